What follows belongs to an exercise in optimizing a design on an open flow for small area, a short achievable clock period and few clock cycles; a production flow would make more cautious choices. Where RTL was checked, it was by simulation tests only, not by an equivalence proof against the original. Order is by start time. A run may have started before the one above it ended, and the first run may already hold edits. Some runs may be left out. An edit can pass the tests and still lose a function that they never use. No functional check of the RTL was part of runs 4, 8 to 10 and 13. No activity file was given, so power comes from the tool's default toggle rates.

$ cat flow/run.sh
#!/bin/bash
# synth_recipe.tcl (not shown) runs the flow's synth.tcl, then flattens the netlist and writes it again
# the make line also repeats each setting of config.mk as NAME=value (left out here)
make -C /OpenROAD-flow-scripts/flow DESIGN_CONFIG=/design/flow/config.mk WORK_HOME=/design/flow/orfs CLKGATE_MAP_FILE= SYNTH_SCRIPT=/design/flow/synth_recipe.tcl finish
$ cat flow/config.mk
export PLATFORM = sky130hd
export DESIGN_NAME = i2c_master_transfer_sequencer
export DESIGN_NICKNAME = i2c_master_transfer_sequencer
export VERILOG_FILES = /design/flow/design.v
export SDC_FILE = /design/flow/constraint.sdc
export NUM_CORES = 4
export LEC_CHECK = 0
export CAP_MARGIN = 20
export CORE_MARGIN = 2
export CORE_UTILIZATION = 40
export SLEW_MARGIN = 20
$ cat flow/constraint.sdc
create_clock -name core_clock -period 5.5 [get_ports {clk_i}]
set_input_delay 1.1000 -clock core_clock [delete_from_list [all_inputs] [get_ports {clk_i}]]
set_output_delay 1.1000 -clock core_clock [all_outputs]
set_load 0.01 [all_outputs]
$ cat flow/design.v
`default_nettype none
package i2cms_pkg;
  localparam int unsigned BUFFER_BYTES_DEF = 32;
  localparam int unsigned MODE_W   = 3;
  localparam int unsigned ADDR_W   = 7;
  localparam int unsigned COUNT_W  = 8;
  localparam int unsigned INDEX_W  = 5;
  localparam int unsigned BYTE_W   = 8;
  localparam int unsigned STATUS_W = 4;
  localparam int unsigned RC_W     = 3;
  localparam int unsigned ACT_W    = 4;
  localparam int unsigned PHASE_W  = 3;
  localparam int unsigned AVAIL_W  = 6;
  typedef enum logic [MODE_W-1:0] {
    MODE_STAGE    = 3'd0,
    MODE_REQ_WR   = 3'd1,
    MODE_REQ_RD   = 3'd2,
    MODE_EVENT    = 3'd3,
    MODE_READ_BUF = 3'd4
  } mode_e;
  typedef enum logic [STATUS_W-1:0] {
    ST_START      = 4'd0,
    ST_REP_START  = 4'd1,
    ST_MT_SLA_ACK = 4'd2,
    ST_MT_DAT_ACK = 4'd3,
    ST_MT_SLA_NAK = 4'd4,
    ST_MT_DAT_NAK = 4'd5,
    ST_ARB_LOST   = 4'd6,
    ST_MR_DAT_ACK = 4'd7,
    ST_MR_SLA_ACK = 4'd8,
    ST_MR_DAT_NAK = 4'd9,
    ST_MR_SLA_NAK = 4'd10,
    ST_NO_INFO    = 4'd11,
    ST_BUS_ERROR  = 4'd12
  } status_e;
  typedef enum logic [ACT_W-1:0] {
    ACT_NONE          = 4'd0,
    ACT_START         = 4'd1,
    ACT_SEND          = 4'd2,
    ACT_ACK           = 4'd3,
    ACT_NACK          = 4'd4,
    ACT_STOP          = 4'd5,
    ACT_STOP_START    = 4'd6,
    ACT_RELEASE       = 4'd7,
    ACT_RELEASE_START = 4'd8
  } action_e;
  typedef enum logic [RC_W-1:0] {
    RC_OK        = 3'd0,
    RC_TOO_LONG  = 3'd1,
    RC_ADDR_NACK = 3'd2,
    RC_DATA_NACK = 3'd3,
    RC_OTHER     = 3'd4
  } rc_e;
  typedef enum logic [PHASE_W-1:0] {
    PH_READY = 3'd0,
    PH_TX    = 3'd1,
    PH_RX    = 3'd2,
    PH_WPEND = 3'd3,
    PH_RPEND = 3'd4
  } phase_e;
  typedef struct packed {
    logic load_in;
    logic fetch;
    logic exec;
    logic copy_step;
    logic load_out;
  } cmd_t;
  typedef struct packed {
    logic copy_start;
    logic copy_last;
  } stat_t;
endpackage
`default_nettype wire
`default_nettype none
module i2cms_ctrl (
  input  wire logic             clk_i,
  input  wire logic             rst_ni,
  input  wire logic             in_valid_i,
  output logic                  in_ready_o,
  output logic                  out_valid_o,
  input  wire logic             out_ready_i,
  input  wire i2cms_pkg::stat_t stat_i,
  output i2cms_pkg::cmd_t       cmd_o
);
  typedef enum logic [2:0] {
    S_IDLE,
    S_FETCH,
    S_EXEC,
    S_COPY,
    S_DRAIN,
    S_RESULT
  } state_e;
  state_e state_q;
  logic   out_valid_q;
  logic   out_free;
  assign out_free    = !out_valid_q || out_ready_i;
  assign in_ready_o  = (state_q == S_IDLE);
  assign out_valid_o = out_valid_q;
  always_comb begin
    cmd_o           = '0;
    cmd_o.load_in   = (state_q == S_IDLE) && in_valid_i;
    cmd_o.fetch     = (state_q == S_FETCH);
    cmd_o.exec      = (state_q == S_EXEC);
    cmd_o.copy_step = (state_q == S_COPY);
    cmd_o.load_out  = (state_q == S_RESULT) && out_free;
  end
  always_ff @(posedge clk_i or negedge rst_ni) begin
    if (!rst_ni) begin
      state_q     <= S_IDLE;
      out_valid_q <= 1'b0;
    end else begin
      if (cmd_o.load_out) begin
        out_valid_q <= 1'b1;
      end else if (out_ready_i) begin
        out_valid_q <= 1'b0;
      end
      case (state_q)
        S_IDLE: begin
          if (in_valid_i) state_q <= S_FETCH;
        end
        S_FETCH: begin
          state_q <= S_EXEC;
        end
        S_EXEC: begin
          state_q <= stat_i.copy_start ? S_COPY : S_RESULT;
        end
        S_COPY: begin
          if (stat_i.copy_last) state_q <= S_DRAIN;
        end
        S_DRAIN: begin
          state_q <= S_RESULT;
        end
        S_RESULT: begin
          if (out_free) state_q <= S_IDLE;
        end
        default: begin
          state_q <= S_IDLE;
        end
      endcase
    end
  end
endmodule
`default_nettype wire
`default_nettype none
module i2cms_datapath #(
  parameter int unsigned BUFFER_BYTES = i2cms_pkg::BUFFER_BYTES_DEF
) (
  input  wire logic                             clk_i,
  input  wire logic                             rst_ni,
  input  wire i2cms_pkg::cmd_t                  cmd_i,
  output i2cms_pkg::stat_t                      stat_o,
  input  wire logic [i2cms_pkg::MODE_W-1:0]     mode_i,
  input  wire logic [i2cms_pkg::ADDR_W-1:0]     target_address_i,
  input  wire logic [i2cms_pkg::COUNT_W-1:0]    byte_count_i,
  input  wire logic [i2cms_pkg::INDEX_W-1:0]    byte_index_i,
  input  wire logic [i2cms_pkg::BYTE_W-1:0]     data_byte_i,
  input  wire logic [i2cms_pkg::STATUS_W-1:0]   bus_status_i,
  output logic      [i2cms_pkg::RC_W-1:0]       return_code_o,
  output logic      [i2cms_pkg::ACT_W-1:0]      bus_action_o,
  output logic      [i2cms_pkg::BYTE_W-1:0]     bus_byte_o,
  output logic      [i2cms_pkg::PHASE_W-1:0]    driver_state_o,
  output logic      [i2cms_pkg::AVAIL_W-1:0]    bytes_available_o,
  output logic      [i2cms_pkg::BYTE_W-1:0]     buffer_byte_o
);
  localparam int unsigned IDX_W = (BUFFER_BYTES > 1) ? $clog2(BUFFER_BYTES) : 1;
  localparam int unsigned CNT_W = $clog2(BUFFER_BYTES + 1);
  localparam logic [i2cms_pkg::COUNT_W-1:0] BUF_LIM = i2cms_pkg::COUNT_W'(BUFFER_BYTES);
  logic [i2cms_pkg::MODE_W-1:0]   mode_q;
  logic [i2cms_pkg::ADDR_W-1:0]   addr_q;
  logic [i2cms_pkg::COUNT_W-1:0]  count_q;
  logic [i2cms_pkg::INDEX_W-1:0]  index_q;
  logic [i2cms_pkg::BYTE_W-1:0]   data_q;
  logic [i2cms_pkg::STATUS_W-1:0] status_q;
  i2cms_pkg::phase_e            phase_q, phase_d;
  i2cms_pkg::rc_e               err_q, err_d;
  logic [CNT_W-1:0]             pos_q, pos_d;
  logic [CNT_W-1:0]             lim_q, lim_d;
  logic [i2cms_pkg::BYTE_W-1:0] awd_q, awd_d;
  logic [i2cms_pkg::ADDR_W-1:0] pw_addr_q, pw_addr_d;
  logic [CNT_W-1:0]             pw_cnt_q, pw_cnt_d;
  logic [i2cms_pkg::ADDR_W-1:0] pr_addr_q, pr_addr_d;
  logic [CNT_W-1:0]             pr_cnt_q, pr_cnt_d;
  logic [i2cms_pkg::BYTE_W-1:0] stg_mem  [BUFFER_BYTES];
  logic [i2cms_pkg::BYTE_W-1:0] xfer_mem [BUFFER_BYTES];
  logic [i2cms_pkg::BYTE_W-1:0] xfer_rd_q;
  logic [i2cms_pkg::BYTE_W-1:0] stg_rd_q;
  logic [IDX_W-1:0]             rd_addr;
  logic [IDX_W-1:0] copy_idx_q;
  logic [CNT_W-1:0] copy_n_q;
  logic             cwr_q;
  logic [IDX_W-1:0] cwr_addr_q;
  i2cms_pkg::rc_e                rc_d, res_rc_q;
  i2cms_pkg::action_e            act_d, res_act_q;
  logic [i2cms_pkg::BYTE_W-1:0]  byte_d, res_byte_q;
  logic [i2cms_pkg::AVAIL_W-1:0] avail_d, res_avail_q;
  logic [i2cms_pkg::BYTE_W-1:0]  bufb_d, res_bufb_q;
  i2cms_pkg::phase_e             res_phase_q;
  logic [i2cms_pkg::RC_W-1:0]    rc_oq;
  logic [i2cms_pkg::ACT_W-1:0]   act_oq;
  logic [i2cms_pkg::BYTE_W-1:0]  byte_oq;
  logic [i2cms_pkg::PHASE_W-1:0] phase_oq;
  logic [i2cms_pkg::AVAIL_W-1:0] avail_oq;
  logic [i2cms_pkg::BYTE_W-1:0]  bufb_oq;
  logic               take_we;
  logic               stg_we;
  logic               launch_w;
  logic               launch_r;
  logic               fin;
  i2cms_pkg::action_e fin_plain;
  i2cms_pkg::action_e fin_start;
  logic               idx_ok;
  logic               pos_ok;
  logic               is_wr;
  logic [i2cms_pkg::COUNT_W-1:0] pos8;
  assign idx_ok = i2cms_pkg::COUNT_W'(index_q) < BUF_LIM;
  assign pos8   = i2cms_pkg::COUNT_W'(pos_q);
  assign pos_ok = pos8 < BUF_LIM;
  assign is_wr  = (mode_q == i2cms_pkg::MODE_REQ_WR);
  assign rd_addr = (mode_q == i2cms_pkg::MODE_READ_BUF)
                   ? IDX_W'(index_q) : IDX_W'(pos_q);
  always_comb begin
    phase_d   = phase_q;
    err_d     = err_q;
    pos_d     = pos_q;
    lim_d     = lim_q;
    awd_d     = awd_q;
    pw_addr_d = pw_addr_q;
    pw_cnt_d  = pw_cnt_q;
    pr_addr_d = pr_addr_q;
    pr_cnt_d  = pr_cnt_q;
    rc_d      = i2cms_pkg::RC_OK;
    act_d     = i2cms_pkg::ACT_NONE;
    byte_d    = '0;
    avail_d   = '0;
    bufb_d    = '0;
    take_we   = 1'b0;
    stg_we    = 1'b0;
    launch_w  = 1'b0;
    launch_r  = 1'b0;
    fin       = 1'b0;
    fin_plain = i2cms_pkg::ACT_STOP;
    fin_start = i2cms_pkg::ACT_STOP_START;
    case (mode_q)
      i2cms_pkg::MODE_STAGE: begin
        stg_we = idx_ok;
      end
      i2cms_pkg::MODE_REQ_WR, i2cms_pkg::MODE_REQ_RD: begin
        if (count_q > BUF_LIM) begin
          rc_d = i2cms_pkg::RC_TOO_LONG;
        end else begin
          if (is_wr) begin
            pw_addr_d = addr_q;
            pw_cnt_d  = CNT_W'(count_q);
          end else begin
            pr_addr_d = addr_q;
            pr_cnt_d  = CNT_W'(count_q);
          end
          if (phase_q == i2cms_pkg::PH_READY) begin
            launch_w = is_wr;
            launch_r = !is_wr;
            act_d    = i2cms_pkg::ACT_START;
          end else begin
            phase_d = is_wr ? i2cms_pkg::PH_WPEND : i2cms_pkg::PH_RPEND;
            rc_d    = err_q;
          end
        end
      end
      i2cms_pkg::MODE_EVENT: begin
        case (status_q)
          i2cms_pkg::ST_START, i2cms_pkg::ST_REP_START: begin
            act_d  = i2cms_pkg::ACT_SEND;
            byte_d = awd_q;
          end
          i2cms_pkg::ST_MT_SLA_ACK, i2cms_pkg::ST_MT_DAT_ACK: begin
            if ((pos_q < lim_q) && pos_ok) begin
              act_d  = i2cms_pkg::ACT_SEND;
              byte_d = xfer_rd_q;
              pos_d  = pos_q + CNT_W'(1);
            end else begin
              fin = 1'b1;
            end
          end
          i2cms_pkg::ST_MT_SLA_NAK: begin
            err_d = i2cms_pkg::RC_ADDR_NACK;
            fin   = 1'b1;
          end
          i2cms_pkg::ST_MT_DAT_NAK: begin
            err_d = i2cms_pkg::RC_DATA_NACK;
            fin   = 1'b1;
          end
          i2cms_pkg::ST_ARB_LOST: begin
            err_d     = i2cms_pkg::RC_OTHER;
            fin       = 1'b1;
            fin_plain = i2cms_pkg::ACT_RELEASE;
            fin_start = i2cms_pkg::ACT_RELEASE_START;
          end
          i2cms_pkg::ST_MR_DAT_ACK, i2cms_pkg::ST_MR_SLA_ACK: begin
            if ((status_q == i2cms_pkg::ST_MR_DAT_ACK) && pos_ok) begin
              take_we = 1'b1;
              pos_d   = pos_q + CNT_W'(1);
            end
            act_d = (pos_d < lim_q) ? i2cms_pkg::ACT_ACK : i2cms_pkg::ACT_NACK;
          end
          i2cms_pkg::ST_MR_DAT_NAK, i2cms_pkg::ST_MR_SLA_NAK: begin
            if ((status_q == i2cms_pkg::ST_MR_DAT_NAK) && pos_ok) begin
              take_we = 1'b1;
              pos_d   = pos_q + CNT_W'(1);
            end
            fin = 1'b1;
          end
          i2cms_pkg::ST_BUS_ERROR: begin
            err_d = i2cms_pkg::RC_OTHER;
            fin   = 1'b1;
          end
          default: begin
            act_d = i2cms_pkg::ACT_NONE;
          end
        endcase
      end
      i2cms_pkg::MODE_READ_BUF: begin
        avail_d = (pos8 < count_q) ? i2cms_pkg::AVAIL_W'(pos8)
                                   : i2cms_pkg::AVAIL_W'(count_q);
        bufb_d  = idx_ok ? xfer_rd_q : '0;
      end
      default: begin
        rc_d = i2cms_pkg::RC_OK;
      end
    endcase
    if (fin) begin
      if (phase_q == i2cms_pkg::PH_WPEND) begin
        launch_w = 1'b1;
        act_d    = fin_start;
      end else if (phase_q == i2cms_pkg::PH_RPEND) begin
        launch_r = 1'b1;
        act_d    = fin_start;
      end else begin
        phase_d = i2cms_pkg::PH_READY;
        act_d   = fin_plain;
      end
    end
    if (launch_w) begin
      phase_d = i2cms_pkg::PH_TX;
      err_d   = i2cms_pkg::RC_OK;
      pos_d   = '0;
      lim_d   = pw_cnt_d;
      awd_d   = {pw_addr_d, 1'b0};
    end
    if (launch_r) begin
      phase_d = i2cms_pkg::PH_RX;
      err_d   = i2cms_pkg::RC_OK;
      pos_d   = '0;
      lim_d   = (pr_cnt_d == '0) ? '0 : (pr_cnt_d - CNT_W'(1));
      awd_d   = {pr_addr_d, 1'b1};
    end
    if (mode_q == i2cms_pkg::MODE_EVENT) begin
      rc_d = err_d;
    end
  end
  assign stat_o.copy_start = launch_w && (pw_cnt_d != '0);
  assign stat_o.copy_last  = (CNT_W'(copy_idx_q) + CNT_W'(1)) == copy_n_q;
  always_ff @(posedge clk_i) begin
    if (cmd_i.load_in) begin
      mode_q   <= mode_i;
      addr_q   <= target_address_i;
      count_q  <= byte_count_i;
      index_q  <= byte_index_i;
      data_q   <= data_byte_i;
      status_q <= bus_status_i;
    end
  end
  always_ff @(posedge clk_i or negedge rst_ni) begin
    if (!rst_ni) begin
      phase_q   <= i2cms_pkg::PH_READY;
      err_q     <= i2cms_pkg::RC_OK;
      pos_q     <= '0;
      lim_q     <= '0;
      awd_q     <= '0;
      pw_addr_q <= '0;
      pw_cnt_q  <= '0;
      pr_addr_q <= '0;
      pr_cnt_q  <= '0;
    end else if (cmd_i.exec) begin
      phase_q   <= phase_d;
      err_q     <= err_d;
      pos_q     <= pos_d;
      lim_q     <= lim_d;
      awd_q     <= awd_d;
      pw_addr_q <= pw_addr_d;
      pw_cnt_q  <= pw_cnt_d;
      pr_addr_q <= pr_addr_d;
      pr_cnt_q  <= pr_cnt_d;
    end
  end
  always_ff @(posedge clk_i or negedge rst_ni) begin
    if (!rst_ni) begin
      cwr_q <= 1'b0;
    end else begin
      cwr_q <= cmd_i.copy_step;
    end
  end
  always_ff @(posedge clk_i) begin
    if (cmd_i.exec) begin
      copy_idx_q <= '0;
      copy_n_q   <= pw_cnt_d;
    end else if (cmd_i.copy_step) begin
      copy_idx_q <= copy_idx_q + IDX_W'(1);
    end
    if (cmd_i.copy_step) begin
      stg_rd_q   <= stg_mem[copy_idx_q];
      cwr_addr_q <= copy_idx_q;
    end
  end
  always_ff @(posedge clk_i) begin
    if (cmd_i.exec && stg_we) begin
      stg_mem[IDX_W'(index_q)] <= data_q;
    end
  end
  always_ff @(posedge clk_i) begin
    if (cwr_q) begin
      xfer_mem[cwr_addr_q] <= stg_rd_q;
    end else if (cmd_i.exec && take_we) begin
      xfer_mem[IDX_W'(pos_q)] <= data_q;
    end
    if (cmd_i.fetch) begin
      xfer_rd_q <= xfer_mem[rd_addr];
    end
  end
  always_ff @(posedge clk_i) begin
    if (cmd_i.exec) begin
      res_rc_q    <= rc_d;
      res_act_q   <= act_d;
      res_byte_q  <= byte_d;
      res_avail_q <= avail_d;
      res_bufb_q  <= bufb_d;
      res_phase_q <= phase_d;
    end
    if (cmd_i.load_out) begin
      rc_oq    <= res_rc_q;
      act_oq   <= res_act_q;
      byte_oq  <= res_byte_q;
      phase_oq <= res_phase_q;
      avail_oq <= res_avail_q;
      bufb_oq  <= res_bufb_q;
    end
  end
  assign return_code_o     = rc_oq;
  assign bus_action_o      = act_oq;
  assign bus_byte_o        = byte_oq;
  assign driver_state_o    = phase_oq;
  assign bytes_available_o = avail_oq;
  assign buffer_byte_o     = bufb_oq;
endmodule
`default_nettype wire
`default_nettype none
module i2c_master_transfer_sequencer #(
  parameter int unsigned BUFFER_BYTES = i2cms_pkg::BUFFER_BYTES_DEF
) (
  input  wire logic                             clk_i,
  input  wire logic                             rst_ni,
  input  wire logic                             in_valid_i,
  output logic                                  in_ready_o,
  input  wire logic [i2cms_pkg::MODE_W-1:0]     mode_i,
  input  wire logic [i2cms_pkg::ADDR_W-1:0]     target_address_i,
  input  wire logic [i2cms_pkg::COUNT_W-1:0]    byte_count_i,
  input  wire logic [i2cms_pkg::INDEX_W-1:0]    byte_index_i,
  input  wire logic [i2cms_pkg::BYTE_W-1:0]     data_byte_i,
  input  wire logic [i2cms_pkg::STATUS_W-1:0]   bus_status_i,
  output logic                                  out_valid_o,
  input  wire logic                             out_ready_i,
  output logic      [i2cms_pkg::RC_W-1:0]       return_code_o,
  output logic      [i2cms_pkg::ACT_W-1:0]      bus_action_o,
  output logic      [i2cms_pkg::BYTE_W-1:0]     bus_byte_o,
  output logic      [i2cms_pkg::PHASE_W-1:0]    driver_state_o,
  output logic      [i2cms_pkg::AVAIL_W-1:0]    bytes_available_o,
  output logic      [i2cms_pkg::BYTE_W-1:0]     buffer_byte_o
);
  i2cms_pkg::cmd_t  cmd;
  i2cms_pkg::stat_t stat;
  i2cms_ctrl u_ctrl (
    .clk_i       (clk_i),
    .rst_ni      (rst_ni),
    .in_valid_i  (in_valid_i),
    .in_ready_o  (in_ready_o),
    .out_valid_o (out_valid_o),
    .out_ready_i (out_ready_i),
    .stat_i      (stat),
    .cmd_o       (cmd)
  );
  i2cms_datapath #(
    .BUFFER_BYTES (BUFFER_BYTES)
  ) u_datapath (
    .clk_i             (clk_i),
    .rst_ni            (rst_ni),
    .cmd_i             (cmd),
    .stat_o            (stat),
    .mode_i            (mode_i),
    .target_address_i  (target_address_i),
    .byte_count_i      (byte_count_i),
    .byte_index_i      (byte_index_i),
    .data_byte_i       (data_byte_i),
    .bus_status_i      (bus_status_i),
    .return_code_o     (return_code_o),
    .bus_action_o      (bus_action_o),
    .bus_byte_o        (bus_byte_o),
    .driver_state_o    (driver_state_o),
    .bytes_available_o (bytes_available_o),
    .buffer_byte_o     (buffer_byte_o)
  );
endmodule
`default_nettype wire
==> results of run 1 <==
-- sequential cells by signal (all words and copies together), names as in the netlist, 8 cells and up --
register               count
u_datapath.bufb_oq         8
u_datapath.count_q         8
u_datapath.xfer_rd_q       8
u_datapath.data_q          8
u_datapath.res_byte_q      8
u_datapath.stg_mem       256
u_datapath.stg_rd_q        8
u_datapath.awd_q           8
u_datapath.xfer_mem      256
u_datapath.res_bufb_q      8
u_datapath.byte_oq         8
-- placed cells by master (no fill, tap or decap), types with 17 or more instances in the layout --
master	count
clkinv_1	17
mux4_2	86
mux2_2	33
buf_4	22
dfrtp_1	57
clkdlybuf4s50_1	71
nor3_1	17
nor2_1	116
a21oi_1	36
edfxtp_1	638
o21ai_0	56
nand3_1	39
o22ai_1	35
mux2i_1	127
a22oi_1	25
clkbuf_16	76
nand2_1	131
ha_1	19
inv_1	29
-- critical path, delay by kind of cell (launching register included) --
kind	cells	cell delay [ns]
and+or+nand+nor	6	2.24
DFF	1	0.48
buffers and inverters	3	0.81
-- per-stage QoR --
step	total power [uW]	utilization	hold WS (ns)
2_1_floorplan	8352	-	0.4003
3_3_place_gp	9307	0.4272	0.4027
3_5_place_dp	9343	0.4272	0.4045
4_1_cts	14180	0.4603	0.4190
5_1_grt	14600	0.4607	0.4258
6_report	14060	0.4607	0.4182
-- per-layer routing --
metal	wire [um]	share of wire
met1	29070	0.44
met2	32020	0.48
met4	1811	0.027
met3	3602	0.054
met5	13	0.00020
-- worst paths after layout --
path / start / depth (start not counted) / endpoint / slack, ns
worst max-delay path: u_ctrl.state_q[0] / 9 / u_datapath.stg_mem[10][2] / 1.55
worst min-delay path: u_datapath.res_rc_q[0] / 0 / u_datapath.rc_oq[0] / 0.42
worst max register to register: u_ctrl.state_q[0] / 9 / u_datapath.stg_mem[10][2] / 1.55
worst min register to register: u_datapath.res_rc_q[0] / 0 / u_datapath.rc_oq[0] / 0.42
max in group asynchronous: rst_ni / 2 / u_datapath.pos_q[4] / 4.35
min in group asynchronous: rst_ni / 2 / u_datapath.pw_addr_q[5] / 0.65
-- area by class of cell --
| class | count | area (sq um) | share of cell area |
|---|---|---|---|
| clock buffer | 86 | 1939 | 0.05908 |
| antenna | 1 | 2.502 | 0.00007624 |
| timing repair buffer | 96 | 915.9 | 0.02790 |
| clock inverter | 49 | 416.7 | 0.01269 |
| multi-input combinational | 929 | 7551 | 0.2300 |
| inverter | 31 | 116.4 | 0.003545 |
| tap | 950 | 1189 | 0.03621 |
| sequential | 700 | 20690 | 0.6304 |
-- power by group through the flow --
stage               Clock [uW]  Combinational (uW)  Sequential (uW)
floorplan                    0                1590             6760
global placement             0                2330             6980
detailed placement           0                2360             6990
CTS                       4940                2370             6880
global route              5140                2540             6930
finish                    4840                2340             6880
-- cell families (layout without fill, tap and decap cells) --
kind of cell,count (synthesis),count (layout),share of synthesized area
and+or+nand+nor,408,408,0.06815
AOI/OAI and AO/OA,237,237,0.05389
muxes,249,249,0.1265
adders and majority gates,19,19,0.008284
DFF,700,700,0.7208
other,0,1,0
xor gates and xnor gates,16,16,0.004883
buffers and inverters,112,262,0.01744
==> out/qor.yml, run 1 <==
timing:
  final.period_utilization: 0.7182
  finalSetupViolCount: 0
  slew_viol_final: 0
  rsz0062_at_grt: "no"
  timing.final.hold_violations: 0
  shortest_clock_period_the_worst_path_allows_after_layout_ns: 3.950
  max_slew_margin: 0.2512
  worst_slew_pin_slew_ns: 1.118
  finalClockSkew_ns: 0.03250
  fin_setup_tns_ns: 0
  final.setup.worst_slack_ns: 1.550
  fmaxAchievable_mhz: 253.2
cts:
  post_cts.resized_instances: 0
  holdBufCountCts: 0
  post-cts-setup-buffers: 0
  htree_num_levels: 3
  tritoncts.num_buffers: 74
  clkSinkCount: 700
  cts-root-buf: "clkbuf_16"
  worst_skew_pair.late_latency_ns: 0.63
  cts.clk_slew.worst_paths_ns: 0.06
  worst_case_clock_buffer_depth: 3
  tritoncts: "built"
synthesis:
  synth_warnings: 2
  synth_top_cells_by_count: "638 x edfxtp_1, 131 x nand2_1, 127 x mux2i_1, 116 x nor2_1, 86 x mux4_2"
  synth.most_common_cell: "edfxtp_1"
  synth_nets: 1799
  register_bit_total_from_synthesis: 700
  synth_area_leaders: "edfxtp_1 67%, mux4_2 6.7%, dfrtp_1 5.0%, mux2i_1 4.4%, nand2_1 1.7%"
  yosysSeqAreaShare: 0.7208
  post_synth_num_cell_types: 80
  ys.flop_type: "edfxtp_1"
  yosysTopAreaCellShare: 0.6676
  asyncSetResetFlopFracSynth: 0.08143
  syn_inst: 1741
  synthesis.area_per_instance_sq_um: 16.48
  yosysTopAreaCell: "edfxtp_1"
  number_of_flops_mapped_to_enable_cells_by_yosys: 638
  syn_area_sq_um: 28700
floorplan:
  core_area_sq_um: 71240
  floorplan.die_area_sq_um: 73900
  floorplan.initialDensity: 0.4028
  fp.dieH_um: 271.8
  die_width_um: 271.8
  placementRows: 98
  ioPinCount: 73
placed_design:
  routabilityCongestion: 0.8770
  numPlacedInstances: 2705
  post-dp-hpwl_um: 42880
  placedInstanceArea_sq_um: 30440
  place_ws_ns: 1.479
  port_buffers: 72
pwr:
  power_per_cell_area_nw_per_um2: 428.4
  internal_power_uw: 10190
  share_comb_of_total_power: 0.166
  ir_drop_mv: 0.1948
  power.share.sequential: 0.489
  power_dissipated_by_switching_net_loads_uw: 3870
  clkPwrFrac: 0.344
  power.static_leakage_uw: 0.01148
  p_sw_frac: 0.2752
grt:
  groute.usage.overall: 0.1812
  gr-max-usage-layer: "met2"
  grtUsageMet2: 0.2946
  number_of_antenna_violations_at_the_first_check_in_global_routing: 1
  gr-usage-met1: 0.2496
  grt_use_met3: 0.03033
  grt_overflow: 0
  first_global_vias: 15970
  maximum_number_of_pins_on_one_net_before_global_route_repair: 73
  first_pass_grt_wire_length_um: 101200
detailed_routing:
  drt-vias-per-instance: 5.543
  route.final.wire_length_um: 66520
  dr.first_iter.drc_count: 1443
  average_wire_per_standard_cell_um: 23.40
  dr_total_vias: 15750
  total_drc_errors_in_the_routed_layout: 0
  drtAntennaViolNets: 0
  detailedRoute.firstPassIterationCount: 5
worst_setup_path:
  critical-path-top-cell-by-count: "nand2_1"
  worstPathCellList: "nor2_1 -> nand2_1 -> buf_4 -> inv_2 -> buf_4 -> nand2_1 -> nor3_1 -> nand2_1 -> nor2_1"
  critical-path-slowest-cell: "nor3_1"
  critPathLaunchType: "register"
  arrival_ns: 4.18
  cp-end-kind: "register"
  timing.critical_path.fanout_max: 49
  timing.critical_path.slowest_cell_delay_ns: 0.74
  worst_path_class_setup: "register to register"
  worst-endpoint-required_ns: 5.73
finish:
  areaGrowthSynthToFinish_pct: 14.38
  num-nets-final: 1890
  final_cell_count_no_fill: 2842
  post_route_cells_drive_above_1_share: 0.1481
  finalInstanceArea_sq_um: 32820
  final.fill_count: 6027
hold_path:
  hold_path.class: "register to register"
outcome:
  run_status: "no timing/DRC/antenna violations"
flow_run:
  timing.max_cap.violations: 0
Testbench counts, summed over its fixed seeds: cycles 80,170.
==> run 2: changes to the inputs <==
==> flow/design.v (replaced) <==
`default_nettype none
package i2cms_pkg;
  localparam int unsigned BUFFER_BYTES_DEF = 32;
  localparam int unsigned MODE_W   = 3;
  localparam int unsigned ADDR_W   = 7;
  localparam int unsigned COUNT_W  = 8;
  localparam int unsigned INDEX_W  = 5;
  localparam int unsigned BYTE_W   = 8;
  localparam int unsigned STATUS_W = 4;
  localparam int unsigned RC_W     = 3;
  localparam int unsigned ACT_W    = 4;
  localparam int unsigned PHASE_W  = 3;
  localparam int unsigned AVAIL_W  = 6;
  typedef enum logic [MODE_W-1:0] {
    MODE_STAGE    = 3'd0,
    MODE_REQ_WR   = 3'd1,
    MODE_REQ_RD   = 3'd2,
    MODE_EVENT    = 3'd3,
    MODE_READ_BUF = 3'd4
  } mode_e;
  typedef enum logic [STATUS_W-1:0] {
    ST_START      = 4'd0,
    ST_REP_START  = 4'd1,
    ST_MT_SLA_ACK = 4'd2,
    ST_MT_DAT_ACK = 4'd3,
    ST_MT_SLA_NAK = 4'd4,
    ST_MT_DAT_NAK = 4'd5,
    ST_ARB_LOST   = 4'd6,
    ST_MR_DAT_ACK = 4'd7,
    ST_MR_SLA_ACK = 4'd8,
    ST_MR_DAT_NAK = 4'd9,
    ST_MR_SLA_NAK = 4'd10,
    ST_NO_INFO    = 4'd11,
    ST_BUS_ERROR  = 4'd12
  } status_e;
  typedef enum logic [ACT_W-1:0] {
    ACT_NONE          = 4'd0,
    ACT_START         = 4'd1,
    ACT_SEND          = 4'd2,
    ACT_ACK           = 4'd3,
    ACT_NACK          = 4'd4,
    ACT_STOP          = 4'd5,
    ACT_STOP_START    = 4'd6,
    ACT_RELEASE       = 4'd7,
    ACT_RELEASE_START = 4'd8
  } action_e;
  typedef enum logic [RC_W-1:0] {
    RC_OK        = 3'd0,
    RC_TOO_LONG  = 3'd1,
    RC_ADDR_NACK = 3'd2,
    RC_DATA_NACK = 3'd3,
    RC_OTHER     = 3'd4
  } rc_e;
  typedef enum logic [PHASE_W-1:0] {
    PH_READY = 3'd0,
    PH_TX    = 3'd1,
    PH_RX    = 3'd2,
    PH_WPEND = 3'd3,
    PH_RPEND = 3'd4
  } phase_e;
  typedef struct packed {
    logic load_in;
    logic fetch;
    logic exec;
    logic copy_step;
    logic load_out;
  } cmd_t;
  typedef struct packed {
    logic copy_start;
    logic copy_last;
  } stat_t;
endpackage
`default_nettype wire
`default_nettype none
module i2c_master_transfer_sequencer (
  input  wire logic       clk_i,
  input  wire logic       rst_ni,
  input  wire logic       in_valid_i,
  output logic            in_ready_o,
  input  wire logic [2:0] mode_i,
  input  wire logic [6:0] target_address_i,
  input  wire logic [7:0] byte_count_i,
  input  wire logic [4:0] byte_index_i,
  input  wire logic [7:0] data_byte_i,
  input  wire logic [3:0] bus_status_i,
  output logic            out_valid_o,
  input  wire logic       out_ready_i,
  output logic      [2:0] return_code_o,
  output logic      [3:0] bus_action_o,
  output logic      [7:0] bus_byte_o,
  output logic      [2:0] driver_state_o,
  output logic      [5:0] bytes_available_o,
  output logic      [7:0] buffer_byte_o
);
  localparam logic [2:0] PH_READY = 3'd0, PH_TX = 3'd1, PH_RX = 3'd2,
                         PH_WPEND = 3'd3, PH_RPEND = 3'd4;
  localparam logic [3:0] A_NONE = 4'd0, A_START = 4'd1, A_SEND = 4'd2,
                         A_ACK = 4'd3, A_NACK = 4'd4, A_STOP = 4'd5,
                         A_STOP_START = 4'd6, A_RELEASE = 4'd7,
                         A_RELEASE_START = 4'd8;
  localparam logic [2:0] RC_OK = 3'd0, RC_TOO_LONG = 3'd1, RC_ADDR_NACK = 3'd2,
                         RC_DATA_NACK = 3'd3, RC_OTHER = 3'd4;
  logic iv_q;       
  logic ov_q;       
  logic sv_q;       
  logic rdy_q;      
  logic exec;       
  logic out_free;
  assign exec     = iv_q & ~sv_q;
  assign out_free = ~ov_q | out_ready_i;
  assign in_ready_o  = rdy_q;
  assign out_valid_o = ov_q;
  logic iv_d, sv_d;
  always_comb begin
    iv_d = rdy_q ? in_valid_i : iv_q;
    sv_d = out_free ? 1'b0 : (sv_q | exec);
  end
  always_ff @(posedge clk_i or negedge rst_ni) begin
    if (!rst_ni) begin
      iv_q  <= 1'b0;
      ov_q  <= 1'b0;
      sv_q  <= 1'b0;
      rdy_q <= 1'b0;
    end else begin
      iv_q  <= iv_d;
      sv_q  <= sv_d;
      if (out_free) ov_q <= sv_q | exec;
      rdy_q <= ~(iv_d & sv_d);
    end
  end
  logic [2:0] m_q;
  logic [6:0] a_q;
  logic [7:0] c_q;
  logic [4:0] x_q;
  logic [7:0] d_q;
  logic [3:0] s_q;
  always_ff @(posedge clk_i) begin
    if (rdy_q) begin
      m_q <= mode_i;
      a_q <= target_address_i;
      c_q <= byte_count_i;
      x_q <= byte_index_i;
      d_q <= data_byte_i;
      s_q <= bus_status_i;
    end
  end
  logic [2:0] ph_q, ph_d;
  logic [2:0] err_q, err_d;
  logic [5:0] pos_q, pos_d;
  logic [5:0] lim_q, lim_d;
  logic [7:0] awd_q, awd_d;
  logic [6:0] wa_q, wa_d;
  logic [5:0] wc_q, wc_d;
  logic [6:0] ra_q, ra_d;
  logic [4:0] rl_q, rl_d;      
  logic [7:0] stg [32];
  logic [7:0] xf  [32];
  logic [2:0] rc_d;
  logic [3:0] act_d;
  logic [7:0] byte_d;
  logic [5:0] avail_d;
  logic [7:0] bufb_d;
  logic       stg_we, take, launch_w, launch_r, fin;
  logic [3:0] fin_plain, fin_start;
  logic       too_long, is_wr, lt;
  logic [7:0] xf_rd;
  logic [4:0] rd_addr;
  assign rd_addr = (m_q == 3'd4) ? x_q : pos_q[4:0];
  assign xf_rd   = xf[rd_addr];
  assign too_long = (c_q > 8'd32);
  assign is_wr    = (m_q == 3'd1);
  assign lt       = (pos_q < lim_q);
  always_comb begin
    ph_d      = ph_q;
    err_d     = err_q;
    pos_d     = pos_q;
    lim_d     = lim_q;
    awd_d     = awd_q;
    wa_d      = wa_q;
    wc_d      = wc_q;
    ra_d      = ra_q;
    rl_d      = rl_q;
    rc_d      = RC_OK;
    act_d     = A_NONE;
    byte_d    = 8'd0;
    avail_d   = 6'd0;
    bufb_d    = 8'd0;
    stg_we    = 1'b0;
    take      = 1'b0;
    launch_w  = 1'b0;
    launch_r  = 1'b0;
    fin       = 1'b0;
    fin_plain = A_STOP;
    fin_start = A_STOP_START;
    case (m_q)
      3'd0: stg_we = 1'b1;
      3'd1, 3'd2: begin
        if (too_long) begin
          rc_d = RC_TOO_LONG;
        end else begin
          if (is_wr) begin
            wa_d = a_q;
            wc_d = c_q[5:0];
          end else begin
            ra_d = a_q;
            rl_d = (c_q[5:0] == 6'd0) ? 5'd0 : 5'(c_q[5:0] - 6'd1);
          end
          if (ph_q == PH_READY) begin
            launch_w = is_wr;
            launch_r = ~is_wr;
            act_d    = A_START;
          end else begin
            ph_d = is_wr ? PH_WPEND : PH_RPEND;
            rc_d = err_q;
          end
        end
      end
      3'd3: begin
        case (s_q)
          4'd0, 4'd1: begin
            act_d  = A_SEND;
            byte_d = awd_q;
          end
          4'd2, 4'd3: begin
            if (lt) begin
              act_d  = A_SEND;
              byte_d = xf_rd;
              pos_d  = pos_q + 6'd1;
            end else begin
              fin = 1'b1;
            end
          end
          4'd4: begin err_d = RC_ADDR_NACK; fin = 1'b1; end
          4'd5: begin err_d = RC_DATA_NACK; fin = 1'b1; end
          4'd6: begin
            err_d     = RC_OTHER;
            fin       = 1'b1;
            fin_plain = A_RELEASE;
            fin_start = A_RELEASE_START;
          end
          4'd7, 4'd8: begin
            if (s_q == 4'd7 && !pos_q[5]) begin
              take  = 1'b1;
              pos_d = pos_q + 6'd1;
            end
            act_d = (pos_d < lim_q) ? A_ACK : A_NACK;
          end
          4'd9, 4'd10: begin
            if (s_q == 4'd9 && !pos_q[5]) begin
              take  = 1'b1;
              pos_d = pos_q + 6'd1;
            end
            fin = 1'b1;
          end
          4'd12: begin err_d = RC_OTHER; fin = 1'b1; end
          default: act_d = A_NONE;
        endcase
      end
      3'd4: begin
        avail_d = ({2'b00, pos_q} < c_q) ? pos_q : c_q[5:0];
        bufb_d  = xf_rd;
      end
      default: ;
    endcase
    if (fin) begin
      if (ph_q == PH_WPEND) begin
        launch_w = 1'b1;
        act_d    = fin_start;
      end else if (ph_q == PH_RPEND) begin
        launch_r = 1'b1;
        act_d    = fin_start;
      end else begin
        ph_d  = PH_READY;
        act_d = fin_plain;
      end
    end
    if (launch_w) begin
      ph_d  = PH_TX;
      err_d = RC_OK;
      pos_d = 6'd0;
      lim_d = wc_d;
      awd_d = {wa_d, 1'b0};
    end
    if (launch_r) begin
      ph_d  = PH_RX;
      err_d = RC_OK;
      pos_d = 6'd0;
      lim_d = {1'b0, rl_d};
      awd_d = {ra_d, 1'b1};
    end
    if (m_q == 3'd3) rc_d = err_d;
  end
  always_ff @(posedge clk_i or negedge rst_ni) begin
    if (!rst_ni) begin
      ph_q  <= PH_READY;
      err_q <= RC_OK;
      pos_q <= 6'd0;
      lim_q <= 6'd0;
      awd_q <= 8'd0;
      wa_q  <= 7'd0;
      wc_q  <= 6'd0;
      ra_q  <= 7'd0;
      rl_q  <= 5'd0;
    end else if (exec) begin
      ph_q  <= ph_d;
      err_q <= err_d;
      pos_q <= pos_d;
      lim_q <= lim_d;
      awd_q <= awd_d;
      wa_q  <= wa_d;
      wc_q  <= wc_d;
      ra_q  <= ra_d;
      rl_q  <= rl_d;
    end
  end
  always_ff @(posedge clk_i) begin
    for (int i = 0; i < 32; i++) begin
      if (exec && stg_we && x_q == 5'(i)) stg[i] <= d_q;
    end
  end
  always_ff @(posedge clk_i) begin
    for (int i = 0; i < 32; i++) begin
      if (exec && launch_w && 6'(i) < wc_d) xf[i] <= stg[i];
      else if (exec && take && pos_q[4:0] == 5'(i)) xf[i] <= d_q;
    end
  end
  logic [31:0] res_d, sk_q, o_q;
  assign res_d = {rc_d, act_d, byte_d, ph_d, avail_d, bufb_d};
  always_ff @(posedge clk_i) begin
    if (exec && !out_free) sk_q <= res_d;
    if (out_free) o_q <= sv_q ? sk_q : res_d;
  end
  assign {return_code_o, bus_action_o, bus_byte_o, driver_state_o,
          bytes_available_o, buffer_byte_o} = o_q;
endmodule
`default_nettype wire
==> out/qor.yml, run 2 <==
grt:
  groute.usage.overall: 0.2899
  first_pass_grt_wire_length_um: 159600
  grt_overflow: 0
  first_global_vias: 20500
  number_of_antenna_violations_at_the_first_check_in_global_routing: 5
  maximum_number_of_pins_on_one_net_before_global_route_repair: 65
detailed_routing:
  average_wire_per_standard_cell_um: 33.70
  route.final.wire_length_um: 114600
  drtAntennaViolNets: 0
  total_drc_errors_in_the_routed_layout: 0
  dr_total_vias: 21090
  dr.first_iter.drc_count: 2673
  drt-vias-per-instance: 6.199
  detailedRoute.firstPassIterationCount: 8
cts:
  cts-root-buf: "clkbuf_16"
  tritoncts: "built"
  holdBufCountCts: 0
  tritoncts.num_buffers: 73
  worst_skew_pair.late_latency_ns: 0.63
  post-cts-setup-buffers: 0
  clkSinkCount: 666
  post_cts.resized_instances: 0
  worst_case_clock_buffer_depth: 3
  cts.clk_slew.worst_paths_ns: 0.06
  htree_num_levels: 3
timing:
  timing.final.hold_violations: 0
  fmaxAchievable_mhz: 211.3
  finalClockSkew_ns: 0.02585
  fin_setup_tns_ns: 0
  final.period_utilization: 0.8605
  finalSetupViolCount: 0
  slew_viol_final: 0
  max_slew_margin: 0.1227
  worst_slew_pin_slew_ns: 1.304
  shortest_clock_period_the_worst_path_allows_after_layout_ns: 4.733
  rsz0062_at_grt: "no"
finish:
  final.fill_count: 6664
  fin_util: 0.4647
  layout.cells.most_common_list: "611 x edfxtp_1, 295 x mux2_2, 121 x nand2_1"
  post_route_cells_drive_above_1_share: 0.2375
  num-nets-final: 2376
  areaGrowthSynthToFinish_pct: 14.95
  finalInstanceArea_sq_um: 35300
  layout_commonest_cell: "edfxtp_1"
  largest_registers: "stg x256, xf x256"
floorplan:
  floorplan.initialDensity: 0.4043
  ioPinCount: 73
  core_area_sq_um: 75950
  placementRows: 101
  floorplan.die_area_sq_um: 79000
  fp.dieH_um: 281.1
  die_width_um: 281.1
worst_setup_path:
  critPathLaunchType: "register"
  timing.critical_path.slowest_cell_delay_ns: 0.72
  critical-path-slowest-cell: "o21ai_1"
  cp-end-kind: "register"
  worst-endpoint-required_ns: 5.75
  worst_path_class_setup: "register to register"
  timing.critical_path.fanout_max: 28
  arrival_ns: 4.99
  worstPathCellList: "inv_1 -> ha_1 -> or4b_4 -> a2111oi_4 -> nand2_2 -> buf_4 -> o21ai_1 -> nand2_1 -> a21oi_4 -> o21bai_1"
synthesis:
  syn_area_sq_um: 30710
  synthesis.area_per_instance_sq_um: 13.92
  synth.most_common_cell: "edfxtp_1"
  number_of_flops_mapped_to_enable_cells_by_yosys: 611
  register_bit_total_from_synthesis: 666
  yosysSeqAreaShare: 0.6424
  post_synth_num_cell_types: 88
  yosysTopAreaCellShare: 0.5975
  asyncSetResetFlopFracSynth: 0.08258
  synth_warnings: 3
  ys.flop_type: "edfxtp_1"
  synth_nets: 2267
  synth_area_leaders: "edfxtp_1 60%, mux2_2 11%, dfrtp_1 4.5%, o21ai_0 1.5%, nand2_1 1.5%"
  yosysTopAreaCell: "edfxtp_1"
  syn_inst: 2206
  synth_top_cells_by_count: "611 x edfxtp_1, 295 x mux2_2, 121 x nand2_1, 112 x nor2_1, 107 x clkbuf_1"
pwr:
  internal_power_uw: 9307
  share_comb_of_total_power: 0.176
  p_sw_frac: 0.2879
  power_per_cell_area_nw_per_um2: 370.3
  ir_drop_mv: 0.2588
  power.static_leakage_uw: 0.01177
  clkPwrFrac: 0.367
  power.total_uw: 13070
  power_dissipated_by_switching_net_loads_uw: 3763
  power.share.sequential: 0.456
hold_path:
  hold_path.class: "register to register"
placed_design:
  post-dp-hpwl_um: 81980
  routabilityCongestion: 1.055
  port_buffers: 72
  placedInstanceArea_sq_um: 32970
flow_run:
  timing.max_cap.violations: 0
outcome:
  run_status: "no timing/DRC/antenna violations"
-- run 2: changes by cell type after synthesis, sizes merged, moves of 42 or more --
cell    delta
clkbuf    +56
mux2     +268
mux2i     -87
mux4      -86
nand3     +42
o21ai     +48
-- run 2: worst paths after layout --
path	slack, ns	depth (start not counted)	start	to
max	0.77	10	c_q[1]	xf[4][7]
min	0.48	1	lim_q[5]	lim_q[5]
max reg2reg	0.77	10	c_q[1]	xf[4][7]
min reg2reg	0.48	1	lim_q[5]	lim_q[5]
max in group asynchronous	4.36	2	rst_ni	err_q[0]
min in group asynchronous	0.59	2	rst_ni	ov_q
-- run 2: kinds of logic after synthesis --
| family | Yosys count | share of synthesized area |
|---|---|---|
| xor gates and xnor gates | 5 | 0.001426 |
| adders and majority gates | 22 | 0.008964 |
| muxes | 344 | 0.1244 |
| buffers and inverters | 167 | 0.02209 |
| DFF | 666 | 0.6424 |
| AOI/OAI and AO/OA | 390 | 0.09311 |
| and+or+nand+nor | 612 | 0.1076 |
-- run 2: final cells by class --
class	count	area [sq um]	share of cell area
Antenna cell	1	2.502	0.00007090
Clock buffer	93	1964	0.05566
Clock inverter	38	357.8	0.01014
Tap cell	1030	1289	0.03651
Inverter	33	123.9	0.003510
Sequential cell	666	19730	0.5589
Timing Repair Buffer	168	1471	0.04169
Multi-Input combinational cell	1373	10360	0.2936
-- run 2: critical path, delay by kind of cell (launching register included) --
kind / cells / cell delay [ns]
flops: 1 / 0.45
fa+ha+maj: 1 / 0.23
simple gates: 3 / 1.14
compound gates: 4 / 2.11
buf+inv: 2 / 0.44
-- run 2: layer usage --
metal,up-vias,GRT usage,share of wire
li1,8848,-,-
met1,10810,0.3901,0.42
met2,1111,0.4443,0.44
met3,317,0.05520,0.075
met4,6,0.1558,0.062
met5,-,0,0.00034
-- run 2: per-stage QoR --
step           std cells  hold slack (ns)  setup WS, ns
2_1_floorplan       2206           0.4489         1.663
3_3_place_gp        3268           0.4646        0.9603
3_5_place_dp        3269           0.4707        0.8733
4_1_cts             3400           0.4841        0.8756
5_1_grt             3401           0.5161        0.6395
6_report            3402           0.4787        0.7673
-- run 2: power groups by stage --
stage	clock network (uW)	registers, uW	logic, uW
3_5_place_dp	0	6070	2240
6_report	4800	5970	2300
4_1_cts	4880	5970	2250
5_1_grt	5070	5980	2390
3_3_place_gp	0	6060	2230
2_1_floorplan	0	6000	1210
Testbench counts for the RTL of run 2, summed over its fixed seeds: cycles 19,019.
==> run 3: changes to the inputs <==
--- a/flow/config.mk
+++ b/flow/config.mk
@@ -5,7 +5,9 @@
 export SDC_FILE = /design/flow/constraint.sdc
 export NUM_CORES = 4
 export LEC_CHECK = 0
+export ABC_CLOCK_PERIOD_IN_PS = 2500
 export CAP_MARGIN = 20
 export CORE_MARGIN = 2
 export CORE_UTILIZATION = 40
+export SETUP_SLACK_MARGIN = 3.0
 export SLEW_MARGIN = 20
==> out/qor.yml, run 3 <==
detailed_routing:
  route.final.wire_length_um: 128700
  dr.first_iter.drc_count: 2524
  drtAntennaViolNets: 0
  met3_length_um: 9921
  dr.max_layer_used: "met5"
  dr_total_vias: 22600
  detailedRoute.firstPassIterationCount: 6
  drt-vias-per-instance: 6.158
  average_wire_per_standard_cell_um: 35.08
  total_drc_errors_in_the_routed_layout: 0
  met2WireLength_um: 57580
  drt-met1-wl_um: 52190
finish:
  post_route_cells_drive_above_1_share: 0.4407
  fin_util: 0.5514
  num-nets-final: 2643
  seq_area_sq_um: 19740
  areaGrowthSynthToFinish_pct: 36.38
  largest_registers: "stg x256, xf x256"
  layout.cells.most_common_list: "611 x edfxtp_1, 206 x buf_4, 159 x mux2_2"
  multi_input_comb_area_sq_um: 13650
  final.fill_count: 6082
  layout_commonest_cell: "edfxtp_1"
worst_setup_path:
  timing.critical_path.fanout_max: 4
  regToRegStartpoint: "m_q[0]"
  crit-reg2reg-capture: "o_q[23]"
  arrival_ns: 3.91
  crit_start: "m_q[0]"
  worst-r2r-cell-count: 11
  worstPathCellList: "buf_6 -> or3b_4 -> buf_12 -> buf_6 -> mux2i_4 -> and2_4 -> a222oi_1 -> nand4_1 -> buf_6 -> o211ai_1 -> a21oi_1"
  critical-path-top-cell-by-count: "buf_6"
  worst_path_class_setup: "register to register"
  critical-path-slowest-cell: "a222oi_1"
  timing.critical_path.slowest_cell_delay_ns: 0.96
  cp-end-kind: "register"
  worst-endpoint-required_ns: 5.87
  critPathLaunchType: "register"
  setup.reg_to_reg.worst_slack_ns: 1.96
cts:
  htree_num_levels: 3
  worst_case_clock_buffer_depth: 3
  tritoncts.num_buffers: 74
  tritoncts: "built"
  holdBufCountCts: 0
  clkSinkCount: 666
  worst_skew_pair.late_latency_ns: 0.64
  cts-root-buf: "clkbuf_16"
  cts.clk_slew.worst_paths_ns: 0.06
synthesis:
  syn_inst: 2206
  synth_nets: 2267
  synth.most_common_cell: "edfxtp_1"
  yosysTopAreaCellShare: 0.5975
  synth_area_leaders: "edfxtp_1 60%, mux2_2 11%, dfrtp_1 4.5%, o21ai_0 1.5%, nand2_1 1.5%"
  ys.flop_type: "edfxtp_1"
  synth_warnings: 3
  register_bit_total_from_synthesis: 666
  yosysTopAreaCell: "edfxtp_1"
  number_of_flops_mapped_to_enable_cells_by_yosys: 611
  synth_top_cells_by_count: "611 x edfxtp_1, 295 x mux2_2, 121 x nand2_1, 112 x nor2_1, 107 x clkbuf_1"
  asyncSetResetFlopFracSynth: 0.08258
  post_synth_num_cell_types: 88
  synthesis.area_per_instance_sq_um: 13.92
  syn_area_sq_um: 30710
  yosysSeqAreaShare: 0.6424
floorplan:
  placementRows: 101
  fp.dieH_um: 281.1
  ioPinCount: 73
  floorplan.initialDensity: 0.4043
  floorplan.die_area_sq_um: 79000
  core_area_sq_um: 75950
  die_width_um: 281.1
timing:
  finalClockSkew_ns: 0.02816
  final.period_utilization: 0.6432
  finalSetupViolCount: 0
  timing.final.hold_violations: 0
  worst_slew_pin_slew_ns: 1.125
  fmaxAchievable_mhz: 282.7
  fin_setup_tns_ns: 0
  shortest_clock_period_the_worst_path_allows_after_layout_ns: 3.538
  max_slew_margin: 0.2500
  hold-worst-slack_ns: 0.4729
  rsz0062_at_grt: "yes"
  slew_viol_final: 0
grt:
  maximum_number_of_pins_on_one_net_before_global_route_repair: 65
  first_pass_grt_wire_length_um: 175600
  number_of_antenna_violations_at_the_first_check_in_global_routing: 4
  groute.usage.overall: 0.3242
  first_global_vias: 22010
  grt_overflow: 0
pwr:
  ir_drop_mv: 0.2728
  power_per_cell_area_nw_per_um2: 344.1
  power.static_leakage_uw: 0.01459
placed_design:
  port_buffers: 72
  routabilityCongestion: 1.055
  post-dp-hpwl_um: 87050
flow_run:
  timing.max_cap.violations: 0
outcome:
  run_status: "no timing/DRC/antenna violations"
hold_path:
  hold_end: "lim_q[5]"
  worstHoldStart: "lim_q[5]"
  worstHoldPathCells: 1
  hold_path.class: "register to register"
-- run 3: worst max-delay path: cells and delay by family, from the launching register on --
family,cells,cell delay (ns)
and+or+nand+nor,3,0.86
DFF,1,0.38
AOI/OAI and AO/OA,3,1.20
buffers and inverters,4,0.63
muxes,1,0.19
-- run 3: stage by stage --
step | worst slack (ns) | area (sq um) | cells | power [uW]
after floorplan | 2.043 | 31840 | 2206 | 7367
after global routing | 1.877 | 41880 | 3669 | 14780
after detailed placement | 0.8754 | 33730 | 3253 | 8434
after global placement | 1.065 | 33730 | 3253 | 8419
after CTS | 1.920 | 40860 | 3620 | 14140
final | 1.962 | 41880 | 3670 | 14410
-- run 3: area by class of cell --
type,count,area share
Sequential cell,666,0.4713
Clock buffer,96,0.04795
Multi-Input combinational cell,1380,0.3259
Clock inverter,37,0.008425
Inverter,33,0.003167
Antenna cell,1,0.00005975
Tap cell,1030,0.03077
Timing Repair Buffer,427,0.1124
-- run 3: how the worst max path moves through the flow --
stage                endpoint  slack [ns]  cells past startpoint
finish                o_q[23]        1.96                     11
global route         xf[9][5]        1.88                     12
CTS                 xf[24][2]        1.92                     12
detailed placement    o_q[18]        0.88                      8
global placement    xf[30][3]        1.06                     11
floorplan            xf[8][0]        2.04                     12
-- run 3: cells by family after synthesis --
group	count (synthesis)	synth area share
flops	666	0.6424
simple gates	612	0.1076
fa+ha+maj	22	0.008964
compound gates	390	0.09311
mux	344	0.1244
xor+xnor	5	0.001426
buf+inv	167	0.02209
-- run 3: repair_timing --
action	4_1_cts	5_1_grt
cloned	17	2
gates resized for setup	556	119
endpoints found under the setup margin	947	893
pin swaps	129	55
setup buffers	217	47
-- run 3: routing by layer --
layer	track usage	vias to the layer above
met2	0.4983	1171
li1	-	9427
met1	0.4295	11650
met3	0.06276	344
met5	0	-
met4	0.1866	4
-- run 3: where the power goes --
group	internal, uW	total (uW)	switching (uW)
registers	5770	5950	179
logic	1480	3600	2120
clock network	2830	4860	2040
total	10100	14400	4330
==> run 4: changes to the inputs <==
==> flow/design.v (replaced) <==
`default_nettype none
package i2cms_pkg;
  localparam int unsigned BUFFER_BYTES_DEF = 32;
  localparam int unsigned MODE_W   = 3;
  localparam int unsigned ADDR_W   = 7;
  localparam int unsigned COUNT_W  = 8;
  localparam int unsigned INDEX_W  = 5;
  localparam int unsigned BYTE_W   = 8;
  localparam int unsigned STATUS_W = 4;
  localparam int unsigned RC_W     = 3;
  localparam int unsigned ACT_W    = 4;
  localparam int unsigned PHASE_W  = 3;
  localparam int unsigned AVAIL_W  = 6;
  typedef enum logic [MODE_W-1:0] {
    MODE_STAGE    = 3'd0,
    MODE_REQ_WR   = 3'd1,
    MODE_REQ_RD   = 3'd2,
    MODE_EVENT    = 3'd3,
    MODE_READ_BUF = 3'd4
  } mode_e;
  typedef enum logic [STATUS_W-1:0] {
    ST_START      = 4'd0,
    ST_REP_START  = 4'd1,
    ST_MT_SLA_ACK = 4'd2,
    ST_MT_DAT_ACK = 4'd3,
    ST_MT_SLA_NAK = 4'd4,
    ST_MT_DAT_NAK = 4'd5,
    ST_ARB_LOST   = 4'd6,
    ST_MR_DAT_ACK = 4'd7,
    ST_MR_SLA_ACK = 4'd8,
    ST_MR_DAT_NAK = 4'd9,
    ST_MR_SLA_NAK = 4'd10,
    ST_NO_INFO    = 4'd11,
    ST_BUS_ERROR  = 4'd12
  } status_e;
  typedef enum logic [ACT_W-1:0] {
    ACT_NONE          = 4'd0,
    ACT_START         = 4'd1,
    ACT_SEND          = 4'd2,
    ACT_ACK           = 4'd3,
    ACT_NACK          = 4'd4,
    ACT_STOP          = 4'd5,
    ACT_STOP_START    = 4'd6,
    ACT_RELEASE       = 4'd7,
    ACT_RELEASE_START = 4'd8
  } action_e;
  typedef enum logic [RC_W-1:0] {
    RC_OK        = 3'd0,
    RC_TOO_LONG  = 3'd1,
    RC_ADDR_NACK = 3'd2,
    RC_DATA_NACK = 3'd3,
    RC_OTHER     = 3'd4
  } rc_e;
  typedef enum logic [PHASE_W-1:0] {
    PH_READY = 3'd0,
    PH_TX    = 3'd1,
    PH_RX    = 3'd2,
    PH_WPEND = 3'd3,
    PH_RPEND = 3'd4
  } phase_e;
  typedef struct packed {
    logic load_in;
    logic fetch;
    logic exec;
    logic copy_step;
    logic load_out;
  } cmd_t;
  typedef struct packed {
    logic copy_start;
    logic copy_last;
  } stat_t;
endpackage
`default_nettype wire
`default_nettype none
module i2c_master_transfer_sequencer (
  input  wire logic       clk_i,
  input  wire logic       rst_ni,
  input  wire logic       in_valid_i,
  output logic            in_ready_o,
  input  wire logic [2:0] mode_i,
  input  wire logic [6:0] target_address_i,
  input  wire logic [7:0] byte_count_i,
  input  wire logic [4:0] byte_index_i,
  input  wire logic [7:0] data_byte_i,
  input  wire logic [3:0] bus_status_i,
  output logic            out_valid_o,
  input  wire logic       out_ready_i,
  output logic      [2:0] return_code_o,
  output logic      [3:0] bus_action_o,
  output logic      [7:0] bus_byte_o,
  output logic      [2:0] driver_state_o,
  output logic      [5:0] bytes_available_o,
  output logic      [7:0] buffer_byte_o
);
  localparam logic [3:0] A_NONE = 4'd0, A_START = 4'd1, A_SEND = 4'd2,
                         A_ACK = 4'd3, A_NACK = 4'd4, A_STOP = 4'd5,
                         A_STOP_START = 4'd6, A_RELEASE = 4'd7,
                         A_RELEASE_START = 4'd8;
  logic iv_q;       
  logic ov_q;       
  logic sv_q;       
  logic rdy_q;      
  logic exec;       
  logic out_free;
  assign exec     = iv_q & ~sv_q;
  assign out_free = ~ov_q | out_ready_i;
  assign in_ready_o  = rdy_q;
  assign out_valid_o = ov_q;
  logic iv_d, sv_d;
  always_comb begin
    iv_d = rdy_q ? in_valid_i : iv_q;
    sv_d = out_free ? 1'b0 : (sv_q | exec);
  end
  always_ff @(posedge clk_i or negedge rst_ni) begin
    if (!rst_ni) begin
      iv_q  <= 1'b0;
      ov_q  <= 1'b0;
      sv_q  <= 1'b0;
      rdy_q <= 1'b0;
    end else begin
      iv_q  <= iv_d;
      sv_q  <= sv_d;
      if (out_free) ov_q <= sv_q | exec;
      rdy_q <= ~(iv_d & sv_d);
    end
  end
  logic [6:0] a_q;
  logic [7:0] c_q;
  logic [4:0] x_q;
  logic [7:0] d_q;
  logic       k_stg, k_wr, k_rd, k_tl, k_ev, k_rb;    
  logic       e_awd, e_tx, e_rx, e_fin, e_take, e_rel, e_set;  
  logic [2:0] e_err;
  logic       in_tl;
  logic       in_ev;
  assign in_tl = (byte_count_i > 8'd32);
  assign in_ev = (mode_i == 3'd3);
  always_ff @(posedge clk_i) begin
    if (rdy_q) begin
      a_q    <= target_address_i;
      c_q    <= byte_count_i;
      x_q    <= byte_index_i;
      d_q    <= data_byte_i;
      k_stg  <= (mode_i == 3'd0);
      k_wr   <= (mode_i == 3'd1) & ~in_tl;
      k_rd   <= (mode_i == 3'd2) & ~in_tl;
      k_tl   <= ((mode_i == 3'd1) | (mode_i == 3'd2)) & in_tl;
      k_ev   <= in_ev;
      k_rb   <= (mode_i == 3'd4);
      e_awd  <= in_ev & (bus_status_i <= 4'd1);
      e_tx   <= in_ev & ((bus_status_i == 4'd2) | (bus_status_i == 4'd3));
      e_rx   <= in_ev & ((bus_status_i == 4'd7) | (bus_status_i == 4'd8));
      e_fin  <= in_ev & ((bus_status_i == 4'd4) | (bus_status_i == 4'd5) |
                         (bus_status_i == 4'd6) | (bus_status_i == 4'd9) |
                         (bus_status_i == 4'd10) | (bus_status_i == 4'd12));
      e_take <= in_ev & ((bus_status_i == 4'd7) | (bus_status_i == 4'd9));
      e_rel  <= (bus_status_i == 4'd6);
      e_set  <= in_ev & ((bus_status_i == 4'd4) | (bus_status_i == 4'd5) |
                         (bus_status_i == 4'd6) | (bus_status_i == 4'd12));
      e_err  <= (bus_status_i == 4'd4) ? 3'd2 :
                (bus_status_i == 4'd5) ? 3'd3 : 3'd4;
    end
  end
  logic       p_tx, p_rx, p_wp, p_rp;    
  logic [2:0] err_q;
  logic [5:0] pos_q;
  logic [6:0] rem_q;                     
  logic [7:0] awd_q;
  logic [6:0] wa_q;
  logic [5:0] wc_q;
  logic [6:0] ra_q;
  logic [4:0] rl_q;                      
  logic [7:0] stg [32];
  logic [7:0] xf  [32];
  logic       p_rdy;
  logic       lt, lt1;                   
  logic       take, step, fin, lw, lr, lw_req, lw_fin;
  logic [4:0] rl_in;
  logic [4:0] rd_addr;
  logic [7:0] xf_rd;
  assign p_rdy  = ~(p_tx | p_rx | p_wp | p_rp);
  assign lt     = ~rem_q[6] & (rem_q[5:0] != 6'd0);
  assign lt1    = ~rem_q[6] & (rem_q[5:1] != 5'd0);
  assign rl_in  = (c_q[5:0] == 6'd0) ? 5'd0 : 5'(c_q[5:0] - 6'd1);
  assign take   = e_take & ~pos_q[5];
  assign step   = (e_tx & lt) | take;
  assign fin    = e_fin | (e_tx & ~lt);
  assign lw_req = k_wr & p_rdy;
  assign lw_fin = fin & p_wp;
  assign lw     = lw_req | lw_fin;
  assign lr     = (k_rd & p_rdy) | (fin & p_rp);
  assign rd_addr = k_rb ? x_q : pos_q[4:0];
  assign xf_rd   = xf[rd_addr];
  logic       n_tx, n_rx, n_wp, n_rp;
  logic [2:0] n_err;
  logic [5:0] n_pos;
  logic [6:0] n_rem;
  logic [7:0] n_awd;
  logic [6:0] n_wa;
  logic [5:0] n_wc;
  logic [6:0] n_ra;
  logic [4:0] n_rl;
  always_comb begin
    n_wa = k_wr ? a_q : wa_q;
    n_wc = k_wr ? c_q[5:0] : wc_q;
    n_ra = k_rd ? a_q : ra_q;
    n_rl = k_rd ? rl_in : rl_q;
    n_tx = p_tx; n_rx = p_rx; n_wp = p_wp; n_rp = p_rp;
    n_err = e_set ? e_err : err_q;
    n_pos = step ? pos_q + 6'd1 : pos_q;
    n_rem = step ? rem_q - 7'd1 : rem_q;
    n_awd = awd_q;
    if ((k_wr | k_rd) & ~p_rdy) begin
      n_tx = 1'b0; n_rx = 1'b0; n_wp = k_wr; n_rp = k_rd;
    end
    if (fin & ~p_wp & ~p_rp) begin
      n_tx = 1'b0; n_rx = 1'b0;
    end
    if (lw) begin
      n_tx = 1'b1; n_rx = 1'b0; n_wp = 1'b0; n_rp = 1'b0;
      n_err = 3'd0;
      n_pos = 6'd0;
      n_rem = {1'b0, n_wc};
      n_awd = {n_wa, 1'b0};
    end
    if (lr) begin
      n_tx = 1'b0; n_rx = 1'b1; n_wp = 1'b0; n_rp = 1'b0;
      n_err = 3'd0;
      n_pos = 6'd0;
      n_rem = {2'b00, n_rl};
      n_awd = {n_ra, 1'b1};
    end
  end
  always_ff @(posedge clk_i or negedge rst_ni) begin
    if (!rst_ni) begin
      p_tx  <= 1'b0;
      p_rx  <= 1'b0;
      p_wp  <= 1'b0;
      p_rp  <= 1'b0;
      err_q <= 3'd0;
      pos_q <= 6'd0;
      rem_q <= 7'd0;
      awd_q <= 8'd0;
      wa_q  <= 7'd0;
      wc_q  <= 6'd0;
      ra_q  <= 7'd0;
      rl_q  <= 5'd0;
    end else if (exec) begin
      p_tx  <= n_tx;
      p_rx  <= n_rx;
      p_wp  <= n_wp;
      p_rp  <= n_rp;
      err_q <= n_err;
      pos_q <= n_pos;
      rem_q <= n_rem;
      awd_q <= n_awd;
      wa_q  <= n_wa;
      wc_q  <= n_wc;
      ra_q  <= n_ra;
      rl_q  <= n_rl;
    end
  end
  always_ff @(posedge clk_i) begin
    for (int i = 0; i < 32; i++) begin
      if (exec && k_stg && x_q == 5'(i)) stg[i] <= d_q;
    end
  end
  logic [31:0] cp_en, tk_en;
  always_comb begin
    for (int i = 0; i < 32; i++) begin
      cp_en[i] = exec & ((lw_req & (6'(i) < c_q[5:0])) | (lw_fin & (6'(i) < wc_q)));
      tk_en[i] = exec & take & (pos_q[4:0] == 5'(i));
    end
  end
  always_ff @(posedge clk_i) begin
    for (int i = 0; i < 32; i++) begin
      if (cp_en[i]) xf[i] <= stg[i];
      else if (tk_en[i]) xf[i] <= d_q;
    end
  end
  logic [2:0] rc_d;
  logic [3:0] act_d;
  logic [7:0] byte_d;
  logic [2:0] ph_d;
  logic [5:0] avail_d;
  logic [7:0] bufb_d;
  always_comb begin
    rc_d = 3'd0;
    if (k_tl) rc_d = 3'd1;
    else if ((k_wr | k_rd) & ~p_rdy) rc_d = err_q;
    else if (k_ev) rc_d = (lw | lr) ? 3'd0 : n_err;
    act_d = A_NONE;
    if ((k_wr | k_rd) & p_rdy) act_d = A_START;
    if (e_awd | (e_tx & lt)) act_d = A_SEND;
    if (e_rx) act_d = (take ? lt1 : lt) ? A_ACK : A_NACK;
    if (fin) begin
      if (p_wp | p_rp) act_d = e_rel ? A_RELEASE_START : A_STOP_START;
      else             act_d = e_rel ? A_RELEASE : A_STOP;
    end
    byte_d = e_awd ? awd_q : ((e_tx & lt) ? xf_rd : 8'd0);
    ph_d = n_tx ? 3'd1 : n_rx ? 3'd2 : n_wp ? 3'd3 : n_rp ? 3'd4 : 3'd0;
    avail_d = 6'd0;
    bufb_d  = 8'd0;
    if (k_rb) begin
      avail_d = ({2'b00, pos_q} < c_q) ? pos_q : c_q[5:0];
      bufb_d  = xf_rd;
    end
  end
  logic [31:0] res_d, sk_q, o_q;
  assign res_d = {rc_d, act_d, byte_d, ph_d, avail_d, bufb_d};
  always_ff @(posedge clk_i) begin
    if (exec && !out_free) sk_q <= res_d;
    if (out_free) o_q <= sv_q ? sk_q : res_d;
  end
  assign {return_code_o, bus_action_o, bus_byte_o, driver_state_o,
          bytes_available_o, buffer_byte_o} = o_q;
endmodule
`default_nettype wire
==> out/qor.yml, run 4 <==
finish:
  largest_registers: "stg x256, xf x256"
  layout_commonest_cell: "edfxtp_1"
  num-nets-final: 2467
  areaGrowthSynthToFinish_pct: 31.28
  layout.cells.most_common_list: "620 x edfxtp_1, 212 x mux2_2, 178 x buf_4"
  final_cell_count_no_fill: 3437
  post_route_cells_drive_above_1_share: 0.4117
  antenna-diode-count: 0
detailed_routing:
  detailedRoute.firstPassIterationCount: 5
  total_drc_errors_in_the_routed_layout: 0
  average_wire_per_standard_cell_um: 32.99
  dr_total_vias: 21540
  route.final.wire_length_um: 113400
  drt-vias-per-instance: 6.267
  dr.first_iter.drc_count: 2702
  drtAntennaViolNets: 0
worst_setup_path:
  timing.critical_path.fanout_max: 5
  worst_path_class_setup: "register to register"
  worst-endpoint-required_ns: 5.87
  cp-end-kind: "register"
  timing.critical_path.slowest_cell_delay_ns: 0.65
  timing.critical_path.max_delay_family: "compound AO/OA/AOI/OAI gates"
  worstPathCellList: "buf_6 -> and3b_4 -> or2_4 -> buf_12 -> a222oi_1 -> o22ai_1 -> or3_4 -> o31ai_4 -> o21ai_1"
  arrival_ns: 3.62
  setup.reg_to_reg.worst_slack_ns: 2.25
  critPathLaunchType: "register"
  critical-path-slowest-cell: "a222oi_1"
  crit_path_buf_inv_count: 2
placed_design:
  numPlacedInstances: 3046
  post-dp-hpwl_um: 70260
  port_buffers: 72
  routabilityCongestion: 1.037
cts:
  cts.clk_slew.worst_paths_ns: 0.06
  tritoncts: "built"
  clkSinkCount: 677
  tritoncts.num_buffers: 73
  cts-root-buf: "clkbuf_16"
  worst_skew_pair.late_latency_ns: 0.63
  holdBufCountCts: 0
  worst_case_clock_buffer_depth: 3
  htree_num_levels: 3
timing:
  max_slew_margin: 0.3520
  finalClockSkew_ns: 0.01997
  finalSetupViolCount: 0
  rsz0062_at_grt: "yes"
  final.period_utilization: 0.5910
  timing.final.hold_violations: 0
  shortest_clock_period_the_worst_path_allows_after_layout_ns: 3.251
  fmaxAchievable_mhz: 307.6
  slew_viol_final: 0
  hold-worst-slack_ns: 0.4815
  worst_slew_pin_slew_ns: 0.9720
  fin_setup_tns_ns: 0
synthesis:
  yosysTopAreaCellShare: 0.6199
  post_synth_num_cell_types: 91
  syn_area_sq_um: 30030
  synth_area_leaders: "edfxtp_1 62%, mux2_2 11%, dfrtp_1 4.7%, nand3_1 1.8%, nand2_1 1.6%"
  synth.most_common_cell: "edfxtp_1"
  asyncSetResetFlopFracSynth: 0.08419
  syn_inst: 2107
  register_bit_total_from_synthesis: 677
  synth_nets: 2161
  synth_warnings: 3
  synth_top_cells_by_count: "620 x edfxtp_1, 281 x mux2_2, 130 x nand2_1, 123 x nor2_1, 107 x nand3_1"
  yosysSeqAreaShare: 0.6674
  yosysTopAreaCell: "edfxtp_1"
  synthesis.area_per_instance_sq_um: 14.25
  ys.flop_type: "edfxtp_1"
  number_of_flops_mapped_to_enable_cells_by_yosys: 620
floorplan:
  floorplan.die_area_sq_um: 77290
  core_area_sq_um: 74450
  die_width_um: 278.0
  floorplan.initialDensity: 0.4034
  fp.dieH_um: 278.0
  placementRows: 100
  ioPinCount: 73
grt:
  grt_overflow: 0
  maximum_number_of_pins_on_one_net_before_global_route_repair: 65
  number_of_antenna_violations_at_the_first_check_in_global_routing: 1
  groute.usage.overall: 0.2807
  first_pass_grt_wire_length_um: 153700
  first_global_vias: 19920
pwr:
  power_per_cell_area_nw_per_um2: 400.7
  ir_drop_mv: 0.2263
  power.total_uw: 15800
  power.static_leakage_uw: 0.01375
flow_run:
  timing.max_cap.violations: 0
outcome:
  run_status: "no timing/DRC/antenna violations"
hold_path:
  hold_path.class: "register to register"
run 4: cell types whose count changed after synthesis, moves of 14 or more:
cell and change:
nor3_1 -34, o221ai_1 +29, nand3_1 +26, mux2i_1 -24, o21ai_0 -23, nor4_1 -21
buf_2 +19, o21bai_1 -18, nand4_1 -17, clkbuf_1 -15, a22oi_1 +14, mux2_2 -14
nand2b_1 -14
run 4: metrics by stage:
step | worst slack, ns | util | instance area, sq um
6_report | 2.249 | 0.5296 | 39420
5_1_grt | 2.305 | 0.5296 | 39420
4_1_cts | 2.290 | 0.5013 | 37320
3_5_place_dp | 1.253 | 0.4272 | 31800
3_3_place_gp | 0.9802 | 0.4265 | 31750
2_1_floorplan | 2.871 | - | 30180
run 4: worst min-delay path: stages, from the launching register on:
cell and delay (ns):
dfrtp_1 0.34, nand2_1 0.05, o31ai_1 0.06
run 4: timing repair:
item / 4_1_cts / 5_1_grt
pin swaps: 76 / 104
setup buffers: 157 / 78
resized for setup: 417 / 271
endpoints found under the setup margin: 907 / 682
cloned: 13 / 13
hold endpoints to repair: 0 / 0
run 4: power breakdown:
part / internal, uW / switching, uW / leakage (uW)
Sequential: 6130 / 435 / 0.00642
Clock: 2660 / 2040 / 0.00111
Combinational: 1930 / 2600 / 0.00622
Total: 10700 / 5080 / 0.0137
run 4: layer usage:
metal | vias to the layer above | wire, um | global-route usage
li1 | 8892 | - | -
met1 | 11030 | 45900 | 0.3864
met2 | 1266 | 50070 | 0.4279
met3 | 350 | 9968 | 0.05364
met4 | 0 | 7466 | 0.1367
met5 | - | 0 | 0
run 4: path summary, 6_finish.rpt:
path                             to  startpoint  cells after the start
max                          o_q[2]        k_rb                      9
min                         rl_q[0]     rl_q[0]                      2
max reg2reg                  o_q[2]        k_rb                      9
min reg2reg                 rl_q[0]     rl_q[0]                      2
max in group asynchronous  pos_q[3]      rst_ni                      2
min in group asynchronous   ra_q[0]      rst_ni                      2
run 4: logic make-up (layout without fill, tap and decap cells):
logic type | after synthesis | in the layout | share of synthesized area
flip-flops | 677 | 677 | 0.6674
AND/OR/NAND/NOR | 517 | 528 | 0.08745
AO/OA/AOI/OAI | 408 | 413 | 0.09854
multiplexers | 300 | 300 | 0.1117
buffers and inverters | 179 | 524 | 0.02537
adder cells (fa/ha/maj) | 15 | 15 | 0.006249
XOR/XNOR | 11 | 11 | 0.003208
run 4: layout make-up:
| class | count | area [sq um] |
|---|---|---|
| clock buffer | 95 | 1983 |
| inverter | 35 | 141.4 |
| tap | 969 | 1212 |
| sequential | 677 | 20060 |
| fill | 5982 | 35020 |
| multi-input combinational | 1267 | 12040 |
| clock inverter | 35 | 272.8 |
| timing repair buffer | 359 | 3712 |
==> run 5: changes to the inputs <==
--- a/flow/design.v
+++ b/flow/design.v
@@ -170,17 +170,15 @@
   logic [5:0] wc_q;
   logic [6:0] ra_q;
   logic [4:0] rl_q;                      
+  logic       lt, lt1;                   
+  logic [4:0] rda_q;                     
   logic [7:0] stg [32];
   logic [7:0] xf  [32];
   logic       p_rdy;
-  logic       lt, lt1;                   
   logic       take, step, fin, lw, lr, lw_req, lw_fin;
   logic [4:0] rl_in;
-  logic [4:0] rd_addr;
   logic [7:0] xf_rd;
   assign p_rdy  = ~(p_tx | p_rx | p_wp | p_rp);
-  assign lt     = ~rem_q[6] & (rem_q[5:0] != 6'd0);
-  assign lt1    = ~rem_q[6] & (rem_q[5:1] != 5'd0);
   assign rl_in  = (c_q[5:0] == 6'd0) ? 5'd0 : 5'(c_q[5:0] - 6'd1);
   assign take   = e_take & ~pos_q[5];
   assign step   = (e_tx & lt) | take;
@@ -189,8 +187,7 @@
   assign lw_fin = fin & p_wp;
   assign lw     = lw_req | lw_fin;
   assign lr     = (k_rd & p_rdy) | (fin & p_rp);
-  assign rd_addr = k_rb ? x_q : pos_q[4:0];
-  assign xf_rd   = xf[rd_addr];
+  assign xf_rd   = xf[rda_q];
   logic       n_tx, n_rx, n_wp, n_rp;
   logic [2:0] n_err;
   logic [5:0] n_pos;
@@ -231,8 +228,37 @@
       n_awd = {n_ra, 1'b1};
     end
   end
+  logic n_lt, n_lt1, n_wc_nz, n_wc_gt1;
+  always_comb begin
+    n_wc_nz  = (n_wc != 6'd0);
+    n_wc_gt1 = (n_wc[5:1] != 5'd0);
+    if (lw) begin
+      n_lt  = n_wc_nz;
+      n_lt1 = n_wc_gt1;
+    end else if (lr) begin
+      n_lt  = (n_rl != 5'd0);
+      n_lt1 = (n_rl[4:1] != 4'd0);
+    end else if (step) begin
+      n_lt  = lt1;
+      n_lt1 = ~rem_q[6] & (rem_q[5:0] > 6'd2);
+    end else begin
+      n_lt  = lt;
+      n_lt1 = lt1;
+    end
+  end
+  logic [5:0] pos_e;
+  assign pos_e = exec ? n_pos : pos_q;
+  always_ff @(posedge clk_i or negedge rst_ni) begin
+    if (!rst_ni) begin
+      rda_q <= 5'd0;
+    end else if (rdy_q) begin
+      rda_q <= (mode_i == 3'd4) ? byte_index_i : pos_e[4:0];
+    end
+  end
   always_ff @(posedge clk_i or negedge rst_ni) begin
     if (!rst_ni) begin
+      lt    <= 1'b0;
+      lt1   <= 1'b0;
       p_tx  <= 1'b0;
       p_rx  <= 1'b0;
       p_wp  <= 1'b0;
@@ -246,6 +272,8 @@
       ra_q  <= 7'd0;
       rl_q  <= 5'd0;
     end else if (exec) begin
+      lt    <= n_lt;
+      lt1   <= n_lt1;
       p_tx  <= n_tx;
       p_rx  <= n_rx;
       p_wp  <= n_wp;
@@ -265,17 +293,18 @@
       if (exec && k_stg && x_q == 5'(i)) stg[i] <= d_q;
     end
   end
-  logic [31:0] cp_en, tk_en;
+  logic [31:0] cp_en, tk_en, hd_en;
   always_comb begin
     for (int i = 0; i < 32; i++) begin
       cp_en[i] = exec & ((lw_req & (6'(i) < c_q[5:0])) | (lw_fin & (6'(i) < wc_q)));
-      tk_en[i] = exec & take & (pos_q[4:0] == 5'(i));
+      tk_en[i] = exec & take & (rda_q == 5'(i)) & ~cp_en[i];
+      hd_en[i] = ~(cp_en[i] | tk_en[i]);
     end
   end
   always_ff @(posedge clk_i) begin
     for (int i = 0; i < 32; i++) begin
-      if (cp_en[i]) xf[i] <= stg[i];
-      else if (tk_en[i]) xf[i] <= d_q;
+      xf[i] <= ({8{cp_en[i]}} & stg[i]) | ({8{tk_en[i]}} & d_q) |
+               ({8{hd_en[i]}} & xf[i]);
     end
   end
   logic [2:0] rc_d;
@@ -306,11 +335,17 @@
       bufb_d  = xf_rd;
     end
   end
-  logic [31:0] res_d, sk_q, o_q;
+  logic [31:0] res_d, o_q;
+  logic [18:0] sk_d, sk_q;
+  logic [31:0] sk_x;
   assign res_d = {rc_d, act_d, byte_d, ph_d, avail_d, bufb_d};
+  assign sk_d  = {k_rb, ph_d, (k_rb ? bufb_d : byte_d),
+                  (k_rb ? {1'b0, avail_d} : {rc_d, act_d})};
+  assign sk_x  = sk_q[18] ? {7'd0, 8'd0, sk_q[17:15], sk_q[5:0], sk_q[14:7]}
+                          : {sk_q[6:0], sk_q[14:7], sk_q[17:15], 6'd0, 8'd0};
   always_ff @(posedge clk_i) begin
-    if (exec && !out_free) sk_q <= res_d;
-    if (out_free) o_q <= sv_q ? sk_q : res_d;
+    if (exec && !out_free) sk_q <= sk_d;
+    if (out_free) o_q <= sv_q ? sk_x : res_d;
   end
   assign {return_code_o, bus_action_o, bus_byte_o, driver_state_o,
           bytes_available_o, buffer_byte_o} = o_q;
==> out/qor.yml, run 5 <==
timing:
  finalClockSkew_ns: 0.02012
  final.period_utilization: 0.4978
  fin_setup_tns_ns: 0
  timing.final.hold_violations: 0
  finalSetupViolCount: 0
  max_slew_margin: 0.1369
  rsz0062_at_grt: "yes"
  slew_viol_final: 0
  final.setup.worst_slack_ns: 2.762
  shortest_clock_period_the_worst_path_allows_after_layout_ns: 2.738
  worst_slew_pin_slew_ns: 1.295
  fmaxAchievable_mhz: 365.3
finish:
  layout.cells.most_common_list: "351 x edfxtp_1, 256 x dfxtp_1, 180 x nand2_1"
  post_route_cells_drive_above_1_share: 0.2359
  areaGrowthSynthToFinish_pct: 26.11
  num-nets-final: 2716
  largest_registers: "stg x256, xf x256, o_q x32"
  layout_commonest_cell: "edfxtp_1"
pwr:
  power.static_leakage_uw: 0.01428
  power_per_cell_area_nw_per_um2: 497.0
  ir_drop_mv: 0.2825
worst_setup_path:
  arrival_ns: 3.12
  cp-end-kind: "register"
  critPathLaunchType: "register"
  timing.critical_path.slowest_cell_delay_ns: 0.59
  regToRegStartpoint: "rda_q[3]"
  critical-path-top-cell-by-count: "buf_6"
  worstPathCellList: "buf_12 -> buf_6 -> nand3b_1 -> buf_6 -> nor3_4 -> a2111oi_4 -> o2111ai_2 -> o32a_1 -> a22o_1"
  crit-reg2reg-capture: "o_q[3]"
  worst_path_class_setup: "register to register"
  critical-path-slowest-cell: "dfrtp_4"
  worst-endpoint-required_ns: 5.88
  worst-r2r-cell-count: 9
  timing.critical_path.fanout_max: 7
  setup.reg_to_reg.worst_slack_ns: 2.76
synthesis:
  ys.flop_type: "edfxtp_1"
  synth.most_common_cell: "edfxtp_1"
  yosysTopAreaCell: "edfxtp_1"
  synth_top_cells_by_count: "351 x edfxtp_1, 256 x dfxtp_1, 186 x nand2_1, 127 x nor2_1, 118 x inv_1"
  synth_nets: 2518
  synth_warnings: 3
  yosysTopAreaCellShare: 0.3663
  synth_area_leaders: "edfxtp_1 37%, dfxtp_1 18%, dfrtp_1 5.6%, a22o_1 3.5%, a222oi_1 2.5%"
  register_bit_total_from_synthesis: 671
  syn_area_sq_um: 28780
  asyncSetResetFlopFracSynth: 0.09538
  post_synth_num_cell_types: 97
  yosysSeqAreaShare: 0.6000
  number_of_flops_mapped_to_enable_cells_by_yosys: 351
  synthesis.area_per_instance_sq_um: 11.67
  syn_inst: 2467
floorplan:
  floorplan.initialDensity: 0.4033
  die_width_um: 272.2
  placementRows: 98
  fp.dieH_um: 272.2
  ioPinCount: 73
  core_area_sq_um: 71360
  floorplan.die_area_sq_um: 74110
grt:
  groute.usage.overall: 0.3005
  first_global_vias: 21910
  first_pass_grt_wire_length_um: 161200
  maximum_number_of_pins_on_one_net_before_global_route_repair: 65
  number_of_antenna_violations_at_the_first_check_in_global_routing: 4
  grt_overflow: 0
cts:
  clkSinkCount: 671
  htree_num_levels: 3
  cts-root-buf: "clkbuf_16"
  cts.clk_slew.worst_paths_ns: 0.07
  tritoncts.num_buffers: 73
  tritoncts: "built"
  holdBufCountCts: 0
  worst_case_clock_buffer_depth: 3
  worst_skew_pair.late_latency_ns: 0.63
detailed_routing:
  dr_total_vias: 23250
  drtAntennaViolNets: 0
  drt-met1-wl_um: 46360
  route.final.wire_length_um: 113900
  average_wire_per_standard_cell_um: 30.98
  drt-vias-per-instance: 6.323
  dr.max_layer_used: "met5"
  dr.first_iter.drc_count: 3038
  met3_length_um: 9378
  total_drc_errors_in_the_routed_layout: 0
  detailedRoute.firstPassIterationCount: 9
  met2WireLength_um: 51370
placed_design:
  routabilityCongestion: 1.009
  port_buffers: 72
  place_ws_ns: 1.749
  post-dp-hpwl_um: 77270
hold_path:
  worstHoldPathCells: 2
  hold_path.class: "register to register"
  worstHoldStart: "xf[17][5]"
  hold_end: "xf[17][5]"
flow_run:
  timing.max_cap.violations: 0
outcome:
  run_status: "no timing/DRC/antenna violations"
run 5: metrics by stage:
stage | cell area (sq um) | hold WS, ns | util | total power (uW) | instances
after floorplan | 28790 | 0.4109 | - | 9682 | 2467
after global placement | 30380 | 0.4271 | 0.4257 | 11660 | 3377
after detailed placement | 30380 | 0.4314 | 0.4257 | 11720 | 3377
after CTS | 35140 | 0.4387 | 0.4924 | 17500 | 3616
after global routing | 36290 | 0.4620 | 0.5085 | 18550 | 3676
final | 36290 | 0.4390 | 0.5086 | 18040 | 3677
run 5: final cells by class:
cell class                 count  area [sq um]
clock inverter                35         382.9
fill                        6273         35070
multi-input combinational   1515         12080
clock buffer                 101          2057
tap                          950          1189
timing repair buffer         286          2845
antenna                        1         2.502
inverter                     118         447.9
sequential                   671         17290
run 5: metal layers:
| layer | vias to the layer above | global-route usage |
|---|---|---|
| met5 | - | 0 |
| li1 | 9965 | - |
| met3 | 301 | 0.05387 |
| met2 | 1260 | 0.4716 |
| met1 | 11720 | 0.4014 |
| met4 | 4 | 0.1486 |
run 5: cell families after synthesis:
logic type	Yosys count	share of synthesized area
xor gates and xnor gates	10	0.003043
muxes	62	0.02317
buffers and inverters	283	0.04083
AOI/OAI and AO/OA	760	0.2065
and+or+nand+nor	669	0.1213
adders and majority gates	12	0.005217
DFF	671	0.6000
run 5: repair_timing:
action,CTS,global route
gates cloned,8,1
resized for setup,339,126
setup buffers,95,59
hold endpoints to repair,0,0
setup endpoints to repair,546,459
pin swaps,61,70
run 5: report_power, final:
| part | switching (uW) | internal [uW] | total [uW] |
|---|---|---|---|
| logic | 2850 | 2200 | 5050 |
| clock network | 2060 | 2930 | 4990 |
| registers | 1480 | 6520 | 8000 |
| total | 6390 | 11600 | 18000 |
run 5: how the worst max path moves through the flow:
stage | startpoint | end | slack (ns) | cells after the start
global route | rda_q[2] | sk_q[13] | 2.77 | 8
global placement | rda_q[4] | o_q[3] | 1.69 | 7
CTS | sv_q | stg[6][4] | 2.84 | 5
detailed placement | rda_q[4] | sk_q[11] | 1.75 | 6
finish | rda_q[3] | o_q[3] | 2.76 | 9
floorplan | out_ready_i | sk_q[0] | 3.09 | 2
run 5: worst max-delay path, delay by kind of cell (launching register included):
kind | cells | cell delay [ns]
flops | 1 | 0.59
buf+inv | 3 | 0.46
simple gates | 2 | 0.22
compound gates | 4 | 1.20
Testbench counts for the RTL of run 5, summed over its fixed seeds: cycles 19,019.
==> run 6: changes to the inputs <==
--- a/flow/config.mk
+++ b/flow/config.mk
@@ -5,9 +5,10 @@
 export SDC_FILE = /design/flow/constraint.sdc
 export NUM_CORES = 4
 export LEC_CHECK = 0
-export ABC_CLOCK_PERIOD_IN_PS = 2500
+export ABC_CLOCK_PERIOD_IN_PS = 2400
 export CAP_MARGIN = 20
 export CORE_MARGIN = 2
-export CORE_UTILIZATION = 40
-export SETUP_SLACK_MARGIN = 3.0
+export CORE_UTILIZATION = 60
+export SETUP_SLACK_MARGIN = 3.1
 export SLEW_MARGIN = 20
+export TNS_END_PERCENT = 20
==> out/qor.yml, run 6 <==
outcome:
  run_status: "no timing/DRC/antenna violations"
pwr:
  p_sw_frac: 0.3590
  internal_power_uw: 11170
  power_dissipated_by_switching_net_loads_uw: 6257
  clkPwrFrac: 0.254
  power.static_leakage_uw: 0.01399
  share_comb_of_total_power: 0.287
  power_per_cell_area_nw_per_um2: 492.3
  ir_drop_mv: 0.3961
  power.share.sequential: 0.458
worst_setup_path:
  crit_start: "rda_q[2]"
  critical-path-top-cell-by-count: "buf_6"
  regToRegStartpoint: "rda_q[2]"
  critPathLaunchType: "register"
  worst_path_class_setup: "register to register"
  worst-endpoint-required_ns: 5.88
  critical-path-slowest-cell: "dfrtp_4"
  arrival_ns: 3.13
  timing.critical_path.slowest_cell_delay_ns: 0.57
  worstPathCellList: "buf_6 -> nor3b_4 -> buf_6 -> buf_4 -> a32oi_1 -> nand4_1 -> o32a_1 -> a22o_1"
  setup.reg_to_reg.worst_slack_ns: 2.74
  timing.critical_path.fanout_max: 7
  cp-end-kind: "register"
hold_path:
  worstHoldStart: "xf[17][4]"
  hold_path.class: "register to register"
timing:
  fmaxAchievable_mhz: 362.9
  timing.final.hold_violations: 0
  finalClockSkew_ns: 0.02336
  final.setup.worst_slack_ns: 2.744
  rsz0062_at_grt: "yes"
  final.period_utilization: 0.5010
  max_slew_margin: 0.2589
  finalSetupViolCount: 0
  shortest_clock_period_the_worst_path_allows_after_layout_ns: 2.756
  fin_setup_tns_ns: 0
  slew_viol_final: 0
  worst_slew_pin_slew_ns: 1.109
placed_design:
  routabilityCongestion: 1.062
  place_ws_ns: 1.731
  port_buffers: 72
  post-dp-hpwl_um: 70870
finish:
  largest_registers: "stg x256, xf x256, o_q x32"
  num-nets-final: 2715
  layout_commonest_cell: "edfxtp_1"
  layout.cells.most_common_list: "351 x edfxtp_1, 256 x dfxtp_1, 178 x nand2_1"
  areaGrowthSynthToFinish_pct: 23.03
  post_route_cells_drive_above_1_share: 0.2295
detailed_routing:
  met3_length_um: 13260
  average_wire_per_standard_cell_um: 32.54
  detailedRoute.firstPassIterationCount: 10
  route.final.wire_length_um: 108500
  drt-vias-per-instance: 7.147
  dr.max_layer_used: "met5"
  total_drc_errors_in_the_routed_layout: 0
  met2WireLength_um: 46080
  drtAntennaViolNets: 0
  dr.first_iter.drc_count: 4179
  drt-met1-wl_um: 39850
  dr_total_vias: 23840
floorplan:
  die_width_um: 223.0
  ioPinCount: 73
  fp.dieH_um: 223.0
  core_area_sq_um: 47550
  placementRows: 80
  floorplan.initialDensity: 0.6053
  floorplan.die_area_sq_um: 49730
cts:
  cts-root-buf: "clkbuf_16"
  tritoncts.num_buffers: 68
  htree_num_levels: 3
  holdBufCountCts: 0
  tritoncts: "built"
  clkSinkCount: 671
  worst_case_clock_buffer_depth: 3
  cts.clk_slew.worst_paths_ns: 0.06
  worst_skew_pair.late_latency_ns: 0.63
synthesis:
  register_bit_total_from_synthesis: 671
  synth_area_leaders: "edfxtp_1 37%, dfxtp_1 18%, dfrtp_1 5.6%, a22o_1 3.5%, a222oi_1 2.5%"
  synth_nets: 2518
  synth_warnings: 3
  ys.flop_type: "edfxtp_1"
  post_synth_num_cell_types: 97
  yosysSeqAreaShare: 0.6000
  syn_area_sq_um: 28780
  synth.most_common_cell: "edfxtp_1"
  number_of_flops_mapped_to_enable_cells_by_yosys: 351
  syn_inst: 2467
  synth_top_cells_by_count: "351 x edfxtp_1, 256 x dfxtp_1, 186 x nand2_1, 127 x nor2_1, 118 x inv_1"
  asyncSetResetFlopFracSynth: 0.09538
  synthesis.area_per_instance_sq_um: 11.67
  yosysTopAreaCell: "edfxtp_1"
  yosysTopAreaCellShare: 0.3663
grt:
  grt_overflow: 0
  first_pass_grt_wire_length_um: 154400
  maximum_number_of_pins_on_one_net_before_global_route_repair: 65
  groute.usage.overall: 0.4299
  first_global_vias: 22190
  number_of_antenna_violations_at_the_first_check_in_global_routing: 4
flow_run:
  timing.max_cap.violations: 0
## run 6: cell families after synthesis
logic type	Yosys count	synth area share
AOI/OAI and AO/OA	760	0.2065
xor gates and xnor gates	10	0.003043
adders and majority gates	12	0.005217
buffers and inverters	283	0.04083
DFF	671	0.6000
muxes	62	0.02317
and+or+nand+nor	669	0.1213
## run 6: stage by stage
step	power (uW)	instance area, sq um	cells	hold slack, ns	util
detailed placement	11540	29850	3025	0.4322	0.6277
finish	17430	35410	3335	0.4376	0.7447
CTS	16920	34560	3277	0.4401	0.7270
global route	17870	35400	3334	0.4604	0.7446
global placement	11410	29840	3025	0.4274	0.6276
floorplan	9682	28790	2467	0.4109	-
## run 6: routing by layer
metal | global-route usage | vias to the layer above
met1 | 0.5565 | 11620
met3 | 0.1255 | 518
li1 | - | 9945
met5 | 0 | -
met2 | 0.6322 | 1752
met4 | 0.2836 | 4
## run 6: area by class of cell
class	count	area, sq um
Inverter	118	442.9
Clock buffer	95	1874
Fill cell	3125	12140
Multi-Input combinational cell	1513	11940
Antenna cell	1	2.502
Tap cell	615	769.5
Timing Repair Buffer	292	2824
Clock inverter	30	254.0
Sequential cell	671	17300
## run 6: path summary, 6_finish.rpt
check | endpoint | cells after the start
min reg2reg | xf[17][4] | 2
max in group asynchronous | rda_q[0] | 2
max | sk_q[7] | 8
min in group asynchronous | pos_q[2] | 1
min | xf[17][4] | 2
max reg2reg | sk_q[7] | 8
## run 6: power groups by stage
stage                     logic, uW  clock network [uW]  registers (uW)
after CTS                      4620                4440            7860
after global placement         3440                   0            7970
after floorplan                2580                   0            7110
after detailed placement       3550                   0            7980
after global routing           5250                4650            7970
final                          5010                4430            7990
## run 6: timing repair
item	in CTS	in global routing
endpoints found under the setup margin	645	595
setup buffers	121	56
pin swaps	71	46
hold endpoints to repair	0	0
resized for setup	326	80
gates cloned	6	1
## run 6: worst max-delay path, delay by kind of cell (launching register included)
kind / cells / cell delay [ns]
compound gates: 3 / 1.13
buf+inv: 3 / 0.45
flops: 1 / 0.57
simple gates: 2 / 0.34
==> run 7: changes to the inputs <==
--- a/flow/config.mk
+++ b/flow/config.mk
@@ -5,10 +5,10 @@
 export SDC_FILE = /design/flow/constraint.sdc
 export NUM_CORES = 4
 export LEC_CHECK = 0
-export ABC_CLOCK_PERIOD_IN_PS = 2400
+export ABC_CLOCK_PERIOD_IN_PS = 2100
 export CAP_MARGIN = 20
 export CORE_MARGIN = 2
 export CORE_UTILIZATION = 60
-export SETUP_SLACK_MARGIN = 3.1
+export SETUP_SLACK_MARGIN = 3.4
 export SLEW_MARGIN = 20
-export TNS_END_PERCENT = 20
+export TNS_END_PERCENT = 10
==> out/qor.yml, run 7 <==
hold_path:
  worstHoldStart: "xf[17][5]"
  worstHoldPathCells: 2
  hold_path.class: "register to register"
  hold_end: "xf[17][5]"
pwr:
  power_dissipated_by_switching_net_loads_uw: 6200
  p_sw_frac: 0.3537
  share_comb_of_total_power: 0.279
  power_per_cell_area_nw_per_um2: 501.2
  clkPwrFrac: 0.266
  internal_power_uw: 11330
  power.share.sequential: 0.455
  power.static_leakage_uw: 0.01381
  power.total_uw: 17530
  ir_drop_mv: 0.3766
grt:
  first_global_vias: 22110
  grt_overflow: 0
  maximum_number_of_pins_on_one_net_before_global_route_repair: 65
  number_of_antenna_violations_at_the_first_check_in_global_routing: 2
  groute.usage.overall: 0.4220
  first_pass_grt_wire_length_um: 152000
worst_setup_path:
  setup.reg_to_reg.worst_slack_ns: 2.68
  regToRegStartpoint: "rda_q[0]"
  crit_start: "rda_q[0]"
  worst-endpoint-required_ns: 5.99
  cp-end-kind: "register"
  crit-reg2reg-capture: "o_q[6]"
  worst_path_class_setup: "register to register"
  arrival_ns: 3.32
  worst-r2r-cell-count: 9
  critPathLaunchType: "register"
  timing.critical_path.fanout_max: 9
floorplan:
  placementRows: 80
  die_width_um: 223.0
  floorplan.initialDensity: 0.6053
  fp.dieH_um: 223.0
  ioPinCount: 73
  core_area_sq_um: 47550
  floorplan.die_area_sq_um: 49730
synthesis:
  synth_warnings: 3
  yosysTopAreaCell: "edfxtp_1"
  synth_nets: 2518
  syn_area_sq_um: 28780
  asyncSetResetFlopFracSynth: 0.09538
  yosysTopAreaCellShare: 0.3663
  number_of_flops_mapped_to_enable_cells_by_yosys: 351
  synthesis.area_per_instance_sq_um: 11.67
  synth.most_common_cell: "edfxtp_1"
  register_bit_total_from_synthesis: 671
  syn_inst: 2467
  synth_area_leaders: "edfxtp_1 37%, dfxtp_1 18%, dfrtp_1 5.6%, a22o_1 3.5%, a222oi_1 2.5%"
  yosysSeqAreaShare: 0.6000
  post_synth_num_cell_types: 97
  synth_top_cells_by_count: "351 x edfxtp_1, 256 x dfxtp_1, 186 x nand2_1, 127 x nor2_1, 118 x inv_1"
  ys.flop_type: "edfxtp_1"
cts:
  worst_skew_pair.late_latency_ns: 0.64
  htree_num_levels: 3
  tritoncts.num_buffers: 69
  cts.clk_slew.worst_paths_ns: 0.06
  cts-root-buf: "clkbuf_16"
  holdBufCountCts: 0
  clkSinkCount: 671
  tritoncts: "built"
  worst_case_clock_buffer_depth: 3
finish:
  finalInstanceArea_sq_um: 34970
  post_route_cells_drive_above_1_share: 0.2138
  num-nets-final: 2674
  largest_registers: "stg x256, xf x256, o_q x32"
  multi_input_comb_area_sq_um: 11770
  seq_area_sq_um: 17300
  layout.cells.most_common_list: "351 x edfxtp_1, 256 x dfxtp_1, 176 x nand2_1"
  final.fill_count: 3172
  areaGrowthSynthToFinish_pct: 21.53
  fin_util: 0.7356
  layout_commonest_cell: "edfxtp_1"
detailed_routing:
  average_wire_per_standard_cell_um: 32.53
  drtAntennaViolNets: 0
  route.final.wire_length_um: 107200
  total_drc_errors_in_the_routed_layout: 0
  detailedRoute.firstPassIterationCount: 9
  dr.first_iter.drc_count: 3841
  drt-vias-per-instance: 7.181
  dr_total_vias: 23670
timing:
  rsz0062_at_grt: "yes"
  finalSetupViolCount: 0
  shortest_clock_period_the_worst_path_allows_after_layout_ns: 2.824
  final.setup.worst_slack_ns: 2.676
  fin_setup_tns_ns: 0
  worst_slew_pin_slew_ns: 1.057
  finalClockSkew_ns: 0.03099
  max_slew_margin: 0.2933
  final.period_utilization: 0.5135
  fmaxAchievable_mhz: 354.1
  slew_viol_final: 0
  timing.final.hold_violations: 0
placed_design:
  place_ws_ns: 1.641
  post-dp-hpwl_um: 70180
  port_buffers: 72
  routabilityCongestion: 1.085
  placedInstanceArea_sq_um: 29890
flow_run:
  timing.max_cap.violations: 0
outcome:
  run_status: "no timing/DRC/antenna violations"
-- run 7: cell types whose count changed in the layout (fill, tap and decap cells not counted), sizes merged --
cell / before / now
buf: 217 / 176
clkbuf: 97 / 102
clkinv: 24 / 19
bufinv: 1 / 5
bufbuf: 2 / 0
clkdlybuf4s50: 69 / 70
dlygate4sd2: 2 / 1
-- run 7: worst max-delay path by stage --
stage / endpoint / slack (ns) / cells after the start
floorplan: sk_q[0] / 3.15 / 8
global placement: xf[9][7] / 1.74 / 6
detailed placement: xf[31][0] / 1.64 / 6
CTS: o_q[1] / 2.79 / 8
global route: sk_q[7] / 2.69 / 8
finish: o_q[6] / 2.68 / 9
-- run 7: layout make-up --
| cell class | count | share of cell area |
|---|---|---|
| inverters | 118 | 0.01274 |
| clock buffers | 99 | 0.05435 |
| diodes | 1 | 0.00007155 |
| multi-input cells | 1513 | 0.3364 |
| repair buffers | 250 | 0.06991 |
| clock inverters | 29 | 0.009731 |
| well taps | 615 | 0.02200 |
| flip-flops and latches | 671 | 0.4948 |
-- run 7: stage by stage --
stage               std cells  hold WS, ns
floorplan                2467       0.4109
global placement         3030       0.4277
detailed placement       3030       0.4339
CTS                      3248       0.4433
global route             3295       0.4634
finish                   3296       0.4465
-- run 7: layer usage --
layer / GRT usage / up-vias / wire length (um)
met3: 0.1242 / 435 / 13980
li1: - / 9864 / -
met5: 0 / - / 0
met1: 0.5526 / 11550 / 39110
met4: 0.2475 / 0 / 8361
met2: 0.6270 / 1815 / 45770
-- run 7: critical path, stage by stage (launching register included) --
cell and delay, ns:
dfrtp_4 0.58, buf_4 0.18, buf_12 0.12, nor3b_4 0.44, buf_4 0.24, and3_1 0.26, nor4_1 0.10, o311a_1 0.22
a31oi_2 0.33, a22o_1 0.20
-- run 7: timing repair --
action                     CTS  global route
gates cloned                 1             4
pin swaps                   31            42
setup endpoints to repair  678           667
gates resized for setup    246           115
setup buffers               89            43
-- run 7: kinds of logic after synthesis --
logic type,after synthesis,share of synthesized area
fa+ha+maj,12,0.005217
xor+xnor,10,0.003043
mux,62,0.02317
flops,671,0.6000
buf+inv,283,0.04083
compound gates,760,0.2065
simple gates,669,0.1213
-- run 7: power by group through the flow --
| stage | Combinational (uW) | Sequential (uW) | Clock, uW |
|---|---|---|---|
| after global placement | 3450 | 7960 | 0 |
| after CTS | 4290 | 7850 | 4680 |
| final | 4890 | 7980 | 4660 |
| after global routing | 5130 | 7960 | 4880 |
| after floorplan | 2580 | 7110 | 0 |
| after detailed placement | 3560 | 7970 | 0 |
==> run 8: changes to the inputs <==
--- a/flow/design.v
+++ b/flow/design.v
@@ -102,14 +102,14 @@
   logic rdy_q;      
   logic exec;       
   logic out_free;
-  assign exec     = iv_q & ~sv_q;
+  assign exec     = ~sv_q;
   assign out_free = ~ov_q | out_ready_i;
   assign in_ready_o  = rdy_q;
   assign out_valid_o = ov_q;
   logic iv_d, sv_d;
   always_comb begin
     iv_d = rdy_q ? in_valid_i : iv_q;
-    sv_d = out_free ? 1'b0 : (sv_q | exec);
+    sv_d = out_free ? 1'b0 : (sv_q | iv_q);
   end
   always_ff @(posedge clk_i or negedge rst_ni) begin
     if (!rst_ni) begin
@@ -120,33 +120,37 @@
     end else begin
       iv_q  <= iv_d;
       sv_q  <= sv_d;
-      if (out_free) ov_q <= sv_q | exec;
+      if (out_free) ov_q <= sv_q | iv_q;
       rdy_q <= ~(iv_d & sv_d);
     end
   end
   logic [6:0] a_q;
   logic [7:0] c_q;
-  logic [4:0] x_q;
+  logic [7:0] xs_hi;                                   
+  logic [3:0] xs_lo;
   logic [7:0] d_q;
   logic       k_stg, k_wr, k_rd, k_tl, k_ev, k_rb;    
   logic       e_awd, e_tx, e_rx, e_fin, e_take, e_rel, e_set;  
   logic [2:0] e_err;
   logic       in_tl;
   logic       in_ev;
-  assign in_tl = (byte_count_i > 8'd32);
-  assign in_ev = (mode_i == 3'd3);
+  logic       in_stg;
+  assign in_tl  = (byte_count_i > 8'd32);
+  assign in_ev  = in_valid_i & (mode_i == 3'd3);
+  assign in_stg = in_valid_i & (mode_i == 3'd0);
   always_ff @(posedge clk_i) begin
     if (rdy_q) begin
       a_q    <= target_address_i;
       c_q    <= byte_count_i;
-      x_q    <= byte_index_i;
+      for (int g = 0; g < 8; g++) xs_hi[g] <= in_stg & (byte_index_i[4:2] == 3'(g));
+      for (int g = 0; g < 4; g++) xs_lo[g] <= (byte_index_i[1:0] == 2'(g));
       d_q    <= data_byte_i;
-      k_stg  <= (mode_i == 3'd0);
-      k_wr   <= (mode_i == 3'd1) & ~in_tl;
-      k_rd   <= (mode_i == 3'd2) & ~in_tl;
-      k_tl   <= ((mode_i == 3'd1) | (mode_i == 3'd2)) & in_tl;
+      k_stg  <= in_stg;
+      k_wr   <= in_valid_i & (mode_i == 3'd1) & ~in_tl;
+      k_rd   <= in_valid_i & (mode_i == 3'd2) & ~in_tl;
+      k_tl   <= in_valid_i & ((mode_i == 3'd1) | (mode_i == 3'd2)) & in_tl;
       k_ev   <= in_ev;
-      k_rb   <= (mode_i == 3'd4);
+      k_rb   <= in_valid_i & (mode_i == 3'd4);
       e_awd  <= in_ev & (bus_status_i <= 4'd1);
       e_tx   <= in_ev & ((bus_status_i == 4'd2) | (bus_status_i == 4'd3));
       e_rx   <= in_ev & ((bus_status_i == 4'd7) | (bus_status_i == 4'd8));
@@ -290,7 +294,7 @@
   end
   always_ff @(posedge clk_i) begin
     for (int i = 0; i < 32; i++) begin
-      if (exec && k_stg && x_q == 5'(i)) stg[i] <= d_q;
+      if (exec && xs_hi[i/4] && xs_lo[i%4]) stg[i] <= d_q;
     end
   end
   logic [31:0] cp_en, tk_en, hd_en;
@@ -344,7 +348,7 @@
   assign sk_x  = sk_q[18] ? {7'd0, 8'd0, sk_q[17:15], sk_q[5:0], sk_q[14:7]}
                           : {sk_q[6:0], sk_q[14:7], sk_q[17:15], 6'd0, 8'd0};
   always_ff @(posedge clk_i) begin
-    if (exec && !out_free) sk_q <= sk_d;
+    if (iv_q && exec && !out_free) sk_q <= sk_d;
     if (out_free) o_q <= sv_q ? sk_x : res_d;
   end
   assign {return_code_o, bus_action_o, bus_byte_o, driver_state_o,
--- a/flow/config.mk
+++ b/flow/config.mk
@@ -5,10 +5,10 @@
 export SDC_FILE = /design/flow/constraint.sdc
 export NUM_CORES = 4
 export LEC_CHECK = 0
-export ABC_CLOCK_PERIOD_IN_PS = 2100
+export ABC_CLOCK_PERIOD_IN_PS = 2400
 export CAP_MARGIN = 20
 export CORE_MARGIN = 2
 export CORE_UTILIZATION = 60
-export SETUP_SLACK_MARGIN = 3.4
+export SETUP_SLACK_MARGIN = 3.1
 export SLEW_MARGIN = 20
-export TNS_END_PERCENT = 10
+export TNS_END_PERCENT = 20
==> out/qor.yml, run 8 <==
synthesis:
  synth_top_cells_by_count: "357 x edfxtp_1, 256 x dfxtp_1, 161 x nand2_1, 152 x nor2_1, 142 x a22o_1"
  post_synth_num_cell_types: 104
  synth.most_common_cell: "edfxtp_1"
  syn_inst: 2473
  syn_area_sq_um: 29250
  ys.flop_type: "edfxtp_1"
  synth_nets: 2524
  asyncSetResetFlopFracSynth: 0.09453
  yosysSeqAreaShare: 0.5966
  synth_warnings: 3
  yosysTopAreaCellShare: 0.3666
  synthesis.area_per_instance_sq_um: 11.83
  register_bit_total_from_synthesis: 677
  synth_area_leaders: "edfxtp_1 37%, dfxtp_1 18%, dfrtp_1 5.5%, a22o_1 4.3%, a21o_1 3.2%"
  yosysTopAreaCell: "edfxtp_1"
  number_of_flops_mapped_to_enable_cells_by_yosys: 357
finish:
  largest_registers: "stg x256, xf x256, o_q x32"
  layout.cells.most_common_list: "357 x edfxtp_1, 256 x dfxtp_1, 155 x nand2_1"
  layout_commonest_cell: "edfxtp_1"
  post_route_cells_drive_above_1_share: 0.2280
  areaGrowthSynthToFinish_pct: 22.65
  final.fill_count: 3040
  num-nets-final: 2704
detailed_routing:
  met2WireLength_um: 47050
  dr.first_iter.drc_count: 4135
  route.final.wire_length_um: 111700
  drt-met1-wl_um: 42980
  dr.max_layer_used: "met5"
  total_drc_errors_in_the_routed_layout: 0
  average_wire_per_standard_cell_um: 33.57
  drt-vias-per-instance: 7.282
  met3_length_um: 15870
  dr_total_vias: 24230
  detailedRoute.firstPassIterationCount: 8
  drtAntennaViolNets: 0
floorplan:
  floorplan.die_area_sq_um: 50520
  placementRows: 80
  ioPinCount: 73
  die_width_um: 224.8
  floorplan.initialDensity: 0.6100
  fp.dieH_um: 224.8
  core_area_sq_um: 47950
worst_setup_path:
  arrival_ns: 2.97
  worst_path_class_setup: "register to register"
  crit-reg2reg-capture: "stg[21][6]"
  critPathLaunchType: "register"
  timing.critical_path.fanout_max: 13
  cp-end-kind: "register"
  crit_start: "sv_q"
  regToRegStartpoint: "sv_q"
  worst_setup_path_end: "stg[21][6]"
  worst-r2r-cell-count: 3
  setup.reg_to_reg.worst_slack_ns: 2.81
  worst-endpoint-required_ns: 5.78
timing:
  shortest_clock_period_the_worst_path_allows_after_layout_ns: 2.690
  final.setup.worst_slack_ns: 2.810
  final.period_utilization: 0.4891
  timing.final.hold_violations: 0
  fin_setup_tns_ns: 0
  max_slew_margin: 0.2321
  worst_slew_pin_slew_ns: 1.150
  slew_viol_final: 0
  finalClockSkew_ns: 0.03047
  fmaxAchievable_mhz: 371.7
  finalSetupViolCount: 0
  rsz0062_at_grt: "yes"
cts:
  holdBufCountCts: 0
  cts-root-buf: "clkbuf_16"
  worst_case_clock_buffer_depth: 3
  cts.clk_slew.worst_paths_ns: 0.06
  htree_num_levels: 3
  tritoncts.num_buffers: 69
  worst_skew_pair.late_latency_ns: 0.64
  clkSinkCount: 677
  tritoncts: "built"
pwr:
  internal_power_uw: 11600
  ir_drop_mv: 0.3859
  p_sw_frac: 0.3608
  clkPwrFrac: 0.255
  power.static_leakage_uw: 0.01415
  share_comb_of_total_power: 0.294
  power_dissipated_by_switching_net_loads_uw: 6547
  power_per_cell_area_nw_per_um2: 505.8
  power.share.sequential: 0.451
grt:
  groute.usage.overall: 0.4315
  number_of_antenna_violations_at_the_first_check_in_global_routing: 11
  first_pass_grt_wire_length_um: 155400
  grt_overflow: 0
  maximum_number_of_pins_on_one_net_before_global_route_repair: 63
  first_global_vias: 22000
outcome:
  run_status: "no timing/DRC/antenna violations"
placed_design:
  port_buffers: 72
  routabilityCongestion: 1.038
  place_ws_ns: 1.799
  post-dp-hpwl_um: 74960
hold_path:
  hold_path.class: "register to register"
flow_run:
  timing.max_cap.violations: 0
run 8: cell types whose count changed in the layout (fill, tap and decap cells not counted), moves of 19 or more:
cell,previous run,this run
a222oi_1,72,32
and2_1,16,42
o21ai_0,78,44
nand2_1,176,155
a221o_1,43,78
a21o_1,96,126
nor2_1,81,129
a22oi_1,71,44
a22o_1,113,141
inv_1,115,72
buf_4,131,150
run 8: stage by stage:
step                      hold WS (ns)  std cells  area, sq um  utilization  total power (uW)
after floorplan                 0.4072       2473        29280            -              9991
after global placement          0.4173       3041        30380       0.6336             11910
after detailed placement        0.4167       3042        30390       0.6339             12040
after CTS                       0.4417       3265        34770       0.7251             17400
after global routing            0.4506       3326        35870       0.7481             18530
final                           0.4416       3327        35870       0.7481             18140
run 8: cell type report:
cell class | count | area (sq um) | area share
diodes | 2 | 5.005 | 0.0001395
multi-input cells | 1558 | 12420 | 0.3461
clock inverters | 34 | 366.6 | 0.01022
repair buffers | 270 | 2679 | 0.07468
inverters | 77 | 299.0 | 0.008337
clock buffers | 94 | 1862 | 0.05190
flip-flops and latches | 677 | 17470 | 0.4871
well taps | 615 | 769.5 | 0.02145
run 8: how the worst min path moves through the flow:
stage / startpoint / to / slack (ns) / cells after the start
3_3_place_gp: stg[3][5] / xf[3][5] / 0.42 / 2
2_1_floorplan: xf[16][2] / xf[16][2] / 0.41 / 2
3_5_place_dp: stg[3][5] / xf[3][5] / 0.42 / 2
4_1_cts: stg[3][3] / xf[3][3] / 0.44 / 2
5_1_grt: stg[3][3] / xf[3][3] / 0.45 / 2
6_report: stg[3][3] / xf[3][3] / 0.44 / 2
run 8: power groups by stage:
stage	registers [uW]	logic (uW)	clock network [uW]
after detailed placement	8090	3950	0
final	8170	5330	4640
after floorplan	7200	2790	0
after global placement	8090	3820	0
after CTS	8010	4760	4630
after global routing	8140	5540	4850
run 8: critical path, cell delays in order (launching register included):
cell and delay, ns:
dfrtp_4 0.65, nor2b_1 0.95, buf_4 0.30, and2_1 0.40
run 8: cell families (layout without fill, tap and decap cells):
family / Yosys count / count (layout) / synth area share
compound gates: 736 / 737 / 0.2020
simple gates: 732 / 733 / 0.1330
flops: 677 / 677 / 0.5966
buf+inv: 240 / 475 / 0.03504
mux: 67 / 67 / 0.02558
fa+ha+maj: 12 / 12 / 0.005134
xor+xnor: 9 / 9 / 0.002695
other cells: 0 / 2 / 0
run 8: repair_timing:
item,CTS,global route
gates cloned,3,6
resized for setup,310,115
pin swaps,35,55
setup buffers,92,54
endpoints found under the setup margin,450,516
run 8: routing by layer:
| metal | GRT usage | vias up |
|---|---|---|
| met5 | 0 | - |
| met4 | 0.1671 | 8 |
| met3 | 0.1240 | 358 |
| met2 | 0.6254 | 1909 |
| met1 | 0.6161 | 11990 |
| li1 | - | 9962 |
==> run 9: changes to the inputs <==
--- a/flow/config.mk
+++ b/flow/config.mk
@@ -9,6 +9,7 @@
 export CAP_MARGIN = 20
 export CORE_MARGIN = 2
 export CORE_UTILIZATION = 60
+export CTS_BUF_LIST = sky130_fd_sc_hd__clkbuf_8
 export SETUP_SLACK_MARGIN = 3.1
 export SLEW_MARGIN = 20
 export TNS_END_PERCENT = 20
==> out/qor.yml, run 9 <==
floorplan:
  floorplan.die_area_sq_um: 50520
  fp.dieH_um: 224.8
  core_area_sq_um: 47950
  placementRows: 80
  floorplan.initialDensity: 0.6100
  ioPinCount: 73
  die_width_um: 224.8
synthesis:
  synth_area_leaders: "edfxtp_1 37%, dfxtp_1 18%, dfrtp_1 5.5%, a22o_1 4.3%, a21o_1 3.2%"
  yosysSeqAreaShare: 0.5966
  synth_top_cells_by_count: "357 x edfxtp_1, 256 x dfxtp_1, 161 x nand2_1, 152 x nor2_1, 142 x a22o_1"
  synthesis.area_per_instance_sq_um: 11.83
  synth_warnings: 3
  asyncSetResetFlopFracSynth: 0.09453
  ys.flop_type: "edfxtp_1"
  syn_inst: 2473
  synth.most_common_cell: "edfxtp_1"
  synth_nets: 2524
  yosysTopAreaCellShare: 0.3666
  yosysTopAreaCell: "edfxtp_1"
  post_synth_num_cell_types: 104
  register_bit_total_from_synthesis: 677
  number_of_flops_mapped_to_enable_cells_by_yosys: 357
  syn_area_sq_um: 29250
detailed_routing:
  total_drc_errors_in_the_routed_layout: 0
  dr.first_iter.drc_count: 3940
  detailedRoute.firstPassIterationCount: 8
  average_wire_per_standard_cell_um: 32.11
  drtAntennaViolNets: 0
  drt-vias-per-instance: 7.085
  route.final.wire_length_um: 109700
  dr_total_vias: 24210
finish:
  final_cell_count_no_fill: 3417
  layout.cells.most_common_list: "357 x edfxtp_1, 256 x dfxtp_1, 171 x buf_4"
  areaGrowthSynthToFinish_pct: 22.38
  largest_registers: "stg x256, xf x256, o_q x32"
  final.fill_count: 3045
  num-nets-final: 2756
  layout_commonest_cell: "edfxtp_1"
  post_route_cells_drive_above_1_share: 0.2469
cts:
  holdBufCountCts: 0
  clkSinkCount: 677
  tritoncts: "built"
  cts-root-buf: "clkbuf_8"
  tritoncts.num_buffers: 102
  worst_case_clock_buffer_depth: 3
  htree_num_levels: 3
  worst_skew_pair.late_latency_ns: 0.75
  cts.clk_slew.worst_paths_ns: 0.06
worst_setup_path:
  arrival_ns: 3.05
  worst_path_class_setup: "register to register"
  timing.critical_path.fanout_max: 13
  cp-end-kind: "register"
  worst-endpoint-required_ns: 5.87
  critPathLaunchType: "register"
flow_run:
  timing.max_cap.violations: 0
timing:
  finalClockSkew_ns: 0.04681
  shortest_clock_period_the_worst_path_allows_after_layout_ns: 2.683
  final.period_utilization: 0.4878
  timing.final.hold_violations: 0
  slew_viol_final: 0
  fmaxAchievable_mhz: 372.8
  finalSetupViolCount: 0
  rsz0062_at_grt: "yes"
  final.setup.worst_slack_ns: 2.817
  worst_slew_pin_slew_ns: 1.150
  max_slew_margin: 0.2298
  fin_setup_tns_ns: 0
placed_design:
  post-dp-hpwl_um: 74960
  numPlacedInstances: 3042
  port_buffers: 72
  place_ws_ns: 1.799
  routabilityCongestion: 1.038
grt:
  number_of_antenna_violations_at_the_first_check_in_global_routing: 11
  first_global_vias: 22460
  groute.usage.overall: 0.4308
  grt_overflow: 0
  maximum_number_of_pins_on_one_net_before_global_route_repair: 63
  first_pass_grt_wire_length_um: 155900
hold_path:
  hold_path.class: "input port to async pin"
pwr:
  power.total_uw: 17470
  power_per_cell_area_nw_per_um2: 488.2
  power.static_leakage_uw: 0.01439
  ir_drop_mv: 0.3182
outcome:
  run_status: "no timing/DRC/antenna violations"
[run 9: stage by stage]
stage	utilization	hold slack (ns)	instance area, sq um
after detailed placement	0.6339	0.4167	30390
after CTS	0.7334	0.3743	35160
after global routing	0.7461	0.4299	35770
final	0.7465	0.3951	35790
after global placement	0.6336	0.4173	30380
after floorplan	-	0.4072	29280
[run 9: final cells by class]
| class | instances | area (sq um) | share of cell area |
|---|---|---|---|
| clock buffers | 113 | 1555 | 0.04345 |
| multi-input cells | 1558 | 12450 | 0.3478 |
| diodes | 11 | 27.53 | 0.0007691 |
| clock inverters | 77 | 420.4 | 0.01175 |
| flip-flops and latches | 677 | 17480 | 0.4883 |
| well taps | 615 | 769.5 | 0.02150 |
| repair buffers | 289 | 2794 | 0.07806 |
| inverters | 77 | 301.5 | 0.008425 |
[run 9: timing repair]
item | CTS | global route
pin swaps | 61 | 25
endpoints found under the setup margin | 449 | 458
setup buffers | 129 | 36
resized for setup | 403 | 61
gates cloned | 7 | 2
[run 9: worst max-delay path: stages (launching register included)]
cell     delay [ns]
dfrtp_4        0.65
nor2b_1        0.95
buf_4          0.30
and2_1         0.39
[run 9: path summary, 6_finish.rpt]
path                           start  slack, ns         end  cells after the start
hold / removal                rst_ni       0.40    err_q[0]                      1
hold reg to reg            stg[3][0]       0.42    xf[3][0]                      2
max in group asynchronous     rst_ni       4.01    rda_q[2]                      2
setup reg to reg                sv_q       2.82  stg[25][1]                      3
setup / recovery                sv_q       2.82  stg[25][1]                      3
min in group core_clock    stg[3][0]       0.42    xf[3][0]                      2
[run 9: routing by layer]
| metal | wire, um | GRT usage | vias up |
|---|---|---|---|
| met5 | 41 | 0 | - |
| met4 | 5659 | 0.1944 | 6 |
| met3 | 15260 | 0.1241 | 347 |
| met2 | 45780 | 0.6087 | 1866 |
| met1 | 42970 | 0.6171 | 11930 |
| li1 | - | - | 10060 |
[run 9: cells by family after synthesis]
family,count (synthesis),synth area share
fa+ha+maj,12,0.005134
simple gates,732,0.1330
buf+inv,240,0.03504
mux,67,0.02558
compound gates,736,0.2020
flops,677,0.5966
xor+xnor,9,0.002695
[run 9: report_power, final]
part	total, uW	switching [uW]	internal (uW)
sequential	8180	1570	6610
combinational	5280	2920	2360
clock	4010	1970	2040
==> run 10: changes to the inputs <==
--- a/flow/design.v
+++ b/flow/design.v
@@ -101,8 +101,9 @@
   logic sv_q;       
   logic rdy_q;      
   logic exec;       
+  logic ex_q;       
   logic out_free;
-  assign exec     = ~sv_q;
+  assign exec     = ex_q;
   assign out_free = ~ov_q | out_ready_i;
   assign in_ready_o  = rdy_q;
   assign out_valid_o = ov_q;
@@ -117,11 +118,13 @@
       ov_q  <= 1'b0;
       sv_q  <= 1'b0;
       rdy_q <= 1'b0;
+      ex_q  <= 1'b1;
     end else begin
       iv_q  <= iv_d;
       sv_q  <= sv_d;
       if (out_free) ov_q <= sv_q | iv_q;
       rdy_q <= ~(iv_d & sv_d);
+      ex_q  <= ~sv_d;
     end
   end
   logic [6:0] a_q;
@@ -176,6 +179,7 @@
   logic [4:0] rl_q;                      
   logic       lt, lt1;                   
   logic [4:0] rda_q;                     
+  logic [4:0] rdn_q;                     
   logic [7:0] stg [32];
   logic [7:0] xf  [32];
   logic       p_rdy;
@@ -191,7 +195,9 @@
   assign lw_fin = fin & p_wp;
   assign lw     = lw_req | lw_fin;
   assign lr     = (k_rd & p_rdy) | (fin & p_rp);
-  assign xf_rd   = xf[rda_q];
+  logic [7:0] xf_hi;
+  assign xf_hi   = xf[~rdn_q];
+  assign xf_rd   = {xf_hi[7:4], xf[rda_q][3:0]};
   logic       n_tx, n_rx, n_wp, n_rp;
   logic [2:0] n_err;
   logic [5:0] n_pos;
@@ -252,11 +258,12 @@
   end
   logic [5:0] pos_e;
   assign pos_e = exec ? n_pos : pos_q;
-  always_ff @(posedge clk_i or negedge rst_ni) begin
-    if (!rst_ni) begin
-      rda_q <= 5'd0;
-    end else if (rdy_q) begin
-      rda_q <= (mode_i == 3'd4) ? byte_index_i : pos_e[4:0];
+  logic [4:0] rda_d;
+  assign rda_d = (mode_i == 3'd4) ? byte_index_i : pos_e[4:0];
+  always_ff @(posedge clk_i) begin
+    if (rdy_q) begin
+      rda_q <= rda_d;
+      rdn_q <= ~rda_d;
     end
   end
   always_ff @(posedge clk_i or negedge rst_ni) begin
--- a/flow/config.mk
+++ b/flow/config.mk
@@ -9,7 +9,6 @@
 export CAP_MARGIN = 20
 export CORE_MARGIN = 2
 export CORE_UTILIZATION = 60
-export CTS_BUF_LIST = sky130_fd_sc_hd__clkbuf_8
 export SETUP_SLACK_MARGIN = 3.1
 export SLEW_MARGIN = 20
 export TNS_END_PERCENT = 20
==> out/qor.yml, run 10 <==
floorplan:
  floorplan.initialDensity: 0.6066
  fp.dieH_um: 226.2
  placementRows: 81
  core_area_sq_um: 48850
  floorplan.die_area_sq_um: 51180
  die_width_um: 226.2
  ioPinCount: 73
worst_setup_path:
  timing.critical_path.max_delay_family: "simple AND/OR/NAND/NOR gates"
  cp-end-kind: "register"
  setup.reg_to_reg.worst_slack_ns: 2.70
  critical-path-top-cell-by-count: "buf_12"
  timing.critical_path.slowest_cell_delay_ns: 0.59
  critical-path-slowest-cell: "nor4_1"
  worst-r2r-cell-count: 8
  arrival_ns: 3.15
  critPathLaunchType: "register"
  regToRegStartpoint: "rdn_q[4]"
  timing.critical_path.fanout_max: 7
  worstPathCellList: "buf_12 -> buf_12 -> and3_1 -> o211ai_1 -> nand4_1 -> nor4_1 -> a31o_2 -> o21ai_0"
  crit_path_buf_inv_count: 2
  worst-endpoint-required_ns: 5.85
  crit-reg2reg-capture: "o_q[6]"
  worst_path_class_setup: "register to register"
synthesis:
  synth_xor_area_frac: 0.002660
  ys.flop_type: "edfxtp_1"
  register_bit_total_from_synthesis: 683
  asyncSetResetFlopFracSynth: 0.08785
  synthSimpleGateAreaFrac: 0.1537
  synth_warnings: 3
  area_fraction_in_compound_gates_after_synthesis: 0.1791
  post_synth_mux_area_share: 0.02918
  yosysTopAreaCell: "edfxtp_1"
  synth_top_cells_by_count: "367 x edfxtp_1, 256 x dfxtp_1, 253 x nand2_1, 130 x nor2_1, 124 x o21ai_0"
  synth.most_common_cell: "edfxtp_1"
  synth_area_leaders: "edfxtp_1 37%, dfxtp_1 17%, dfrtp_1 5.0%, a221o_1 3.2%, nand2_1 3.2%"
  main_combinational_cell_family_by_area_after_synthesis: "compound AO/OA/AOI/OAI gates"
  post_synth_num_cell_types: 95
  number_of_flops_mapped_to_enable_cells_by_yosys: 367
  synth_nets: 2690
  synthesis.area_per_instance_sq_um: 11.23
  synthAdderAreaFrac: 0.005067
  syn_area_sq_um: 29630
  yosysTopAreaCellShare: 0.3719
  syn_inst: 2639
  yosysSeqAreaShare: 0.5956
timing:
  max_slew_margin: 0.2815
  timing.final.hold_violations: 0
  worst_slew_pin_slew_ns: 1.076
  finalSetupViolCount: 0
  fmaxAchievable_mhz: 356.8
  final.period_utilization: 0.5096
  slew_viol_final: 0
  finalClockSkew_ns: 0.02169
  shortest_clock_period_the_worst_path_allows_after_layout_ns: 2.803
  fin_setup_tns_ns: 0
  rsz0062_at_grt: "yes"
cts:
  htree_num_levels: 3
  cts-root-buf: "clkbuf_16"
  worst_skew_pair.late_latency_ns: 0.63
  cts.clk_slew.worst_paths_ns: 0.06
  holdBufCountCts: 0
  worst_case_clock_buffer_depth: 3
  tritoncts.num_buffers: 69
  tritoncts: "built"
  clkSinkCount: 683
placed_design:
  port_buffers: 72
  routabilityCongestion: 1.051
  post-dp-hpwl_um: 76060
finish:
  layout.cells.most_common_list: "367 x edfxtp_1, 256 x dfxtp_1, 243 x nand2_1"
  num-nets-final: 2853
  layout_commonest_cell: "edfxtp_1"
  fin_util: 0.7398
  final.fill_count: 3307
  post_route_cells_drive_above_1_share: 0.2022
  areaGrowthSynthToFinish_pct: 21.97
  largest_registers: "stg x256, xf x256, o_q x32"
hold_path:
  hold_end: "xf[1][0]"
  worstHoldStart: "xf[1][0]"
  hold_path.class: "register to register"
  worstHoldPathCells: 2
grt:
  first_global_vias: 22890
  grt_overflow: 0
  number_of_antenna_violations_at_the_first_check_in_global_routing: 9
  maximum_number_of_pins_on_one_net_before_global_route_repair: 62
  groute.usage.overall: 0.4318
  first_pass_grt_wire_length_um: 158400
pwr:
  power.static_leakage_uw: 0.01397
  ir_drop_mv: 0.4300
  p_sw_frac: 0.3667
  internal_power_uw: 11930
  power_per_cell_area_nw_per_um2: 521.2
  power.share.sequential: 0.438
  clkPwrFrac: 0.262
  share_comb_of_total_power: 0.301
  power_dissipated_by_switching_net_loads_uw: 6908
flow_run:
  timing.max_cap.violations: 0
detailed_routing:
  drtAntennaViolNets: 0
  drt-vias-per-instance: 7.180
  average_wire_per_standard_cell_um: 32.18
  detailedRoute.firstPassIterationCount: 7
  route.final.wire_length_um: 113700
  dr.first_iter.drc_count: 3915
  total_drc_errors_in_the_routed_layout: 0
  dr_total_vias: 25370
outcome:
  run_status: "no timing/DRC/antenna violations"
## run 10: repair_timing
action | in CTS | in global routing
pin swaps | 36 | 39
endpoints found under the setup margin | 372 | 365
cloned | 2 | 7
setup buffers | 82 | 57
gates resized for setup | 240 | 126
endpoints found under the hold margin | 0 | 0
## run 10: through the flow
stage	setup slack (ns)	area (sq um)	instances	hold slack (ns)	total power, uW
2_1_floorplan	2.989	29650	2639	0.4072	10200
3_5_place_dp	1.816	30820	3247	0.4359	12440
5_1_grt	2.775	36120	3524	0.4662	19250
4_1_cts	2.830	34950	3459	0.4463	18030
6_report	2.697	36140	3533	0.4498	18840
3_3_place_gp	1.857	30810	3247	0.4252	12290
## run 10: worst register-to-register path, cell delays in order, from the launching register on
cell and delay [ns]:
edfxtp_1 0.43, buf_12 0.16, buf_12 0.15, and3_1 0.24
o211ai_1 0.28, nand4_1 0.16, nor4_1 0.60, a31o_2 0.38
o21ai_0 0.13
## run 10: how the worst max path moves through the flow
stage / slack (ns) / end / cells past startpoint / start
global placement: 1.86 / xf[17][0] / 7 / rda_q[1]
finish: 2.70 / o_q[6] / 8 / rdn_q[4]
CTS: 2.83 / sk_q[9] / 8 / rda_q[0]
floorplan: 2.99 / sk_q[0] / 8 / c_q[1]
detailed placement: 1.82 / xf[17][0] / 7 / rda_q[1]
global route: 2.78 / sk_q[13] / 8 / rdn_q[4]
## run 10: power groups by stage
stage	Combinational [uW]	Clock [uW]	Sequential (uW)
2_1_floorplan	2910	0	7280
3_3_place_gp	4140	0	8150
3_5_place_dp	4270	0	8170
4_1_cts	5050	4910	8060
5_1_grt	5910	5120	8220
6_report	5670	4930	8240
## run 10: routing by layer
layer  wire [um]  part of all wire  global-route usage  vias up
met3       16460              0.14              0.1296      408
met4        6513             0.057              0.2018        8
met5          57           0.00050                   0        -
met1       42820              0.38              0.6029    12450
li1            -                 -                   -    10430
met2       47850              0.42              0.6180     2073
## run 10: logic make-up after synthesis
| logic type | count (synthesis) |
|---|---|
| DFF | 683 |
| muxes | 82 |
| and+or+nand+nor | 884 |
| adders and majority gates | 12 |
| AOI/OAI and AO/OA | 712 |
| buffers and inverters | 257 |
| xor gates and xnor gates | 9 |
## run 10: layout make-up
class	instances	area (sq um)	area share
flip-flops and latches	683	17660	0.4886
multi-input cells	1701	12400	0.3432
repair buffers	261	2544	0.07038
clock buffers	99	1951	0.05397
well taps	664	830.8	0.02299
clock inverters	29	401.6	0.01111
inverters	86	327.8	0.009070
diodes	10	25.02	0.0006924
==> run 11: changes to the inputs <==
--- a/flow/design.v
+++ b/flow/design.v
@@ -101,9 +101,8 @@
   logic sv_q;       
   logic rdy_q;      
   logic exec;       
-  logic ex_q;       
   logic out_free;
-  assign exec     = ex_q;
+  assign exec     = iv_q & ~sv_q;
   assign out_free = ~ov_q | out_ready_i;
   assign in_ready_o  = rdy_q;
   assign out_valid_o = ov_q;
@@ -118,13 +117,11 @@
       ov_q  <= 1'b0;
       sv_q  <= 1'b0;
       rdy_q <= 1'b0;
-      ex_q  <= 1'b1;
     end else begin
       iv_q  <= iv_d;
       sv_q  <= sv_d;
       if (out_free) ov_q <= sv_q | iv_q;
       rdy_q <= ~(iv_d & sv_d);
-      ex_q  <= ~sv_d;
     end
   end
   logic [6:0] a_q;
@@ -173,21 +170,19 @@
   logic [5:0] pos_q;
   logic [6:0] rem_q;                     
   logic [7:0] awd_q;
-  logic [6:0] wa_q;
-  logic [5:0] wc_q;
-  logic [6:0] ra_q;
-  logic [4:0] rl_q;                      
+  logic [6:0] pa_q;                      
+  logic [5:0] pc_q;                      
   logic       lt, lt1;                   
   logic [4:0] rda_q;                     
-  logic [4:0] rdn_q;                     
   logic [7:0] stg [32];
   logic [7:0] xf  [32];
   logic       p_rdy;
   logic       take, step, fin, lw, lr, lw_req, lw_fin;
-  logic [4:0] rl_in;
+  logic [4:0] rl_in, rl_pc;
   logic [7:0] xf_rd;
   assign p_rdy  = ~(p_tx | p_rx | p_wp | p_rp);
   assign rl_in  = (c_q[5:0] == 6'd0) ? 5'd0 : 5'(c_q[5:0] - 6'd1);
+  assign rl_pc  = (pc_q == 6'd0) ? 5'd0 : 5'(pc_q - 6'd1);
   assign take   = e_take & ~pos_q[5];
   assign step   = (e_tx & lt) | take;
   assign fin    = e_fin | (e_tx & ~lt);
@@ -195,9 +190,7 @@
   assign lw_fin = fin & p_wp;
   assign lw     = lw_req | lw_fin;
   assign lr     = (k_rd & p_rdy) | (fin & p_rp);
-  logic [7:0] xf_hi;
-  assign xf_hi   = xf[~rdn_q];
-  assign xf_rd   = {xf_hi[7:4], xf[rda_q][3:0]};
+  assign xf_rd   = xf[rda_q];
   logic       n_tx, n_rx, n_wp, n_rp;
   logic [2:0] n_err;
   logic [5:0] n_pos;
@@ -207,17 +200,19 @@
   logic [5:0] n_wc;
   logic [6:0] n_ra;
   logic [4:0] n_rl;
+  logic       pend;
+  assign pend = (k_wr | k_rd) & ~p_rdy;
   always_comb begin
-    n_wa = k_wr ? a_q : wa_q;
-    n_wc = k_wr ? c_q[5:0] : wc_q;
-    n_ra = k_rd ? a_q : ra_q;
-    n_rl = k_rd ? rl_in : rl_q;
+    n_wa = k_wr ? a_q : pa_q;
+    n_wc = k_wr ? c_q[5:0] : pc_q;
+    n_ra = k_rd ? a_q : pa_q;
+    n_rl = k_rd ? rl_in : rl_pc;
     n_tx = p_tx; n_rx = p_rx; n_wp = p_wp; n_rp = p_rp;
     n_err = e_set ? e_err : err_q;
     n_pos = step ? pos_q + 6'd1 : pos_q;
     n_rem = step ? rem_q - 7'd1 : rem_q;
     n_awd = awd_q;
-    if ((k_wr | k_rd) & ~p_rdy) begin
+    if (pend) begin
       n_tx = 1'b0; n_rx = 1'b0; n_wp = k_wr; n_rp = k_rd;
     end
     if (fin & ~p_wp & ~p_rp) begin
@@ -258,12 +253,11 @@
   end
   logic [5:0] pos_e;
   assign pos_e = exec ? n_pos : pos_q;
-  logic [4:0] rda_d;
-  assign rda_d = (mode_i == 3'd4) ? byte_index_i : pos_e[4:0];
-  always_ff @(posedge clk_i) begin
-    if (rdy_q) begin
-      rda_q <= rda_d;
-      rdn_q <= ~rda_d;
+  always_ff @(posedge clk_i or negedge rst_ni) begin
+    if (!rst_ni) begin
+      rda_q <= 5'd0;
+    end else if (rdy_q) begin
+      rda_q <= (mode_i == 3'd4) ? byte_index_i : pos_e[4:0];
     end
   end
   always_ff @(posedge clk_i or negedge rst_ni) begin
@@ -278,10 +272,6 @@
       pos_q <= 6'd0;
       rem_q <= 7'd0;
       awd_q <= 8'd0;
-      wa_q  <= 7'd0;
-      wc_q  <= 6'd0;
-      ra_q  <= 7'd0;
-      rl_q  <= 5'd0;
     end else if (exec) begin
       lt    <= n_lt;
       lt1   <= n_lt1;
@@ -293,10 +283,12 @@
       pos_q <= n_pos;
       rem_q <= n_rem;
       awd_q <= n_awd;
-      wa_q  <= n_wa;
-      wc_q  <= n_wc;
-      ra_q  <= n_ra;
-      rl_q  <= n_rl;
+    end
+  end
+  always_ff @(posedge clk_i) begin
+    if (exec && pend) begin
+      pa_q <= a_q;
+      pc_q <= c_q[5:0];
     end
   end
   always_ff @(posedge clk_i) begin
@@ -307,7 +299,7 @@
   logic [31:0] cp_en, tk_en, hd_en;
   always_comb begin
     for (int i = 0; i < 32; i++) begin
-      cp_en[i] = exec & ((lw_req & (6'(i) < c_q[5:0])) | (lw_fin & (6'(i) < wc_q)));
+      cp_en[i] = exec & ((lw_req & (6'(i) < c_q[5:0])) | (lw_fin & (6'(i) < pc_q)));
       tk_en[i] = exec & take & (rda_q == 5'(i)) & ~cp_en[i];
       hd_en[i] = ~(cp_en[i] | tk_en[i]);
     end
--- a/flow/config.mk
+++ b/flow/config.mk
@@ -9,6 +9,7 @@
 export CAP_MARGIN = 20
 export CORE_MARGIN = 2
 export CORE_UTILIZATION = 60
+export CTS_BUF_LIST = sky130_fd_sc_hd__clkbuf_8
 export SETUP_SLACK_MARGIN = 3.1
 export SLEW_MARGIN = 20
 export TNS_END_PERCENT = 20
==> out/qor.yml, run 11 <==
floorplan:
  floorplan.initialDensity: 0.6056
  fp.dieH_um: 220.3
  ioPinCount: 73
  floorplan.die_area_sq_um: 48540
  core_area_sq_um: 46360
  placementRows: 79
  die_width_um: 220.3
cts:
  worst_case_clock_buffer_depth: 3
  cts.clk_slew.worst_paths_ns: 0.06
  clkSinkCount: 665
  holdBufCountCts: 0
  htree_num_levels: 3
  tritoncts.num_buffers: 104
  worst_skew_pair.late_latency_ns: 0.74
  cts-root-buf: "clkbuf_8"
  tritoncts: "built"
synthesis:
  syn_inst: 2423
  asyncSetResetFlopFracSynth: 0.05865
  main_combinational_cell_family_by_area_after_synthesis: "compound AO/OA/AOI/OAI gates"
  ys.flop_type: "edfxtp_1"
  yosysTopAreaCell: "edfxtp_1"
  post_synth_mux_area_share: 0.01600
  synthAdderAreaFrac: 0.006239
  yosysTopAreaCellShare: 0.3958
  number_of_flops_mapped_to_enable_cells_by_yosys: 370
  yosysSeqAreaShare: 0.6131
  synth.most_common_cell: "edfxtp_1"
  post_synth_num_cell_types: 78
  area_fraction_in_compound_gates_after_synthesis: 0.1962
  synthesis.area_per_instance_sq_um: 11.59
  synth_area_leaders: "edfxtp_1 40%, dfxtp_1 18%, dfrtp_1 3.5%, a22o_1 3.3%, a21o_1 2.4%"
  syn_area_sq_um: 28070
  synth_nets: 2476
  synth_xor_area_frac: 0.002808
  synth_top_cells_by_count: "370 x edfxtp_1, 256 x dfxtp_1, 165 x nand2_1, 128 x clkbuf_1, 126 x nor2_1"
  synthSimpleGateAreaFrac: 0.1285
  synth_warnings: 3
  register_bit_total_from_synthesis: 665
worst_setup_path:
  arrival_ns: 3.20
  critPathLaunchType: "register"
  critical-path-slowest-cell: "dfrtp_4"
  cp-end-kind: "register"
  worst_path_class_setup: "register to register"
  worstPathCellList: "buf_4 -> nor3b_2 -> buf_6 -> and2_4 -> a32oi_1 -> o2111ai_2 -> o32a_1 -> a22o_1"
  timing.critical_path.max_delay_family: "compound AO/OA/AOI/OAI gates"
  crit_path_buf_inv_count: 2
  timing.critical_path.fanout_max: 12
  timing.critical_path.slowest_cell_delay_ns: 0.50
  worst-endpoint-required_ns: 5.97
timing:
  finalSetupViolCount: 0
  final.period_utilization: 0.4959
  max_slew_margin: 0.2479
  worst_slew_pin_slew_ns: 1.126
  slew_viol_final: 0
  fin_setup_tns_ns: 0
  finalClockSkew_ns: 0.05120
  timing.final.hold_violations: 0
  rsz0062_at_grt: "yes"
  shortest_clock_period_the_worst_path_allows_after_layout_ns: 2.728
  fmaxAchievable_mhz: 366.6
finish:
  layout_commonest_cell: "edfxtp_1"
  areaGrowthSynthToFinish_pct: 21.93
  layout.cells.most_common_list: "370 x edfxtp_1, 256 x dfxtp_1, 161 x inv_1"
  finalInstanceArea_sq_um: 34230
  largest_registers: "stg x256, xf x256, o_q x32"
  final.fill_count: 3209
  num-nets-final: 2680
  post_route_cells_drive_above_1_share: 0.2067
detailed_routing:
  dr.first_iter.drc_count: 3555
  drtAntennaViolNets: 0
  average_wire_per_standard_cell_um: 31.19
  dr_total_vias: 23400
  detailedRoute.firstPassIterationCount: 8
  route.final.wire_length_um: 104000
  drt-vias-per-instance: 7.016
  total_drc_errors_in_the_routed_layout: 0
pwr:
  ir_drop_mv: 0.4083
  power.total_uw: 16310
  power_per_cell_area_nw_per_um2: 476.4
  power.static_leakage_uw: 0.01385
hold_path:
  hold_path.class: "register to register"
placed_design:
  post-dp-hpwl_um: 68800
  placedInstanceArea_sq_um: 29370
  port_buffers: 72
  routabilityCongestion: 1.064
grt:
  grt_use_met3: 0.1346
  first_pass_grt_wire_length_um: 148700
  grtUsageMet2: 0.6212
  number_of_antenna_violations_at_the_first_check_in_global_routing: 7
  gr-max-usage-layer: "met2"
  groute.usage.overall: 0.4276
  first_global_vias: 21590
  grt_overflow: 0
  maximum_number_of_pins_on_one_net_before_global_route_repair: 81
  gr-usage-met1: 0.5819
outcome:
  run_status: "no timing/DRC/antenna violations"
flow_run:
  timing.max_cap.violations: 0
[run 11: worst min-delay path: stages (launching register included)]
cell      delay, ns
edfxtp_1       0.32
a22oi_1        0.06
o21ai_0        0.06
[run 11: final cells by class]
class,instances,area [sq um],area share
sequential,665,17230,0.5034
multi-input combinational,1485,11230,0.3282
timing repair buffer,253,2426,0.07088
clock buffer,122,1679,0.04905
tap,607,759.5,0.02219
inverter,118,446.7,0.01305
clock inverter,76,431.7,0.01261
antenna,9,22.52,0.0006579
[run 11: report_power, final]
group / total (uW) / switching (uW) / internal (uW)
logic: 4340 / 2510 / 1840
registers: 7790 / 1330 / 6460
clock network: 4170 / 1960 / 2210
total: 16300 / 5800 / 10500
[run 11: stage by stage]
stage | setup WS, ns | hold slack (ns) | std cells | util
floorplan | 2.981 | 0.4072 | 2423 | -
global placement | 1.424 | 0.4281 | 2989 | 0.6332
detailed placement | 1.745 | 0.4342 | 2990 | 0.6336
CTS | 2.869 | 0.4485 | 3297 | 0.7265
global route | 2.785 | 0.4529 | 3327 | 0.7380
finish | 2.772 | 0.4337 | 3335 | 0.7384
[run 11: worst paths after layout]
kind,startpoint,to,slack (ns),depth (start not counted)
max,rda_q[3],o_q[1],2.77,8
min,stg[9][5],xf[9][5],0.43,2
max reg2reg,rda_q[3],o_q[1],2.77,8
min reg2reg,stg[9][5],xf[9][5],0.43,2
max in group asynchronous,rst_ni,rda_q[0],4.20,1
min in group asynchronous,rst_ni,rem_q[1],0.53,1
[run 11: what timing repair did]
action                                  CTS  global route
resized for setup                       322            71
setup buffers                           104            29
gates cloned                              5             0
endpoints found under the setup margin  464           385
pin swaps                                57            20
[run 11: layer usage]
metal | routed length [um] | vias up
met4 | 6127 | 9
li1 | - | 9831
met5 | 141 | -
met2 | 44330 | 1703
met3 | 13990 | 315
met1 | 39440 | 11540
[run 11: cells by family (layout without fill, tap and decap cells)]
| group | Yosys count | after routing |
|---|---|---|
| adders and majority gates | 14 | 14 |
| buffers and inverters | 274 | 569 |
| and+or+nand+nor | 706 | 707 |
| xor gates and xnor gates | 9 | 9 |
| AOI/OAI and AO/OA | 712 | 712 |
| muxes | 43 | 43 |
| DFF | 665 | 665 |
| other | 0 | 9 |
Testbench counts for the RTL of run 11, summed over its fixed seeds: cycles 19,019.
==> run 12: changes to the inputs <==
--- a/flow/config.mk
+++ b/flow/config.mk
@@ -9,7 +9,6 @@
 export CAP_MARGIN = 20
 export CORE_MARGIN = 2
 export CORE_UTILIZATION = 60
-export CTS_BUF_LIST = sky130_fd_sc_hd__clkbuf_8
 export SETUP_SLACK_MARGIN = 3.1
 export SLEW_MARGIN = 20
 export TNS_END_PERCENT = 20
==> out/qor.yml, run 12 <==
synthesis:
  syn_area_sq_um: 28070
  yosysTopAreaCellShare: 0.3958
  ys.flop_type: "edfxtp_1"
  asyncSetResetFlopFracSynth: 0.05865
  number_of_flops_mapped_to_enable_cells_by_yosys: 370
  synth_nets: 2476
  synth_warnings: 3
  post_synth_num_cell_types: 78
  synthesis.area_per_instance_sq_um: 11.59
  synth.most_common_cell: "edfxtp_1"
  yosysTopAreaCell: "edfxtp_1"
  register_bit_total_from_synthesis: 665
  synth_top_cells_by_count: "370 x edfxtp_1, 256 x dfxtp_1, 165 x nand2_1, 128 x clkbuf_1, 126 x nor2_1"
  yosysSeqAreaShare: 0.6131
  synth_area_leaders: "edfxtp_1 40%, dfxtp_1 18%, dfrtp_1 3.5%, a22o_1 3.3%, a21o_1 2.4%"
  syn_inst: 2423
worst_setup_path:
  cp-end-kind: "register"
  timing.critical_path.slowest_cell_delay_ns: 0.58
  timing.critical_path.fanout_max: 23
  worstPathCellList: "nor3b_4 -> buf_12 -> and3_1 -> a2111oi_4 -> nand3_2 -> or4_4 -> a32o_1"
  regToRegStartpoint: "rda_q[3]"
  critical-path-slowest-cell: "or4_4"
  worst-endpoint-required_ns: 5.88
  setup.reg_to_reg.worst_slack_ns: 2.78
  crit_path_buf_inv_count: 1
  crit_start: "rda_q[3]"
  arrival_ns: 3.10
  timing.critical_path.max_delay_family: "simple AND/OR/NAND/NOR gates"
  worst_path_class_setup: "register to register"
  critPathLaunchType: "register"
floorplan:
  core_area_sq_um: 46360
  floorplan.initialDensity: 0.6056
  fp.dieH_um: 220.3
  die_width_um: 220.3
  floorplan.die_area_sq_um: 48540
  ioPinCount: 73
  placementRows: 79
cts:
  worst_skew_pair.late_latency_ns: 0.63
  tritoncts: "built"
  cts.clk_slew.worst_paths_ns: 0.07
  htree_num_levels: 3
  worst_case_clock_buffer_depth: 3
  cts-root-buf: "clkbuf_16"
  clkSinkCount: 665
  tritoncts.num_buffers: 68
timing:
  rsz0062_at_grt: "yes"
  fin_setup_tns_ns: 0
  final.setup.worst_slack_ns: 2.784
  final.period_utilization: 0.4938
  hold-worst-slack_ns: 0.4496
  finalSetupViolCount: 0
  slew_viol_final: 0
  fmaxAchievable_mhz: 368.2
  finalClockSkew_ns: 0.02611
  shortest_clock_period_the_worst_path_allows_after_layout_ns: 2.716
  max_slew_margin: 0.2634
  timing.final.hold_violations: 0
  worst_slew_pin_slew_ns: 1.103
grt:
  gr-usage-met1: 0.5823
  grt_overflow: 0
  first_global_vias: 21710
  grtUsageMet2: 0.6396
  maximum_number_of_pins_on_one_net_before_global_route_repair: 81
  first_pass_grt_wire_length_um: 149600
  groute.usage.overall: 0.4291
  grt_use_met3: 0.1167
  number_of_antenna_violations_at_the_first_check_in_global_routing: 7
  gr-max-usage-layer: "met2"
placed_design:
  post-dp-hpwl_um: 68800
  port_buffers: 72
  routabilityCongestion: 1.064
  numPlacedInstances: 2990
  place_ws_ns: 1.745
pwr:
  power.total_uw: 16930
  power_per_cell_area_nw_per_um2: 488.5
  power.static_leakage_uw: 0.01376
  ir_drop_mv: 0.5034
detailed_routing:
  drt-vias-per-instance: 7.165
  detailedRoute.firstPassIterationCount: 11
  drtAntennaViolNets: 0
  average_wire_per_standard_cell_um: 32.02
  dr_total_vias: 23490
  route.final.wire_length_um: 105000
  dr.first_iter.drc_count: 3575
  total_drc_errors_in_the_routed_layout: 0
hold_path:
  worstHoldStart: "stg[15][6]"
  hold_path.class: "register to register"
finish:
  post_route_cells_drive_above_1_share: 0.2128
  layout_commonest_cell: "edfxtp_1"
  layout.cells.most_common_list: "370 x edfxtp_1, 256 x dfxtp_1, 157 x nand2_1"
  final_cell_count_no_fill: 3278
  num-nets-final: 2658
  areaGrowthSynthToFinish_pct: 23.48
  largest_registers: "stg x256, xf x256, o_q x32"
  final.fill_count: 3009
flow_run:
  timing.max_cap.violations: 0
outcome:
  run_status: "no timing/DRC/antenna violations"
==> run 12: cell counts after synthesis <==
No cell type changed its count.
==> run 12: through the flow <==
| step | util | cell area [sq um] |
|---|---|---|
| final | 0.7478 | 34670 |
| after global routing | 0.7472 | 34640 |
| after CTS | 0.7342 | 34040 |
| after detailed placement | 0.6336 | 29370 |
| after global placement | 0.6332 | 29350 |
| after floorplan | - | 28100 |
==> run 12: final timing paths <==
path / depth (start not counted) / end
hold reg to reg: 2 / xf[15][6]
setup reg to reg: 7 / sk_q[12]
setup / recovery: 7 / sk_q[12]
max in group asynchronous: 1 / rda_q[3]
min in group asynchronous: 1 / rem_q[2]
hold / removal: 2 / xf[15][6]
==> run 12: per-layer routing <==
metal / vias up / share of wire
met2: 1786 / 0.43
met3: 379 / 0.13
met1: 11540 / 0.37
li1: 9781 / -
met4: 4 / 0.062
met5: - / 0.00021
==> run 12: repair_timing <==
item | in CTS | in global routing
gates cloned | 2 | 1
endpoints found under the setup margin | 497 | 367
hold buffers | 0 | 0
resized for setup | 333 | 78
pin swaps | 68 | 37
setup buffers | 115 | 34
==> run 12: layout make-up <==
type                       instances  area (sq um)  share of cell area
timing repair buffer             266          2506             0.07229
inverter                         118         450.4             0.01299
clock buffer                      93          2001             0.05771
tap                              607         759.5             0.02191
antenna                           11         27.53           0.0007941
clock inverter                    32         330.3            0.009529
sequential                       665         17230              0.4970
multi-input combinational       1486         11360              0.3277
==> run 12: report_power, final <==
part	internal, uW	switching, uW
Sequential	6460	1330
Combinational	1840	2530
Clock	2800	1970
Total	11100	5830
==> run 12: worst reg2reg max path: stages (launching register included) <==
cell	delay, ns
dfrtp_4	0.55
nor3b_4	0.20
buf_12	0.17
and3_1	0.23
a2111oi_4	0.31
nand3_2	0.19
or4_4	0.59
a32o_1	0.25
==> run 12: cell families (layout without fill, tap and decap cells) <==
| group | after synthesis | count (layout) | synth area share |
|---|---|---|---|
| buffers and inverters | 274 | 509 | 0.03721 |
| DFF | 665 | 665 | 0.6131 |
| other | 0 | 11 | 0 |
| muxes | 43 | 43 | 0.01600 |
| adders and majority gates | 14 | 14 | 0.006239 |
| and+or+nand+nor | 706 | 707 | 0.1285 |
| xor gates and xnor gates | 9 | 9 | 0.002808 |
| AOI/OAI and AO/OA | 712 | 713 | 0.1962 |
==> run 13: changes to the inputs <==
--- a/flow/design.v
+++ b/flow/design.v
@@ -125,13 +125,13 @@
     end
   end
   logic [6:0] a_q;
-  logic [7:0] c_q;
-  logic [7:0] xs_hi;                                   
-  logic [3:0] xs_lo;
+  logic [5:0] c_q;
+  logic       c_hi;                                    
+  logic [4:0] x_q;
   logic [7:0] d_q;
   logic       k_stg, k_wr, k_rd, k_tl, k_ev, k_rb;    
   logic       e_awd, e_tx, e_rx, e_fin, e_take, e_rel, e_set;  
-  logic [2:0] e_err;
+  logic       e_na, e_nd;                              
   logic       in_tl;
   logic       in_ev;
   logic       in_stg;
@@ -141,9 +141,9 @@
   always_ff @(posedge clk_i) begin
     if (rdy_q) begin
       a_q    <= target_address_i;
-      c_q    <= byte_count_i;
-      for (int g = 0; g < 8; g++) xs_hi[g] <= in_stg & (byte_index_i[4:2] == 3'(g));
-      for (int g = 0; g < 4; g++) xs_lo[g] <= (byte_index_i[1:0] == 2'(g));
+      c_q    <= byte_count_i[5:0];
+      c_hi   <= (byte_count_i[7:6] != 2'd0);
+      x_q    <= byte_index_i;
       d_q    <= data_byte_i;
       k_stg  <= in_stg;
       k_wr   <= in_valid_i & (mode_i == 3'd1) & ~in_tl;
@@ -161,8 +161,8 @@
       e_rel  <= (bus_status_i == 4'd6);
       e_set  <= in_ev & ((bus_status_i == 4'd4) | (bus_status_i == 4'd5) |
                          (bus_status_i == 4'd6) | (bus_status_i == 4'd12));
-      e_err  <= (bus_status_i == 4'd4) ? 3'd2 :
-                (bus_status_i == 4'd5) ? 3'd3 : 3'd4;
+      e_na   <= (bus_status_i == 4'd4);
+      e_nd   <= (bus_status_i == 4'd5);
     end
   end
   logic       p_tx, p_rx, p_wp, p_rp;    
@@ -181,7 +181,7 @@
   logic [4:0] rl_in, rl_pc;
   logic [7:0] xf_rd;
   assign p_rdy  = ~(p_tx | p_rx | p_wp | p_rp);
-  assign rl_in  = (c_q[5:0] == 6'd0) ? 5'd0 : 5'(c_q[5:0] - 6'd1);
+  assign rl_in  = (c_q == 6'd0) ? 5'd0 : 5'(c_q - 6'd1);
   assign rl_pc  = (pc_q == 6'd0) ? 5'd0 : 5'(pc_q - 6'd1);
   assign take   = e_take & ~pos_q[5];
   assign step   = (e_tx & lt) | take;
@@ -204,11 +204,11 @@
   assign pend = (k_wr | k_rd) & ~p_rdy;
   always_comb begin
     n_wa = k_wr ? a_q : pa_q;
-    n_wc = k_wr ? c_q[5:0] : pc_q;
+    n_wc = k_wr ? c_q : pc_q;
     n_ra = k_rd ? a_q : pa_q;
     n_rl = k_rd ? rl_in : rl_pc;
     n_tx = p_tx; n_rx = p_rx; n_wp = p_wp; n_rp = p_rp;
-    n_err = e_set ? e_err : err_q;
+    n_err = e_set ? (e_na ? 3'd2 : e_nd ? 3'd3 : 3'd4) : err_q;
     n_pos = step ? pos_q + 6'd1 : pos_q;
     n_rem = step ? rem_q - 7'd1 : rem_q;
     n_awd = awd_q;
@@ -288,18 +288,18 @@
   always_ff @(posedge clk_i) begin
     if (exec && pend) begin
       pa_q <= a_q;
-      pc_q <= c_q[5:0];
+      pc_q <= c_q;
     end
   end
   always_ff @(posedge clk_i) begin
     for (int i = 0; i < 32; i++) begin
-      if (exec && xs_hi[i/4] && xs_lo[i%4]) stg[i] <= d_q;
+      if (exec && k_stg && x_q == 5'(i)) stg[i] <= d_q;
     end
   end
   logic [31:0] cp_en, tk_en, hd_en;
   always_comb begin
     for (int i = 0; i < 32; i++) begin
-      cp_en[i] = exec & ((lw_req & (6'(i) < c_q[5:0])) | (lw_fin & (6'(i) < pc_q)));
+      cp_en[i] = exec & ((lw_req & (6'(i) < c_q)) | (lw_fin & (6'(i) < pc_q)));
       tk_en[i] = exec & take & (rda_q == 5'(i)) & ~cp_en[i];
       hd_en[i] = ~(cp_en[i] | tk_en[i]);
     end
@@ -334,7 +334,7 @@
     avail_d = 6'd0;
     bufb_d  = 8'd0;
     if (k_rb) begin
-      avail_d = ({2'b00, pos_q} < c_q) ? pos_q : c_q[5:0];
+      avail_d = (c_hi || (pos_q < c_q)) ? pos_q : c_q;
       bufb_d  = xf_rd;
     end
   end
--- a/flow/config.mk
+++ b/flow/config.mk
@@ -9,6 +9,7 @@
 export CAP_MARGIN = 20
 export CORE_MARGIN = 2
 export CORE_UTILIZATION = 60
+export CTS_BUF_LIST = sky130_fd_sc_hd__clkbuf_8
 export SETUP_SLACK_MARGIN = 3.1
 export SLEW_MARGIN = 20
 export TNS_END_PERCENT = 20
==> out/qor.yml, run 13 <==
timing:
  shortest_clock_period_the_worst_path_allows_after_layout_ns: 2.890
  finalClockSkew_ns: 0.03350
  rsz0062_at_grt: "yes"
  fin_setup_tns_ns: 0
  timing.final.hold_violations: 0
  finalSetupViolCount: 0
  max_slew_margin: 0.1206
  worst_slew_pin_slew_ns: 1.319
  final.period_utilization: 0.5255
  slew_viol_final: 0
  fmaxAchievable_mhz: 346.0
floorplan:
  fp.dieH_um: 219.5
  die_width_um: 219.5
  floorplan.initialDensity: 0.6112
  floorplan.die_area_sq_um: 48160
  ioPinCount: 73
  core_area_sq_um: 45580
  placementRows: 78
hold_path:
  hold_path.class: "register to register"
grt:
  number_of_antenna_violations_at_the_first_check_in_global_routing: 2
  first_global_vias: 22170
  first_pass_grt_wire_length_um: 151600
  grt_overflow: 0
  maximum_number_of_pins_on_one_net_before_global_route_repair: 62
  grt_use_met3: 0.1398
  gr-usage-met1: 0.6117
  grtUsageMet2: 0.6161
  gr-max-usage-layer: "met2"
  groute.usage.overall: 0.4396
detailed_routing:
  dr.first_iter.drc_count: 4347
  drt-vias-per-instance: 7.112
  dr_total_vias: 24220
  detailedRoute.firstPassIterationCount: 14
  route.final.wire_length_um: 108300
  average_wire_per_standard_cell_um: 31.80
  drtAntennaViolNets: 0
  total_drc_errors_in_the_routed_layout: 0
finish:
  post_route_cells_drive_above_1_share: 0.2463
  largest_registers: "stg x256, xf x256, o_q x32"
  areaGrowthSynthToFinish_pct: 24.91
  num-nets-final: 2768
  fin_util: 0.7634
  layout_commonest_cell: "edfxtp_1"
  layout.cells.most_common_list: "362 x edfxtp_1, 256 x dfxtp_1, 208 x nand2_1"
  final.fill_count: 2884
synthesis:
  synth_top_cells_by_count: "362 x edfxtp_1, 256 x dfxtp_1, 221 x nand2_1, 186 x nor2_1, 145 x inv_1"
  register_bit_total_from_synthesis: 657
  yosysSeqAreaShare: 0.6093
  post_synth_num_cell_types: 76
  synth_warnings: 3
  synth.most_common_cell: "edfxtp_1"
  synth_nets: 2524
  synth_area_leaders: "edfxtp_1 39%, dfxtp_1 18%, a222oi_1 4.0%, dfrtp_1 3.5%, nand2_1 3.0%"
  yosysTopAreaCellShare: 0.3902
  ys.flop_type: "edfxtp_1"
  asyncSetResetFlopFracSynth: 0.05936
  syn_inst: 2471
  yosysTopAreaCell: "edfxtp_1"
  number_of_flops_mapped_to_enable_cells_by_yosys: 362
  synthesis.area_per_instance_sq_um: 11.27
  syn_area_sq_um: 27860
cts:
  tritoncts: "built"
  holdBufCountCts: 0
  clkSinkCount: 657
  cts.clk_slew.worst_paths_ns: 0.06
  worst_case_clock_buffer_depth: 3
  worst_skew_pair.late_latency_ns: 0.73
  tritoncts.num_buffers: 100
  cts-root-buf: "clkbuf_8"
  htree_num_levels: 3
pwr:
  ir_drop_mv: 0.3809
  power.static_leakage_uw: 0.01365
  power_per_cell_area_nw_per_um2: 475.7
  power.total_uw: 16550
worst_setup_path:
  cp-end-kind: "register"
  worst-endpoint-required_ns: 5.96
  arrival_ns: 3.35
  critPathLaunchType: "register"
  timing.critical_path.fanout_max: 13
  worst_path_class_setup: "register to register"
placed_design:
  port_buffers: 72
  post-dp-hpwl_um: 71420
  routabilityCongestion: 1.077
flow_run:
  timing.max_cap.violations: 0
outcome:
  run_status: "no timing/DRC/antenna violations"
run 13: cells by family (layout without fill, tap and decap cells):
logic type,count (synthesis),after routing,share of synthesized area
DFF,657,657,0.6093
xor gates and xnor gates,10,10,0.003144
muxes,48,48,0.01765
adders and majority gates,14,14,0.006289
and+or+nand+nor,794,798,0.1429
AOI/OAI and AO/OA,640,641,0.1777
other,0,3,0
buffers and inverters,308,634,0.04299
run 13: critical path, stage by stage (launching register included):
cell and delay, ns:
dfrtp_4 0.54, buf_12 0.13, buf_16 0.11, nor3_1 0.05, buf_4 0.21, nand3_1 0.18
nand4_1 0.12, or4_4 0.56, o32a_1 0.45, a22o_1 0.27
run 13: where the power goes:
part / total (uW) / switching, uW / internal, uW
clock network: 3960 / 1910 / 2050
logic: 4680 / 2620 / 2060
registers: 7910 / 1530 / 6380
run 13: routing by layer:
layer	share of wire	routed length [um]	vias up
met1	0.37	40070	11680
met4	0.067	7277	2
met2	0.41	44640	2047
li1	-	-	10000
met3	0.15	16220	481
met5	0.00064	69	-
run 13: path summary, 6_finish.rpt:
check	to	depth (start not counted)	slack, ns	startpoint
setup / recovery	o_q[6]	9	2.61	rda_q[3]
max in group asynchronous	sv_q	2	4.53	rst_ni
hold reg to reg	xf[11][5]	2	0.44	stg[11][5]
min in group asynchronous	rem_q[3]	2	0.46	rst_ni
hold / removal	xf[11][5]	2	0.44	stg[11][5]
setup reg to reg	o_q[6]	9	2.61	rda_q[3]
run 13: final cells by class:
class,instances,area [sq um],area share
Antenna cell,3,7.507,0.0002158
Sequential cell,657,16990,0.4884
Timing Repair Buffer,300,2919,0.08389
Tap cell,600,750.7,0.02158
Clock inverter,64,279.0,0.008019
Multi-Input combinational cell,1511,11580,0.3328
Clock buffer,125,1720,0.04944
Inverter,145,546.8,0.01571
run 13: what timing repair did:
action	in CTS	in global routing
endpoints found under the setup margin	648	593
setup buffers	125	43
pin swaps	55	45
resized for setup	337	170
cloned	13	3
run 13: per-stage QoR:
step | std cells | area (sq um) | hold WS, ns | setup slack, ns
final | 3405 | 34790 | 0.4406 | 2.610
after global routing | 3403 | 34790 | 0.4513 | 2.646
after CTS | 3355 | 33720 | 0.4315 | 2.741
after detailed placement | 3028 | 29080 | 0.4298 | 1.667
after global placement | 3028 | 29080 | 0.4223 | 1.735
after floorplan | 2471 | 27880 | 0.4072 | 3.012

[what the ideal ports hide]
No port has a modelled driver above. Below, the same layouts with a new extraction and two added sets of constraints.
Step 1 assumes that a clkbuf_16 drives the clock port and a buf_2 every other input.
Step 2 moves the port delays by t, midway between the first and last clock arrival at a register: inputs arrive t later, outputs are due t later. That takes back most of the time a late clock gives input paths.
Slacks: ideal / step 1 / step 2; pairs: ideal / step 1.
run | t, ns | slack for setup (ns) | worst setup path at the end | latest minus earliest clock arrival (ns) | pins driven straight from the clock port
run 1 | 0.674 | 1.550 / 1.550 / 1.550 | register to register | 0.034 / 0.033 | 1
run 2 | 0.686 | 0.767 / 0.767 / 0.767 | register to register | 0.026 / 0.026 | 1
run 3 | 0.699 | 1.962 / 1.962 / 1.962 | register to register | 0.028 / 0.028 | 1
run 4 | 0.695 | 2.249 / 2.249 / 2.249 | register to register | 0.020 / 0.020 | 1
run 5 | 0.689 | 2.762 / 2.762 / 2.526 | input to register | 0.022 / 0.022 | 1
run 6 | 0.681 | 2.744 / 2.744 / 2.442 | input to register | 0.023 / 0.024 | 1
run 7 | 0.688 | 2.676 / 2.676 / 2.558 | input to register | 0.032 / 0.032 | 1
run 8 | 0.683 | 2.810 / 2.810 / 2.340 | input to register | 0.031 / 0.032 | 1
run 9 | 0.782 | 2.817 / 2.817 / 2.312 | input to register | 0.047 / 0.047 | 1
run 10 | 0.678 | 2.697 / 2.697 / 2.413 | input to register | 0.025 / 0.025 | 1
run 11 | 0.777 | 2.772 / 2.772 / 2.345 | input to register | 0.057 / 0.058 | 1
run 12 | 0.676 | 2.784 / 2.784 / 2.313 | input to register | 0.027 / 0.028 | 1
run 13 | 0.772 | 2.610 / 2.610 / 2.569 | input to register | 0.033 / 0.034 | 1
After both steps every run listed still meets setup and hold. The setup slack of run 9, which loses most, moves by 0.000 ns with the drivers and by -0.505 ns with both steps.
